This design comes from an exercise in tuning for small area and a short achievable clock period on the open sky130 flow, not from production work.
RTL that was checked went through simulation tests only; none was proved equivalent to the original.
Runs are listed by start time; runs that overlapped did not see each other's results, and the first one shown may already differ from the original design.
The series may have gaps, and a smaller design here may also do less where the tests do not look.
Function not checked in runs 4, 7 and 15 to 22: the RTL went through the layout flow alone.
No driver is modelled on the clock port, so clocking that relies on it looks cheaper here than on a real chip.
Power and IR drop assume default switching activity.

==> flow/design.v <==
module dda_move_engine #(
  parameter int          NUM_AXES     = 2,
  parameter int          BUFFER_DEPTH = 4,
  parameter int          DUR_WIDTH    = 64,
  parameter int          ACC_WIDTH    = 64,
  parameter int          DIV_WIDTH    = 24,
  parameter logic [63:0] THRESHOLD    = 64'h7fffffffffffff9b,
  parameter int          STEP_HOLD    = 8
) (
  input  logic                            clk,
  input  logic                            resetn,
  input  logic [DIV_WIDTH-1:0]            clock_divisor,
  input  logic                            wr_valid,
  output logic                            wr_ready,
  input  logic [DUR_WIDTH-1:0]            wr_duration,
  input  logic [NUM_AXES-1:0]             wr_dir,
  input  logic [NUM_AXES*ACC_WIDTH-1:0]   wr_increment,
  input  logic [NUM_AXES*ACC_WIDTH-1:0]   wr_incinc,
  input  logic                            abort,
  output logic [NUM_AXES-1:0]             step,
  output logic [NUM_AXES-1:0]             dir,
  output logic                            busy,
  output logic                            move_done,
  output logic [$clog2(BUFFER_DEPTH):0]   buffer_count
);
  localparam int PTR_W  = $clog2(BUFFER_DEPTH);
  localparam int CNT_W  = PTR_W + 1;
  localparam int HOLD_W = $clog2(STEP_HOLD + 1);
  localparam logic [ACC_WIDTH-1:0] THR = THRESHOLD[ACC_WIDTH-1:0];
  typedef enum logic [1:0] {S_IDLE, S_LOAD, S_RUN} state_t;
  state_t state;
  logic [DUR_WIDTH-1:0]          mem_dur    [BUFFER_DEPTH];
  logic [NUM_AXES-1:0]           mem_dir    [BUFFER_DEPTH];
  logic [NUM_AXES*ACC_WIDTH-1:0] mem_inc    [BUFFER_DEPTH];
  logic [NUM_AXES*ACC_WIDTH-1:0] mem_incinc [BUFFER_DEPTH];
  logic [PTR_W-1:0]              rd_ptr, wr_ptr;
  logic [DUR_WIDTH-1:0]          cur_dur, tickdown;
  logic [NUM_AXES-1:0]           cur_dir;
  logic [NUM_AXES*ACC_WIDTH-1:0] cur_inc, cur_incinc;
  logic [DIV_WIDTH-1:0]          div_r, clkcnt;
  logic                          first;
  logic [ACC_WIDTH-1:0]          inc_r   [NUM_AXES];
  logic [ACC_WIDTH-1:0]          acc     [NUM_AXES];
  logic [ACC_WIDTH-1:0]          inc_nx  [NUM_AXES];
  logic [ACC_WIDTH-1:0]          acc_sum [NUM_AXES];
  logic [HOLD_W-1:0]             hcnt    [NUM_AXES];
  logic [NUM_AXES-1:0]           pend, fire;
  logic                          push, pop, tick;
  assign wr_ready = (buffer_count < CNT_W'(BUFFER_DEPTH)) && !abort;
  assign push     = wr_valid && wr_ready;
  assign pop      = (state == S_IDLE) && (buffer_count != '0);
  assign tick     = (state == S_RUN) && ((clkcnt + DIV_WIDTH'(1)) == div_r);
  assign busy     = (state != S_IDLE);
  always_comb begin
    fire = '0;
    for (int a = 0; a < NUM_AXES; a++) begin
      inc_nx[a]  = first ? inc_r[a] : inc_r[a] + cur_incinc[a*ACC_WIDTH +: ACC_WIDTH];
      acc_sum[a] = acc[a] + inc_nx[a];
      fire[a]    = tick && !acc_sum[a][ACC_WIDTH-1] && (acc_sum[a] != '0);
    end
  end
  always_ff @(posedge clk) begin
    if (push) begin
      mem_dur[wr_ptr]    <= wr_duration;
      mem_dir[wr_ptr]    <= wr_dir;
      mem_inc[wr_ptr]    <= wr_increment;
      mem_incinc[wr_ptr] <= wr_incinc;
    end
  end
  always_ff @(posedge clk or negedge resetn) begin
    if (!resetn) begin
      state        <= S_IDLE;
      rd_ptr       <= '0;
      wr_ptr       <= '0;
      buffer_count <= '0;
      move_done    <= 1'b0;
      dir          <= '0;
      step         <= '0;
      pend         <= '0;
      tickdown     <= '0;
      div_r        <= DIV_WIDTH'(1);
      clkcnt       <= '0;
      first        <= 1'b0;
      cur_dur      <= '0;
      cur_dir      <= '0;
      cur_inc      <= '0;
      cur_incinc   <= '0;
      for (int a = 0; a < NUM_AXES; a++) begin
        acc[a]   <= '0;
        inc_r[a] <= '0;
        hcnt[a]  <= '0;
      end
    end else if (abort) begin
      state        <= S_IDLE;
      rd_ptr       <= '0;
      wr_ptr       <= '0;
      buffer_count <= '0;
      move_done    <= 1'b0;
      step         <= '0;
      pend         <= '0;
      for (int a = 0; a < NUM_AXES; a++) begin
        acc[a]  <= '0;
        hcnt[a] <= '0;
      end
    end else begin
      move_done <= 1'b0;
      if (push) wr_ptr <= wr_ptr + 1'b1;
      if (pop)  rd_ptr <= rd_ptr + 1'b1;
      if (push && !pop)      buffer_count <= buffer_count + 1'b1;
      else if (pop && !push) buffer_count <= buffer_count - 1'b1;
      for (int a = 0; a < NUM_AXES; a++) begin
        if (fire[a]) begin
          if (step[a] || pend[a]) begin
            step[a] <= 1'b0;
            pend[a] <= 1'b1;
          end else begin
            step[a] <= 1'b1;
            hcnt[a] <= HOLD_W'(STEP_HOLD);
          end
        end else if (pend[a]) begin
          pend[a] <= 1'b0;
          step[a] <= 1'b1;
          hcnt[a] <= HOLD_W'(STEP_HOLD);
        end else if (step[a]) begin
          if (hcnt[a] == HOLD_W'(1)) step[a] <= 1'b0;
          hcnt[a] <= hcnt[a] - 1'b1;
        end
      end
      case (state)
        S_IDLE: begin
          if (pop) begin
            cur_dur    <= mem_dur[rd_ptr];
            cur_dir    <= mem_dir[rd_ptr];
            cur_inc    <= mem_inc[rd_ptr];
            cur_incinc <= mem_incinc[rd_ptr];
            state      <= S_LOAD;
          end
        end
        S_LOAD: begin
          tickdown <= cur_dur;
          div_r    <= (clock_divisor == '0) ? DIV_WIDTH'(1) : clock_divisor;
          dir      <= cur_dir;
          first    <= 1'b1;
          clkcnt   <= '0;
          for (int a = 0; a < NUM_AXES; a++) inc_r[a] <= cur_inc[a*ACC_WIDTH +: ACC_WIDTH];
          if (cur_dur == '0) begin
            move_done <= 1'b1;
            state     <= S_IDLE;
          end else begin
            state <= S_RUN;
          end
        end
        S_RUN: begin
          clkcnt <= tick ? '0 : clkcnt + 1'b1;
          if (tick) begin
            first    <= 1'b0;
            tickdown <= tickdown - 1'b1;
            for (int a = 0; a < NUM_AXES; a++) begin
              inc_r[a] <= inc_nx[a];
              acc[a]   <= fire[a] ? acc_sum[a] - THR : acc_sum[a];
            end
            if (tickdown == DUR_WIDTH'(1)) begin
              move_done <= 1'b1;
              state     <= S_IDLE;
            end
          end
        end
        default: state <= S_IDLE;
      endcase
    end
  end
endmodule
==> flow/run.sh <==
#!/bin/bash
# synth_recipe.tcl (not shown) runs the flow's synth.tcl, then flattens the netlist and writes it again
# the make line also repeats each setting of config.mk as NAME=value (left out here)
make -C /OpenROAD-flow-scripts/flow DESIGN_CONFIG=/design/flow/config.mk WORK_HOME=/design/flow/orfs CLKGATE_MAP_FILE= SYNTH_SCRIPT=/design/flow/synth_recipe.tcl finish
==> flow/config.mk <==
export PLATFORM = sky130hd
export DESIGN_NAME = dda_move_engine
export DESIGN_NICKNAME = dda_move_engine
export VERILOG_FILES = /design/flow/design.v
export SDC_FILE = /design/flow/constraint.sdc
export NUM_CORES = 4
export LEC_CHECK = 0
export CAP_MARGIN = 20
export CORE_MARGIN = 2
export CORE_UTILIZATION = 40
export SLEW_MARGIN = 20
==> flow/constraint.sdc <==
create_clock -name core_clock -period 10.0 [get_ports {clk}]
set_input_delay 2.0000 -clock core_clock [delete_from_list [all_inputs] [get_ports {clk}]]
set_output_delay 2.0000 -clock core_clock [all_outputs]
set_load 0.01 [all_outputs]
==> results of run 1 <==
logic make-up after synthesis:
kind of cell               Yosys count  synth area share (%)
buffers and inverters              493                  1.92
DFF                               2003                  57.9
AOI/OAI and AO/OA                 1706                  11.0
xor gates and xnor gates           348                  3.15
muxes                              795                  12.7
adders and majority gates          281                  3.64
and+or+nand+nor                   1932                  9.69
cells in the final DEF, fill, tap and decap left out, drive strengths merged, types with 181 or more instances in the layout:
cell type | netlist | final
nand3 | 181 | 181
mux4 | 322 | 322
dfrtp | 714 | 714
a21oi | 394 | 394
xnor2 | 212 | 212
ha | 276 | 276
mux2 | 353 | 353
edfxtp | 1288 | 1288
nand2 | 586 | 586
clkbuf | 316 | 276
nor2 | 442 | 442
o21ai | 541 | 541
clkdlybuf4s50 | 0 | 357
worst paths after layout:
kind	start	slack, ns	depth (start not counted)	endpoint
setup / recovery	cur_incinc[7]$_DFFE_PN0P_	0.62	30	acc[0][62]$_DFFE_PN0P_
max in group asynchronous	resetn	6.87	3	inc_r[1][40]$_DFFE_PN0P_
setup reg to reg	cur_incinc[7]$_DFFE_PN0P_	0.62	30	acc[0][62]$_DFFE_PN0P_
hold / removal	inc_r[0][28]$_DFFE_PN0P_	0.50	2	inc_r[0][28]$_DFFE_PN0P_
min in group asynchronous	resetn	1.16	1	inc_r[0][13]$_DFFE_PN0P_
hold reg to reg	inc_r[0][28]$_DFFE_PN0P_	0.50	2	inc_r[0][28]$_DFFE_PN0P_
per-stage QoR:
stage / util [%] / std cells / area (µm²) / total power [mW] / hold slack (ns)
after floorplan: - / 7558 / 97700 / 20.0 / 0.456
after global placement: 43.2 / 10830 / 105000 / 23.3 / 0.483
after detailed placement: 43.2 / 10830 / 105000 / 23.5 / 0.483
after CTS: 46.2 / 11239 / 112000 / 31.8 / 0.503
after global routing: 46.2 / 11253 / 112000 / 33.5 / 0.523
final: 46.2 / 11257 / 112000 / 31.5 / 0.501
power by group:
group | leakage (nW) | total (mW) | switching (mW) | internal, mW
Clock | 3.56 | 8.14 | 3.49 | 4.65
Combinational | 16.1 | 11.9 | 6.75 | 5.12
Sequential | 20.5 | 11.5 | 1.15 | 10.3
Total | 40.2 | 31.5 | 11.4 | 20.1
worst reg2reg max path: cells and delay by family, from the launching register on:
family                     cells  cell delay (ns)
AOI/OAI and AO/OA             14             4.20
and+or+nand+nor               12             3.47
adders and majority gates      2             0.84
xor gates and xnor gates       2             0.39
DFF                            1             0.38
area by class of cell:
class / instances / area (µm²)
fillers: 21597 / 131000
flip-flops and latches: 2003 / 56600
multi-input cells: 5062 / 39300
clock buffers: 276 / 5830
repair buffers: 440 / 4510
well taps: 3202 / 4010
clock inverters: 133 / 1530
inverters: 123 / 462
diodes: 18 / 45.0
metal layers:
| metal | global-route usage, % | vias up |
|---|---|---|
| met2 | 34.3 | 1563 |
| met5 | 0 | - |
| met4 | 5.82 | 28 |
| met3 | 3.17 | 374 |
| li1 | - | 29740 |
| met1 | 28.7 | 32293 |
registers in the layout, summed over array words and instances, names as in the netlist, 2 cells and up:
register / cells
mem_inc: 512
mem_incinc: 512
mem_dur: 256
acc: 128
cur_inc: 128
cur_incinc: 128
inc_r: 128
cur_dur: 64
tickdown: 64
clkcnt: 24
div_r: 24
hcnt: 8
mem_dir: 8
buffer_count: 3
cur_dir: 2
dir: 2
pend: 2
rd_ptr: 2
state: 2
step: 2
wr_ptr: 2
cells in the mapped netlist, drive strengths merged (181+ instances only):
cell	instances	area share, %
nor2	442	1.7
ha	276	3.5
a21oi	394	2.0
mux2	353	4.1
nand2	586	2.3
o21ai	541	2.8
dfrtp	714	18
edfxtp	1288	40
clkbuf	316	1.2
nand3	181	0.93
xnor2	212	1.9
mux4	322	7.4
what timing repair did:
item | 4_1_cts | 5_1_grt
gates resized for setup | 0 | 1
setup buffers | 0 | 0
endpoints found under the setup margin | 0 | 3
==> impl_metrics.ini, run 1 <==
[run_status]
status = no timing/DRC/antenna violations

[sta]
slew_headroom_pct = 20.1
fin_crit_ns = 9.38
fmax_mhz = 107
finalSetupTns_ns = 0
finalHoldViolCount = 0
worstMarginPinSlew_ns = 1.17
setup-violations-final = 0
skew_ns = 0.0951
rsz0062_at_grt = false
setup_slack_ns = 0.624
fin_crit_sh_pct = 93.8
maxSlewViolCount = 0

[placed_design]
portBuffers = 359
finalWeightedCongestion = 0.904
dp_hpwl_um = 180000
pre_cts_ws_ns = 0.659

[die]
num_rows = 181
start_util_pct = 40.2
die_area_mm2 = 0.248
dieWidth_um = 498
die_h_um = 498
coreArea_mm2 = 0.243
io_pins = 360

[clock_tree]
clk_pin_slew_worst_paths_ns = 0.06
cts_htree_levels = 4
cts_sinks = 2003
cts_hold_buf = 0
tritoncts = built
clock_latency_ns = 0.90
cts-root-buf = clkbuf_16
clk_path_buf_depth = 3
cts-buffers-inserted = 214

[setup_path]
cpMaxStageDelayCell = a2111oi_0
critical_path_arrival_ns = 10.14
path_max_fanout = 10
cp-end-kind = register
critical_path_class = reg2reg
slowest_delay_ns = 0.86
cp.required_ns = 10.76
crit_buf_inv = 0
start_kind = register
cp_top_family = compound AO/OA/AOI/OAI gates

[route]
firstDrtPassIters = 6
route.met3.wl_um = 12400
drt-met1-wl_um = 116000
wl_met2_um = 127000
top_layer = met5
initialDrtViolationCount = 5044
wl_per_cell_um = 23.3
ant_nets = 0
routed_via_density = 5.69
drcViolationCount = 0
routed_wl_um = 262000
vias = 63998

[logic_synthesis]
synth-async-reset-ratio_pct = 35.7
netlist_area_mm2 = 0.0977
synth.avg_cell_area_um2 = 12.9
synth_edf_count = 1288
syn_inst = 7558
yosysSeqAreaShare_pct = 57.9
synth.distinct_cells = 103
synth-seq-cells = 2003
yosys_warnings = 6
syn-num-nets = 8189
yosys_most_used_dff = edfxtp_1

[pwr]
powerDensity_mw_per_mm2 = 281
power_leakage_nw = 40.2
ir_worst_vdd_uv = 187

[global_route]
grt_max_degree = 135
first_global_vias = 64060
grt_pass1_wl_um = 402000
overflow = 0
antenna_found_initial = 46
grt_usage_pct = 20.8

[finish]
finalNetCount = 8475
areaGrowthSynthToFinish_pct = 15.0
drive_above_1_share_pct = 14.8

[job]
drv_cap = 0

[min_path]
hold_class = reg2reg
==> run 2: changes to the inputs <==
==> flow/design.v (replaced) <==
module dda_move_engine #(
  parameter int          NUM_AXES     = 2,
  parameter int          BUFFER_DEPTH = 4,
  parameter int          DUR_WIDTH    = 64,
  parameter int          ACC_WIDTH    = 64,
  parameter int          DIV_WIDTH    = 24,
  parameter logic [63:0] THRESHOLD    = 64'h7fffffffffffff9b,
  parameter int          STEP_HOLD    = 8
) (
  input  logic                            clk,
  input  logic                            resetn,
  input  logic [DIV_WIDTH-1:0]            clock_divisor,
  input  logic                            wr_valid,
  output logic                            wr_ready,
  input  logic [DUR_WIDTH-1:0]            wr_duration,
  input  logic [NUM_AXES-1:0]             wr_dir,
  input  logic [NUM_AXES*ACC_WIDTH-1:0]   wr_increment,
  input  logic [NUM_AXES*ACC_WIDTH-1:0]   wr_incinc,
  input  logic                            abort,
  output logic [NUM_AXES-1:0]             step,
  output logic [NUM_AXES-1:0]             dir,
  output logic                            busy,
  output logic                            move_done,
  output logic [$clog2(BUFFER_DEPTH):0]   buffer_count
);
  localparam int PTR_W  = $clog2(BUFFER_DEPTH);
  localparam int CNT_W  = PTR_W + 1;
  localparam int HOLD_W = $clog2(STEP_HOLD + 1);
  localparam logic [ACC_WIDTH-1:0] THR  = THRESHOLD[ACC_WIDTH-1:0];
  localparam logic [ACC_WIDTH-1:0] NTHR = -THR;
  logic                          s_load, s_run, tick;
  logic [DUR_WIDTH-1:0]          mem_dur    [BUFFER_DEPTH];
  logic [NUM_AXES-1:0]           mem_dir    [BUFFER_DEPTH];
  logic [NUM_AXES*ACC_WIDTH-1:0] mem_inc    [BUFFER_DEPTH];
  logic [NUM_AXES*ACC_WIDTH-1:0] mem_incinc [BUFFER_DEPTH];
  logic [PTR_W-1:0]              rd_ptr, wr_ptr;
  logic [DUR_WIDTH-1:0]          tickdown;
  logic [NUM_AXES-1:0]           cur_dir;
  logic [NUM_AXES*ACC_WIDTH-1:0] cur_incinc;
  logic [ACC_WIDTH-1:0]          u       [NUM_AXES];
  logic [DIV_WIDTH-1:0]          divm1, rem;
  logic [ACC_WIDTH-1:0]          acc     [NUM_AXES];
  logic [ACC_WIDTH-1:0]          acc_sum [NUM_AXES];
  logic [HOLD_W-1:0]             hcnt    [NUM_AXES];
  logic [NUM_AXES-1:0]           pend, fire;
  logic                          push, pop, last, dur_zero;
  logic [DIV_WIDTH-1:0]          cd_m1;
  assign wr_ready = !buffer_count[CNT_W-1] && !abort;
  assign push     = wr_valid && wr_ready;
  assign pop      = !s_load && !s_run && (buffer_count != '0);
  assign busy     = s_load || s_run;
  assign last     = (tickdown == DUR_WIDTH'(1));
  assign dur_zero = (tickdown == '0);
  assign cd_m1    = (clock_divisor == '0) ? '0 : clock_divisor - DIV_WIDTH'(1);
  always_comb begin
    for (int a = 0; a < NUM_AXES; a++) begin
      acc_sum[a] = acc[a] + u[a];
      fire[a]    = tick && !acc_sum[a][ACC_WIDTH-1] && (acc_sum[a] != '0);
    end
  end
  always_ff @(posedge clk) begin
    if (push) begin
      mem_dur[wr_ptr]    <= wr_duration;
      mem_dir[wr_ptr]    <= wr_dir;
      mem_inc[wr_ptr]    <= wr_increment;
      mem_incinc[wr_ptr] <= wr_incinc;
    end
  end
  always_ff @(posedge clk) begin
    if (pop) begin
      tickdown   <= mem_dur[rd_ptr];
      cur_dir    <= mem_dir[rd_ptr];
      cur_incinc <= mem_incinc[rd_ptr];
      for (int a = 0; a < NUM_AXES; a++) u[a] <= mem_inc[rd_ptr][a*ACC_WIDTH +: ACC_WIDTH];
    end else if (tick) begin
      tickdown <= tickdown - 1'b1;
      for (int a = 0; a < NUM_AXES; a++) u[a] <= u[a] + cur_incinc[a*ACC_WIDTH +: ACC_WIDTH];
    end
    if (s_load) begin
      divm1 <= cd_m1;
      rem   <= cd_m1;
    end else if (tick) begin
      rem   <= divm1;
    end else begin
      rem   <= rem - 1'b1;
    end
  end
  always_ff @(posedge clk or negedge resetn) begin
    if (!resetn) begin
      s_load       <= 1'b0;
      s_run        <= 1'b0;
      tick         <= 1'b0;
      rd_ptr       <= '0;
      wr_ptr       <= '0;
      buffer_count <= '0;
      move_done    <= 1'b0;
      dir          <= '0;
      step         <= '0;
      pend         <= '0;
      for (int a = 0; a < NUM_AXES; a++) begin
        acc[a]  <= '0;
        hcnt[a] <= '0;
      end
    end else if (abort) begin
      s_load       <= 1'b0;
      s_run        <= 1'b0;
      tick         <= 1'b0;
      rd_ptr       <= '0;
      wr_ptr       <= '0;
      buffer_count <= '0;
      move_done    <= 1'b0;
      step         <= '0;
      pend         <= '0;
      for (int a = 0; a < NUM_AXES; a++) begin
        acc[a]  <= '0;
        hcnt[a] <= '0;
      end
    end else begin
      move_done <= 1'b0;
      if (push) wr_ptr <= wr_ptr + 1'b1;
      if (pop)  rd_ptr <= rd_ptr + 1'b1;
      if (push && !pop)      buffer_count <= buffer_count + 1'b1;
      else if (pop && !push) buffer_count <= buffer_count - 1'b1;
      for (int a = 0; a < NUM_AXES; a++) begin
        if (fire[a]) begin
          if (step[a] || pend[a]) begin
            step[a] <= 1'b0;
            pend[a] <= 1'b1;
          end else begin
            step[a] <= 1'b1;
            hcnt[a] <= HOLD_W'(STEP_HOLD);
          end
        end else if (pend[a]) begin
          pend[a] <= 1'b0;
          step[a] <= 1'b1;
          hcnt[a] <= HOLD_W'(STEP_HOLD);
        end else if (step[a]) begin
          if (hcnt[a] == HOLD_W'(1)) step[a] <= 1'b0;
          hcnt[a] <= hcnt[a] - 1'b1;
        end
      end
      if (pop) s_load <= 1'b1;
      if (s_load) begin
        s_load <= 1'b0;
        dir    <= cur_dir;
        if (dur_zero) begin
          move_done <= 1'b1;
        end else begin
          s_run <= 1'b1;
          tick  <= (cd_m1 == '0);
        end
      end
      if (s_run) begin
        if (tick) begin
          for (int a = 0; a < NUM_AXES; a++)
            acc[a] <= fire[a] ? acc_sum[a] + NTHR : acc_sum[a];
          if (last) begin
            move_done <= 1'b1;
            s_run     <= 1'b0;
            tick      <= 1'b0;
          end else begin
            tick      <= (divm1 == '0);
          end
        end else begin
          tick <= (rem == DIV_WIDTH'(1));
        end
      end
    end
  end
endmodule
==> run 2 against run 1 <==
  * Non-clock buffer count is 21 lower
  * First-iteration DRC count down 16%
  * Final area decreased by 11%
  * Combinational power hardly changed
  * Synthesized cell count is 15% lower
  * Sequential share of layout area is 3.1 points higher
  * Critical endpoint is now acc[0][36]$_DFFE_PN0P_
  * Clock skew is 0.025 ns lower
  * Die area fell by 11%
  * Final cell count is 14% lower
  * Still clean on timing, DRC and antenna
  * Largest power group unchanged
  * Count of clock-buffer cells in the layout fell by 50
==> impl_metrics.ini, run 2 <==
[run_status]
status = no timing/DRC/antenna violations

[logic_synthesis]
synth-seq-cells = 1811
yosysSeqAreaShare_pct = 61.5
synth-async-reset-ratio_pct = 8.45
netlist_area_mm2 = 0.0868
synth_top_area_share_pct = 56.5
yosysTopAreaCell = edfxtp_1
yosys_most_used_dff = edfxtp_1
synth.distinct_cells = 99
yosys-top-cells-area = edfxtp_1 (57%), mux4_2 (8.4%), dfrtp_1 (4.4%)
syn_inst = 6389
ys_top_cells_by_count = edfxtp_1 (1634), nand2_1 (554), a21oi_1 (434), o21ai_0 (409), nor2_1 (373)
yosysMostFrequentCell = edfxtp_1
synth_edf_count = 1634
synth.avg_cell_area_um2 = 13.6
yosys_warnings = 5
syn-num-nets = 7013

[setup_path]
cp-end-kind = register
slowest_delay_ns = 0.77
worstPathCellList = ha_1 -> a211oi_1 -> o311ai_2 -> a21o_1 -> o311ai_1 -> a21boi_0 -> or3_1 -> a2111oi_0 -> o2111ai_1 -> nor4b_2 -> a311oi_4 -> and3b_1 -> xnor2_1 -> o21ai_0
critical_path_class = reg2reg
path_max_fanout = 17
critical_path_arrival_ns = 6.67
start_kind = register
cp.required_ns = 10.69
cpMaxStageDelayCell = o311ai_1

[clock_tree]
cts-root-buf = clkbuf_16
tritoncts = built
cts_htree_levels = 4
clk_pin_slew_worst_paths_ns = 0.06
clk_path_buf_depth = 3
clock_latency_ns = 0.88
postCtsSetupBuffers = 0
ctsResizeCount = 0
cts-buffers-inserted = 191
cts_sinks = 1811
cts_hold_buf = 0

[route]
firstDrtPassIters = 6
wl_per_cell_um = 22.7
routed_wl_um = 221000
routed_via_density = 5.62
vias = 54655
initialDrtViolationCount = 4235
drcViolationCount = 0
ant_nets = 0

[sta]
fin_crit_ns = 5.98
rsz0062_at_grt = false
setup_slack_ns = 4.02
fin_crit_sh_pct = 59.8
fmax_mhz = 167
worstMarginPinSlew_ns = 1.21
skew_ns = 0.0699
finalSetupTns_ns = 0
slew_headroom_pct = 18.0
setup-violations-final = 0
maxSlewViolCount = 0
finalHoldViolCount = 0
whs_ns = 0.479

[global_route]
grt_usage_pct = 19.6
grt_max_degree = 137
grt_pass1_wl_um = 336000
overflow = 0
first_global_vias = 54934
antenna_found_initial = 33

[placed_design]
portBuffers = 359
finalWeightedCongestion = 0.911
dp_hpwl_um = 151000
pre_cts_ws_ns = 4.09

[die]
die_area_mm2 = 0.221
coreArea_mm2 = 0.217
dieWidth_um = 470
die_h_um = 470
num_rows = 171
io_pins = 360
start_util_pct = 40.1

[min_path]
hold_class = reg2reg

[finish]
final_common_cell = edfxtp_1
finalNetCount = 7336
reg_top3 = mem_inc (512), mem_incinc (512), mem_dur (256)
drive_above_1_share_pct = 10.8
areaGrowthSynthToFinish_pct = 14.9
final_cell_mix = edfxtp_1 (1634), nand2_1 (553), a21oi_1 (433)

[job]
drv_cap = 0

[pwr]
power_mw = 29.9
ir_worst_vdd_uv = 290
power_leakage_nw = 34.1
powerDensity_mw_per_mm2 = 300
==> run 2: cell types whose count changed after synthesis, moves of 102 or more <==
cell and delta:
mux2i_1 -102, o21ai_0 -123, mux2_2 -348, dfrtp_1 -561, a211oi_1 -106, edfxtp_1 +346
==> run 2: cell type report <==
cell class / count / area, µm²
repair buffers: 419 / 4210
multi-input cells: 4184 / 32000
flip-flops and latches: 1811 / 53400
well taps: 2854 / 3570
diodes: 3 / 7.51
fillers: 19233 / 117000
clock buffers: 226 / 4910
inverters: 105 / 402
clock inverters: 124 / 1350
==> run 2: worst paths after layout <==
path | from | endpoint | slack [ns] | cells after the start
worst max-delay path | u[0][1]$_DFFE_PP_ | acc[0][36]$_DFFE_PN0P_ | 4.02 | 14
worst min-delay path | cur_dir[0]$_DFFE_PP_ | dir[0]$_DFFE_PN0P_ | 0.48 | 1
worst max register to register | u[0][1]$_DFFE_PP_ | acc[0][36]$_DFFE_PN0P_ | 4.02 | 14
worst min register to register | cur_dir[0]$_DFFE_PP_ | dir[0]$_DFFE_PN0P_ | 0.48 | 1
max in group asynchronous | resetn | acc[0][33]$_DFFE_PN0P_ | 7.33 | 2
min in group asynchronous | resetn | acc[1][44]$_DFFE_PN0P_ | 1.23 | 1
==> run 2: routing by layer <==
metal	vias to the layer above	share of wire [%]	GRT usage (%)
met5	-	0.10	0
met4	36	2.1	4.87
met3	313	4.3	3.13
met2	1157	50	33.9
met1	27629	44	25.8
li1	25520	-	-
==> run 2: per-stage QoR <==
stage               cells  instance area [µm²]  utilization, %
floorplan            6389                86800               -
global placement     9373                93500            43.2
detailed placement   9373                93500            43.2
CTS                  9723                99800            46.1
global route         9725                99800            46.1
finish               9726                99800            46.1
==> run 2: critical path: cells and delay by family, from the launching register on <==
family                     cells  cell delay (ns)
AOI/OAI and AO/OA              9             3.60
xor gates and xnor gates       1             0.16
adders and majority gates      1             0.31
DFF                            1             0.42
and+or+nand+nor                3             1.34
==> run 2: cells by family after synthesis <==
| family | after synthesis | share of synthesized area, % |
|---|---|---|
| XOR/XNOR | 414 | 4.18 |
| multiplexers | 345 | 8.62 |
| AO/OA/AOI/OAI | 1445 | 10.3 |
| flip-flops | 1811 | 61.5 |
| buffers and inverters | 394 | 1.79 |
| AND/OR/NAND/NOR | 1706 | 9.67 |
| adder cells (fa/ha/maj) | 274 | 3.99 |
==> run 2: where the power goes <==
group | leakage, nW | switching, mW | internal [mW] | total (mW)
clock | 3.01 | 3.07 | 3.94 | 7.01
combinational | 13.8 | 7.25 | 4.60 | 11.8
sequential | 17.3 | 0.748 | 10.3 | 11.1
==> run 3: changes to the inputs <==
--- a/flow/config.mk
+++ b/flow/config.mk
@@ -8,4 +8,6 @@
 export CAP_MARGIN = 20
 export CORE_MARGIN = 2
 export CORE_UTILIZATION = 40
+export SETUP_SLACK_MARGIN = 5
 export SLEW_MARGIN = 20
+export TNS_END_PERCENT = 100
==> run 3 against run 2 <==
  * Sequential power about the same
  * Synthesized cell count unchanged
  * Highest routed layer unchanged
  * Largest power group unchanged
  * Critical endpoint is now acc[1][48]$_DFFE_PN0P_
  * Via count up 0.96%
==> impl_metrics.ini, run 3 <==
[run_status]
status = no timing/DRC/antenna violations

[sta]
worstMarginPinSlew_ns = 1.13
finalSetupTns_ns = 0
rsz0062_at_grt = true
finalHoldViolCount = 0
fin_crit_sh_pct = 48.5
fin_crit_ns = 4.85
maxSlewViolCount = 0
setup-violations-final = 0
fmax_mhz = 206
skew_ns = 0.0692
slew_headroom_pct = 24.5

[route]
vias = 55180
initialDrtViolationCount = 3862
firstDrtPassIters = 6
wl_per_cell_um = 22.7
routed_via_density = 5.65
ant_nets = 0
routed_wl_um = 222000
drcViolationCount = 0

[global_route]
grt_max_degree = 114
grt_pass1_wl_um = 337000
first_global_vias = 54709
overflow = 0
grt_usage_pct = 19.7
antenna_found_initial = 38

[clock_tree]
cts-buffers-inserted = 192
clock_latency_ns = 0.87
cts_hold_buf = 0
tritoncts = built
cts-root-buf = clkbuf_16
clk_pin_slew_worst_paths_ns = 0.06
clk_path_buf_depth = 3
cts_sinks = 1811
cts_htree_levels = 4

[setup_path]
start_kind = register
cp.required_ns = 10.68
critical_path_class = reg2reg
critical_path_arrival_ns = 5.54
path_max_fanout = 17
cp-end-kind = register

[job]
drv_cap = 0

[pwr]
power_leakage_nw = 34.7
powerDensity_mw_per_mm2 = 301
ir_worst_vdd_uv = 224

[logic_synthesis]
yosys_warnings = 5
yosys_most_used_dff = edfxtp_1
synth_top_area_share_pct = 56.5
synth_edf_count = 1634
syn_inst = 6389
yosysMostFrequentCell = edfxtp_1
yosys-top-cells-area = edfxtp_1 (57%), mux4_2 (8.4%), dfrtp_1 (4.4%)
synth-seq-cells = 1811
synth.avg_cell_area_um2 = 13.6
netlist_area_mm2 = 0.0868
syn-num-nets = 7013
synth-async-reset-ratio_pct = 8.45
yosysTopAreaCell = edfxtp_1
ys_top_cells_by_count = edfxtp_1 (1634), nand2_1 (554), a21oi_1 (434), o21ai_0 (409), nor2_1 (373)
synth.distinct_cells = 99
yosysSeqAreaShare_pct = 61.5

[die]
dieWidth_um = 470
num_rows = 171
coreArea_mm2 = 0.217
die_h_um = 470
io_pins = 360
die_area_mm2 = 0.221
start_util_pct = 40.1

[finish]
final_util_pct = 46.8
final_common_cell = edfxtp_1
final_cell_mix = edfxtp_1 (1634), nand2_1 (551), a21oi_1 (417)
finalNetCount = 7374
reg_top3 = mem_inc (512), mem_incinc (512), mem_dur (256)
nFillCells = 18971
areaGrowthSynthToFinish_pct = 16.7
drive_above_1_share_pct = 13.1
multiInputGateArea_mm2 = 0.0328
regArea_mm2 = 0.0534

[placed_design]
finalWeightedCongestion = 0.928
portBuffers = 359
dp_hpwl_um = 151000

[min_path]
hold_class = reg2reg
-- run 3: cell counts after synthesis --
No cell type changed its count.
-- run 3: kinds of logic after synthesis --
kind of cell	after synthesis	synth area share [%]
AND/OR/NAND/NOR	1706	9.67
flip-flops	1811	61.5
multiplexers	345	8.62
buffers and inverters	394	1.79
AO/OA/AOI/OAI	1445	10.3
XOR/XNOR	414	4.18
adder cells (fa/ha/maj)	274	3.99
-- run 3: metal layers --
layer  vias to the layer above  global-route usage, %  wire length (µm)
li1                      25616                      -                 -
met4                        30                   5.62              5800
met2                      1313                   33.3            110000
met1                     27860                   26.2             96400
met5                         -                      0               189
met3                       361                   3.12              9930
-- run 3: per-stage QoR --
stage	total power, mW	setup slack (ns)	hold slack [ns]	cell area [µm²]	instances
2_1_floorplan	19.7	3.38	0.443	86900	6389
3_3_place_gp	23.0	4.16	0.463	93600	9373
3_5_place_dp	23.0	4.07	0.462	93600	9374
4_1_cts	30.7	4.99	0.476	101000	9732
5_1_grt	32.4	4.92	0.506	101000	9771
6_report	30.5	5.15	0.480	101000	9775
-- run 3: final timing paths --
path / start / end / slack, ns / depth (start not counted)
hold reg to reg: cur_dir[1]$_DFFE_PP_ / dir[1]$_DFFE_PN0P_ / 0.48 / 1
hold / removal: cur_dir[1]$_DFFE_PP_ / dir[1]$_DFFE_PN0P_ / 0.48 / 1
min in group asynchronous: resetn / acc[1][46]$_DFFE_PN0P_ / 1.10 / 1
setup / recovery: u[1][0]$_DFFE_PP_ / acc[1][48]$_DFFE_PN0P_ / 5.15 / 17
max in group asynchronous: resetn / acc[0][30]$_DFFE_PN0P_ / 7.10 / 4
setup reg to reg: u[1][0]$_DFFE_PP_ / acc[1][48]$_DFFE_PN0P_ / 5.15 / 17
-- run 3: critical path, cell delays in order (launching register included) --
cell,delay [ns]
edfxtp_1,0.41
ha_1,0.24
inv_1,0.07
fa_1,0.22
nand2b_1,0.19
a21oi_2,0.12
o211ai_4,0.30
o21ai_4,0.13
a211o_2,0.44
a31oi_2,0.32
o211ai_1,0.25
or3_1,0.43
or3_4,0.36
or4_4,0.59
buf_4,0.21
nor4_2,0.15
xnor2_1,0.15
o21ai_1,0.07
-- run 3: power by group --
| group | switching (mW) | total, mW | internal, mW |
|---|---|---|---|
| Sequential | 0.760 | 11.1 | 10.3 |
| Clock | 3.10 | 7.43 | 4.33 |
| Combinational | 7.34 | 12.0 | 4.68 |
| Total | 11.2 | 30.5 | 19.3 |
-- run 3: layout make-up --
type | instances | share of cell area (%)
Timing Repair Buffer | 456 | 4.47
Multi-Input combinational cell | 4184 | 32.3
Sequential cell | 1811 | 52.7
Clock buffer | 227 | 4.93
Antenna cell | 12 | 0.0296
Inverter | 105 | 0.396
Tap cell | 2854 | 3.52
Clock inverter | 126 | 1.63
-- run 3: what timing repair did --
| item | 4_1_cts | 5_1_grt |
|---|---|---|
| setup endpoints to repair | 137 | 132 |
| cloned | 0 | 1 |
| setup buffers | 5 | 30 |
| resized for setup | 53 | 105 |
| pin swaps | 5 | 17 |
==> run 4: changes to the inputs <==
--- a/flow/design.v
+++ b/flow/design.v
@@ -38,24 +38,35 @@
   logic [NUM_AXES-1:0]           cur_dir;
   logic [NUM_AXES*ACC_WIDTH-1:0] cur_incinc;
   logic [ACC_WIDTH-1:0]          u       [NUM_AXES];
-  logic [DIV_WIDTH-1:0]          divm1, rem;
+  logic [DIV_WIDTH-1:0]          div_r, rem;
   logic [ACC_WIDTH-1:0]          acc     [NUM_AXES];
   logic [ACC_WIDTH-1:0]          acc_sum [NUM_AXES];
+  logic [ACC_WIDTH-1:0]          acc_thr [NUM_AXES];
+  logic [ACC_WIDTH-1:0]          csa_x   [NUM_AXES];
+  logic [ACC_WIDTH-1:0]          csa_y   [NUM_AXES];
+  logic [NUM_AXES-1:0]           sum_zero;
   logic [HOLD_W-1:0]             hcnt    [NUM_AXES];
   logic [NUM_AXES-1:0]           pend, fire;
   logic                          push, pop, last, dur_zero;
-  logic [DIV_WIDTH-1:0]          cd_m1;
+  logic [DIV_WIDTH-1:0]          cd;
+  logic                          cd_one;
   assign wr_ready = !buffer_count[CNT_W-1] && !abort;
   assign push     = wr_valid && wr_ready;
   assign pop      = !s_load && !s_run && (buffer_count != '0);
   assign busy     = s_load || s_run;
   assign last     = (tickdown == DUR_WIDTH'(1));
   assign dur_zero = (tickdown == '0);
-  assign cd_m1    = (clock_divisor == '0) ? '0 : clock_divisor - DIV_WIDTH'(1);
+  assign cd_one   = (clock_divisor[DIV_WIDTH-1:1] == '0);
+  assign cd       = {clock_divisor[DIV_WIDTH-1:1], clock_divisor[0] | cd_one};
   always_comb begin
     for (int a = 0; a < NUM_AXES; a++) begin
-      acc_sum[a] = acc[a] + u[a];
-      fire[a]    = tick && !acc_sum[a][ACC_WIDTH-1] && (acc_sum[a] != '0);
+      acc_sum[a]  = acc[a] + u[a];
+      csa_x[a]    = acc[a] ^ u[a] ^ NTHR;
+      csa_y[a]    = {((acc[a][ACC_WIDTH-2:0] & u[a][ACC_WIDTH-2:0]) |
+                      (NTHR[ACC_WIDTH-2:0] & (acc[a][ACC_WIDTH-2:0] | u[a][ACC_WIDTH-2:0]))), 1'b0};
+      acc_thr[a]  = csa_x[a] + csa_y[a];
+      sum_zero[a] = ((acc[a] ^ u[a]) == {(acc[a][ACC_WIDTH-2:0] | u[a][ACC_WIDTH-2:0]), 1'b0});
+      fire[a]     = tick && !acc_sum[a][ACC_WIDTH-1] && !sum_zero[a];
     end
   end
   always_ff @(posedge clk) begin
@@ -77,10 +88,10 @@
       for (int a = 0; a < NUM_AXES; a++) u[a] <= u[a] + cur_incinc[a*ACC_WIDTH +: ACC_WIDTH];
     end
     if (s_load) begin
-      divm1 <= cd_m1;
-      rem   <= cd_m1;
+      div_r <= cd;
+      rem   <= cd;
     end else if (tick) begin
-      rem   <= divm1;
+      rem   <= div_r;
     end else begin
       rem   <= rem - 1'b1;
     end
@@ -147,22 +158,22 @@
           move_done <= 1'b1;
         end else begin
           s_run <= 1'b1;
-          tick  <= (cd_m1 == '0);
+          tick  <= cd_one;
         end
       end
       if (s_run) begin
         if (tick) begin
           for (int a = 0; a < NUM_AXES; a++)
-            acc[a] <= fire[a] ? acc_sum[a] + NTHR : acc_sum[a];
+            acc[a] <= fire[a] ? acc_thr[a] : acc_sum[a];
           if (last) begin
             move_done <= 1'b1;
             s_run     <= 1'b0;
             tick      <= 1'b0;
           end else begin
-            tick      <= (divm1 == '0);
+            tick      <= (div_r == DIV_WIDTH'(1));
           end
         end else begin
-          tick <= (rem == DIV_WIDTH'(1));
+          tick <= (rem == DIV_WIDTH'(2));
         end
       end
     end
==> run 4 against run 3 <==
  * Still clean on timing, DRC and antenna
  * Final cell count rose by 13%
  * Sequential power up 4%
  * Via count is 13% higher
  * Combinational power is 25% higher
  * Hold slack better by 0.0065 ns
  * Final area up 7.5%
  * First-iteration DRC count rose by 43%
  * Global-route usage increased by 2.5 points
  * Count of clock-buffer cells in the layout increased by 14
  * Largest cell class unchanged
==> impl_metrics.ini, run 4 <==
[global_route]
first_global_vias = 61405
overflow = 0
grt_pass1_wl_um = 405000
grt_usage_pct = 22.1
grt_max_degree = 151
antenna_found_initial = 69

[clock_tree]
clock_latency_ns = 0.87
cts_hold_buf = 0
cts-root-buf = clkbuf_16
clk_path_buf_depth = 3
cts-buffers-inserted = 193
cts_htree_levels = 4
tritoncts = built
cts_sinks = 1811
clk_pin_slew_worst_paths_ns = 0.06

[route]
drcViolationCount = 0
wl_per_cell_um = 24.8
firstDrtPassIters = 8
routed_wl_um = 273000
routed_via_density = 5.65
ant_nets = 0
vias = 62169
initialDrtViolationCount = 5524

[finish]
nFillCells = 21134
drive_above_1_share_pct = 9.64
regArea_mm2 = 0.0534
finalNetCount = 8645
final_cell_mix = edfxtp_1 (1634), nand2_1 (520), ha_1 (514)
multiInputGateArea_mm2 = 0.0392
areaGrowthSynthToFinish_pct = 14.2
reg_top3 = mem_inc (512), mem_incinc (512), mem_dur (256)
final_cells = 11009
final_common_cell = edfxtp_1

[die]
start_util_pct = 40.2
dieWidth_um = 492
die_area_mm2 = 0.242
num_rows = 179
coreArea_mm2 = 0.238
die_h_um = 492
io_pins = 360

[logic_synthesis]
synth-async-reset-ratio_pct = 8.45
synth-seq-cells = 1811
yosys-top-cells-area = edfxtp_1 (51%), mux4_2 (7.6%), ha_1 (6.7%)
netlist_area_mm2 = 0.0954
synth.avg_cell_area_um2 = 12.9
synth_top_area_share_pct = 51.4
yosysSeqAreaShare_pct = 55.9
yosysMostFrequentCell = edfxtp_1
syn-num-nets = 8378
synth_edf_count = 1634
syn_inst = 7393
yosys_warnings = 8
ys_top_cells_by_count = edfxtp_1 (1634), nand2_1 (521), ha_1 (514), a21oi_1 (503), nor2_1 (456)
yosysTopAreaCell = edfxtp_1
yosys_most_used_dff = edfxtp_1
synth.distinct_cells = 103

[placed_design]
placedCellCount = 10632
dp_hpwl_um = 194000
portBuffers = 359
finalWeightedCongestion = 0.955

[setup_path]
cpMaxStageDelayCell = nor3_1
crit_buf_inv = 2
critical_path_class = reg2reg
worstPathCellList = inv_1 -> ha_1 -> inv_1 -> ha_1 -> o21ai_0 -> a21o_1 -> a31oi_1 -> o21ai_1 -> nor3_1 -> o2111ai_1 -> nand3_1 -> nand2_1 -> o41ai_1 -> xnor2_1 -> o21ai_0
path_max_fanout = 7
cp.required_ns = 10.68
slowest_delay_ns = 0.55
path_depth = 15
start_kind = register
cp-end-kind = register
r2r_cells = 15
cp_top_family = compound AO/OA/AOI/OAI gates
critical_path_arrival_ns = 5.59

[sta]
fin_crit_sh_pct = 49.2
fin_crit_ns = 4.92
finalSetupTns_ns = 0
finalHoldViolCount = 0
setup-violations-final = 0
rsz0062_at_grt = false
maxSlewViolCount = 0
worstMarginPinSlew_ns = 1.11
skew_ns = 0.0659
fmax_mhz = 203
slew_headroom_pct = 26.0

[min_path]
hold_depth = 1
hold_class = reg2reg

[job]
drv_cap = 0

[pwr]
powerDensity_mw_per_mm2 = 311
power_leakage_nw = 38.3
ir_worst_vdd_uv = 347

[run_status]
status = no timing/DRC/antenna violations
run 4: changes by cell type after synthesis, moves of 40 or more:
cell      change
a21oi_1      +69
nand4_1      -49
xnor2_1      +84
o21bai_1     +40
clkbuf_1     +53
inv_1       +330
a31oi_1      +58
nor2_1       +83
ha_1        +245
fa_1        +116
run 4: kinds of logic (layout without fill, tap and decap cells):
| logic type | count (synthesis) | in the layout | synth area share [%] |
|---|---|---|---|
| xor+xnor | 532 | 532 | 4.88 |
| simple gates | 1658 | 1658 | 8.22 |
| fa+ha+maj | 635 | 635 | 9.28 |
| buf+inv | 781 | 1213 | 3.14 |
| compound gates | 1632 | 1632 | 10.7 |
| other cells | 0 | 17 | 0 |
| flops | 1811 | 1811 | 55.9 |
| mux | 344 | 344 | 7.86 |
run 4: path summary, 6_finish.rpt:
path | from | end | slack, ns
max reg2reg | u[1][6]$_DFFE_PP_ | acc[1][57]$_DFFE_PN0P_ | 5.08
min in group asynchronous | resetn | acc[1][11]$_DFFE_PN0P_ | 1.23
max | u[1][6]$_DFFE_PP_ | acc[1][57]$_DFFE_PN0P_ | 5.08
min reg2reg | cur_dir[1]$_DFFE_PP_ | dir[1]$_DFFE_PN0P_ | 0.49
max in group asynchronous | resetn | acc[0][21]$_DFFE_PN0P_ | 7.32
min | cur_dir[1]$_DFFE_PP_ | dir[1]$_DFFE_PN0P_ | 0.49
run 4: power by group:
group          switching, mW  internal (mW)  total, mW  leakage [nW]
Sequential              1.11           10.4       11.5          17.3
Clock                   3.13           4.30       7.43          3.17
Combinational           9.44           5.54       15.0          17.8
run 4: through the flow:
stage / utilization [%] / cell area, µm² / worst slack (ns) / hold slack (ns) / power [mW]
floorplan: - / 95500 / 3.57 / 0.454 / 21.7
global placement: 43.0 / 102000 / 4.49 / 0.460 / 26.3
detailed placement: 43.0 / 102000 / 4.44 / 0.471 / 26.4
CTS: 45.8 / 109000 / 5.02 / 0.489 / 34.0
global route: 45.8 / 109000 / 5.01 / 0.495 / 35.9
finish: 45.9 / 109000 / 5.08 / 0.486 / 33.9
run 4: timing repair:
item / 4_1_cts / 5_1_grt
cloned: 0 / 0
pin swaps: 0 / 0
resized for setup: 5 / 12
endpoints found under the setup margin: 36 / 58
setup buffers: 0 / 0
run 4: routing by layer:
layer  vias to the layer above  GRT usage (%)  part of all wire, %
met2                      2054           33.7                   45
met3                       451           4.91                  7.1
met5                         -              0                 0.20
met4                        86           6.70                  3.1
li1                      28259              -                    -
met1                     31319           31.7                   45
run 4: final cells by class:
type / count / area share, %
flip-flops and latches: 1811 / 49.0
inverters: 436 / 1.52
multi-input cells: 4801 / 35.9
clock inverters: 119 / 1.30
repair buffers: 417 / 3.83
well taps: 3167 / 3.64
clock buffers: 241 / 4.73
diodes: 17 / 0.0390
run 4: worst register-to-register path, stage by stage, from the launching register on:
cell       delay, ns
edfxtp_1        0.43
inv_1           0.07
ha_1            0.37
inv_1           0.11
ha_1            0.43
o21ai_0         0.13
a21o_1          0.16
a31oi_1         0.41
o21ai_1         0.39
nor3_1          0.55
o2111ai_1       0.37
nand3_1         0.29
nand2_1         0.17
o41ai_1         0.54
xnor2_1         0.20
o21ai_0         0.10
==> run 5: changes to the inputs <==
==> flow/design.v: back to that of run 2 <==
--- a/flow/config.mk
+++ b/flow/config.mk
@@ -8,6 +8,8 @@
 export CAP_MARGIN = 20
 export CORE_MARGIN = 2
 export CORE_UTILIZATION = 40
+export CTS_BUF_LIST = sky130_fd_sc_hd__clkbuf_4 sky130_fd_sc_hd__clkbuf_8
+export CTS_CLUSTER_SIZE = 30
 export SETUP_SLACK_MARGIN = 5
 export SLEW_MARGIN = 20
 export TNS_END_PERCENT = 100
==> run 5 against run 4 <==
  * Critical endpoint is now acc[1][50]$_DFFE_PN0P_
  * Non-clock buffer count increased by 48
  * Wire length decreased by 18%
  * Largest power group unchanged
  * Core utilization increased by 0.83 points
  * Clock skew increased by 0.026 ns
  * Global-route usage decreased by 2.3 points
  * Maximum frequency increased by 0.39%
  * Combinational power decreased by about 20%
  * Setup slack improved by 0.019 ns
  * Die area decreased by 8.9%
  * Highest routed layer unchanged
  * First-iteration DRC count decreased by 30%
==> impl_metrics.ini, run 5 <==
[logic_synthesis]
synth_top_area_share_pct = 56.5
synth-async-reset-ratio_pct = 8.45
netlist_area_mm2 = 0.0868
yosysSeqAreaShare_pct = 61.5
synth.avg_cell_area_um2 = 13.6
yosys_warnings = 5
yosysMostFrequentCell = edfxtp_1
synth-seq-cells = 1811
synth_edf_count = 1634
synth.distinct_cells = 99
syn-num-nets = 7013
ys_top_cells_by_count = edfxtp_1 (1634), nand2_1 (554), a21oi_1 (434), o21ai_0 (409), nor2_1 (373)
yosysTopAreaCell = edfxtp_1
syn_inst = 6389
yosys-top-cells-area = edfxtp_1 (57%), mux4_2 (8.4%), dfrtp_1 (4.4%)
yosys_most_used_dff = edfxtp_1

[clock_tree]
cts_sinks = 1811
cts_htree_levels = 5
tritoncts = built
clock_latency_ns = 1.08
cts-root-buf = clkbuf_8
clk_path_buf_depth = 4
cts_hold_buf = 0
clk_pin_slew_worst_paths_ns = 0.06
cts-buffers-inserted = 331

[sta]
skew_ns = 0.0919
fmax_mhz = 204
fin_crit_ns = 4.90
slew_headroom_pct = 21.9
fin_crit_sh_pct = 49.0
rsz0062_at_grt = true
maxSlewViolCount = 0
finalSetupTns_ns = 0
finalHoldViolCount = 0
setup-violations-final = 0
worstMarginPinSlew_ns = 1.17

[finish]
final_cell_mix = edfxtp_1 (1634), nand2_1 (551), a21oi_1 (417)
final_common_cell = edfxtp_1
final_cells = 10010
drive_above_1_share_pct = 15.8
nFillCells = 19171
finalNetCount = 7522
multiInputGateArea_mm2 = 0.0328
reg_top3 = mem_inc (512), mem_incinc (512), mem_dur (256)
final_util_pct = 46.7
regArea_mm2 = 0.0534
areaGrowthSynthToFinish_pct = 16.4

[placed_design]
placedCellCount = 9374
finalWeightedCongestion = 0.928
dp_hpwl_um = 151000
portBuffers = 359

[route]
route.met3.wl_um = 11100
wl_per_cell_um = 22.4
firstDrtPassIters = 5
ant_nets = 0
top_layer = met5
routed_wl_um = 224000
routed_via_density = 5.60
drcViolationCount = 0
wl_met2_um = 110000
drt-met1-wl_um = 96400
initialDrtViolationCount = 3877
vias = 56015

[setup_path]
cp.required_ns = 10.88
startpoint = u[1][15]$_DFFE_PP_
critical_path_arrival_ns = 5.78
critical_path_class = reg2reg
r2r-start = u[1][15]$_DFFE_PP_
cp-end-kind = register
cpMaxStageDelayCell = or4_4
slowest_delay_ns = 0.62
reg2reg_to = acc[1][50]$_DFFE_PN0P_
worstPathCellList = ha_1 -> a21o_1 -> a31oi_1 -> o41a_1 -> a21boi_1 -> or2_2 -> o211ai_1 -> or3_1 -> or3_4 -> or4_4 -> buf_6 -> nor4_2 -> xor2_1 -> o21ai_1
reg2reg_slack_ns = 5.10
r2r_cells = 14
path_max_fanout = 10
crit_buf_inv = 1
start_kind = register
cp_top_family = simple AND/OR/NAND/NOR gates

[pwr]
ir_worst_vdd_uv = 264
power_leakage_nw = 34.8
powerDensity_mw_per_mm2 = 297

[min_path]
hold_end = dir[1]$_DFFE_PN0P_
holdCritStartpoint = cur_dir[1]$_DFFE_PP_
hold_class = reg2reg
hold_depth = 1

[die]
num_rows = 171
die_h_um = 470
io_pins = 360
dieWidth_um = 470
coreArea_mm2 = 0.217
die_area_mm2 = 0.221
start_util_pct = 40.1

[global_route]
first_global_vias = 56002
grt_max_degree = 114
antenna_found_initial = 40
grt_usage_pct = 19.8
overflow = 0
grt_pass1_wl_um = 341000

[job]
drv_cap = 0

[run_status]
status = no timing/DRC/antenna violations
run 5: changes by cell type after synthesis, moves of 58 or more:
cell / delta
ha_1: -245
xnor2_1: -84
nor2_1: -83
a21oi_1: -69
inv_1: -330
fa_1: -116
a31oi_1: -58
run 5: timing repair:
| item | 4_1_cts | 5_1_grt |
|---|---|---|
| setup endpoints to repair | 138 | 132 |
| hold endpoints to repair | 0 | 0 |
| setup buffers | 7 | 38 |
| pin swaps | 6 | 14 |
| resized for setup | 59 | 92 |
run 5: layer usage:
layer  vias to the layer above  global-route usage (%)
li1                      25967                       -
met1                     28161                    26.0
met2                      1408                    33.6
met3                       441                    3.68
met4                        38                    5.87
met5                         -                       0
run 5: area by class of cell:
class / instances / area share, %
tap: 2854 / 3.53
sequential: 1811 / 52.8
clock inverter: 121 / 0.777
clock buffer: 451 / 5.47
multi-input combinational: 4184 / 32.4
timing repair buffer: 465 / 4.55
inverter: 105 / 0.397
antenna: 19 / 0.0470
run 5: how the worst max path moves through the flow:
stage | endpoint | slack (ns) | cells after the start
detailed placement | tick$_DFFE_PN0P_ | 4.07 | 17
global placement | tick$_DFFE_PN0P_ | 4.16 | 17
floorplan | cur_dir[0]$_DFFE_PP_ | 3.38 | 8
global route | acc[1][54]$_DFFE_PN0P_ | 4.92 | 17
finish | acc[1][50]$_DFFE_PN0P_ | 5.10 | 14
CTS | wr_ready | 5.01 | 3
run 5: cells by family (layout without fill, tap and decap cells):
kind of cell    after synthesis  after routing  share of synthesized area (%)
compound gates             1445           1445                           10.3
xor+xnor                    414            414                           4.18
fa+ha+maj                   274            274                           3.99
buf+inv                     394           1142                           1.79
flops                      1811           1811                           61.5
mux                         345            345                           8.62
other cells                   0             19                              0
simple gates               1706           1706                           9.67
run 5: metrics by stage:
stage               setup slack, ns  hold slack [ns]  instance area [µm²]  total power, mW
floorplan                      3.38            0.443                86900             19.7
finish                         5.10            0.474               101000             30.0
global route                   4.92            0.504               101000             31.9
global placement               4.16            0.463                93600             23.0
CTS                            5.01            0.474               100000             30.1
detailed placement             4.07            0.462                93600             23.0
run 5: power by group:
group	switching [mW]	internal [mW]	leakage [nW]
combinational	7.34	4.71	14.2
sequential	0.761	10.3	17.3
clock	3.03	3.80	3.34
total	11.1	18.8	34.8
run 5: worst register-to-register path, cell delays in order, from the launching register on:
cell      delay (ns)
edfxtp_1        0.42
ha_1            0.48
a21o_1          0.29
a31oi_1         0.17
o41a_1          0.37
a21boi_1        0.42
or2_2           0.23
o211ai_1        0.30
or3_1           0.43
or3_4           0.36
or4_4           0.62
buf_6           0.21
nor4_2          0.17
xor2_1          0.18
o21ai_1         0.07
==> run 6: changes to the inputs <==
--- a/flow/config.mk
+++ b/flow/config.mk
@@ -7,9 +7,7 @@
 export LEC_CHECK = 0
 export CAP_MARGIN = 20
 export CORE_MARGIN = 2
-export CORE_UTILIZATION = 40
-export CTS_BUF_LIST = sky130_fd_sc_hd__clkbuf_4 sky130_fd_sc_hd__clkbuf_8
-export CTS_CLUSTER_SIZE = 30
+export CORE_UTILIZATION = 60
 export SETUP_SLACK_MARGIN = 5
 export SLEW_MARGIN = 20
 export TNS_END_PERCENT = 100
==> run 6 against run 5 <==
  * Synthesized cell count stayed put
  * Flip-flop and latch count stayed put
  * Non-clock buffer count is 14 lower
  * Setup slack worse by 0.050 ns
  * Highest routed layer unchanged
  * Largest power group unchanged
  * Combinational power hardly changed
  * Still clean
  * Final cell count is 12% lower
  * Wire length is 5.8% lower
==> impl_metrics.ini, run 6 <==
[logic_synthesis]
synth.avg_cell_area_um2 = 13.6
synth_edf_count = 1634
synth-simple-area-share_pct = 9.67
synth-async-reset-ratio_pct = 8.45
yosys-top-cells-area = edfxtp_1 (57%), mux4_2 (8.4%), dfrtp_1 (4.4%)
synthXorXnorAreaFrac_pct = 4.18
yosysTopAreaCell = edfxtp_1
synth_comb_area_leader = compound AO/OA/AOI/OAI gates
yosysSeqAreaShare_pct = 61.5
syn-num-nets = 7013
synth_top_area_share_pct = 56.5
yosys_most_used_dff = edfxtp_1
ys_top_cells_by_count = edfxtp_1 (1634), nand2_1 (554), a21oi_1 (434), o21ai_0 (409), nor2_1 (373)
synth.distinct_cells = 99
synthAdderAreaFrac_pct = 3.99
syn_inst = 6389
synth_mux_area_share_pct = 8.62
netlist_area_mm2 = 0.0868
yosys_warnings = 5
yosysMostFrequentCell = edfxtp_1
synth-seq-cells = 1811
synth_compound_area_share_pct = 10.3

[clock_tree]
cts-buffers-inserted = 181
cts-root-buf = clkbuf_16
clk_pin_slew_worst_paths_ns = 0.06
tritoncts = built
cts_htree_levels = 4
cts_sinks = 1811
clk_path_buf_depth = 3
clock_latency_ns = 0.84

[global_route]
first_global_vias = 55068
overflow = 0
antenna_found_initial = 27
grt_usage_pct = 28.4
grt_pass1_wl_um = 323000
grt_max_degree = 160

[setup_path]
cp_top_family = simple AND/OR/NAND/NOR gates
critical_path_arrival_ns = 5.60
cp.required_ns = 10.65
crit_buf_inv = 0
worstPathCellList = ha_1 -> and4_1 -> a211oi_1 -> o21ai_0 -> nand4_1 -> a211o_1 -> and2_1 -> a311oi_1 -> nand4_1 -> nor4_1 -> nand3_1 -> nor4_2 -> xnor2_1 -> o21ai_1
path_max_fanout = 8
cp_common_cell = nand4_1
cp-end-kind = register
critical_path_class = reg2reg
start_kind = register
slowest_delay_ns = 0.59
cpMaxStageDelayCell = a311oi_1

[sta]
skew_ns = 0.0759
finalSetupTns_ns = 0
maxSlewViolCount = 0
rsz0062_at_grt = true
fin_crit_sh_pct = 49.5
setup-violations-final = 0
setup_slack_ns = 5.05
slew_headroom_pct = 27.1
fin_crit_ns = 4.95
finalHoldViolCount = 0
fmax_mhz = 202
worstMarginPinSlew_ns = 1.09

[pwr]
power_leakage_nw = 34.2
ir_worst_vdd_uv = 253
powerDensity_mw_per_mm2 = 300

[finish]
finalNetCount = 7358
areaGrowthSynthToFinish_pct = 14.1
final_common_cell = edfxtp_1
final_cells = 8789
final_area_mm2 = 0.0991
reg_top3 = mem_inc (512), mem_incinc (512), mem_dur (256)
drive_above_1_share_pct = 12.3
final_cell_mix = edfxtp_1 (1634), nand2_1 (551), a21oi_1 (417)
nFillCells = 10111

[route]
vias = 55568
drcViolationCount = 0
initialDrtViolationCount = 4177
wl_per_cell_um = 24.0
firstDrtPassIters = 17
routed_via_density = 6.32
ant_nets = 0
routed_wl_um = 211000

[placed_design]
placedCellCount = 8416
pre_cts_ws_ns = 4.17
portBuffers = 359
finalWeightedCongestion = 0.964
placedInstanceArea_mm2 = 0.0923
dp_hpwl_um = 142000

[min_path]
hold_class = reg2reg

[die]
start_util_pct = 60.5
coreArea_mm2 = 0.144
io_pins = 360
die_h_um = 384
die_area_mm2 = 0.148
dieWidth_um = 384
num_rows = 139

[job]
drv_cap = 0

[run_status]
status = no timing/DRC/antenna violations
[run 6: cell count changes in the layout (fill, tap and decap cells not counted), moves of 6 or more]
cell | previous run | this run
clkbuf_8 | 343 | 1
clkbuf_16 | 0 | 181
clkbuf_4 | 108 | 1
clkbuf_1 | 0 | 39
clkinv_1 | 65 | 40
buf_4 | 89 | 73
diode_2 | 19 | 4
bufinv_16 | 9 | 15
clkinv_2 | 34 | 28
clkinvlp_4 | 10 | 4
[run 6: worst paths after layout]
path | start | to | slack [ns] | cells past startpoint
max in group asynchronous | resetn | rd_ptr[0]$_DFFE_PN0P_ | 7.29 | 2
hold / removal | cur_dir[1]$_DFFE_PP_ | dir[1]$_DFFE_PN0P_ | 0.48 | 1
hold reg to reg | cur_dir[1]$_DFFE_PP_ | dir[1]$_DFFE_PN0P_ | 0.48 | 1
setup / recovery | u[1][27]$_DFFE_PP_ | acc[1][61]$_DFFE_PN0P_ | 5.05 | 14
setup reg to reg | u[1][27]$_DFFE_PP_ | acc[1][61]$_DFFE_PN0P_ | 5.05 | 14
min in group asynchronous | resetn | acc[1][42]$_DFFE_PN0P_ | 1.34 | 1
[run 6: per-layer routing]
metal	global-route usage [%]	wire length, µm
met1	39.0	89000
met2	47.1	105000
met3	4.66	11800
met4	7.88	5140
met5	0	242
[run 6: cell families (layout without fill, tap and decap cells)]
| group | after synthesis | after routing |
|---|---|---|
| flip-flops | 1811 | 1811 |
| AND/OR/NAND/NOR | 1706 | 1706 |
| AO/OA/AOI/OAI | 1445 | 1445 |
| XOR/XNOR | 414 | 414 |
| buffers and inverters | 394 | 887 |
| multiplexers | 345 | 345 |
| adder cells (fa/ha/maj) | 274 | 274 |
| other | 0 | 4 |
[run 6: what timing repair did]
action	in CTS	in global routing
pin swaps	6	20
gates resized for setup	50	88
hold buffers	0	0
setup buffers	9	26
setup endpoints to repair	125	138
gates cloned	0	3
[run 6: cell type report]
type	instances	area, µm²	share of cell area, %
tap	1903	2380	2.40
timing repair buffer	451	4450	4.49
antenna	4	10.0	0.0101
clock inverter	110	1130	1.14
multi-input combinational	4184	32600	32.9
clock buffer	221	4690	4.73
inverter	105	402	0.405
sequential	1811	53400	53.9
[run 6: through the flow]
step	hold WS (ns)	power [mW]	util [%]
5_1_grt	0.508	31.4	69.0
3_3_place_gp	0.463	22.8	64.2
4_1_cts	0.489	29.7	68.5
3_5_place_dp	0.475	22.9	64.2
2_1_floorplan	0.443	19.7	-
6_report	0.483	29.7	69.0
[run 6: where the power goes]
part           internal [mW]  total [mW]  switching, mW
logic                   4.65        11.9           7.23
clock network           3.75        6.63           2.88
registers               10.3        11.2          0.868
==> run 7: changes to the inputs <==
--- a/flow/design.v
+++ b/flow/design.v
@@ -38,23 +38,41 @@
   logic [NUM_AXES-1:0]           cur_dir;
   logic [NUM_AXES*ACC_WIDTH-1:0] cur_incinc;
   logic [ACC_WIDTH-1:0]          u       [NUM_AXES];
-  logic [DIV_WIDTH-1:0]          divm1, rem;
+  logic [DIV_WIDTH-1:0]          div_r, rem;
   logic [ACC_WIDTH-1:0]          acc     [NUM_AXES];
   logic [ACC_WIDTH-1:0]          acc_sum [NUM_AXES];
+  logic                          acc_ok;
+  logic [ACC_WIDTH-1:0]          acc_eff [NUM_AXES];
   logic [HOLD_W-1:0]             hcnt    [NUM_AXES];
   logic [NUM_AXES-1:0]           pend, fire;
   logic                          push, pop, last, dur_zero;
-  logic [DIV_WIDTH-1:0]          cd_m1;
+  logic [BUFFER_DEPTH-1:0]       rd_oh;
+  logic [DUR_WIDTH-1:0]          rd_dur;
+  logic [NUM_AXES-1:0]           rd_dir;
+  logic [NUM_AXES*ACC_WIDTH-1:0] rd_inc, rd_incinc;
+  always_comb begin
+    rd_dur = '0; rd_dir = '0; rd_inc = '0; rd_incinc = '0;
+    for (int i = 0; i < BUFFER_DEPTH; i++) begin
+      rd_dur    = rd_dur    | (mem_dur[i]    & {DUR_WIDTH{rd_oh[i]}});
+      rd_dir    = rd_dir    | (mem_dir[i]    & {NUM_AXES{rd_oh[i]}});
+      rd_inc    = rd_inc    | (mem_inc[i]    & {(NUM_AXES*ACC_WIDTH){rd_oh[i]}});
+      rd_incinc = rd_incinc | (mem_incinc[i] & {(NUM_AXES*ACC_WIDTH){rd_oh[i]}});
+    end
+  end
+  logic [DIV_WIDTH-1:0]          cd;
+  logic                          cd_one;
   assign wr_ready = !buffer_count[CNT_W-1] && !abort;
   assign push     = wr_valid && wr_ready;
   assign pop      = !s_load && !s_run && (buffer_count != '0);
   assign busy     = s_load || s_run;
   assign last     = (tickdown == DUR_WIDTH'(1));
   assign dur_zero = (tickdown == '0);
-  assign cd_m1    = (clock_divisor == '0) ? '0 : clock_divisor - DIV_WIDTH'(1);
+  assign cd_one   = (clock_divisor[DIV_WIDTH-1:1] == '0);
+  assign cd       = {clock_divisor[DIV_WIDTH-1:1], clock_divisor[0] | cd_one};
   always_comb begin
     for (int a = 0; a < NUM_AXES; a++) begin
-      acc_sum[a] = acc[a] + u[a];
+      acc_eff[a] = acc[a] & {ACC_WIDTH{acc_ok}};
+      acc_sum[a] = acc_eff[a] + u[a];
       fire[a]    = tick && !acc_sum[a][ACC_WIDTH-1] && (acc_sum[a] != '0);
     end
   end
@@ -68,19 +86,21 @@
   end
   always_ff @(posedge clk) begin
     if (pop) begin
-      tickdown   <= mem_dur[rd_ptr];
-      cur_dir    <= mem_dir[rd_ptr];
-      cur_incinc <= mem_incinc[rd_ptr];
-      for (int a = 0; a < NUM_AXES; a++) u[a] <= mem_inc[rd_ptr][a*ACC_WIDTH +: ACC_WIDTH];
+      tickdown   <= rd_dur;
+      cur_dir    <= rd_dir;
+      cur_incinc <= rd_incinc;
+      for (int a = 0; a < NUM_AXES; a++) u[a] <= rd_inc[a*ACC_WIDTH +: ACC_WIDTH];
     end else if (tick) begin
+      for (int a = 0; a < NUM_AXES; a++)
+        acc[a] <= fire[a] ? acc_sum[a] + NTHR : acc_sum[a];
       tickdown <= tickdown - 1'b1;
       for (int a = 0; a < NUM_AXES; a++) u[a] <= u[a] + cur_incinc[a*ACC_WIDTH +: ACC_WIDTH];
     end
     if (s_load) begin
-      divm1 <= cd_m1;
-      rem   <= cd_m1;
+      div_r <= cd;
+      rem   <= cd;
     end else if (tick) begin
-      rem   <= divm1;
+      rem   <= div_r;
     end else begin
       rem   <= rem - 1'b1;
     end
@@ -91,14 +111,15 @@
       s_run        <= 1'b0;
       tick         <= 1'b0;
       rd_ptr       <= '0;
+      rd_oh        <= BUFFER_DEPTH'(1);
       wr_ptr       <= '0;
       buffer_count <= '0;
       move_done    <= 1'b0;
       dir          <= '0;
       step         <= '0;
       pend         <= '0;
+      acc_ok       <= 1'b0;
       for (int a = 0; a < NUM_AXES; a++) begin
-        acc[a]  <= '0;
         hcnt[a] <= '0;
       end
     end else if (abort) begin
@@ -106,19 +127,21 @@
       s_run        <= 1'b0;
       tick         <= 1'b0;
       rd_ptr       <= '0;
+      rd_oh        <= BUFFER_DEPTH'(1);
       wr_ptr       <= '0;
       buffer_count <= '0;
       move_done    <= 1'b0;
       step         <= '0;
       pend         <= '0;
+      acc_ok       <= 1'b0;
       for (int a = 0; a < NUM_AXES; a++) begin
-        acc[a]  <= '0;
         hcnt[a] <= '0;
       end
     end else begin
       move_done <= 1'b0;
       if (push) wr_ptr <= wr_ptr + 1'b1;
       if (pop)  rd_ptr <= rd_ptr + 1'b1;
+      if (pop)  rd_oh  <= {rd_oh[BUFFER_DEPTH-2:0], rd_oh[BUFFER_DEPTH-1]};
       if (push && !pop)      buffer_count <= buffer_count + 1'b1;
       else if (pop && !push) buffer_count <= buffer_count - 1'b1;
       for (int a = 0; a < NUM_AXES; a++) begin
@@ -147,22 +170,21 @@
           move_done <= 1'b1;
         end else begin
           s_run <= 1'b1;
-          tick  <= (cd_m1 == '0);
+          tick  <= cd_one;
         end
       end
       if (s_run) begin
         if (tick) begin
-          for (int a = 0; a < NUM_AXES; a++)
-            acc[a] <= fire[a] ? acc_sum[a] + NTHR : acc_sum[a];
+          acc_ok <= 1'b1;
           if (last) begin
             move_done <= 1'b1;
             s_run     <= 1'b0;
             tick      <= 1'b0;
           end else begin
-            tick      <= (divm1 == '0);
+            tick      <= (div_r == DIV_WIDTH'(1));
           end
         end else begin
-          tick <= (rem == DIV_WIDTH'(1));
+          tick <= (rem == DIV_WIDTH'(2));
         end
       end
     end
==> flow/flow/run.sh (new file) <==
#!/bin/bash
# Standard layout (standard.sh) with a tighter setup-repair target,
# smaller port buffers and a clock tree without dummy loads.
export SETUP_SLACK_MARGIN=5.6
export BUFFER_PORTS_ARGS="-buffer_cell sky130_fd_sc_hd__buf_1"
export CTS_ARGS="-sink_clustering_enable -repair_clock_nets -dont_use_dummy_load"
bash standard.sh > standard.log 2>&1
==> flow/standard.sh (new file) <==
#!/bin/bash
# synth_recipe.tcl (not shown) runs the flow's synth.tcl, then flattens the netlist and writes it again
# the make line also repeats each setting of config.mk as NAME=value (left out here)
make -C /OpenROAD-flow-scripts/flow DESIGN_CONFIG=/design/flow/config.mk WORK_HOME=/design/flow/orfs CLKGATE_MAP_FILE= SYNTH_SCRIPT=/design/flow/synth_recipe.tcl "${@:-finish}"
--- a/flow/config.mk
+++ b/flow/config.mk
@@ -7,7 +7,5 @@
 export LEC_CHECK = 0
 export CAP_MARGIN = 20
 export CORE_MARGIN = 2
-export CORE_UTILIZATION = 60
-export SETUP_SLACK_MARGIN = 5
+export CORE_UTILIZATION = 40
 export SLEW_MARGIN = 20
-export TNS_END_PERCENT = 100
removed: flow/run.sh
==> run 7 against run 6 <==
  * Sequential power barely moved
  * Global-route usage fell by 6.3 points
  * First-iteration DRC count rose by 20%
  * Hold slack improved by 0.0017 ns
  * Final area rose by 1.8%
  * Setup slack got worse by 0.21 ns
  * Largest power group unchanged
  * Non-clock buffer count rose by 239
  * Die area rose by 46%
  * Largest cell class unchanged
  * Flip-flop and latch count rose by 3
  * Final cell count rose by 14%
==> impl_metrics.ini, run 7 <==
[clock_tree]
clock_latency_ns = 0.87
cts_hold_buf = 0
clk_path_buf_depth = 3
cts_htree_levels = 4
cts-root-buf = clkbuf_16
tritoncts = built
cts-buffers-inserted = 194
cts_sinks = 1814
clk_pin_slew_worst_paths_ns = 0.05

[finish]
final_cell_mix = edfxtp_1 (1762), a22oi_1 (563), nand2_1 (495)
areaGrowthSynthToFinish_pct = 18.8
nFillCells = 18540
multiInputGateArea_mm2 = 0.0333
finalNetCount = 7824
reg_top3 = mem_inc (512), mem_incinc (512), mem_dur (256)
drive_above_1_share_pct = 16.4
final_util_pct = 47.7
regArea_mm2 = 0.0541
final_area_mm2 = 0.101
final_common_cell = edfxtp_1

[setup_path]
start_kind = register
critical_path_arrival_ns = 5.89
critical_path_class = reg2reg
cp.required_ns = 10.73
reg2reg_slack_ns = 4.84
path_max_fanout = 6
cp-end-kind = register

[logic_synthesis]
synth.avg_cell_area_um2 = 12.8
yosys-top-cells-area = edfxtp_1 (62%), a22oi_1 (5.0%), ha_1 (3.9%)
synth-seq-cells = 1814
yosys_warnings = 6
syn-num-nets = 7257
netlist_area_mm2 = 0.0850
synth-async-reset-ratio_pct = 1.54
yosysTopAreaCell = edfxtp_1
synth.distinct_cells = 118
ys_top_cells_by_count = edfxtp_1 (1762), a22oi_1 (564), nand2_1 (524), nor2_1 (401), a21oi_1 (362)
yosysSeqAreaShare_pct = 63.7
syn_inst = 6634
synth_top_area_share_pct = 62.3
yosysMostFrequentCell = edfxtp_1
synth_edf_count = 1762
yosys_most_used_dff = edfxtp_1

[global_route]
antenna_found_initial = 74
grt_usage_pct = 22.1
overflow = 0
first_global_vias = 56830
grt_max_degree = 149
grt_pass1_wl_um = 365000

[min_path]
hold_class = reg2reg

[pwr]
powerDensity_mw_per_mm2 = 304
ir_worst_vdd_uv = 280
power_leakage_nw = 33.7

[sta]
finalHoldViolCount = 0
finalSetupTns_ns = 0
setup-violations-final = 0
rsz0062_at_grt = true
worstMarginPinSlew_ns = 1.23
maxSlewViolCount = 0
slew_headroom_pct = 17.7
fin_crit_sh_pct = 51.6
fmax_mhz = 194
skew_ns = 0.116
fin_crit_ns = 5.16

[route]
initialDrtViolationCount = 4996
routed_via_density = 5.81
vias = 58369
ant_nets = 0
drcViolationCount = 0
firstDrtPassIters = 6
routed_wl_um = 248000
wl_per_cell_um = 24.7

[placed_design]
portBuffers = 359
dp_hpwl_um = 159000
placedInstanceArea_mm2 = 0.0893
finalWeightedCongestion = 0.945

[die]
dieWidth_um = 465
die_area_mm2 = 0.216
num_rows = 169
io_pins = 360
start_util_pct = 40.1
coreArea_mm2 = 0.212
die_h_um = 465

[run_status]
status = no timing/DRC/antenna violations

[job]
drv_cap = 0
run 7: cell types whose count changed in the layout (fill, tap and decap cells not counted), sizes merged, moves of 114 or more:
| cell | before | now |
|---|---|---|
| buf | 93 | 684 |
| a22oi | 4 | 565 |
| clkdlybuf4s50 | 356 | 0 |
| mux4 | 322 | 0 |
| o21ai | 433 | 268 |
| and2 | 32 | 170 |
| edfxtp | 1634 | 1762 |
| dfrtp | 153 | 27 |
| a31oi | 45 | 159 |
run 7: final cells by class:
class                           instances  area share [%]
Sequential cell                      1814            53.6
Multi-Input combinational cell       4390            33.0
Clock buffer                          194            4.81
Timing Repair Buffer                  690            4.59
Tap cell                             2821            3.50
Inverter                              111           0.431
Antenna cell                           22          0.0546
run 7: critical path: stages, from the launching register on:
cell	delay, ns
dfrtp_4	0.50
buf_12	0.16
buf_12	0.14
and2_1	0.17
ha_4	0.24
clkbuf_2	0.15
o21a_1	0.26
a211oi_4	0.36
o21ai_0	0.20
a21o_1	0.23
o21ai_0	0.23
nor3_2	0.13
nor4_1	0.27
nand4_1	0.17
or4b_4	0.53
nor4_4	0.23
buf_4	0.19
nor2_4	0.10
buf_12	0.18
or4b_1	0.46
a21oi_1	0.16
run 7: kinds of logic (layout without fill, tap and decap cells):
logic type	Yosys count	count (layout)	share of synthesized area (%)
AO/OA/AOI/OAI	1881	1881	15.1
XOR/XNOR	396	396	4.12
adder cells (fa/ha/maj)	273	273	4.06
buffers and inverters	432	995	2.00
flip-flops	1814	1814	63.7
multiplexers	25	25	0.306
other	0	22	0
AND/OR/NAND/NOR	1813	1815	10.8
run 7: path summary, 6_finish.rpt:
| path | startpoint | end | cells past startpoint |
|---|---|---|---|
| max in group asynchronous | resetn | acc_ok$_DFFE_PN0P_ | 1 |
| worst min-delay path | cur_dir[0]$_DFFE_PP_ | dir[0]$_DFFE_PN0P_ | 1 |
| worst max register to register | acc_ok$_DFFE_PN0P_ | hcnt[0][1]$_DFFE_PN0P_ | 20 |
| worst max-delay path | acc_ok$_DFFE_PN0P_ | hcnt[0][1]$_DFFE_PN0P_ | 20 |
| min in group asynchronous | resetn | tick$_DFFE_PN0P_ | 1 |
| worst min register to register | cur_dir[0]$_DFFE_PP_ | dir[0]$_DFFE_PN0P_ | 1 |
run 7: stage by stage:
stage	instances	hold WS, ns	total power, mW	setup WS, ns
3_3_place_gp	9553	0.471	23.3	2.78
3_5_place_dp	9553	0.474	23.4	2.78
4_1_cts	9904	0.487	30.3	4.89
2_1_floorplan	6634	0.454	19.8	4.52
6_report	10042	0.484	30.7	4.84
5_1_grt	10031	0.499	32.5	4.79
run 7: where the power goes:
group | internal, mW | switching, mW
registers | 10.5 | 0.967
logic | 4.95 | 8.19
clock network | 3.36 | 2.65
total | 18.9 | 11.8
run 7: what timing repair did:
| action | CTS | global route |
|---|---|---|
| endpoints found under the setup margin | 175 | 161 |
| gates resized for setup | 499 | 368 |
| pin swaps | 86 | 167 |
| gates cloned | 9 | 4 |
| setup buffers | 148 | 112 |
run 7: routing by layer:
| layer | part of all wire (%) | routed length, µm | track usage [%] | vias to the layer above |
|---|---|---|---|---|
| met5 | 0.23 | 573 | 0 | - |
| met4 | 3.3 | 8090 | 7.30 | 90 |
| met3 | 6.6 | 16500 | 4.72 | 469 |
| met2 | 46 | 114000 | 34.4 | 1784 |
| met1 | 44 | 108000 | 30.6 | 29187 |
| li1 | - | - | - | 26839 |
==> run 8: changes to the inputs <==
--- a/flow/design.v
+++ b/flow/design.v
@@ -40,9 +40,14 @@
   logic [ACC_WIDTH-1:0]          u       [NUM_AXES];
   logic [DIV_WIDTH-1:0]          div_r, rem;
   logic [ACC_WIDTH-1:0]          acc     [NUM_AXES];
+  logic [NUM_AXES-1:0]           owe;
+  logic                          acc_ok;
+  logic [ACC_WIDTH-1:0]          acc_owe [NUM_AXES];
+  logic [ACC_WIDTH-1:0]          csa_x   [NUM_AXES];
+  logic [ACC_WIDTH-1:0]          csa_y   [NUM_AXES];
   logic [ACC_WIDTH-1:0]          acc_sum [NUM_AXES];
-  logic                          acc_ok;
-  logic [ACC_WIDTH-1:0]          acc_eff [NUM_AXES];
+  logic [ACC_WIDTH-1:0]          pg_g, pg_p;
+  logic [NUM_AXES-1:0]           sum_zero;
   logic [HOLD_W-1:0]             hcnt    [NUM_AXES];
   logic [NUM_AXES-1:0]           pend, fire;
   logic                          push, pop, last, dur_zero;
@@ -71,9 +76,24 @@
   assign cd       = {clock_divisor[DIV_WIDTH-1:1], clock_divisor[0] | cd_one};
   always_comb begin
     for (int a = 0; a < NUM_AXES; a++) begin
-      acc_eff[a] = acc[a] & {ACC_WIDTH{acc_ok}};
-      acc_sum[a] = acc_eff[a] + u[a];
-      fire[a]    = tick && !acc_sum[a][ACC_WIDTH-1] && (acc_sum[a] != '0);
+      acc_owe[a] = NTHR & {ACC_WIDTH{owe[a]}};
+      csa_x[a]   = acc[a] ^ u[a] ^ acc_owe[a];
+      csa_y[a]   = {(acc[a][ACC_WIDTH-2:0] & u[a][ACC_WIDTH-2:0]) |
+                    (acc[a][ACC_WIDTH-2:0] & acc_owe[a][ACC_WIDTH-2:0]) |
+                    (u[a][ACC_WIDTH-2:0] & acc_owe[a][ACC_WIDTH-2:0]), 1'b0};
+      pg_g = csa_x[a] & csa_y[a];
+      pg_p = csa_x[a] ^ csa_y[a];
+      for (int l = 0; (1 << l) < ACC_WIDTH; l++) begin
+        for (int i = 0; i < ACC_WIDTH; i++) begin
+          if ((i >> l) & 1) begin
+            pg_g[i] = pg_g[i] | (pg_p[i] & pg_g[((i >> l) << l) - 1]);
+            pg_p[i] = pg_p[i] & pg_p[((i >> l) << l) - 1];
+          end
+        end
+      end
+      acc_sum[a] = (csa_x[a] ^ csa_y[a]) ^ {pg_g[ACC_WIDTH-2:0], 1'b0};
+      sum_zero[a] = ((csa_x[a] ^ csa_y[a]) == {(csa_x[a][ACC_WIDTH-2:0] | csa_y[a][ACC_WIDTH-2:0]), 1'b0});
+      fire[a]    = tick && !acc_sum[a][ACC_WIDTH-1] && !sum_zero[a];
     end
   end
   always_ff @(posedge clk) begin
@@ -92,9 +112,15 @@
       for (int a = 0; a < NUM_AXES; a++) u[a] <= rd_inc[a*ACC_WIDTH +: ACC_WIDTH];
     end else if (tick) begin
       for (int a = 0; a < NUM_AXES; a++)
-        acc[a] <= fire[a] ? acc_sum[a] + NTHR : acc_sum[a];
+        acc[a] <= acc_sum[a];
+      owe <= fire;
       tickdown <= tickdown - 1'b1;
       for (int a = 0; a < NUM_AXES; a++) u[a] <= u[a] + cur_incinc[a*ACC_WIDTH +: ACC_WIDTH];
+    end
+    if (s_load && !acc_ok) begin
+      for (int a = 0; a < NUM_AXES; a++)
+        acc[a] <= '0;
+      owe <= '0;
     end
     if (s_load) begin
       div_r <= cd;
@@ -165,6 +191,7 @@
       if (pop) s_load <= 1'b1;
       if (s_load) begin
         s_load <= 1'b0;
+        acc_ok <= 1'b1;
         dir    <= cur_dir;
         if (dur_zero) begin
           move_done <= 1'b1;
@@ -175,7 +202,6 @@
       end
       if (s_run) begin
         if (tick) begin
-          acc_ok <= 1'b1;
           if (last) begin
             move_done <= 1'b1;
             s_run     <= 1'b0;
==> flow/run.sh (new file) <==
#!/bin/bash
# synth_recipe.tcl (not shown) runs the flow's synth.tcl, then flattens the netlist and writes it again
# the make line also repeats each setting of config.mk as NAME=value (left out here)
make -C /OpenROAD-flow-scripts/flow DESIGN_CONFIG=/design/flow/config.mk WORK_HOME=/design/flow/orfs CLKGATE_MAP_FILE= SYNTH_SCRIPT=/design/flow/synth_recipe.tcl finish
--- a/flow/config.mk
+++ b/flow/config.mk
@@ -8,4 +8,6 @@
 export CAP_MARGIN = 20
 export CORE_MARGIN = 2
 export CORE_UTILIZATION = 40
+export SETUP_SLACK_MARGIN = 5
 export SLEW_MARGIN = 20
+export TNS_END_PERCENT = 100
removed: flow/flow/run.sh
removed: flow/standard.sh
==> run 8 against run 7 <==
  * Global-route usage is 1.5 points lower
  * Maximum frequency increased by 6.5%
  * Wire length fell by 10%
  * Sequential share of layout area up 1.2 points
  * Still clean
  * Register-to-register slack better by 0.55 ns
  * Synthesized cell count decreased by 2.5%
  * Sequential power barely moved
  * Hold slack got worse by 0.029 ns
  * Final cell count decreased by 3.1%
  * Critical path depth is 17 lower
==> impl_metrics.ini, run 8 <==
[setup_path]
crit_buf_inv = 2
path_max_fanout = 39
reg2reg_to = hcnt[0][1]$_DFFE_PN0P_
start_kind = input port
cp.required_ns = 8.00
critical_path_class = in2out
worstPathCellList = buf_6 -> nor2_1 -> clkdlybuf4s50_1
reg2reg_slack_ns = 5.39
cpMaxStageDelayCell = clkdlybuf4s50_1
slowest_delay_ns = 0.54
r2r-start = owe[0]$_SDFFE_PP0P_
critical_path_arrival_ns = 2.84
cp_top_family = buffers and inverters
cp-end-kind = output port
r2r_cells = 14

[sta]
fin_crit_ns = 4.84
setup_slack_ns = 5.16
worstMarginPinSlew_ns = 1.15
rsz0062_at_grt = false
fmax_mhz = 206
maxSlewViolCount = 0
skew_ns = 0.0380
setup-violations-final = 0
fin_crit_sh_pct = 48.4
finalHoldViolCount = 0
finalSetupTns_ns = 0
slew_headroom_pct = 23.2
whs_ns = 0.455

[route]
routed_wl_um = 223000
routed_via_density = 5.52
ant_nets = 0
initialDrtViolationCount = 4297
wl_per_cell_um = 22.9
firstDrtPassIters = 5
vias = 53749
drcViolationCount = 0

[finish]
reg_top3 = mem_inc (512), mem_incinc (512), mem_dur (256)
final_cell_mix = edfxtp_1 (1634), a22oi_1 (615), nand2_1 (536)
areaGrowthSynthToFinish_pct = 15.4
final_common_cell = edfxtp_1
drive_above_1_share_pct = 5.75
finalNetCount = 7659
final_area_mm2 = 0.0964

[pwr]
seqPwrFrac_pct = 36.5
power_leakage_nw = 34.4
internal_power_mw = 19.1
powerDensity_mw_per_mm2 = 323
switchingPower_mw = 12.0
clkPwrFrac_pct = 22.5
switching_share_pct = 38.7
power_mw = 31.1
ir_worst_vdd_uv = 338
pwr-share-comb_pct = 41.0

[min_path]
hold_depth = 2
hold_class = reg2reg
hold_end = acc[1][11]$_SDFFE_PP0P_
holdCritStartpoint = acc[1][11]$_SDFFE_PP0P_

[placed_design]
portBuffers = 359
placedInstanceArea_mm2 = 0.0902
finalWeightedCongestion = 0.894
pre_cts_ws_ns = 4.50
dp_hpwl_um = 147000

[logic_synthesis]
yosysMostFrequentCell = edfxtp_1
yosys-top-cells-area = edfxtp_1 (59%), ha_1 (7.6%), a22oi_1 (5.5%)
synthAdderAreaFrac_pct = 8.06
syn-num-nets = 7344
yosysSeqAreaShare_pct = 63.3
synth_comb_area_leader = compound AO/OA/AOI/OAI gates
yosys_most_used_dff = edfxtp_1
syn_inst = 6469
synthXorXnorAreaFrac_pct = 3.57
yosysTopAreaCell = edfxtp_1
synth.avg_cell_area_um2 = 12.9
synth_mux_area_share_pct = 0.126
ys_top_cells_by_count = edfxtp_1 (1634), a22oi_1 (615), nand2_1 (537), ha_1 (504), a21oi_1 (357)
synth_edf_count = 1634
synth-simple-area-share_pct = 7.69
synth_compound_area_share_pct = 14.4
synth_top_area_share_pct = 58.8
netlist_area_mm2 = 0.0835
synth.distinct_cells = 93
yosys_warnings = 8
synth-seq-cells = 1816
synth-async-reset-ratio_pct = 1.54

[die]
io_pins = 360
die_area_mm2 = 0.212
dieWidth_um = 461
coreArea_mm2 = 0.207
num_rows = 167
die_h_um = 461
start_util_pct = 40.3

[global_route]
first_global_vias = 52458
gr-usage-met2_pct = 34.4
grt_usage_pct = 20.6
overflow = 0
grt_pass1_wl_um = 333000
busiest_layer = met2
use_met1_pct = 28.1
met3_usage_pct = 3.38
antenna_found_initial = 42
grt_max_degree = 152

[clock_tree]
cts-root-buf = clkbuf_16
ctsResizeCount = 1
clk_pin_slew_worst_paths_ns = 0.06
clk_path_buf_depth = 3
cts-buffers-inserted = 189
cts_sinks = 1816
tritoncts = built
postCtsSetupBuffers = 0
cts_htree_levels = 4
cts_hold_buf = 0
clock_latency_ns = 0.86

[job]
drv_cap = 0

[run_status]
status = no timing/DRC/antenna violations
-- run 8: stage by stage --
stage,instances,utilization [%]
after global placement,9379,43.5
after CTS,9723,46.5
after floorplan,6469,-
after global routing,9729,46.5
after detailed placement,9380,43.5
final,9735,46.5
-- run 8: cells by family after synthesis --
| group | after synthesis |
|---|---|
| buffers and inverters | 632 |
| AOI/OAI and AO/OA | 1783 |
| muxes | 10 |
| DFF | 1816 |
| xor gates and xnor gates | 340 |
| adders and majority gates | 525 |
| and+or+nand+nor | 1363 |
-- run 8: area by class of cell --
type | count | area, µm²
timing repair buffer | 420 | 4280
clock inverter | 112 | 1120
multi-input combinational | 4021 | 28300
sequential | 1816 | 52900
fill | 18455 | 111000
antenna | 11 | 27.5
tap | 2788 | 3490
clock buffer | 231 | 5000
inverter | 336 | 1270
-- run 8: worst min-delay path, cell delays in order, from the launching register on --
cell	delay [ns]
dfxtp_1	0.31
nand2_1	0.05
a21oi_1	0.05
-- run 8: worst max-delay path by stage --
stage,cells after the start,slack [ns],from,end
floorplan,4,3.17,wr_valid,mem_dir[0][0]$_DFFE_PP_
global placement,6,4.53,wr_valid,mem_inc[1][105]$_DFFE_PP_
detailed placement,6,4.50,wr_valid,mem_inc[1][105]$_DFFE_PP_
CTS,14,5.01,owe[0]$_SDFFE_PP0P_,hcnt[0][1]$_DFFE_PN0P_
global route,15,5.08,owe[0]$_SDFFE_PP0P_,acc[0][43]$_SDFFE_PP0P_
finish,3,5.16,abort,wr_ready
-- run 8: power groups by stage --
stage	combinational, mW	sequential [mW]	clock (mW)
3_5_place_dp	12.7	11.5	0
3_3_place_gp	12.6	11.5	0
6_report	12.8	11.3	7.00
4_1_cts	12.8	11.3	7.15
5_1_grt	14.1	11.5	7.44
2_1_floorplan	9.02	11.1	0
-- run 8: per-layer routing --
layer,vias to the layer above,share of wire [%]
met5,-,0.058
met1,26721,44
li1,25291,-
met3,315,5.1
met2,1400,48
met4,22,2.2
==> run 9: changes to the inputs <==
==> flow/flow/run.sh (new file) <==
#!/bin/bash
# Standard layout (standard.sh) with a tighter setup-repair target,
# smaller port buffers and a clock tree without dummy loads.
export SETUP_SLACK_MARGIN=5.6
export BUFFER_PORTS_ARGS="-buffer_cell sky130_fd_sc_hd__buf_1"
export CTS_ARGS="-sink_clustering_enable -repair_clock_nets -dont_use_dummy_load -sink_clustering_size 24 -sink_clustering_max_diameter 100"
bash standard.sh > standard.log 2>&1
==> flow/standard.sh (new file) <==
#!/bin/bash
# synth_recipe.tcl (not shown) runs the flow's synth.tcl, then flattens the netlist and writes it again
# the make line also repeats each setting of config.mk as NAME=value (left out here)
make -C /OpenROAD-flow-scripts/flow DESIGN_CONFIG=/design/flow/config.mk WORK_HOME=/design/flow/orfs CLKGATE_MAP_FILE= SYNTH_SCRIPT=/design/flow/synth_recipe.tcl "${@:-finish}"
--- a/flow/config.mk
+++ b/flow/config.mk
@@ -8,6 +8,4 @@
 export CAP_MARGIN = 20
 export CORE_MARGIN = 2
 export CORE_UTILIZATION = 40
-export SETUP_SLACK_MARGIN = 5
 export SLEW_MARGIN = 20
-export TNS_END_PERCENT = 100
removed: flow/run.sh
==> run 9 against run 8 <==
  * Via count down 0.47%
  * Synthesized area unchanged
  * Flip-flop and latch count unchanged
  * Critical endpoint unchanged
==> impl_metrics.ini, run 9 <==
[run_status]
status = no timing/DRC/antenna violations

[setup_path]
cp.required_ns = 8.00
path_max_fanout = 2
critical_path_class = in2out
start_kind = input port
critical_path_arrival_ns = 2.41
cp-end-kind = output port

[pwr]
ir_worst_vdd_uv = 314
powerDensity_mw_per_mm2 = 309
internal_power_mw = 16.6
switching_share_pct = 40.7
pwr-share-comb_pct = 45.6
clkPwrFrac_pct = 14.1
power_leakage_nw = 31.7
power_mw = 28.0
seqPwrFrac_pct = 40.3
switchingPower_mw = 11.4

[finish]
finalNetCount = 7566
nFillCells = 19024
multiInputGateArea_mm2 = 0.0285
regArea_mm2 = 0.0529
final_cells = 9496
areaGrowthSynthToFinish_pct = 8.49
final_cell_mix = edfxtp_1 (1634), a22oi_1 (615), nand2_1 (535)
final_area_mm2 = 0.0906
final_common_cell = edfxtp_1
drive_above_1_share_pct = 3.77
reg_top3 = mem_inc (512), mem_incinc (512), mem_dur (256)

[clock_tree]
clock_latency_ns = 0.79
clk_path_buf_depth = 3
clk_pin_slew_worst_paths_ns = 0.05
tritoncts = built
cts_htree_levels = 3
cts_sinks = 1816
cts-root-buf = clkbuf_16
cts-buffers-inserted = 92

[route]
routed_via_density = 5.63
ant_nets = 0
vias = 53497
firstDrtPassIters = 5
wl_per_cell_um = 23.3
routed_wl_um = 221000
drcViolationCount = 0
initialDrtViolationCount = 4743

[logic_synthesis]
synth_edf_count = 1634
yosys_most_used_dff = edfxtp_1
yosysTopAreaCell = edfxtp_1
syn_inst = 6469
yosysSeqAreaShare_pct = 63.3
synth.distinct_cells = 93
yosys_warnings = 8
synth-seq-cells = 1816
netlist_area_mm2 = 0.0835
synth.avg_cell_area_um2 = 12.9
yosys-top-cells-area = edfxtp_1 (59%), ha_1 (7.6%), a22oi_1 (5.5%)
synth_top_area_share_pct = 58.8
yosysMostFrequentCell = edfxtp_1
syn-num-nets = 7344
synth-async-reset-ratio_pct = 1.54
ys_top_cells_by_count = edfxtp_1 (1634), a22oi_1 (615), nand2_1 (537), ha_1 (504), a21oi_1 (357)

[global_route]
grt_pass1_wl_um = 331000
gr-usage-met2_pct = 34.5
grt_max_degree = 149
antenna_found_initial = 83
first_global_vias = 52168
grt_usage_pct = 20.3
overflow = 0
use_met1_pct = 27.2
busiest_layer = met2
met3_usage_pct = 3.32

[die]
die_h_um = 461
dieWidth_um = 461
start_util_pct = 40.3
num_rows = 167
io_pins = 360
die_area_mm2 = 0.212
coreArea_mm2 = 0.207

[sta]
rsz0062_at_grt = true
finalHoldViolCount = 0
fin_crit_sh_pct = 44.1
setup_slack_ns = 5.59
fmax_mhz = 227
slew_headroom_pct = 13.9
skew_ns = 0.114
worstMarginPinSlew_ns = 1.29
fin_crit_ns = 4.41
finalSetupTns_ns = 0
maxSlewViolCount = 0
setup-violations-final = 0

[placed_design]
pre_cts_ws_ns = 5.11
portBuffers = 359
placedCellCount = 9377
placedInstanceArea_mm2 = 0.0879
dp_hpwl_um = 147000
finalWeightedCongestion = 0.896

[min_path]
hold_class = reg2reg

[job]
drv_cap = 0
==> run 9: cell types whose count changed in the layout (fill, tap and decap cells not counted), moves of 5 or more <==
cell and change:
clkbuf_16 -101, clkinvlp_4 -9, clkdlybuf4s50_1 -357, inv_6 -9
clkbuf_1 -36, clkinv_4 -5, clkinv_2 -30, bufinv_16 -17
buf_1 +356, clkinv_1 -35, diode_2 +8
==> run 9: final cells by class <==
class,instances,area share (%)
multi-input cells,4021,31.4
inverters,336,1.40
well taps,2788,3.85
diodes,19,0.0525
repair buffers,424,2.37
flip-flops and latches,1816,58.4
clock buffers,92,2.54
==> run 9: kinds of logic after synthesis <==
kind of cell | synth area share (%)
compound gates | 14.4
xor+xnor | 3.57
fa+ha+maj | 8.06
buf+inv | 2.88
flops | 63.3
mux | 0.126
simple gates | 7.69
==> run 9: critical path: stages <==
cell and delay (ns):
clkbuf_16 0.12, buf_12 0.11, nor2_4 0.07, buf_6 0.11
==> run 9: worst paths after layout <==
path | startpoint | end | slack (ns) | depth (start not counted)
max | abort | wr_ready | 5.59 | 4
min | acc[0][27]$_SDFFE_PP0P_ | acc[0][27]$_SDFFE_PP0P_ | 0.45 | 2
max reg2reg | u[1][0]$_DFFE_PP_ | u[1][32]$_DFFE_PP_ | 5.74 | 15
min reg2reg | acc[0][27]$_SDFFE_PP0P_ | acc[0][27]$_SDFFE_PP0P_ | 0.45 | 2
max in group asynchronous | resetn | rd_oh[2]$_DFFE_PN0P_ | 8.05 | 1
min in group asynchronous | resetn | move_done$_DFF_PN0_ | 1.28 | 1
==> run 9: metrics by stage <==
step	util (%)	hold slack (ns)
3_5_place_dp	42.4	0.447
2_1_floorplan	-	0.424
5_1_grt	43.7	0.477
6_report	43.7	0.455
4_1_cts	43.6	0.456
3_3_place_gp	42.4	0.441
==> run 9: repair_timing <==
action                                  CTS  global route
hold buffers                              0             0
gates resized for setup                  12            36
pin swaps                                 2             7
cloned                                    2             0
endpoints found under the setup margin   20            63
setup buffers                             3             2
==> run 9: layer usage <==
| layer | vias up | routed length (µm) |
|---|---|---|
| li1 | 24920 | - |
| met4 | 60 | 5460 |
| met3 | 319 | 11700 |
| met5 | - | 383 |
| met1 | 26869 | 96000 |
| met2 | 1329 | 108000 |
==> run 9: power groups by stage <==
| stage | Clock [mW] | Combinational (mW) | Sequential, mW |
|---|---|---|---|
| 2_1_floorplan | 0 | 9.02 | 11.0 |
| 3_3_place_gp | 0 | 12.5 | 11.4 |
| 3_5_place_dp | 0 | 12.6 | 11.4 |
| 4_1_cts | 4.06 | 12.7 | 11.3 |
| 5_1_grt | 4.30 | 14.1 | 11.4 |
| 6_report | 3.95 | 12.7 | 11.3 |
==> run 10: changes to the inputs <==
==> flow/flow/run.sh (replaced) <==
#!/bin/bash
# Standard layout (standard.sh) with a tighter setup-repair target,
# smaller port buffers and a clock tree without dummy loads.
export SETUP_SLACK_MARGIN=5.6
export BUFFER_PORTS_ARGS="-buffer_cell sky130_fd_sc_hd__buf_1"
export CTS_ARGS="-sink_clustering_enable -repair_clock_nets -dont_use_dummy_load"
bash standard.sh > standard.log 2>&1
==> run 10 against run 9 <==
  * Count of clock-buffer cells in the layout increased by 99
  * Register-to-register slack improved by 0.03 ns
  * First-iteration DRC count decreased by 1.5%
==> impl_metrics.ini, run 10 <==
[clock_tree]
tritoncts = built
cts-buffers-inserted = 191
cts_htree_levels = 4
clk_path_buf_depth = 3
clk_pin_slew_worst_paths_ns = 0.05
cts_hold_buf = 0
cts-root-buf = clkbuf_16
clock_latency_ns = 0.85
cts_sinks = 1816

[sta]
worstMarginPinSlew_ns = 1.24
setup_slack_ns = 5.59
fin_crit_ns = 4.41
slew_headroom_pct = 17.2
fin_crit_sh_pct = 44.1
setup-violations-final = 0
skew_ns = 0.0950
fmax_mhz = 227
maxSlewViolCount = 0
finalSetupTns_ns = 0
finalHoldViolCount = 0
rsz0062_at_grt = true

[placed_design]
dp_hpwl_um = 147000
portBuffers = 359
pre_cts_ws_ns = 5.11
placedCellCount = 9377
finalWeightedCongestion = 0.896

[finish]
final_common_cell = edfxtp_1
finalNetCount = 7664
multiInputGateArea_mm2 = 0.0284
final_cell_mix = edfxtp_1 (1634), a22oi_1 (615), nand2_1 (535)
final_util_pct = 44.9
drive_above_1_share_pct = 5.11
reg_top3 = mem_inc (512), mem_incinc (512), mem_dur (256)
nFillCells = 18790
final_cells = 9596
regArea_mm2 = 0.0529
areaGrowthSynthToFinish_pct = 11.4

[global_route]
grt_pass1_wl_um = 334000
antenna_found_initial = 79
first_global_vias = 53139
overflow = 0
grt_usage_pct = 20.6
grt_max_degree = 149

[logic_synthesis]
synth.distinct_cells = 93
synth.avg_cell_area_um2 = 12.9
synth-seq-cells = 1816
yosys_warnings = 8
yosysTopAreaCell = edfxtp_1
synth_top_area_share_pct = 58.8
netlist_area_mm2 = 0.0835
yosysSeqAreaShare_pct = 63.3
synth_edf_count = 1634
syn_inst = 6469
yosysMostFrequentCell = edfxtp_1
syn-num-nets = 7344
yosys-top-cells-area = edfxtp_1 (59%), ha_1 (7.6%), a22oi_1 (5.5%)
yosys_most_used_dff = edfxtp_1
synth-async-reset-ratio_pct = 1.54
ys_top_cells_by_count = edfxtp_1 (1634), a22oi_1 (615), nand2_1 (537), ha_1 (504), a21oi_1 (357)

[min_path]
hold_class = reg2reg
holdCritStartpoint = acc[0][14]$_SDFFE_PP0P_
hold_depth = 2
hold_end = acc[0][14]$_SDFFE_PP0P_

[pwr]
clkPwrFrac_pct = 19.9
power_leakage_nw = 32.9
seqPwrFrac_pct = 37.6
powerDensity_mw_per_mm2 = 323
switchingPower_mw = 11.7
power_mw = 30.0
ir_worst_vdd_uv = 279
pwr-share-comb_pct = 42.5
internal_power_mw = 18.3
switching_share_pct = 39.1

[setup_path]
reg2reg_slack_ns = 5.77
start_kind = input port
startpoint = abort
worstPathCellList = clkbuf_16 -> buf_12 -> nor2_4 -> buf_6
slowest_delay_ns = 0.12
path_max_fanout = 2
crit_buf_inv = 3
path_depth = 4
cp.required_ns = 8.00
r2r_cells = 15
r2r-start = u[1][0]$_DFFE_PP_
cp_top_family = buffers and inverters
reg2reg_to = u[1][32]$_DFFE_PP_
critical_path_arrival_ns = 2.41
critical_path_class = in2out
cpMaxStageDelayCell = clkbuf_16
cp-end-kind = output port

[route]
routed_wl_um = 223000
firstDrtPassIters = 5
initialDrtViolationCount = 4674
drcViolationCount = 0
routed_via_density = 5.62
vias = 53898
ant_nets = 0
wl_per_cell_um = 23.2

[run_status]
status = no timing/DRC/antenna violations

[job]
drv_cap = 0

[die]
coreArea_mm2 = 0.207
die_area_mm2 = 0.212
num_rows = 167
start_util_pct = 40.3
dieWidth_um = 461
io_pins = 360
die_h_um = 461
[run 10: logic make-up after synthesis]
group	count (synthesis)	share of synthesized area [%]
xor gates and xnor gates	340	3.57
muxes	10	0.126
DFF	1816	63.3
and+or+nand+nor	1363	7.69
AOI/OAI and AO/OA	1783	14.4
buffers and inverters	632	2.88
adders and majority gates	525	8.06
[run 10: worst register-to-register path: stages (launching register included)]
cell and delay [ns]:
edfxtp_1 0.38, ha_1 0.19, inv_1 0.05, fa_1 0.40, nor2b_1 0.17, o2111ai_1 0.28, a2111oi_4 0.53, o311ai_1 0.15
buf_4 0.17, a2111oi_0 0.89, nor2_1 0.17, o21bai_1 0.20, a21oi_1 0.11, xnor2_1 0.13, nor2_1 0.10, a31oi_1 0.06
[run 10: how the worst max path moves through the flow]
stage | endpoint | slack (ns)
after floorplan | mem_dir[0][0]$_DFFE_PP_ | 4.88
after global placement | mem_incinc[0][96]$_DFFE_PP_ | 5.16
after detailed placement | mem_incinc[0][93]$_DFFE_PP_ | 5.11
after CTS | wr_ready | 5.56
after global routing | wr_ready | 5.57
final | wr_ready | 5.59
[run 10: layer usage]
metal	vias to the layer above	routed length, µm	GRT usage, %
met5	-	314	0
met4	50	5910	5.56
met3	380	13000	3.74
met2	1497	108000	34.5
met1	26827	95900	27.3
li1	25144	-	-
[run 10: cell type report]
class	count	share of cell area [%]
well taps	2788	3.75
diodes	21	0.0565
flip-flops and latches	1816	56.8
clock buffers	191	5.14
inverters	336	1.36
multi-input cells	4021	30.6
repair buffers	423	2.30
[run 10: through the flow]
stage	hold slack, ns	area [µm²]
floorplan	0.424	83500
global placement	0.441	87900
detailed placement	0.447	87900
CTS	0.457	92800
global route	0.470	93000
finish	0.454	93000
[run 10: repair_timing]
action / in CTS / in global routing
gates resized for setup: 11 / 32
endpoints found under the setup margin: 19 / 57
setup buffers: 3 / 1
cloned: 2 / 0
pin swaps: 2 / 6
[run 10: power groups by stage]
stage | Clock [mW] | Combinational, mW | Sequential (mW)
after floorplan | 0 | 9.02 | 11.0
after global placement | 0 | 12.5 | 11.4
after detailed placement | 0 | 12.6 | 11.4
after CTS | 6.13 | 12.7 | 11.3
after global routing | 6.39 | 14.1 | 11.4
final | 5.99 | 12.7 | 11.3
==> run 11: changes to the inputs <==
--- a/flow/design.v
+++ b/flow/design.v
@@ -55,13 +55,44 @@
   logic [DUR_WIDTH-1:0]          rd_dur;
   logic [NUM_AXES-1:0]           rd_dir;
   logic [NUM_AXES*ACC_WIDTH-1:0] rd_inc, rd_incinc;
+  logic [BUFFER_DEPTH-1:0]       rd_sel;
+  logic [DUR_WIDTH-1:0]          td_dec;
+  logic [DIV_WIDTH-1:0]          rem_dec;
+  logic [ACC_WIDTH-1:0]          u_sum   [NUM_AXES];
+  logic [ACC_WIDTH-1:0]          ug, up;
   always_comb begin
+    rd_sel = rd_oh & {BUFFER_DEPTH{pop}};
     rd_dur = '0; rd_dir = '0; rd_inc = '0; rd_incinc = '0;
     for (int i = 0; i < BUFFER_DEPTH; i++) begin
-      rd_dur    = rd_dur    | (mem_dur[i]    & {DUR_WIDTH{rd_oh[i]}});
-      rd_dir    = rd_dir    | (mem_dir[i]    & {NUM_AXES{rd_oh[i]}});
-      rd_inc    = rd_inc    | (mem_inc[i]    & {(NUM_AXES*ACC_WIDTH){rd_oh[i]}});
-      rd_incinc = rd_incinc | (mem_incinc[i] & {(NUM_AXES*ACC_WIDTH){rd_oh[i]}});
+      rd_dur    = rd_dur    | (mem_dur[i]    & {DUR_WIDTH{rd_sel[i]}});
+      rd_dir    = rd_dir    | (mem_dir[i]    & {NUM_AXES{rd_sel[i]}});
+      rd_inc    = rd_inc    | (mem_inc[i]    & {(NUM_AXES*ACC_WIDTH){rd_sel[i]}});
+      rd_incinc = rd_incinc | (mem_incinc[i] & {(NUM_AXES*ACC_WIDTH){rd_sel[i]}});
+    end
+  end
+  logic [DUR_WIDTH-1:0]          td_z;
+  logic [DIV_WIDTH-1:0]          rem_z;
+  always_comb begin
+    td_z = ~tickdown;
+    for (int l = 0; (1 << l) < DUR_WIDTH; l++)
+      for (int i = 0; i < DUR_WIDTH; i++)
+        if ((i >> l) & 1) td_z[i] = td_z[i] & td_z[((i >> l) << l) - 1];
+    td_dec = tickdown ^ {td_z[DUR_WIDTH-2:0], 1'b1};
+    rem_z = ~rem;
+    for (int l = 0; (1 << l) < DIV_WIDTH; l++)
+      for (int i = 0; i < DIV_WIDTH; i++)
+        if ((i >> l) & 1) rem_z[i] = rem_z[i] & rem_z[((i >> l) << l) - 1];
+    rem_dec = rem ^ {rem_z[DIV_WIDTH-2:0], 1'b1};
+    for (int a = 0; a < NUM_AXES; a++) begin
+      ug = u[a] & cur_incinc[a*ACC_WIDTH +: ACC_WIDTH];
+      up = u[a] ^ cur_incinc[a*ACC_WIDTH +: ACC_WIDTH];
+      for (int l = 0; (1 << l) < ACC_WIDTH; l++)
+        for (int i = 0; i < ACC_WIDTH; i++)
+          if ((i >> l) & 1) begin
+            ug[i] = ug[i] | (up[i] & ug[((i >> l) << l) - 1]);
+            up[i] = up[i] & up[((i >> l) << l) - 1];
+          end
+      u_sum[a] = (u[a] ^ cur_incinc[a*ACC_WIDTH +: ACC_WIDTH]) ^ {ug[ACC_WIDTH-2:0], 1'b0};
     end
   end
   logic [DIV_WIDTH-1:0]          cd;
@@ -106,16 +137,18 @@
   end
   always_ff @(posedge clk) begin
     if (pop) begin
-      tickdown   <= rd_dur;
       cur_dir    <= rd_dir;
       cur_incinc <= rd_incinc;
-      for (int a = 0; a < NUM_AXES; a++) u[a] <= rd_inc[a*ACC_WIDTH +: ACC_WIDTH];
-    end else if (tick) begin
+    end
+    if (pop || tick) begin
+      tickdown <= rd_dur | (td_dec & {DUR_WIDTH{tick}});
+      for (int a = 0; a < NUM_AXES; a++)
+        u[a] <= rd_inc[a*ACC_WIDTH +: ACC_WIDTH] | (u_sum[a] & {ACC_WIDTH{tick}});
+    end
+    if (tick) begin
       for (int a = 0; a < NUM_AXES; a++)
         acc[a] <= acc_sum[a];
       owe <= fire;
-      tickdown <= tickdown - 1'b1;
-      for (int a = 0; a < NUM_AXES; a++) u[a] <= u[a] + cur_incinc[a*ACC_WIDTH +: ACC_WIDTH];
     end
     if (s_load && !acc_ok) begin
       for (int a = 0; a < NUM_AXES; a++)
@@ -128,7 +161,7 @@
     end else if (tick) begin
       rem   <= div_r;
     end else begin
-      rem   <= rem - 1'b1;
+      rem   <= rem_dec;
     end
   end
   always_ff @(posedge clk or negedge resetn) begin
==> flow/flow/run.sh (replaced) <==
#!/bin/bash
# Standard layout (standard.sh) with a tighter setup-repair target,
# smaller port buffers and a clock tree without dummy loads.
export SETUP_SLACK_MARGIN=5.6
export BUFFER_PORTS_ARGS="-buffer_cell sky130_fd_sc_hd__buf_1"
export CTS_ARGS="-sink_clustering_enable -repair_clock_nets -dont_use_dummy_load -sink_clustering_size 30 -sink_clustering_max_diameter 80"
bash standard.sh > standard.log 2>&1
==> run 11 against run 10 <==
  * First-iteration DRC count rose by 1.5%
  * Wire length is 4.0% lower
  * Combinational power decreased by 3%
  * Clock power fell by 32%
  * Register-to-register slack got worse by 0.04 ns
  * Critical endpoint unchanged
  * Non-clock buffer count shrank 9
==> impl_metrics.ini, run 11 <==
[setup_path]
critical_path_class = in2out
r2r-start = u[0][27]$_DFFE_PP_
cp-end-kind = output port
reg2reg_to = u[0][62]$_DFFE_PP_
cp.required_ns = 8.00
path_max_fanout = 14
r2r_cells = 12
critical_path_arrival_ns = 2.37
start_kind = input port
reg2reg_slack_ns = 5.73

[sta]
fmax_mhz = 229
fin_crit_ns = 4.37
rsz0062_at_grt = true
finalHoldViolCount = 0
finalSetupTns_ns = 0
fin_crit_sh_pct = 43.7
setup-violations-final = 0
worstMarginPinSlew_ns = 1.01
slew_headroom_pct = 32.5
skew_ns = 0.184
maxSlewViolCount = 0

[logic_synthesis]
synth-simple-area-share_pct = 5.87
yosys-top-cells-area = edfxtp_1 (61%), ha_1 (7.9%), a22oi_1 (4.4%)
yosysTopAreaCell = edfxtp_1
synth_compound_area_share_pct = 12.6
ys_top_cells_by_count = edfxtp_1 (1634), ha_1 (511), a22oi_1 (471), nand2_1 (353), inv_1 (336)
synth.distinct_cells = 92
syn-num-nets = 6671
synth_comb_area_leader = compound AO/OA/AOI/OAI gates
synthAdderAreaFrac_pct = 8.69
netlist_area_mm2 = 0.0807
synth_mux_area_share_pct = 0.970
yosys_most_used_dff = edfxtp_1
yosysSeqAreaShare_pct = 65.5
synth.avg_cell_area_um2 = 14.0
synth-async-reset-ratio_pct = 1.54
synth-seq-cells = 1816
yosysMostFrequentCell = edfxtp_1
syn_inst = 5779
synthXorXnorAreaFrac_pct = 3.75
synth_edf_count = 1634
synth_top_area_share_pct = 60.8
yosys_warnings = 9

[route]
routed_via_density = 5.58
routed_wl_um = 214000
firstDrtPassIters = 9
drcViolationCount = 0
wl_per_cell_um = 24.5
ant_nets = 0
vias = 48698
initialDrtViolationCount = 4742

[finish]
drive_above_1_share_pct = 4.21
regArea_mm2 = 0.0529
final_cells = 8735
final_common_cell = edfxtp_1
reg_top3 = mem_inc (512), mem_incinc (512), mem_dur (256)
final_cell_mix = edfxtp_1 (1634), ha_1 (511), a22oi_1 (470)
nFillCells = 17873
areaGrowthSynthToFinish_pct = 8.95
finalNetCount = 6952
multiInputGateArea_mm2 = 0.0259

[global_route]
antenna_found_initial = 84
overflow = 0
grt_usage_pct = 20.4
grt_max_degree = 137
grt_pass1_wl_um = 314000
first_global_vias = 46879

[placed_design]
placedCellCount = 8609
portBuffers = 359
dp_hpwl_um = 140000
finalWeightedCongestion = 0.884

[pwr]
powerDensity_mw_per_mm2 = 315
ir_worst_vdd_uv = 344
power_leakage_nw = 31.1

[clock_tree]
tritoncts = built
cts_hold_buf = 0
cts-root-buf = clkbuf_16
clk_pin_slew_worst_paths_ns = 0.04
clock_latency_ns = 0.81
clk_path_buf_depth = 3
cts-buffers-inserted = 99
cts_sinks = 1816
cts_htree_levels = 3

[die]
num_rows = 164
die_area_mm2 = 0.205
coreArea_mm2 = 0.200
start_util_pct = 40.3
die_h_um = 453
io_pins = 360
dieWidth_um = 453

[min_path]
hold_class = reg2reg
holdCritStartpoint = acc[0][27]$_SDFFE_PP0P_
hold_depth = 2
hold_end = acc[0][27]$_SDFFE_PP0P_

[run_status]
status = no timing/DRC/antenna violations

[job]
drv_cap = 0
[run 11: changes by cell type after synthesis, sizes merged, moves of 51 or more]
cell,previous run,this run
a22oi,615,471
xor2,131,185
a21o,148,97
a21oi,358,209
mux2i,6,67
clkbuf,268,192
nand2,537,355
o211ai,17,87
a31oi,143,23
nor2,305,254
[run 11: critical path: stages]
cell and delay [ns]:
clkbuf_16 0.16, nor2_2 0.08, buf_2 0.13
[run 11: layout make-up]
| type | instances | area share (%) |
|---|---|---|
| Inverter | 337 | 1.46 |
| Clock buffer | 99 | 2.82 |
| Antenna cell | 21 | 0.0598 |
| Sequential cell | 1816 | 60.1 |
| Timing Repair Buffer | 414 | 2.30 |
| Tap cell | 2656 | 3.78 |
| Multi-Input combinational cell | 3392 | 29.5 |
[run 11: timing repair]
| item | in CTS | in global routing |
|---|---|---|
| cloned | 2 | 0 |
| gates resized for setup | 15 | 22 |
| setup endpoints to repair | 210 | 44 |
| setup buffers | 0 | 4 |
| pin swaps | 2 | 4 |
[run 11: metrics by stage]
step	cell area [µm²]	hold slack, ns	util (%)	setup WS [ns]	total power, mW
after floorplan	80800	0.426	-	4.24	19.7
after global placement	85200	0.440	42.6	4.75	23.5
after detailed placement	85200	0.444	42.6	4.75	23.7
after CTS	87700	0.461	43.9	5.61	27.8
after global routing	87900	0.487	43.9	5.49	29.5
final	87900	0.463	44.0	5.63	27.7
[run 11: cells by family after synthesis]
logic type | after synthesis
compound gates | 1426
xor+xnor | 346
fa+ha+maj | 542
flops | 1816
buf+inv | 572
mux | 77
simple gates | 1000
[run 11: power by group]
part	leakage (nW)	switching [mW]	internal [mW]
Sequential	16.7	0.998	10.4
Clock	1.22	2.30	1.75
Combinational	13.2	7.76	4.55
Total	31.1	11.1	16.7
[run 11: worst max-delay path by stage]
stage,startpoint,to,slack (ns),cells past startpoint
detailed placement,abort,mem_inc[2][107]$_DFFE_PP_,4.75,5
finish,abort,wr_ready,5.63,3
floorplan,s_load$_DFF_PN0_,u[1][39]$_DFFE_PP_,4.24,10
CTS,abort,wr_ready,5.61,3
global route,u[1][19]$_DFFE_PP_,acc[1][55]$_SDFFE_PP0P_,5.49,14
global placement,abort,mem_inc[2][104]$_DFFE_PP_,4.75,5
[run 11: layer usage]
layer / vias to the layer above / routed length (µm) / part of all wire (%) / GRT usage [%]
met4: 52 / 5740 / 2.7 / 5.33
met1: 24410 / 91900 / 43 / 27.6
met5: - / 330 / 0.15 / 0
met3: 329 / 11600 / 5.4 / 3.25
met2: 1342 / 104000 / 49 / 34.1
li1: 22565 / - / - / -
==> run 12: changes to the inputs <==
==> flow/flow/run.sh (replaced) <==
#!/bin/bash
# Standard layout (standard.sh) with a tighter setup-repair target,
# smaller port buffers and a clock tree without dummy loads.
export SETUP_SLACK_MARGIN=5.6
export BUFFER_PORTS_ARGS="-buffer_cell sky130_fd_sc_hd__buf_1"
export CTS_ARGS="-sink_clustering_enable -repair_clock_nets -dont_use_dummy_load -sink_clustering_size 24 -sink_clustering_max_diameter 100"
bash standard.sh > standard.log 2>&1
==> run 12 against run 11 <==
  * Total power is 0.35% lower
  * Final cell count is essentially flat
  * Final area down 0.21%
  * Core utilization decreased by 0.092 points
  * Count of clock-buffer cells in the layout is 6 lower
  * Via count hardly changed
  * Flip-flop and latch count did not move
  * Non-clock buffer count decreased by 2
  * Hold slack better by 0.0015 ns
  * Critical path type unchanged
==> impl_metrics.ini, run 12 <==
[global_route]
antenna_found_initial = 89
grt_pass1_wl_um = 314000
first_global_vias = 46873
grt_max_degree = 137
overflow = 0
grt_usage_pct = 20.4

[pwr]
ir_worst_vdd_uv = 360
pwr-share-comb_pct = 44.6
switching_share_pct = 40.1
seqPwrFrac_pct = 41.1
clkPwrFrac_pct = 14.3
internal_power_mw = 16.6
power_leakage_nw = 31.0
switchingPower_mw = 11.1
power_mw = 27.6
powerDensity_mw_per_mm2 = 315

[placed_design]
dp_hpwl_um = 140000
finalWeightedCongestion = 0.884
pre_cts_ws_ns = 4.75
placedCellCount = 8609
portBuffers = 359

[sta]
skew_ns = 0.104
finalHoldViolCount = 0
worstMarginPinSlew_ns = 1.00
fin_crit_ns = 4.36
setup-violations-final = 0
slew_headroom_pct = 33.3
fin_crit_sh_pct = 43.6
finalSetupTns_ns = 0
rsz0062_at_grt = true
maxSlewViolCount = 0
setup_slack_ns = 5.64
fmax_mhz = 229

[logic_synthesis]
yosysTopAreaCell = edfxtp_1
synth_top_area_share_pct = 60.8
synth-simple-area-share_pct = 5.87
synth_compound_area_share_pct = 12.6
ys_top_cells_by_count = edfxtp_1 (1634), ha_1 (511), a22oi_1 (471), nand2_1 (353), inv_1 (336)
synth.avg_cell_area_um2 = 14.0
netlist_area_mm2 = 0.0807
synth-async-reset-ratio_pct = 1.54
synth_mux_area_share_pct = 0.970
syn_inst = 5779
yosysMostFrequentCell = edfxtp_1
yosysSeqAreaShare_pct = 65.5
synthXorXnorAreaFrac_pct = 3.75
yosys_warnings = 9
syn-num-nets = 6671
yosys-top-cells-area = edfxtp_1 (61%), ha_1 (7.9%), a22oi_1 (4.4%)
synth_edf_count = 1634
synthAdderAreaFrac_pct = 8.69
yosys_most_used_dff = edfxtp_1
synth_comb_area_leader = compound AO/OA/AOI/OAI gates
synth.distinct_cells = 92
synth-seq-cells = 1816

[setup_path]
critical_path_arrival_ns = 2.36
start_kind = input port
cp.required_ns = 8.00
path_max_fanout = 27
cp-end-kind = output port
critical_path_class = in2out

[die]
die_area_mm2 = 0.205
coreArea_mm2 = 0.200
dieWidth_um = 453
die_h_um = 453
num_rows = 164
io_pins = 360
start_util_pct = 40.3

[finish]
drive_above_1_share_pct = 4.07
areaGrowthSynthToFinish_pct = 8.72
nFillCells = 17888
final_util_pct = 43.9
reg_top3 = mem_inc (512), mem_incinc (512), mem_dur (256)
final_cell_mix = edfxtp_1 (1634), ha_1 (511), a22oi_1 (470)
final_common_cell = edfxtp_1
final_cells = 8728
finalNetCount = 6945

[clock_tree]
cts-buffers-inserted = 93
clk_path_buf_depth = 3
tritoncts = built
cts-root-buf = clkbuf_16
clk_pin_slew_worst_paths_ns = 0.09
cts_htree_levels = 3
clock_latency_ns = 0.78
cts_sinks = 1816
cts_hold_buf = 0

[run_status]
status = no timing/DRC/antenna violations

[job]
drv_cap = 0

[route]
firstDrtPassIters = 6
vias = 48724
initialDrtViolationCount = 4788
drcViolationCount = 0
ant_nets = 0
routed_via_density = 5.58
routed_wl_um = 215000
wl_per_cell_um = 24.6

[min_path]
hold_class = reg2reg
-- run 12: metrics by stage --
step           hold WS [ns]  instance area [µm²]
5_1_grt               0.487                87700
2_1_floorplan         0.426                80800
3_5_place_dp          0.444                85200
3_3_place_gp          0.440                85200
6_report              0.464                87800
4_1_cts               0.465                87600
-- run 12: area by class of cell --
type / instances / area, µm² / share of cell area, %
multi-input combinational: 3393 / 25900 / 29.5
tap: 2656 / 3320 / 3.79
sequential: 1816 / 52900 / 60.2
antenna: 21 / 52.6 / 0.0599
timing repair buffer: 412 / 2000 / 2.28
clock buffer: 93 / 2330 / 2.65
inverter: 337 / 1280 / 1.46
-- run 12: power groups by stage --
stage	combinational, mW	clock, mW	sequential, mW
2_1_floorplan	8.52	0	11.1
3_3_place_gp	12.0	0	11.5
3_5_place_dp	12.1	0	11.5
4_1_cts	12.3	4.06	11.4
5_1_grt	13.6	4.29	11.5
6_report	12.3	3.96	11.4
-- run 12: worst paths after layout --
check                                              from                           to  slack [ns]  cells past startpoint
worst max-delay path                              abort                     wr_ready        5.64                      3
worst min-delay path            acc[0][54]$_SDFFE_PP0P_      acc[0][54]$_SDFFE_PP0P_        0.46                      2
worst max register to register        u[1][2]$_DFFE_PP_       hcnt[1][0]$_DFFE_PN0P_        5.76                     14
worst min register to register  acc[0][54]$_SDFFE_PP0P_      acc[0][54]$_SDFFE_PP0P_        0.46                      2
max in group asynchronous                        resetn             tick$_DFFE_PN0P_        7.96                      1
min in group asynchronous                        resetn  buffer_count[0]$_DFFE_PN0P_        1.33                      1
-- run 12: per-layer routing --
layer	GRT usage [%]	part of all wire, %	vias up
li1	-	-	22535
met1	27.6	43	24434
met2	34.1	49	1398
met3	3.15	5.8	303
met4	5.59	2.2	54
met5	0	0.16	-
-- run 12: critical path, stage by stage --
cell and delay (ns):
buf_12 0.14, nor2_1 0.09, buf_2 0.13
-- run 12: timing repair --
action                                  CTS  global route
resized for setup                        11            25
setup buffers                             0             3
cloned                                    1             1
endpoints found under the setup margin  291            48
pin swaps                                 1             4
-- run 12: cell families after synthesis --
logic type      Yosys count
flops                  1816
compound gates         1426
simple gates           1000
buf+inv                 572
fa+ha+maj               542
xor+xnor                346
mux                      77
==> run 13: changes to the inputs <==
==> flow/flow/run.sh (replaced) <==
#!/bin/bash
# Standard layout (standard.sh) with a tighter setup-repair target,
# smaller port buffers and a clock tree without dummy loads.
export SETUP_SLACK_MARGIN=6.0
export BUFFER_PORTS_ARGS="-buffer_cell sky130_fd_sc_hd__buf_1"
export CTS_ARGS="-sink_clustering_enable -repair_clock_nets -dont_use_dummy_load -sink_clustering_size 24 -sink_clustering_max_diameter 100"
bash standard.sh > standard.log 2>&1
==> run 13 against run 12 <==
  * Clock skew up 0.023 ns
  * Total power increased by 1.7%
  * Non-clock buffer count grew 51
==> impl_metrics.ini, run 13 <==
[logic_synthesis]
ys_top_cells_by_count = edfxtp_1 (1634), ha_1 (511), a22oi_1 (471), nand2_1 (353), inv_1 (336)
synth.avg_cell_area_um2 = 14.0
yosys_most_used_dff = edfxtp_1
synth_edf_count = 1634
yosysSeqAreaShare_pct = 65.5
synth_top_area_share_pct = 60.8
netlist_area_mm2 = 0.0807
synth-seq-cells = 1816
yosys_warnings = 9
synth.distinct_cells = 92
syn-num-nets = 6671
yosysTopAreaCell = edfxtp_1
synth-async-reset-ratio_pct = 1.54
yosys-top-cells-area = edfxtp_1 (61%), ha_1 (7.9%), a22oi_1 (4.4%)
yosysMostFrequentCell = edfxtp_1
syn_inst = 5779

[global_route]
grt_pass1_wl_um = 316000
overflow = 0
grt_max_degree = 146
grt_usage_pct = 20.6
antenna_found_initial = 90
first_global_vias = 47309

[clock_tree]
cts_sinks = 1816
cts-root-buf = clkbuf_16
clock_latency_ns = 0.80
tritoncts = built
cts_hold_buf = 0
cts_htree_levels = 3
clk_path_buf_depth = 3
cts-buffers-inserted = 92
clk_pin_slew_worst_paths_ns = 0.10

[placed_design]
dp_hpwl_um = 138000
portBuffers = 359
finalWeightedCongestion = 0.886
pre_cts_ws_ns = 4.89

[finish]
areaGrowthSynthToFinish_pct = 10.2
final_common_cell = edfxtp_1
reg_top3 = mem_inc (512), mem_incinc (512), mem_dur (256)
drive_above_1_share_pct = 6.18
finalNetCount = 6996
final_cell_mix = edfxtp_1 (1634), ha_1 (482), a22oi_1 (470)

[route]
initialDrtViolationCount = 4535
vias = 49027
routed_via_density = 5.58
ant_nets = 0
routed_wl_um = 218000
top_layer = met5
drt-met1-wl_um = 92600
route.met3.wl_um = 13800
drcViolationCount = 0
wl_met2_um = 105000
firstDrtPassIters = 8
wl_per_cell_um = 24.8

[die]
num_rows = 164
start_util_pct = 40.3
io_pins = 360
die_h_um = 453
coreArea_mm2 = 0.200
dieWidth_um = 453
die_area_mm2 = 0.205

[sta]
fmax_mhz = 232
setup-violations-final = 0
skew_ns = 0.128
rsz0062_at_grt = true
fin_crit_ns = 4.31
slew_headroom_pct = 14.4
setup_slack_ns = 5.69
finalSetupTns_ns = 0
fin_crit_sh_pct = 43.1
finalHoldViolCount = 0
maxSlewViolCount = 0
worstMarginPinSlew_ns = 1.28

[setup_path]
critical_path_class = in2out
crit_buf_inv = 2
cpMaxStageDelayCell = clkbuf_16
cp_top_family = buffers and inverters
start_kind = input port
slowest_delay_ns = 0.12
critical_path_arrival_ns = 2.31
cp-end-kind = output port
cp.required_ns = 8.00
worstPathCellList = clkbuf_16 -> nor2_4 -> buf_6
path_max_fanout = 2

[job]
drv_cap = 0

[pwr]
powerDensity_mw_per_mm2 = 316
power_leakage_nw = 31.4
ir_worst_vdd_uv = 334

[run_status]
status = no timing/DRC/antenna violations

[min_path]
hold_class = reg2reg
run 13: through the flow:
stage	power (mW)	util [%]	instance area [µm²]	hold WS (ns)	std cells
6_report	28.1	44.4	88900	0.461	8784
4_1_cts	27.9	44.1	88200	0.462	8730
3_3_place_gp	23.5	42.5	85100	0.439	8608
3_5_place_dp	23.6	42.6	85100	0.447	8608
2_1_floorplan	19.7	-	80800	0.426	5779
5_1_grt	29.9	44.4	88900	0.493	8778
run 13: path summary, 6_finish.rpt:
| kind | start | endpoint | slack (ns) | depth (start not counted) |
|---|---|---|---|---|
| max in group asynchronous | resetn | tick$_DFFE_PN0P_ | 8.00 | 1 |
| min reg2reg | acc[1][15]$_SDFFE_PP0P_ | acc[1][15]$_SDFFE_PP0P_ | 0.46 | 2 |
| max reg2reg | owe[0]$_SDFFE_PP0P_ | hcnt[0][0]$_DFFE_PN0P_ | 5.99 | 14 |
| min in group asynchronous | resetn | wr_ptr[1]$_DFFE_PN0P_ | 1.33 | 1 |
| max | abort | wr_ready | 5.69 | 3 |
| min | acc[1][15]$_SDFFE_PP0P_ | acc[1][15]$_SDFFE_PP0P_ | 0.46 | 2 |
run 13: layout make-up:
| cell class | instances | area, µm² |
|---|---|---|
| Fill cell | 17876 | 111000 |
| Sequential cell | 1816 | 52900 |
| Multi-Input combinational cell | 3394 | 26600 |
| Tap cell | 2656 | 3320 |
| Timing Repair Buffer | 463 | 2520 |
| Clock buffer | 92 | 2300 |
| Inverter | 337 | 1280 |
| Antenna cell | 26 | 65.1 |
run 13: metal layers:
metal  track usage (%)  vias up
li1                  -    22650
met1              28.0    24606
met2              33.6     1383
met3              3.55      326
met4              6.54       62
met5                 0        -
run 13: logic make-up (layout without fill, tap and decap cells):
| kind of cell | count (synthesis) | after routing | share of synthesized area [%] |
|---|---|---|---|
| compound gates | 1426 | 1426 | 12.6 |
| xor+xnor | 346 | 346 | 3.75 |
| fa+ha+maj | 542 | 542 | 8.69 |
| buf+inv | 572 | 892 | 2.66 |
| flops | 1816 | 1816 | 65.5 |
| mux | 77 | 77 | 0.970 |
| other cells | 0 | 26 | 0 |
| simple gates | 1000 | 1003 | 5.87 |
run 13: where the power goes:
part / internal (mW) / total, mW / switching [mW] / leakage (nW)
registers: 10.4 / 11.4 / 1.04 / 16.7
logic: 4.85 / 12.8 / 7.91 / 13.5
clock network: 1.64 / 3.94 / 2.31 / 1.13
total: 16.8 / 28.1 / 11.3 / 31.4
run 13: what timing repair did:
action	in CTS	in global routing
pin swaps	30	46
setup buffers	24	27
endpoints found under the setup margin	433	173
cloned	6	1
resized for setup	77	90
run 13: worst min-delay path: stages, from the launching register on:
cell and delay, ns:
dfxtp_1 0.33, nand2_1 0.05, nand2_1 0.05
==> run 14: changes to the inputs <==
==> flow/flow/run.sh (replaced) <==
#!/bin/bash
# Standard layout (standard.sh) with a tighter setup-repair target,
# smaller port buffers and a clock tree without dummy loads.
export SETUP_SLACK_MARGIN=5.6
export BUFFER_PORTS_ARGS="-buffer_cell sky130_fd_sc_hd__buf_1"
export CTS_ARGS="-sink_clustering_enable -repair_clock_nets -dont_use_dummy_load -sink_clustering_size 24 -sink_clustering_max_diameter 100"
bash standard.sh > standard.log 2>&1
--- a/flow/config.mk
+++ b/flow/config.mk
@@ -7,5 +7,5 @@
 export LEC_CHECK = 0
 export CAP_MARGIN = 20
 export CORE_MARGIN = 2
-export CORE_UTILIZATION = 40
+export CORE_UTILIZATION = 50
 export SLEW_MARGIN = 20
==> run 14 against run 13 <==
  * Global-route usage increased by 4.4 points
  * Non-clock buffer count decreased by 46
  * Clock skew decreased by 0.059 ns
  * Critical path depth increased by 1
  * Count of clock-buffer cells in the layout decreased by 5
  * Critical path type unchanged
  * First-iteration DRC count increased by 1.8%
  * Register-to-register slack got worse by 0.26 ns
  * Via count decreased by 1.2%
  * Setup slack got worse by 0.098 ns
  * Maximum frequency decreased by 2.2%
  * Still clean
  * Hold slack improved by 0.0062 ns
==> impl_metrics.ini, run 14 <==
[die]
coreArea_mm2 = 0.160
num_rows = 147
io_pins = 360
die_area_mm2 = 0.165
start_util_pct = 50.3
dieWidth_um = 406
die_h_um = 406

[global_route]
gr-usage-met2_pct = 37.6
antenna_found_initial = 77
overflow = 0
met3_usage_pct = 6.82
grt_usage_pct = 25.0
grt_pass1_wl_um = 306000
grt_max_degree = 142
busiest_layer = met2
use_met1_pct = 36.2
first_global_vias = 46690

[logic_synthesis]
synth.avg_cell_area_um2 = 14.0
synth-seq-cells = 1816
netlist_area_mm2 = 0.0807
synth_top_area_share_pct = 60.8
syn-num-nets = 6671
yosysMostFrequentCell = edfxtp_1
yosys-top-cells-area = edfxtp_1 (61%), ha_1 (7.9%), a22oi_1 (4.4%)
yosysSeqAreaShare_pct = 65.5
synth.distinct_cells = 92
ys_top_cells_by_count = edfxtp_1 (1634), ha_1 (511), a22oi_1 (471), nand2_1 (353), inv_1 (336)
yosysTopAreaCell = edfxtp_1
synth-async-reset-ratio_pct = 1.54
yosys_warnings = 9
yosys_most_used_dff = edfxtp_1
syn_inst = 5779
synth_edf_count = 1634

[setup_path]
reg2reg_slack_ns = 5.73
r2r-start = s_run$_DFF_PN0_
cp_top_family = buffers and inverters
r2r_cells = 8
slowest_delay_ns = 0.12
critical_path_class = in2out
cp.required_ns = 8.00
crit_buf_inv = 3
worstPathCellList = buf_6 -> buf_12 -> nor2_4 -> buf_6
path_max_fanout = 2
reg2reg_to = u[0][35]$_DFFE_PP_
cp-end-kind = output port
critical_path_arrival_ns = 2.41
cpMaxStageDelayCell = buf_12
cp_common_cell = buf_6
start_kind = input port

[finish]
final_util_pct = 54.3
final_cells = 8241
final_cell_mix = edfxtp_1 (1634), ha_1 (511), a22oi_1 (470)
reg_top3 = mem_inc (512), mem_incinc (512), mem_dur (256)
final_area_mm2 = 0.0870
finalNetCount = 6943
drive_above_1_share_pct = 4.13
final_common_cell = edfxtp_1
areaGrowthSynthToFinish_pct = 7.84

[min_path]
hold_end = acc[0][27]$_SDFFE_PP0P_
hold_depth = 2
hold_class = reg2reg
holdCritStartpoint = acc[0][27]$_SDFFE_PP0P_

[clock_tree]
tritoncts = built
cts_hold_buf = 0
clock_latency_ns = 0.74
clk_path_buf_depth = 3
cts_sinks = 1816
cts-buffers-inserted = 87
clk_pin_slew_worst_paths_ns = 0.07
cts_htree_levels = 3
cts-root-buf = clkbuf_16

[route]
routed_wl_um = 208000
firstDrtPassIters = 6
drcViolationCount = 0
wl_per_cell_um = 25.3
initialDrtViolationCount = 4618
ant_nets = 0
routed_via_density = 5.88
vias = 48430

[sta]
fin_crit_sh_pct = 44.1
finalHoldViolCount = 0
maxSlewViolCount = 0
fin_crit_ns = 4.41
setup_slack_ns = 5.59
fmax_mhz = 227
rsz0062_at_grt = true
finalSetupTns_ns = 0
worstMarginPinSlew_ns = 1.25
setup-violations-final = 0
skew_ns = 0.0683
slew_headroom_pct = 16.4

[pwr]
power_leakage_nw = 31.0
pwr-share-comb_pct = 44.6
internal_power_mw = 16.4
powerDensity_mw_per_mm2 = 315
clkPwrFrac_pct = 13.9
switching_share_pct = 40.0
switchingPower_mw = 11.0
seqPwrFrac_pct = 41.5
ir_worst_vdd_uv = 224

[placed_design]
placedCellCount = 8118
portBuffers = 359
placedInstanceArea_mm2 = 0.0845
pre_cts_ws_ns = 5.11
dp_hpwl_um = 136000
finalWeightedCongestion = 0.897

[run_status]
status = no timing/DRC/antenna violations

[job]
drv_cap = 0
## run 14: cell count changes in the layout (fill, tap and decap cells not counted), sizes merged
cell	before	now
inv	336	337
buf	457	415
diode	26	32
clkinvlp	1	0
nor2	255	254
bufbuf	2	1
clkbuf	96	88
and2	26	25
## run 14: repair_timing
action	in CTS	in global routing
pin swaps	1	2
endpoints found under the setup margin	73	43
setup buffers	1	1
cloned	2	0
resized for setup	21	19
## run 14: kinds of logic after synthesis
| group | after synthesis | synth area share [%] |
|---|---|---|
| flip-flops | 1816 | 65.5 |
| AO/OA/AOI/OAI | 1426 | 12.6 |
| AND/OR/NAND/NOR | 1000 | 5.87 |
| buffers and inverters | 572 | 2.66 |
| adder cells (fa/ha/maj) | 542 | 8.69 |
| XOR/XNOR | 346 | 3.75 |
| multiplexers | 77 | 0.970 |
## run 14: power groups by stage
| stage | combinational [mW] | sequential (mW) | clock (mW) |
|---|---|---|---|
| floorplan | 8.52 | 11.1 | 0 |
| global placement | 12.0 | 11.5 | 0 |
| detailed placement | 12.0 | 11.5 | 0 |
| CTS | 12.2 | 11.4 | 3.91 |
| global route | 13.5 | 11.5 | 4.14 |
| finish | 12.2 | 11.4 | 3.81 |
## run 14: layout make-up
type	instances	area (µm²)
Multi-Input combinational cell	3392	25900
Clock buffer	87	2180
Fill cell	13327	73300
Tap cell	2160	2700
Sequential cell	1816	52900
Timing Repair Buffer	417	1990
Antenna cell	32	80.1
Inverter	337	1290
## run 14: worst max-delay path by stage
stage               cells past startpoint                       end             start  slack [ns]
floorplan                              10        u[1][39]$_DFFE_PP_  s_load$_DFF_PN0_        4.24
global placement                        6  mem_inc[1][16]$_DFFE_PP_             abort        5.14
detailed placement                      6  mem_inc[1][18]$_DFFE_PP_             abort        5.11
CTS                                     4                  wr_ready             abort        5.60
global route                            4                  wr_ready             abort        5.58
finish                                  4                  wr_ready             abort        5.59
## run 14: through the flow
step	hold slack [ns]	power (mW)
finish	0.468	27.4
global route	0.490	29.2
CTS	0.468	27.4
detailed placement	0.449	23.6
global placement	0.439	23.5
floorplan	0.426	19.7
## run 14: worst min-delay path, delay by kind of cell (launching register included)
kind | cells | cell delay, ns
AND/OR/NAND/NOR | 1 | 0.05
AO/OA/AOI/OAI | 1 | 0.06
flip-flops | 1 | 0.33
## run 14: layer usage
layer  part of all wire [%]  routed length (µm)
met5                   0.32                 667
met4                    1.8                3740
met3                    8.6               18000
met2                     44               92600
met1                     45               93400
==> run 15: changes to the inputs <==
--- a/flow/design.v
+++ b/flow/design.v
@@ -50,7 +50,7 @@
   logic [NUM_AXES-1:0]           sum_zero;
   logic [HOLD_W-1:0]             hcnt    [NUM_AXES];
   logic [NUM_AXES-1:0]           pend, fire;
-  logic                          push, pop, last, dur_zero;
+  logic                          push, pop, last, dur_zero, td_hi0;
   logic [BUFFER_DEPTH-1:0]       rd_oh;
   logic [DUR_WIDTH-1:0]          rd_dur;
   logic [NUM_AXES-1:0]           rd_dir;
@@ -101,8 +101,9 @@
   assign push     = wr_valid && wr_ready;
   assign pop      = !s_load && !s_run && (buffer_count != '0);
   assign busy     = s_load || s_run;
-  assign last     = (tickdown == DUR_WIDTH'(1));
-  assign dur_zero = (tickdown == '0);
+  assign td_hi0   = (tickdown[DUR_WIDTH-1:1] == '0);
+  assign last     = td_hi0 && tickdown[0];
+  assign dur_zero = td_hi0 && !tickdown[0];
   assign cd_one   = (clock_divisor[DIV_WIDTH-1:1] == '0);
   assign cd       = {clock_divisor[DIV_WIDTH-1:1], clock_divisor[0] | cd_one};
   always_comb begin
--- a/flow/config.mk
+++ b/flow/config.mk
@@ -7,5 +7,5 @@
 export LEC_CHECK = 0
 export CAP_MARGIN = 20
 export CORE_MARGIN = 2
-export CORE_UTILIZATION = 50
+export CORE_UTILIZATION = 40
 export SLEW_MARGIN = 20
==> run 15 against run 14 <==
  * Clock skew up 0.054 ns
  * Wire length down 1.5%
  * Sequential power about the same
  * Die area up 24%
  * Maximum frequency down 0.21%
  * Core utilization down 11 points
  * Final cell count up 4.9%
  * Count of clock-buffer cells in the layout up 6
  * Total power down 1.2%
  * Critical endpoint unchanged
  * Largest cell class unchanged
==> impl_metrics.ini, run 15 <==
[min_path]
hold_end = acc[0][61]$_SDFFE_PP0P_
hold_class = reg2reg
hold_depth = 2
holdCritStartpoint = acc[0][61]$_SDFFE_PP0P_

[logic_synthesis]
synth_top_area_share_pct = 61.3
yosys_most_used_dff = edfxtp_1
yosys_warnings = 9
yosysTopAreaCell = edfxtp_1
yosys-top-cells-area = edfxtp_1 (61%), ha_1 (8.0%), a22oi_1 (4.3%)
yosysSeqAreaShare_pct = 66.0
ys_top_cells_by_count = edfxtp_1 (1634), ha_1 (510), a22oi_1 (458), nand2_1 (345), inv_1 (330)
synth-seq-cells = 1816
yosysMostFrequentCell = edfxtp_1
syn-num-nets = 6569
synth_edf_count = 1634
syn_inst = 5678
synth.distinct_cells = 86
synth-async-reset-ratio_pct = 1.54
synth.avg_cell_area_um2 = 14.1
netlist_area_mm2 = 0.0801

[setup_path]
critical_path_class = in2out
cp-end-kind = output port
start_kind = input port
critical_path_arrival_ns = 2.42
reg2reg_slack_ns = 5.76
r2r_cells = 15
r2r-start = u[0][38]$_DFFE_PP_
reg2reg_to = acc[0][61]$_SDFFE_PP0P_
cp.required_ns = 8.00
path_max_fanout = 2

[finish]
areaGrowthSynthToFinish_pct = 8.88
reg_top3 = mem_inc (512), mem_incinc (512), mem_dur (256)
final_area_mm2 = 0.0872
finalNetCount = 6862
drive_above_1_share_pct = 4.09
final_common_cell = edfxtp_1
final_cell_mix = edfxtp_1 (1634), ha_1 (510), a22oi_1 (458)

[pwr]
pwr-share-comb_pct = 43.7
internal_power_mw = 16.5
power_mw = 27.1
powerDensity_mw_per_mm2 = 310
ir_worst_vdd_uv = 339
power_leakage_nw = 30.9
switchingPower_mw = 10.6
clkPwrFrac_pct = 14.5
switching_share_pct = 39.2
seqPwrFrac_pct = 41.8

[sta]
setup-violations-final = 0
fin_crit_sh_pct = 44.2
slew_headroom_pct = 26.8
skew_ns = 0.123
fmax_mhz = 226
finalHoldViolCount = 0
finalSetupTns_ns = 0
rsz0062_at_grt = true
fin_crit_ns = 4.42
worstMarginPinSlew_ns = 1.10
maxSlewViolCount = 0

[global_route]
antenna_found_initial = 93
grt_max_degree = 132
first_global_vias = 46279
grt_usage_pct = 19.6
overflow = 0
grt_pass1_wl_um = 303000

[route]
wl_per_cell_um = 23.7
firstDrtPassIters = 5
routed_wl_um = 205000
vias = 47559
initialDrtViolationCount = 4036
drcViolationCount = 0
ant_nets = 0
routed_via_density = 5.50

[placed_design]
portBuffers = 359
finalWeightedCongestion = 0.872
placedInstanceArea_mm2 = 0.0845
dp_hpwl_um = 133000

[clock_tree]
cts-root-buf = clkbuf_16
cts_sinks = 1816
clk_path_buf_depth = 3
cts-buffers-inserted = 93
clock_latency_ns = 0.81
cts_htree_levels = 3
tritoncts = built
cts_hold_buf = 0
clk_pin_slew_worst_paths_ns = 0.05

[die]
coreArea_mm2 = 0.199
io_pins = 360
dieWidth_um = 451
die_h_um = 451
start_util_pct = 40.2
die_area_mm2 = 0.204
num_rows = 164

[run_status]
status = no timing/DRC/antenna violations

[job]
drv_cap = 0
[run 15: area by class of cell]
cell class | count | area, µm²
multi-input combinational | 3303 | 25300
timing repair buffer | 425 | 2040
clock buffer | 93 | 2330
antenna | 18 | 45.0
fill | 17964 | 112000
inverter | 332 | 1260
tap | 2656 | 3320
sequential | 1816 | 52900
[run 15: repair_timing]
| item | 4_1_cts | 5_1_grt |
|---|---|---|
| pin swaps | 5 | 11 |
| cloned | 1 | 2 |
| setup buffers | 7 | 6 |
| resized for setup | 18 | 21 |
| hold endpoints to repair | 0 | 0 |
| endpoints found under the setup margin | 23 | 200 |
[run 15: metal layers]
metal | vias to the layer above | track usage [%] | routed length, µm
met2 | 1143 | 32.2 | 97600
met4 | 58 | 4.06 | 4010
met3 | 290 | 3.07 | 10800
met5 | - | 0 | 345
met1 | 23880 | 27.5 | 92300
li1 | 22188 | - | -
[run 15: worst max-delay path: stages]
cell and delay, ns:
clkbuf_16 0.12, buf_12 0.11, nor2_2 0.06, buf_2 0.13
[run 15: worst max-delay path by stage]
stage | from | end | cells after the start | slack (ns)
final | abort | wr_ready | 4 | 5.58
after CTS | abort | wr_ready | 4 | 5.56
after global routing | abort | wr_ready | 4 | 5.56
after detailed placement | abort | mem_inc[0][92]$_DFFE_PP_ | 6 | 4.90
after floorplan | s_load$_DFF_PN0_ | u[0][41]$_DFFE_PP_ | 10 | 4.26
after global placement | abort | mem_incinc[0][82]$_DFFE_PP_ | 6 | 4.90
[run 15: power groups by stage]
stage | Sequential (mW) | Combinational (mW) | Clock, mW
final | 11.3 | 11.8 | 3.94
after floorplan | 11.1 | 8.38 | 0
after global routing | 11.4 | 13.2 | 4.30
after CTS | 11.3 | 11.8 | 4.06
after detailed placement | 11.5 | 11.7 | 0
after global placement | 11.4 | 11.6 | 0
[run 15: logic make-up after synthesis]
family,share of synthesized area (%)
AO/OA/AOI/OAI,12.5
XOR/XNOR,3.97
adder cells (fa/ha/maj),8.74
buffers and inverters,2.63
flip-flops,66.0
multiplexers,0.801
AND/OR/NAND/NOR,5.37
[run 15: stage by stage]
step / utilization, % / hold WS, ns / setup slack [ns] / instances
2_1_floorplan: - / 0.429 / 4.26 / 5678
3_3_place_gp: 42.4 / 0.440 / 4.90 / 8516
3_5_place_dp: 42.4 / 0.447 / 4.90 / 8516
4_1_cts: 43.6 / 0.459 / 5.56 / 8617
5_1_grt: 43.7 / 0.482 / 5.56 / 8637
6_report: 43.7 / 0.456 / 5.58 / 8643
==> run 16: changes to the inputs <==
--- a/flow/config.mk
+++ b/flow/config.mk
@@ -8,4 +8,5 @@
 export CAP_MARGIN = 20
 export CORE_MARGIN = 2
 export CORE_UTILIZATION = 40
+export PLACE_DENSITY = 0.8
 export SLEW_MARGIN = 20
==> run 16 against run 15 <==
  * Still clean on timing, DRC and antenna
  * Wire length down 0.60%
  * Die area unchanged
  * Setup slack got worse by 0.017 ns
  * First-iteration DRC count is 25% higher
  * Total power increased by 0.89%
  * Hold slack got worse by 0.054 ns
  * Via count up 3.7%
  * Final area about the same
  * Flip-flop and latch count stayed put
  * Non-clock buffer count increased by 1
  * Clock skew rose by 0.018 ns
  * Core utilization hardly changed
  * Largest cell class unchanged
  * Highest routed layer unchanged
==> impl_metrics.ini, run 16 <==
[run_status]
status = no timing/DRC/antenna violations

[logic_synthesis]
yosysTopAreaCell = edfxtp_1
yosys-top-cells-area = edfxtp_1 (61%), ha_1 (8.0%), a22oi_1 (4.3%)
syn-num-nets = 6569
synth_top_area_share_pct = 61.3
synth-seq-cells = 1816
synth_edf_count = 1634
ys_top_cells_by_count = edfxtp_1 (1634), ha_1 (510), a22oi_1 (458), nand2_1 (345), inv_1 (330)
yosysMostFrequentCell = edfxtp_1
netlist_area_mm2 = 0.0801
yosys_most_used_dff = edfxtp_1
synth-async-reset-ratio_pct = 1.54
yosys_warnings = 9
syn_inst = 5678
yosysSeqAreaShare_pct = 66.0
synth.avg_cell_area_um2 = 14.1
synth.distinct_cells = 86

[pwr]
powerDensity_mw_per_mm2 = 313
power_leakage_nw = 30.9
ir_worst_vdd_uv = 303

[sta]
finalHoldViolCount = 0
fin_crit_sh_pct = 44.3
maxSlewViolCount = 0
finalSetupTns_ns = 0
rsz0062_at_grt = true
fmax_mhz = 226
worstMarginPinSlew_ns = 1.31
skew_ns = 0.140
fin_crit_ns = 4.43
slew_headroom_pct = 12.9
setup_slack_ns = 5.57
setup-violations-final = 0

[setup_path]
r2r-start = u[1][0]$_DFFE_PP_
startpoint = abort
r2r_cells = 15
reg2reg_slack_ns = 5.70
start_kind = input port
crit_end = wr_ready
critical_path_class = in2out
cp-end-kind = output port
path_max_fanout = 2
cp.required_ns = 8.00
reg2reg_to = u[1][63]$_DFFE_PP_
critical_path_arrival_ns = 2.43

[placed_design]
portBuffers = 359
finalWeightedCongestion = 0.907
pre_cts_ws_ns = 5.00
dp_hpwl_um = 133000

[finish]
drive_above_1_share_pct = 4.10
finalNetCount = 6863
reg_top3 = mem_inc (512), mem_incinc (512), mem_dur (256)
final_common_cell = edfxtp_1
final_cell_mix = edfxtp_1 (1634), ha_1 (509), a22oi_1 (458)
nFillCells = 17449
areaGrowthSynthToFinish_pct = 8.94

[route]
wl_per_cell_um = 23.5
ant_nets = 0
vias = 49332
routed_via_density = 5.70
routed_wl_um = 204000
firstDrtPassIters = 6
drcViolationCount = 0
initialDrtViolationCount = 5040

[die]
die_area_mm2 = 0.204
io_pins = 360
die_h_um = 451
coreArea_mm2 = 0.199
start_util_pct = 40.2
num_rows = 164
dieWidth_um = 451

[global_route]
grt_max_degree = 151
grt_pass1_wl_um = 302000
antenna_found_initial = 96
first_global_vias = 47868
overflow = 0
grt_usage_pct = 19.4

[min_path]
hold_class = reg2reg

[clock_tree]
cts-buffers-inserted = 92
cts_htree_levels = 3
cts_sinks = 1816
tritoncts = built
clk_pin_slew_worst_paths_ns = 0.09
cts-root-buf = clkbuf_16
clock_latency_ns = 0.79
clk_path_buf_depth = 3

[job]
drv_cap = 0
[run 16: cell types whose count changed in the layout (fill, tap and decap cells not counted), sizes merged]
cell	delta
and3	-1
buf	+1
clkbuf	-1
diode	+15
and2	+2
[run 16: power by group]
| part | switching (mW) | total, mW | internal [mW] |
|---|---|---|---|
| Clock | 2.25 | 3.89 | 1.64 |
| Combinational | 7.55 | 12.1 | 4.53 |
| Sequential | 0.997 | 11.3 | 10.3 |
| Total | 10.8 | 27.3 | 16.5 |
[run 16: cell families (layout without fill, tap and decap cells)]
family	count (synthesis)	count (layout)	synth area share (%)
adders and majority gates	541	541	8.74
xor gates and xnor gates	363	363	3.97
buffers and inverters	561	850	2.63
DFF	1816	1816	66.0
AOI/OAI and AO/OA	1408	1408	12.5
other	0	33	0
muxes	63	63	0.801
and+or+nand+nor	926	929	5.37
[run 16: worst max-delay path: stages]
cell and delay (ns):
clkbuf_16 0.14, buf_12 0.12, nor2_4 0.07, buf_6 0.10
[run 16: worst min path at each step]
| stage | start | to | cells past startpoint | slack (ns) |
|---|---|---|---|---|
| finish | cur_dir[1]$_DFFE_PP_ | dir[1]$_DFFE_PN0P_ | 1 | 0.40 |
| global route | cur_dir[1]$_DFFE_PP_ | dir[1]$_DFFE_PN0P_ | 1 | 0.42 |
| CTS | cur_dir[1]$_DFFE_PP_ | dir[1]$_DFFE_PN0P_ | 1 | 0.40 |
| detailed placement | acc[0][38]$_SDFFE_PP0P_ | acc[0][38]$_SDFFE_PP0P_ | 2 | 0.45 |
| global placement | acc[0][61]$_SDFFE_PP0P_ | acc[0][61]$_SDFFE_PP0P_ | 2 | 0.44 |
| floorplan | acc[0][19]$_SDFFE_PP0P_ | acc[0][19]$_SDFFE_PP0P_ | 2 | 0.43 |
[run 16: what timing repair did]
action,CTS,global route
gates cloned,4,0
setup buffers,9,11
setup endpoints to repair,244,66
pin swaps,8,13
gates resized for setup,23,24
hold buffers,0,0
[run 16: final cells by class]
type / count / area, µm² / area share (%)
flip-flops and latches: 1816 / 52900 / 60.6
multi-input cells: 3304 / 25300 / 29.1
well taps: 2656 / 3320 / 3.81
clock buffers: 92 / 2300 / 2.64
repair buffers: 426 / 2060 / 2.37
inverters: 332 / 1260 / 1.44
diodes: 33 / 82.6 / 0.0947
[run 16: metal layers]
layer	global-route usage [%]	wire length, µm	share of wire (%)	up-vias
li1	-	-	-	22234
met1	24.4	79700	39	24689
met2	33.2	101000	50	1931
met3	3.52	14500	7.1	410
met4	7.48	8130	4.0	68
met5	0	405	0.20	-
[run 16: through the flow]
step	instance area, µm²	utilization (%)	hold slack (ns)	total power, mW	std cells
CTS	87000	43.6	0.397	27.2	8615
detailed placement	84400	42.3	0.450	23.2	8510
finish	87200	43.7	0.402	27.3	8659
global placement	84400	42.3	0.438	22.8	8510
global route	87200	43.7	0.419	28.9	8649
floorplan	80100	-	0.429	19.5	5678
==> run 17: changes to the inputs <==
==> flow/flow/run.sh (replaced) <==
#!/bin/bash
# Standard layout (standard.sh) with a tighter setup-repair target,
# smaller port buffers and a clock tree without dummy loads.
export SETUP_SLACK_MARGIN=6.0
export BUFFER_PORTS_ARGS="-buffer_cell sky130_fd_sc_hd__buf_1"
export CTS_ARGS="-sink_clustering_enable -repair_clock_nets -dont_use_dummy_load -sink_clustering_size 24 -sink_clustering_max_diameter 100"
bash standard.sh > standard.log 2>&1
--- a/flow/config.mk
+++ b/flow/config.mk
@@ -8,5 +8,4 @@
 export CAP_MARGIN = 20
 export CORE_MARGIN = 2
 export CORE_UTILIZATION = 40
-export PLACE_DENSITY = 0.8
 export SLEW_MARGIN = 20
==> run 17 against run 16 <==
  * Setup slack improved by 0.014 ns
  * Final cell count increased by 1.1%
  * First-iteration DRC count decreased by 16%
  * Total power increased by 4.5%
  * Wire length increased by 4.8%
  * Flip-flop and latch count unchanged
  * Critical path type unchanged
  * Critical endpoint unchanged
  * Highest routed layer unchanged
==> impl_metrics.ini, run 17 <==
[run_status]
status = no timing/DRC/antenna violations

[clock_tree]
clock_latency_ns = 0.79
cts-buffers-inserted = 93
cts_sinks = 1816
cts-root-buf = clkbuf_16
tritoncts = built
clk_pin_slew_worst_paths_ns = 0.08
cts_hold_buf = 0
clk_path_buf_depth = 3
cts_htree_levels = 3

[die]
dieWidth_um = 451
die_area_mm2 = 0.204
start_util_pct = 40.2
io_pins = 360
coreArea_mm2 = 0.199
die_h_um = 451
num_rows = 164

[setup_path]
worstPathCellList = clkbuf_16 -> buf_12 -> nor2_2 -> buf_2
cp-end-kind = output port
critical_path_arrival_ns = 2.42
slowest_delay_ns = 0.13
critical_path_class = in2out
cp.required_ns = 8.00
cpMaxStageDelayCell = buf_2
start_kind = input port
path_max_fanout = 2

[finish]
final_common_cell = edfxtp_1
finalNetCount = 6967
areaGrowthSynthToFinish_pct = 11.6
reg_top3 = mem_inc (512), mem_incinc (512), mem_dur (256)
final_util_pct = 44.8
final_cells = 8751
final_area_mm2 = 0.0894
final_cell_mix = edfxtp_1 (1634), ha_1 (491), a22oi_1 (458)
drive_above_1_share_pct = 7.82
nFillCells = 17800

[placed_design]
finalWeightedCongestion = 0.881
placedCellCount = 8512
dp_hpwl_um = 132000
pre_cts_ws_ns = 4.66
portBuffers = 359
placedInstanceArea_mm2 = 0.0845

[pwr]
ir_worst_vdd_uv = 238
power_leakage_nw = 31.8
power_mw = 28.5
powerDensity_mw_per_mm2 = 319

[route]
initialDrtViolationCount = 4226
firstDrtPassIters = 6
routed_wl_um = 214000
routed_via_density = 5.54
ant_nets = 0
vias = 48491
wl_per_cell_um = 24.4
drcViolationCount = 0

[logic_synthesis]
yosys_most_used_dff = edfxtp_1
yosysSeqAreaShare_pct = 66.0
yosysTopAreaCell = edfxtp_1
yosys-top-cells-area = edfxtp_1 (61%), ha_1 (8.0%), a22oi_1 (4.3%)
yosysMostFrequentCell = edfxtp_1
synth_top_area_share_pct = 61.3
syn_inst = 5678
synth-seq-cells = 1816
synth.distinct_cells = 86
syn-num-nets = 6569
synth-async-reset-ratio_pct = 1.54
synth_edf_count = 1634
synth.avg_cell_area_um2 = 14.1
netlist_area_mm2 = 0.0801
ys_top_cells_by_count = edfxtp_1 (1634), ha_1 (510), a22oi_1 (458), nand2_1 (345), inv_1 (330)
yosys_warnings = 9

[global_route]
grt_max_degree = 147
first_global_vias = 47788
antenna_found_initial = 94
overflow = 0
grt_pass1_wl_um = 314000
grt_usage_pct = 20.4

[sta]
finalHoldViolCount = 0
skew_ns = 0.115
fin_crit_ns = 4.42
fmax_mhz = 226
slew_headroom_pct = 19.5
finalSetupTns_ns = 0
setup_slack_ns = 5.58
maxSlewViolCount = 0
rsz0062_at_grt = true
fin_crit_sh_pct = 44.2
worstMarginPinSlew_ns = 1.21
setup-violations-final = 0
whs_ns = 0.454

[job]
drv_cap = 0

[min_path]
hold_class = reg2reg
-- run 17: cell types whose count changed in the layout (fill, tap and decap cells not counted), sizes merged --
cell	change
and3	+3
bufbuf	+4
inv	-2
diode	-12
clkbuf	+1
clkinvlp	+2
buf	+96
-- run 17: worst paths after layout --
check / startpoint / slack [ns] / cells past startpoint / to
setup reg to reg: cur_incinc[64]$_DFFE_PP_ / 5.74 / 16 / u[1][46]$_DFFE_PP_
setup / recovery: abort / 5.58 / 4 / wr_ready
max in group asynchronous: resetn / 8.14 / 1 / tick$_DFFE_PN0P_
hold reg to reg: acc[1][38]$_SDFFE_PP0P_ / 0.45 / 2 / acc[1][38]$_SDFFE_PP0P_
hold / removal: acc[1][38]$_SDFFE_PP0P_ / 0.45 / 2 / acc[1][38]$_SDFFE_PP0P_
min in group asynchronous: resetn / 1.31 / 1 / tick$_DFFE_PN0P_
-- run 17: power breakdown --
part | internal, mW | switching, mW
Clock | 1.66 | 2.30
Combinational | 5.32 | 7.90
Sequential | 10.3 | 1.03
-- run 17: metal layers --
layer	global-route usage [%]	routed length, µm
met5	0	380
met4	4.49	5030
met3	3.27	12100
met2	34.0	103000
met1	28.2	93200
-- run 17: logic make-up after synthesis --
kind of cell | synth area share [%]
AO/OA/AOI/OAI | 12.5
XOR/XNOR | 3.97
adder cells (fa/ha/maj) | 8.74
buffers and inverters | 2.63
flip-flops | 66.0
multiplexers | 0.801
AND/OR/NAND/NOR | 5.37
-- run 17: what timing repair did --
action | 4_1_cts | 5_1_grt
setup endpoints to repair | 462 | 144
pin swaps | 97 | 83
cloned | 10 | 1
setup buffers | 73 | 41
gates resized for setup | 169 | 141
-- run 17: final cells by class --
type	count	area (µm²)	area share (%)
inverter	332	1270	1.42
antenna	21	52.6	0.0588
sequential	1816	52900	59.1
multi-input combinational	3307	26300	29.4
timing repair buffer	526	3250	3.63
clock buffer	93	2330	2.60
tap	2656	3320	3.72
-- run 17: critical path: cells and delay by family --
kind,cells,cell delay (ns)
AND/OR/NAND/NOR,1,0.05
buffers and inverters,3,0.36
==> run 18: changes to the inputs <==
==> flow/flow/run.sh (replaced) <==
#!/bin/bash
# Standard layout (standard.sh) with a tighter setup-repair target,
# smaller port buffers and a clock tree without dummy loads.
export SETUP_SLACK_MARGIN=5.6
export BUFFER_PORTS_ARGS="-buffer_cell sky130_fd_sc_hd__buf_1"
export CTS_ARGS="-sink_clustering_enable -repair_clock_nets -dont_use_dummy_load -sink_clustering_size 24 -sink_clustering_max_diameter 100"
bash standard.sh > standard.log 2>&1
--- a/flow/config.mk
+++ b/flow/config.mk
@@ -8,4 +8,5 @@
 export CAP_MARGIN = 20
 export CORE_MARGIN = 2
 export CORE_UTILIZATION = 40
+export GPL_TIMING_DRIVEN = 0
 export SLEW_MARGIN = 20
==> run 18 against run 17 <==
  * Clock skew decreased by 0.030 ns
  * Total power increased by 1.8%
  * Final cell count increased by 1.9%
  * Flip-flop and latch count unchanged
  * Sequential share of layout area decreased by 0.18 points
  * Wire length increased by 20%
  * First-iteration DRC count increased by 37%
  * Core utilization increased by 0.14 points
==> impl_metrics.ini, run 18 <==
[run_status]
status = no timing/DRC/antenna violations

[global_route]
grt_pass1_wl_um = 359000
overflow = 0
first_global_vias = 48947
grt_usage_pct = 24.5
grt_max_degree = 77
antenna_found_initial = 125

[route]
routed_via_density = 5.70
vias = 50849
wl_met2_um = 121000
top_layer = met5
route.met3.wl_um = 20200
wl_per_cell_um = 28.8
routed_wl_um = 257000
ant_nets = 0
firstDrtPassIters = 8
drt-met1-wl_um = 105000
initialDrtViolationCount = 5797
drcViolationCount = 0

[logic_synthesis]
syn-num-nets = 6569
synth.distinct_cells = 86
synth_edf_count = 1634
yosysTopAreaCell = edfxtp_1
yosys-top-cells-area = edfxtp_1 (61%), ha_1 (8.0%), a22oi_1 (4.3%)
yosys_most_used_dff = edfxtp_1
yosysSeqAreaShare_pct = 66.0
syn_inst = 5678
yosys_warnings = 9
yosysMostFrequentCell = edfxtp_1
netlist_area_mm2 = 0.0801
synth.avg_cell_area_um2 = 14.1
ys_top_cells_by_count = edfxtp_1 (1634), ha_1 (510), a22oi_1 (458), nand2_1 (345), inv_1 (330)
synth-async-reset-ratio_pct = 1.54
synth_top_area_share_pct = 61.3
synth-seq-cells = 1816

[setup_path]
critical_path_class = in2out
reg2reg_slack_ns = 5.63
cp-end-kind = output port
r2r-start = tick$_DFFE_PN0P_
startpoint = abort
path_max_fanout = 2
r2r_cells = 7
critical_path_arrival_ns = 2.56
reg2reg_to = tickdown[21]$_DFFE_PP_
start_kind = input port
cp.required_ns = 8.00

[sta]
fmax_mhz = 219
worstMarginPinSlew_ns = 1.24
maxSlewViolCount = 0
fin_crit_sh_pct = 45.6
finalHoldViolCount = 0
slew_headroom_pct = 17.5
rsz0062_at_grt = true
setup-violations-final = 0
fin_crit_ns = 4.56
skew_ns = 0.0856

[placed_design]
dp_hpwl_um = 186000
portBuffers = 359
finalWeightedCongestion = 0.919

[job]
drv_cap = 0

[finish]
areaGrowthSynthToFinish_pct = 11.9
final_common_cell = edfxtp_1
finalNetCount = 7118
reg_top3 = mem_inc (512), mem_incinc (512), mem_dur (256)
final_cell_mix = edfxtp_1 (1634), ha_1 (506), a22oi_1 (458)
final_util_pct = 45.0
drive_above_1_share_pct = 7.02

[die]
dieWidth_um = 451
die_area_mm2 = 0.204
num_rows = 164
start_util_pct = 40.2
io_pins = 360
coreArea_mm2 = 0.199
die_h_um = 451

[min_path]
hold_end = acc[0][39]$_SDFFE_PP0P_
hold_depth = 2
holdCritStartpoint = acc[0][39]$_SDFFE_PP0P_
hold_class = reg2reg

[clock_tree]
cts_htree_levels = 3
clock_latency_ns = 0.78
cts-root-buf = clkbuf_16
cts_sinks = 1816
clk_path_buf_depth = 3
clk_pin_slew_worst_paths_ns = 0.06
tritoncts = built
cts-buffers-inserted = 94
cts_hold_buf = 0

[pwr]
ir_worst_vdd_uv = 242
powerDensity_mw_per_mm2 = 324
power_leakage_nw = 32.1
power_mw = 29.1
## run 18: cell count changes in the layout (fill, tap and decap cells not counted), moves of 15 or more
cell	delta
buf_16	+32
o21ai_1	-21
clkbuf_1	+84
o21ai_0	+30
clkbuf_4	+26
buf_6	-35
buf_4	-54
buf_1	+20
clkbuf_2	+76
ha_1	+15
## run 18: area by class of cell
cell class / count / area [µm²]
fillers: 17881 / 110000
flip-flops and latches: 1816 / 52900
multi-input cells: 3302 / 25700
well taps: 2656 / 3320
repair buffers: 450 / 2940
clock buffers: 94 / 2350
inverters: 332 / 1260
plain buffers: 229 / 1150
diodes: 33 / 82.6
repair inverters: 2 / 17.5
## run 18: worst max path at each step
stage	endpoint
detailed placement	u[1][1]$_DFFE_PP_
finish	wr_ready
global placement	tickdown[49]$_DFFE_PP_
global route	wr_ready
CTS	wr_ready
floorplan	u[0][41]$_DFFE_PP_
## run 18: timing repair
| item | CTS | global route |
|---|---|---|
| gates cloned | 2 | 2 |
| endpoints found under the setup margin | 422 | 124 |
| hold endpoints to repair | 0 | 0 |
| setup buffers | 15 | 21 |
| resized for setup | 136 | 93 |
| pin swaps | 20 | 40 |
## run 18: worst max-delay path, stage by stage
cell	delay (ns)
buf_12	0.11
buf_8	0.11
buf_12	0.11
nor2_4	0.10
buf_6	0.11
## run 18: cell families after synthesis
group,count (synthesis),share of synthesized area (%)
AOI/OAI and AO/OA,1408,12.5
xor gates and xnor gates,363,3.97
adders and majority gates,541,8.74
buffers and inverters,561,2.63
DFF,1816,66.0
muxes,63,0.801
and+or+nand+nor,926,5.37
## run 18: stage by stage
| stage | instance area [µm²] | cells | setup WS [ns] | setup TNS, ns | hold WS (ns) |
|---|---|---|---|---|---|
| 2_1_floorplan | 80100 | 5678 | 4.26 | 0 | 0.429 |
| 4_1_cts | 89100 | 8858 | 5.40 | 0 | 0.458 |
| 5_1_grt | 89600 | 8902 | 5.45 | 0 | 0.478 |
| 6_report | 89700 | 8914 | 5.44 | 0 | 0.460 |
| 3_5_place_dp | 86200 | 8747 | 3.41 | 0 | 0.447 |
| 3_3_place_gp | 84800 | 8693 | -1.14 | -129.76 | 0.439 |
## run 18: metal layers
metal,GRT usage [%],vias up
met5,0,-
met4,9.02,98
met3,4.74,453
met2,40.0,2009
met1,32.6,25541
li1,-,22748
## run 18: power breakdown
group | leakage, nW | switching (mW) | internal [mW]
Combinational | 14.2 | 8.75 | 4.95
Sequential | 16.8 | 1.01 | 10.3
Clock | 1.16 | 2.34 | 1.67
Total | 32.1 | 12.1 | 16.9
==> run 19: changes to the inputs <==
--- a/flow/config.mk
+++ b/flow/config.mk
@@ -7,6 +7,5 @@
 export LEC_CHECK = 0
 export CAP_MARGIN = 20
 export CORE_MARGIN = 2
-export CORE_UTILIZATION = 40
-export GPL_TIMING_DRIVEN = 0
+export CORE_UTILIZATION = 35
 export SLEW_MARGIN = 20
==> run 19 against run 18 <==
  * Clock skew increased by 0.027 ns
  * Critical path type unchanged
  * Flip-flop and latch count is the same
  * Count of clock-buffer cells in the layout grew 3
==> impl_metrics.ini, run 19 <==
[clock_tree]
clk_pin_slew_worst_paths_ns = 0.04
cts-root-buf = clkbuf_16
tritoncts = built
cts_htree_levels = 3
cts_sinks = 1816
cts-buffers-inserted = 97
clock_latency_ns = 0.80
clk_path_buf_depth = 3
cts_hold_buf = 0

[logic_synthesis]
yosys-top-cells-area = edfxtp_1 (61%), ha_1 (8.0%), a22oi_1 (4.3%)
ys_top_cells_by_count = edfxtp_1 (1634), ha_1 (510), a22oi_1 (458), nand2_1 (345), inv_1 (330)
netlist_area_mm2 = 0.0801
synth_top_area_share_pct = 61.3
syn_inst = 5678
yosysMostFrequentCell = edfxtp_1
synth-seq-cells = 1816
yosys_warnings = 9
yosysTopAreaCell = edfxtp_1
synth-async-reset-ratio_pct = 1.54
synth_edf_count = 1634
yosys_most_used_dff = edfxtp_1
synth.avg_cell_area_um2 = 14.1
synth.distinct_cells = 86
syn-num-nets = 6569
yosysSeqAreaShare_pct = 66.0

[sta]
finalHoldViolCount = 0
setup-violations-final = 0
skew_ns = 0.112
finalSetupTns_ns = 0
fmax_mhz = 227
maxSlewViolCount = 0
fin_crit_ns = 4.41
fin_crit_sh_pct = 44.1
worstMarginPinSlew_ns = 1.17
slew_headroom_pct = 22.0
setup_slack_ns = 5.59
rsz0062_at_grt = true

[setup_path]
cp.required_ns = 8.00
cpMaxStageDelayCell = clkbuf_16
cp-end-kind = output port
cp_top_family = buffers and inverters
path_max_fanout = 2
slowest_delay_ns = 0.12
crit_buf_inv = 3
worstPathCellList = clkbuf_16 -> buf_12 -> nor2_4 -> buf_6
critical_path_class = in2out
critical_path_arrival_ns = 2.41
start_kind = input port

[finish]
nFillCells = 21207
final_area_mm2 = 0.0880
final_common_cell = edfxtp_1
finalNetCount = 6877
final_cell_mix = edfxtp_1 (1634), ha_1 (509), a22oi_1 (458)
areaGrowthSynthToFinish_pct = 9.83
drive_above_1_share_pct = 4.51
reg_top3 = mem_inc (512), mem_incinc (512), mem_dur (256)

[route]
drcViolationCount = 0
vias = 47724
routed_wl_um = 209000
firstDrtPassIters = 7
initialDrtViolationCount = 3978
wl_per_cell_um = 23.2
ant_nets = 0
routed_via_density = 5.30

[die]
dieWidth_um = 482
die_h_um = 482
start_util_pct = 35.2
num_rows = 175
io_pins = 360
die_area_mm2 = 0.233
coreArea_mm2 = 0.227

[pwr]
seqPwrFrac_pct = 41.6
clkPwrFrac_pct = 14.8
ir_worst_vdd_uv = 302
powerDensity_mw_per_mm2 = 311
pwr-share-comb_pct = 43.7
internal_power_mw = 16.6
power_leakage_nw = 31.1
switching_share_pct = 39.3
switchingPower_mw = 10.7

[placed_design]
dp_hpwl_um = 134000
placedInstanceArea_mm2 = 0.0849
pre_cts_ws_ns = 4.86
finalWeightedCongestion = 0.846
portBuffers = 359

[global_route]
grt_max_degree = 143
first_global_vias = 46653
grt_pass1_wl_um = 308000
grt_usage_pct = 17.5
overflow = 0
antenna_found_initial = 108

[job]
drv_cap = 0

[run_status]
status = no timing/DRC/antenna violations

[min_path]
hold_class = reg2reg
-- run 19: worst paths after layout --
path / endpoint / cells after the start / slack, ns / startpoint
hold reg to reg: acc[1][55]$_SDFFE_PP0P_ / 2 / 0.46 / acc[1][55]$_SDFFE_PP0P_
min in group asynchronous: tick$_DFFE_PN0P_ / 1 / 1.31 / resetn
setup reg to reg: hcnt[0][0]$_DFFE_PN0P_ / 16 / 5.71 / u[0][2]$_DFFE_PP_
setup / recovery: wr_ready / 4 / 5.59 / abort
max in group asynchronous: s_load$_DFF_PN0_ / 1 / 8.12 / resetn
hold / removal: acc[1][55]$_SDFFE_PP0P_ / 2 / 0.46 / acc[1][55]$_SDFFE_PP0P_
-- run 19: per-stage QoR --
| stage | hold slack, ns | power (mW) | util, % | instances |
|---|---|---|---|---|
| after floorplan | 0.429 | 19.5 | - | 5678 |
| after global placement | 0.438 | 23.1 | 37.3 | 8870 |
| after detailed placement | 0.447 | 23.2 | 37.3 | 8871 |
| after CTS | 0.458 | 27.5 | 38.5 | 8980 |
| after global routing | 0.481 | 29.2 | 38.7 | 8997 |
| final | 0.456 | 27.3 | 38.7 | 9004 |
-- run 19: area by class of cell --
| type | instances | area (µm²) | area share [%] |
|---|---|---|---|
| diodes | 11 | 27.5 | 0.0313 |
| clock buffers | 97 | 2430 | 2.76 |
| inverters | 332 | 1260 | 1.43 |
| multi-input cells | 3305 | 25500 | 28.9 |
| flip-flops and latches | 1816 | 52900 | 60.1 |
| well taps | 3009 | 3760 | 4.28 |
| repair buffers | 434 | 2160 | 2.46 |
-- run 19: tightest hold or removal path, cell delays in order, from the launching register on --
cell and delay (ns):
dfxtp_1 0.32, nand2_1 0.05, o21ai_0 0.05
-- run 19: power by group through the flow --
| stage | combinational [mW] | sequential (mW) | clock, mW |
|---|---|---|---|
| global placement | 11.6 | 11.5 | 0 |
| CTS | 11.9 | 11.4 | 4.15 |
| detailed placement | 11.7 | 11.5 | 0 |
| global route | 13.3 | 11.5 | 4.39 |
| floorplan | 8.38 | 11.1 | 0 |
| finish | 11.9 | 11.4 | 4.03 |
-- run 19: kinds of logic (layout without fill, tap and decap cells) --
logic type | count (synthesis) | after routing | synth area share (%)
simple gates | 926 | 930 | 5.37
fa+ha+maj | 541 | 541 | 8.74
compound gates | 1408 | 1408 | 12.5
flops | 1816 | 1816 | 66.0
xor+xnor | 363 | 363 | 3.97
mux | 63 | 63 | 0.801
other cells | 0 | 11 | 0
buf+inv | 561 | 863 | 2.63
-- run 19: per-layer routing --
metal	vias to the layer above	part of all wire (%)	global-route usage (%)
li1	22224	-	-
met1	23919	45	24.5
met2	1123	46	27.8
met3	334	6.9	4.34
met4	124	1.8	3.00
met5	-	0.36	0
-- run 19: timing repair --
action / 4_1_cts / 5_1_grt
setup buffers: 8 / 11
cloned: 4 / 2
pin swaps: 7 / 20
resized for setup: 27 / 38
setup endpoints to repair: 215 / 206
endpoints found under the hold margin: 0 / 0
==> run 20: changes to the inputs <==
==> flow/flow/run.sh (replaced) <==
#!/bin/bash
# Standard layout (standard.sh) with a tighter setup-repair target,
# smaller port buffers and a clock tree without dummy loads.
export SETUP_SLACK_MARGIN=5.6
export BUFFER_PORTS_ARGS="-buffer_cell sky130_fd_sc_hd__buf_1"
export CTS_ARGS="-sink_clustering_enable -repair_clock_nets -dont_use_dummy_load -sink_clustering_size 20 -sink_clustering_max_diameter 100"
bash standard.sh > standard.log 2>&1
--- a/flow/config.mk
+++ b/flow/config.mk
@@ -7,5 +7,5 @@
 export LEC_CHECK = 0
 export CAP_MARGIN = 20
 export CORE_MARGIN = 2
-export CORE_UTILIZATION = 35
+export CORE_UTILIZATION = 40
 export SLEW_MARGIN = 20
==> run 20 against run 19 <==
  * Still clean on timing, DRC and antenna
  * Total power hardly changed
  * Count of clock-buffer cells in the layout is 8 higher
  * Critical path depth stayed put
  * Synthesized cell count stayed put
  * Sequential share of layout area is 0.25 points higher
  * Register-to-register slack better by 0.04 ns
  * Die area is 12% lower
  * Core utilization is 5.3 points higher
  * Highest routed layer unchanged
==> impl_metrics.ini, run 20 <==
[clock_tree]
clock_latency_ns = 0.79
tritoncts = built
cts-buffers-inserted = 105
clk_path_buf_depth = 3
cts_htree_levels = 3
cts_sinks = 1816
clk_pin_slew_worst_paths_ns = 0.05
cts_hold_buf = 0
cts-root-buf = clkbuf_16

[sta]
finalSetupTns_ns = 0
skew_ns = 0.124
fin_crit_sh_pct = 44.1
rsz0062_at_grt = true
slew_headroom_pct = 29.5
setup-violations-final = 0
setup_slack_ns = 5.59
finalHoldViolCount = 0
maxSlewViolCount = 0
worstMarginPinSlew_ns = 1.06
fin_crit_ns = 4.41
fmax_mhz = 227

[die]
num_rows = 164
start_util_pct = 40.2
die_area_mm2 = 0.204
die_h_um = 451
io_pins = 360
coreArea_mm2 = 0.199
dieWidth_um = 451

[route]
routed_wl_um = 206000
firstDrtPassIters = 6
initialDrtViolationCount = 4241
ant_nets = 0
drcViolationCount = 0
wl_per_cell_um = 23.8
routed_via_density = 5.49
vias = 47705

[logic_synthesis]
ys_top_cells_by_count = edfxtp_1 (1634), ha_1 (510), a22oi_1 (458), nand2_1 (345), inv_1 (330)
netlist_area_mm2 = 0.0801
syn_inst = 5678
synth-seq-cells = 1816
synth-async-reset-ratio_pct = 1.54
yosysMostFrequentCell = edfxtp_1
yosys_warnings = 9
yosysSeqAreaShare_pct = 66.0
syn-num-nets = 6569
synth_edf_count = 1634
synth.distinct_cells = 86
yosysTopAreaCell = edfxtp_1
synth.avg_cell_area_um2 = 14.1
synth_top_area_share_pct = 61.3
yosys-top-cells-area = edfxtp_1 (61%), ha_1 (8.0%), a22oi_1 (4.3%)
yosys_most_used_dff = edfxtp_1

[setup_path]
cp_top_family = buffers and inverters
critical_path_class = in2out
worstPathCellList = clkbuf_16 -> buf_12 -> nor2_4 -> buf_6
path_max_fanout = 2
crit_buf_inv = 3
cp-end-kind = output port
cpMaxStageDelayCell = clkbuf_16
slowest_delay_ns = 0.12
critical_path_arrival_ns = 2.41
cp.required_ns = 8.00
start_kind = input port

[pwr]
ir_worst_vdd_uv = 347
power_leakage_nw = 31.1
power_mw = 27.3
powerDensity_mw_per_mm2 = 312

[finish]
multiInputGateArea_mm2 = 0.0253
finalNetCount = 6876
nFillCells = 17922
reg_top3 = mem_inc (512), mem_incinc (512), mem_dur (256)
drive_above_1_share_pct = 4.31
regArea_mm2 = 0.0529
final_common_cell = edfxtp_1
areaGrowthSynthToFinish_pct = 9.37
final_cells = 8684
final_cell_mix = edfxtp_1 (1634), ha_1 (510), a22oi_1 (458)

[global_route]
antenna_found_initial = 99
grt_pass1_wl_um = 304000
overflow = 0
grt_max_degree = 132
grt_usage_pct = 19.7
first_global_vias = 46447

[placed_design]
finalWeightedCongestion = 0.872
placedCellCount = 8516
portBuffers = 359
pre_cts_ws_ns = 4.90
dp_hpwl_um = 133000

[run_status]
status = no timing/DRC/antenna violations

[job]
drv_cap = 0

[min_path]
hold_class = reg2reg
run 20: cell counts after synthesis:
No cell type changed its count.
run 20: worst min-delay path: stages, from the launching register on:
cell and delay (ns):
dfxtp_1 0.31, nand2_1 0.05, o21ai_1 0.05
run 20: final timing paths:
kind	startpoint	endpoint	slack [ns]	cells past startpoint
min reg2reg	acc[0][61]$_SDFFE_PP0P_	acc[0][61]$_SDFFE_PP0P_	0.45	2
min	acc[0][61]$_SDFFE_PP0P_	acc[0][61]$_SDFFE_PP0P_	0.45	2
max	abort	wr_ready	5.59	4
min in group asynchronous	resetn	buffer_count[2]$_DFFE_PN0P_	1.35	1
max reg2reg	u[1][0]$_DFFE_PP_	u[1][43]$_DFFE_PP_	5.75	15
max in group asynchronous	resetn	tick$_DFFE_PN0P_	8.08	1
run 20: cell type report:
class / instances / share of cell area, %
Sequential cell: 1816 / 60.4
Timing Repair Buffer: 427 / 2.36
Multi-Input combinational cell: 3303 / 28.9
Inverter: 332 / 1.44
Tap cell: 2656 / 3.79
Clock buffer: 105 / 3.00
Antenna cell: 45 / 0.129
run 20: report_power, final:
| part | switching, mW | internal (mW) | leakage, nW |
|---|---|---|---|
| Clock | 2.33 | 1.85 | 1.29 |
| Sequential | 0.967 | 10.3 | 16.8 |
| Combinational | 7.37 | 4.48 | 13.0 |
| Total | 10.7 | 16.7 | 31.1 |
run 20: what timing repair did:
item | in CTS | in global routing
endpoints found under the setup margin | 24 | 174
pin swaps | 11 | 12
setup buffers | 9 | 5
resized for setup | 18 | 22
cloned | 2 | 1
run 20: metrics by stage:
step	utilization [%]	instance area (µm²)	hold slack, ns
floorplan	-	80100	0.429
global placement	42.4	84500	0.440
detailed placement	42.4	84500	0.447
CTS	43.8	87300	0.459
global route	43.9	87600	0.489
finish	43.9	87600	0.454
run 20: routing by layer:
layer  share of wire, %  vias to the layer above  global-route usage, %
met1                 44                    23904                   27.2
met3                6.0                      316                   3.74
met2                 47                     1177                   31.0
met5               0.19                        -                      0
li1                   -                    22242                      -
met4                2.8                       66                   7.43
run 20: cells by family after synthesis:
kind of cell               count (synthesis)  share of synthesized area (%)
DFF                                     1816                           66.0
AOI/OAI and AO/OA                       1408                           12.5
and+or+nand+nor                          926                           5.37
buffers and inverters                    561                           2.63
adders and majority gates                541                           8.74
xor gates and xnor gates                 363                           3.97
muxes                                     63                          0.801
==> run 21: changes to the inputs <==
==> flow/flow/run.sh (replaced) <==
#!/bin/bash
# Standard layout (standard.sh) with a tighter setup-repair target,
# smaller port buffers, a clock tree without dummy loads, and one extra
# repair pass after CTS for the port-to-port path (flow/post_cts.tcl).
export SETUP_SLACK_MARGIN=5.6
export BUFFER_PORTS_ARGS="-buffer_cell sky130_fd_sc_hd__buf_1"
export CTS_ARGS="-sink_clustering_enable -repair_clock_nets -dont_use_dummy_load -sink_clustering_size 24 -sink_clustering_max_diameter 100"
export POST_CTS_TCL="$(pwd)/flow/post_cts.tcl"
bash standard.sh > standard.log 2>&1
==> flow/flow/post_cts.tcl (new file) <==
# One extra setup-repair pass aimed at the combinational port-to-port path
# (abort -> wr_ready): the output budget is tightened for this pass only and
# restored to the design's constraint before the design is written.
log_cmd set_output_delay 2.4 -clock core_clock [all_outputs]
log_cmd repair_timing -setup -setup_margin $::env(SETUP_SLACK_MARGIN) -sequence "unbuffer,sizeup,swap" -skip_last_gasp -verbose
log_cmd set_output_delay 2.0 -clock core_clock [all_outputs]
set result [catch { detailed_placement } msg]
if { $result != 0 } {
  error "Detailed placement failed after the extra repair: $msg"
}
check_placement -verbose
log_cmd estimate_parasitics -placement
report_worst_slack -max
==> run 21 against run 20 <==
  * First-iteration DRC count shrank 6.8%
  * Global-route usage shrank 0.15 points
  * Maximum frequency shrank 0.10%
  * Highest routed layer unchanged
  * Critical path type unchanged
==> impl_metrics.ini, run 21 <==
[run_status]
status = no timing/DRC/antenna violations

[setup_path]
critical_path_class = in2out
critical_path_arrival_ns = 2.42
cp.required_ns = 8.00
cp-end-kind = output port
reg2reg_slack_ns = 5.79
path_max_fanout = 2
start_kind = input port

[logic_synthesis]
syn-num-nets = 6569
synth.avg_cell_area_um2 = 14.1
synth-async-reset-ratio_pct = 1.54
yosys_most_used_dff = edfxtp_1
syn_inst = 5678
netlist_area_mm2 = 0.0801
yosys_warnings = 9
yosysSeqAreaShare_pct = 66.0
yosysTopAreaCell = edfxtp_1
synth_edf_count = 1634
synth-seq-cells = 1816
ys_top_cells_by_count = edfxtp_1 (1634), ha_1 (510), a22oi_1 (458), nand2_1 (345), inv_1 (330)
synth_top_area_share_pct = 61.3
synth.distinct_cells = 86
yosysMostFrequentCell = edfxtp_1
yosys-top-cells-area = edfxtp_1 (61%), ha_1 (8.0%), a22oi_1 (4.3%)

[sta]
maxSlewViolCount = 0
setup-violations-final = 0
skew_ns = 0.119
whs_ns = 0.456
fmax_mhz = 226
finalSetupTns_ns = 0
fin_crit_sh_pct = 44.2
slew_headroom_pct = 26.2
fin_crit_ns = 4.42
worstMarginPinSlew_ns = 1.11
rsz0062_at_grt = true
finalHoldViolCount = 0

[die]
dieWidth_um = 451
die_h_um = 451
die_area_mm2 = 0.204
coreArea_mm2 = 0.199
io_pins = 360
start_util_pct = 40.2
num_rows = 164

[pwr]
power_leakage_nw = 30.9
seqPwrFrac_pct = 41.8
switching_share_pct = 39.2
powerDensity_mw_per_mm2 = 310
internal_power_mw = 16.5
clkPwrFrac_pct = 14.5
ir_worst_vdd_uv = 336
pwr-share-comb_pct = 43.7
switchingPower_mw = 10.6

[clock_tree]
tritoncts = built
clk_pin_slew_worst_paths_ns = 0.05
cts_sinks = 1816
clock_latency_ns = 0.81

[global_route]
grt_max_degree = 132
grt_usage_pct = 19.6
antenna_found_initial = 93
overflow = 0
first_global_vias = 46275
grt_pass1_wl_um = 303000

[job]
drv_cap = 0

[route]
routed_wl_um = 205000
wl_per_cell_um = 23.7
routed_via_density = 5.51
vias = 47595
initialDrtViolationCount = 3951
firstDrtPassIters = 6
drcViolationCount = 0
ant_nets = 0

[min_path]
hold_class = reg2reg

[finish]
final_cell_mix = edfxtp_1 (1634), ha_1 (510), a22oi_1 (458)
drive_above_1_share_pct = 4.10
final_common_cell = edfxtp_1
finalNetCount = 6862
reg_top3 = mem_inc (512), mem_incinc (512), mem_dur (256)
areaGrowthSynthToFinish_pct = 8.91

[placed_design]
finalWeightedCongestion = 0.872
portBuffers = 359
dp_hpwl_um = 133000
[run 21: cell count changes in the layout (fill, tap and decap cells not counted), sizes merged]
cell / before / now
diode: 45 / 20
clkbuf: 108 / 95
buf: 423 / 422
[run 21: through the flow]
| step | util (%) | worst slack, ns | cells | cell area, µm² | power, mW |
|---|---|---|---|---|---|
| after floorplan | - | 4.26 | 5678 | 80100 | 19.5 |
| after global placement | 42.4 | 4.90 | 8516 | 84500 | 23.0 |
| after detailed placement | 42.4 | 4.90 | 8516 | 84500 | 23.2 |
| after global routing | 43.7 | 5.56 | 8637 | 87200 | 28.9 |
| final | 43.7 | 5.58 | 8645 | 87200 | 27.1 |
[run 21: final timing paths]
check                                        startpoint                       to  cells after the start
worst max-delay path                              abort                 wr_ready                      4
max in group asynchronous                        resetn         tick$_DFFE_PN0P_                      1
worst min-delay path            acc[0][61]$_SDFFE_PP0P_  acc[0][61]$_SDFFE_PP0P_                      2
worst max register to register        u[0][2]$_DFFE_PP_  acc[0][39]$_SDFFE_PP0P_                     16
worst min register to register  acc[0][61]$_SDFFE_PP0P_  acc[0][61]$_SDFFE_PP0P_                      2
min in group asynchronous                        resetn      pend[0]$_DFFE_PN0P_                      1
[run 21: critical path: stages]
cell and delay (ns):
clkbuf_16 0.12, buf_12 0.11, nor2_2 0.06, buf_2 0.13
[run 21: layout make-up]
type	instances	area, µm²
Antenna cell	20	50.0
Multi-Input combinational cell	3303	25400
Sequential cell	1816	52900
Inverter	332	1260
Fill cell	17964	112000
Timing Repair Buffer	425	2040
Clock buffer	93	2330
Tap cell	2656	3320
[run 21: kinds of logic (layout without fill, tap and decap cells)]
group	Yosys count	in the layout	share of synthesized area (%)
flip-flops	1816	1816	66.0
other	0	20	0
AND/OR/NAND/NOR	926	928	5.37
multiplexers	63	63	0.801
adder cells (fa/ha/maj)	541	541	8.74
XOR/XNOR	363	363	3.97
buffers and inverters	561	850	2.63
AO/OA/AOI/OAI	1408	1408	12.5
[run 21: metal layers]
layer  track usage (%)  share of wire [%]  vias to the layer above
li1                  -                  -                    22194
met2              32.2                 48                     1125
met5                 0               0.17                        -
met3              3.07                5.3                      279
met4              4.06                2.0                       58
met1              27.5                 45                    23939
[run 21: power by group through the flow]
stage / sequential, mW / combinational [mW] / clock (mW)
2_1_floorplan: 11.1 / 8.38 / 0
3_3_place_gp: 11.4 / 11.6 / 0
3_5_place_dp: 11.5 / 11.7 / 0
5_1_grt: 11.4 / 13.2 / 4.30
6_report: 11.3 / 11.8 / 3.94
==> run 22: changes to the inputs <==
==> flow/flow/run.sh (replaced) <==
#!/bin/bash
# Standard layout (standard.sh) with a tighter setup-repair target,
# smaller port buffers, a clock tree without dummy loads, and one extra
# repair pass after CTS for the port-to-port path (flow/post_cts.tcl).
export SETUP_SLACK_MARGIN=5.8
export BUFFER_PORTS_ARGS="-buffer_cell sky130_fd_sc_hd__buf_1"
export CTS_ARGS="-sink_clustering_enable -repair_clock_nets -dont_use_dummy_load -sink_clustering_size 24 -sink_clustering_max_diameter 100"
export POST_CTS_TCL="$(pwd)/flow/post_cts.tcl"
bash standard.sh > standard.log 2>&1
==> flow/flow/bypass.tcl (new file) <==
# Drive the gate that makes wr_ready straight from abort's port buffer,
# skipping any buffers repair left in between.
proc my_driver_inst { net } {
  foreach it [$net getITerms] {
    if { [$it isOutputSignal] } { return [$it getInst] }
  }
  return ""
}
proc my_bypass_port_path { in_port out_port } {
  set block [ord::get_db_block]
  set in_net [[$block findBTerm $in_port] getNet]
  # the port buffer: the cell whose input is on the port's net
  set in_buf ""
  foreach it [$in_net getITerms] { if { [$it isInputSignal] } { set in_buf [$it getInst] } }
  set src_net ""
  foreach it [$in_buf getITerms] { if { [$it isOutputSignal] } { set src_net [$it getNet] } }
  # the output port buffer, then the gate in front of it
  set out_net [[$block findBTerm $out_port] getNet]
  set out_buf [my_driver_inst $out_net]
  set gate_net ""
  foreach it [$out_buf getITerms] { if { [$it isInputSignal] } { set gate_net [$it getNet] } }
  set gate [my_driver_inst $gate_net]
  puts "bypass: port buffer [$in_buf getName], output buffer [$out_buf getName], gate [$gate getName] ([[$gate getMaster] getName])"
  foreach it [$gate getITerms] {
    if { ![$it isInputSignal] } { continue }
    set n [$it getNet]
    if { $n eq "NULL" || $n eq "" } { continue }
    # follow buffers back from this input
    set cur $n
    set hops 0
    while { $hops < 4 } {
      if { [$cur getName] eq [$src_net getName] } { break }
      set d [my_driver_inst $cur]
      if { $d eq "" } { break }
      set m [[$d getMaster] getName]
      if { ![regexp {__(buf|clkbuf)_[0-9]+$} $m] } { break }
      set a ""
      foreach dit [$d getITerms] { if { [$dit isInputSignal] } { set a [$dit getNet] } }
      set cur $a
      incr hops
    }
    if { [$cur getName] eq [$src_net getName] && $hops > 0 } {
      puts "bypass: [$gate getName]/[[$it getMTerm] getName] moved from [$n getName] to [$src_net getName] ($hops buffers skipped)"
      $it disconnect
      $it connect $src_net
    }
  }
}
==> flow/flow/post_cts.tcl (replaced) <==
# After CTS: shorten the combinational port-to-port path (abort -> wr_ready).
# 1. Drive its gate straight from abort's port buffer (flow/bypass.tcl).
# 2. One extra sizing pass on that path alone: its output budget is tightened
#    for this pass only and restored to the design's constraint at once.
source [file join [file dirname [info script]] bypass.tcl]
my_bypass_port_path abort wr_ready
log_cmd estimate_parasitics -placement
log_cmd set_output_delay 2.4 -clock core_clock [get_ports wr_ready]
log_cmd repair_timing -setup -setup_margin $::env(SETUP_SLACK_MARGIN) -sequence "sizeup,swap" -skip_last_gasp -verbose
log_cmd set_output_delay 2.0 -clock core_clock [get_ports wr_ready]
set result [catch { detailed_placement } msg]
if { $result != 0 } {
  error "Detailed placement failed after the extra repair: $msg"
}
check_placement -verbose
log_cmd estimate_parasitics -placement
report_checks -from [get_ports abort] -to [get_ports wr_ready]
report_worst_slack -max
==> run 22 against run 21 <==
  * Maximum frequency rose by 1.6%
  * Wire length grew 3.3%
  * Non-clock buffer count grew 56
  * Sequential share of layout area shrank 0.89 points
  * Clock skew down 0.0032 ns
  * Sequential power barely moved
  * Global-route usage grew 0.69 points
  * Critical path depth up 12
  * Critical endpoint is now u[1][58]$_DFFE_PP_
==> impl_metrics.ini, run 22 <==
[clock_tree]
cts_sinks = 1816
clk_pin_slew_worst_paths_ns = 0.09
tritoncts = built
clock_latency_ns = 0.80

[logic_synthesis]
synth.avg_cell_area_um2 = 14.1
netlist_area_mm2 = 0.0801
syn_inst = 5678
ys_top_cells_by_count = edfxtp_1 (1634), ha_1 (510), a22oi_1 (458), nand2_1 (345), inv_1 (330)
synth.distinct_cells = 86
yosys-top-cells-area = edfxtp_1 (61%), ha_1 (8.0%), a22oi_1 (4.3%)
synth_top_area_share_pct = 61.3
synth_edf_count = 1634
yosysTopAreaCell = edfxtp_1
yosys_most_used_dff = edfxtp_1
yosysSeqAreaShare_pct = 66.0
yosysMostFrequentCell = edfxtp_1
yosys_warnings = 9
synth-async-reset-ratio_pct = 1.54
synth-seq-cells = 1816
syn-num-nets = 6569

[sta]
fmax_mhz = 230
skew_ns = 0.116
fin_crit_sh_pct = 43.5
slew_headroom_pct = 18.3
fin_crit_ns = 4.35
maxSlewViolCount = 0
setup-violations-final = 0
finalSetupTns_ns = 0
finalHoldViolCount = 0
worstMarginPinSlew_ns = 1.23
setup_slack_ns = 5.65
rsz0062_at_grt = true

[setup_path]
critical_path_class = reg2reg
cp_top_family = compound AO/OA/AOI/OAI gates
path_max_fanout = 3
slowest_delay_ns = 0.50
cp.required_ns = 10.55
path_depth = 16
cpMaxStageDelayCell = edfxtp_1
crit_buf_inv = 2
critical_path_arrival_ns = 4.90
r2r_cells = 16
worstPathCellList = ha_2 -> fa_2 -> a21o_1 -> a21o_1 -> a311o_1 -> a221oi_2 -> o211ai_1 -> a32oi_2 -> buf_6 -> buf_6 -> a2111oi_4 -> nor2_2 -> o21ai_2 -> a31oi_4 -> mux2_4 -> o211ai_1
cp-end-kind = register
start_kind = register

[placed_design]
pre_cts_ws_ns = 4.66
portBuffers = 359
placedCellCount = 8512
finalWeightedCongestion = 0.881
dp_hpwl_um = 132000

[global_route]
grt_usage_pct = 20.3
first_global_vias = 47498
overflow = 0
grt_max_degree = 147
grt_pass1_wl_um = 312000
antenna_found_initial = 90

[die]
io_pins = 360
start_util_pct = 40.2
num_rows = 164
coreArea_mm2 = 0.199
die_area_mm2 = 0.204
dieWidth_um = 451
die_h_um = 451

[route]
routed_via_density = 5.54
firstDrtPassIters = 6
wl_per_cell_um = 24.4
initialDrtViolationCount = 4150
routed_wl_um = 212000
vias = 48236
ant_nets = 0
drcViolationCount = 0

[finish]
nFillCells = 17872
multiInputGateArea_mm2 = 0.0259
reg_top3 = mem_inc (512), mem_incinc (512), mem_dur (256)
areaGrowthSynthToFinish_pct = 10.5
finalNetCount = 6921
final_common_cell = edfxtp_1
regArea_mm2 = 0.0529
drive_above_1_share_pct = 6.20
final_cells = 8704
final_cell_mix = edfxtp_1 (1634), ha_1 (503), a22oi_1 (458)

[min_path]
hold_class = reg2reg
hold_depth = 2

[pwr]
ir_worst_vdd_uv = 237
power_leakage_nw = 31.5
powerDensity_mw_per_mm2 = 317

[run_status]
status = no timing/DRC/antenna violations

[job]
drv_cap = 0
==> run 22: where the power goes <==
| group | switching [mW] | internal [mW] |
|---|---|---|
| clock | 2.30 | 1.66 |
| combinational | 7.73 | 5.00 |
| sequential | 1.02 | 10.3 |
| total | 11.1 | 17.0 |
==> run 22: path summary, 6_finish.rpt <==
path	startpoint	to	slack, ns
setup / recovery	cur_incinc[64]$_DFFE_PP_	u[1][58]$_DFFE_PP_	5.65
hold / removal	acc[0][52]$_SDFFE_PP0P_	acc[0][52]$_SDFFE_PP0P_	0.45
setup reg to reg	cur_incinc[64]$_DFFE_PP_	u[1][58]$_DFFE_PP_	5.65
hold reg to reg	acc[0][52]$_SDFFE_PP0P_	acc[0][52]$_SDFFE_PP0P_	0.45
max in group asynchronous	resetn	tick$_DFFE_PN0P_	8.13
min in group asynchronous	resetn	tick$_DFFE_PN0P_	1.32
==> run 22: layout make-up <==
class / instances / share of cell area, %
antenna: 20 / 0.0565
clock buffer: 93 / 2.63
inverter: 332 / 1.42
multi-input combinational: 3306 / 29.3
sequential: 1816 / 59.7
tap: 2656 / 3.75
timing repair buffer: 481 / 3.14
==> run 22: layer usage <==
metal  global-route usage [%]  routed length [µm]  vias up  part of all wire [%]
li1                         -                   -    22332                     -
met2                     33.5              102000     1255                    48
met5                        0                 385        -                  0.18
met3                     3.31               11900      320                   5.6
met4                     4.76                4810       60                   2.3
met1                     28.0               93200    24269                    44
==> run 22: kinds of logic after synthesis <==
family / synth area share (%)
AND/OR/NAND/NOR: 5.37
XOR/XNOR: 3.97
adder cells (fa/ha/maj): 8.74
AO/OA/AOI/OAI: 12.5
flip-flops: 66.0
buffers and inverters: 2.63
multiplexers: 0.801
==> run 22: worst min-delay path, cell delays in order (launching register included) <==
cell	delay, ns
dfxtp_1	0.32
nand2_1	0.05
o21ai_1	0.05
==> run 22: through the flow <==
| stage | power, mW | util [%] | instance area (µm²) | hold slack (ns) |
|---|---|---|---|---|
| after global routing | 29.9 | 44.4 | 88500 | 0.478 |
| after floorplan | 19.5 | - | 80100 | 0.429 |
| after global placement | 23.1 | 42.4 | 84500 | 0.440 |
| final | 28.0 | 44.4 | 88500 | 0.454 |
| after detailed placement | 23.2 | 42.4 | 84500 | 0.446 |

[separate check: timing with driven ports]
No port has a modelled driver above. Below, the same layouts with a new extraction and two added sets of constraints.
Step 1, drivers: a clkbuf_16 drives clk and a buf_2 each remaining input, both assumed.
Step 2 times the ports against the registers' clock, not the clock port: input delays grow and output delays shrink by t, the midpoint of the rising clock arrivals with the driver on.
a / b / c = ideal ports / drivers / drivers and shift; a / b = the first two.
run	t (ns)	setup WS [ns]	worst setup path at the end	cell pins on the clock port's net
run 1	0.947	0.624 / 0.624 / 0.624	register to register	1
run 2	0.931	4.020 / 4.020 / 4.020	register to register	1
run 3	0.936	5.146 / 5.123 / 4.373	input to register	1
run 4	0.938	5.084 / 5.084 / 4.305	input to register	1
run 5	1.116	5.103 / 5.103 / 4.205	input to register	1
run 6	0.883	5.053 / 5.053 / 4.424	input to register	1
run 7	0.896	4.844 / 4.844 / 4.844	register to register	1
run 8	0.926	5.157 / 5.124 / 4.424	input to register	1
run 9	0.825	5.590 / 5.546 / 5.139	input to register	1
run 10	0.892	5.589 / 5.545 / 5.128	input to register	1
run 11	0.818	5.627 / 5.486 / 5.004	input to register	1
run 12	0.819	5.635 / 5.573 / 4.969	input to register	1
run 13	0.835	5.690 / 5.566 / 5.244	input to register	1
run 14	0.784	5.593 / 5.559 / 5.026	input to register	1
run 15	0.815	5.584 / 5.539 / 4.907	input to register	1
run 16	0.813	5.567 / 5.521 / 4.968	input to register	1
run 17	0.822	5.581 / 5.536 / 5.217	input to register	1
run 18	0.829	5.442 / 5.387 / 5.387	input to output	1
run 19	0.816	5.585 / 5.541 / 4.882	input to register	1
run 20	0.815	5.587 / 5.542 / 4.924	input to register	1
run 21	0.810	5.582 / 5.538 / 4.915	input to register	1
run 22	0.824	5.653 / 5.641 / 5.123	input to register	1
After both steps setup and hold are still met in every run listed. For run 5, which loses most, drivers alone change the setup slack by 0.000 ns; drivers and shift together by -0.898 ns.
